Background: an optimization exercise with open tools, aiming at small area and a short achievable clock period. Do not read the settings as production practice. RTL that was checked went through simulation tests only; none was proved equivalent to the original. Runs are listed by start time; runs that overlapped did not see each other's results, and the first one shown may already differ from the original design. The series may have gaps, and a smaller design here may also do less where the tests do not look. For runs 2 to 11, 13, 20 and 21, only the layout was checked, not whether the RTL still works. Power figures rest on the tool's default switching activity, not on a simulated workload.

$ cat config.mk
export PLATFORM = sky130hd
export DESIGN_NAME = i2c_register_transfer_sequencer_top
export DESIGN_NICKNAME = i2c_register_transfer_sequencer_top
export VERILOG_FILES = /design/flow/design.v
export SDC_FILE = /design/flow/constraint.sdc
export NUM_CORES = 4
export LEC_CHECK = 0
export CAP_MARGIN = 20
export CORE_MARGIN = 2
export CORE_UTILIZATION = 30
export SLEW_MARGIN = 20
$ cat constraint.sdc
create_clock -name core_clock -period 7.5 [get_ports {clock}]
set_input_delay 1.5000 -clock core_clock [delete_from_list [all_inputs] [get_ports {clock}]]
set_output_delay 1.5000 -clock core_clock [all_outputs]
set_load 0.01 [all_outputs]
$ cat design.v
package i2crts_pkg;
   localparam int BUFFER_DEPTH_DEF = 256;
   localparam logic [1:0] FUNC_LOAD  = 2'd0;
   localparam logic [1:0] FUNC_WRITE = 2'd1;
   localparam logic [1:0] FUNC_READ  = 2'd2;
   localparam logic [1:0] FUNC_EVENT = 2'd3;
   localparam logic [2:0] ACT_NONE  = 3'd0;
   localparam logic [2:0] ACT_START = 3'd1;
   localparam logic [2:0] ACT_STOP  = 3'd2;
   localparam logic [2:0] ACT_SEND  = 3'd3;
   localparam logic [2:0] ACT_RECV  = 3'd4;
   localparam logic [2:0] ACT_ACK   = 3'd5;
   localparam logic [2:0] ACT_NACK  = 3'd6;
   localparam logic [1:0] ST_PENDING = 2'd0;
   localparam logic [1:0] ST_SUCCESS = 2'd1;
   localparam logic [1:0] ST_FAILED  = 2'd2;
   typedef struct packed {
      logic       en;
      logic       we;
      logic [7:0] addr;
      logic [7:0] wdata;
   } buf_req_type;
endpackage
module i2crts_wbuf #(
   parameter int BUFFER_DEPTH = i2crts_pkg::BUFFER_DEPTH_DEF
) (
   input  logic                    clock,
   input  i2crts_pkg::buf_req_type buf_req,
   output logic [7:0]              rd_data
);
   localparam int AW = (BUFFER_DEPTH > 1) ? $clog2(BUFFER_DEPTH) : 1;
   logic [7:0] buffer_ff [BUFFER_DEPTH];
   logic [7:0] rd_data_ff;
   logic [AW-1:0] addr;
   assign addr = buf_req.addr[AW-1:0];
   always_ff @(posedge clock) begin
      if (buf_req.en) begin
         if (buf_req.we) begin
            buffer_ff[addr] <= buf_req.wdata;
         end else begin
            rd_data_ff <= buffer_ff[addr];
         end
      end
   end
   assign rd_data = rd_data_ff;
endmodule
module i2crts_ctrl #(
   parameter int BUFFER_DEPTH = i2crts_pkg::BUFFER_DEPTH_DEF
) (
   input  logic                    clock,
   input  logic                    reset,
   input  logic                    req_valid,
   output logic                    req_ready,
   input  logic [1:0]              req_func,
   input  logic [6:0]              req_slave_address,
   input  logic [7:0]              req_register_address,
   input  logic [7:0]              req_byte_count,
   input  logic [7:0]              req_buffer_index,
   input  logic [7:0]              req_write_byte,
   input  logic                    req_nack_seen,
   input  logic                    req_bus_collision,
   input  logic [7:0]              req_received_byte,
   output logic                    rsp_valid,
   input  logic                    rsp_ready,
   output logic                    rsp_accepted,
   output logic [2:0]              rsp_bus_action,
   output logic [7:0]              rsp_tx_byte,
   output logic                    rsp_rx_valid,
   output logic [7:0]              rsp_rx_index,
   output logic [7:0]              rsp_rx_data,
   output logic [1:0]              rsp_transfer_status,
   output i2crts_pkg::buf_req_type buf_req,
   input  logic [7:0]              rd_data
);
   localparam int AW = (BUFFER_DEPTH > 1) ? $clog2(BUFFER_DEPTH) : 1;
   localparam logic [8:0] DEPTH9 = 9'(BUFFER_DEPTH);
   localparam logic [AW-1:0] PTR_LAST = AW'(BUFFER_DEPTH - 1);
   typedef enum logic [3:0] {
      PH_IDLE, PH_SEND_ADDR, PH_SEND_REG, PH_SEND_DATA, PH_RS_STOP, PH_RS_START,
      PH_READ_ADDR, PH_FIRST_RX, PH_RX_BYTE, PH_EN_RX, PH_NACK_DONE, PH_FAIL_END,
      PH_OK_END
   } phase_type;
   phase_type     phase_ff, phase_in;
   logic [1:0]    status_ff, status_in;
   logic [7:0]    addr_ff, addr_in;
   logic [7:0]    reg_ff, reg_in;
   logic [7:0]    count_ff, count_in;
   logic [7:0]    pos_ff, pos_in;
   logic          is_read_ff, is_read_in;
   logic [AW-1:0] ptr_ff, ptr_in;
   logic          valid_ff, valid_in;
   logic          acc_ff, acc_in;
   logic [2:0]    act_ff, act_in;
   logic [7:0]    tx_ff, tx_in;
   logic          use_mem_ff, use_mem_in;
   logic          rxv_ff, rxv_in;
   logic [7:0]    rxi_ff, rxi_in;
   logic [7:0]    rxd_ff, rxd_in;
   logic          accept;
   logic [7:0]    pos_inc;
   assign req_ready = !valid_ff || rsp_ready;
   assign accept    = req_valid && req_ready;
   assign pos_inc   = pos_ff + 8'd1;
   always_comb begin
      phase_in   = phase_ff;
      status_in  = status_ff;
      addr_in    = addr_ff;
      reg_in     = reg_ff;
      count_in   = count_ff;
      pos_in     = pos_ff;
      is_read_in = is_read_ff;
      ptr_in     = ptr_ff;
      valid_in   = valid_ff && !rsp_ready;
      acc_in     = acc_ff;
      act_in     = act_ff;
      tx_in      = tx_ff;
      use_mem_in = use_mem_ff;
      rxv_in     = rxv_ff;
      rxi_in     = rxi_ff;
      rxd_in     = rxd_ff;
      buf_req.en    = 1'b0;
      buf_req.we    = 1'b0;
      buf_req.addr  = req_buffer_index;
      buf_req.wdata = req_write_byte;
      if (accept) begin
         valid_in   = 1'b1;
         acc_in     = 1'b0;
         act_in     = i2crts_pkg::ACT_NONE;
         tx_in      = 8'd0;
         use_mem_in = 1'b0;
         rxv_in     = 1'b0;
         rxi_in     = 8'd0;
         rxd_in     = 8'd0;
         unique case (req_func)
            i2crts_pkg::FUNC_LOAD: begin
               if ({1'b0, req_buffer_index} < DEPTH9) begin
                  buf_req.en = 1'b1;
                  buf_req.we = 1'b1;
                  acc_in     = 1'b1;
               end
            end
            i2crts_pkg::FUNC_WRITE, i2crts_pkg::FUNC_READ: begin
               if (phase_ff == PH_IDLE) begin
                  addr_in    = {req_slave_address, 1'b0};
                  reg_in     = req_register_address;
                  count_in   = req_byte_count;
                  pos_in     = 8'd0;
                  ptr_in     = '0;
                  is_read_in = (req_func == i2crts_pkg::FUNC_READ);
                  status_in  = i2crts_pkg::ST_PENDING;
                  phase_in   = PH_SEND_ADDR;
                  acc_in     = 1'b1;
                  act_in     = i2crts_pkg::ACT_START;
               end
            end
            default: begin
               if (phase_ff != PH_IDLE) begin
                  acc_in = 1'b1;
                  if (req_bus_collision) begin
                     act_in   = i2crts_pkg::ACT_STOP;
                     phase_in = PH_FAIL_END;
                  end else begin
                     unique case (phase_ff)
                        PH_SEND_ADDR: begin
                           act_in   = i2crts_pkg::ACT_SEND;
                           tx_in    = addr_ff;
                           phase_in = PH_SEND_REG;
                        end
                        PH_SEND_REG: begin
                           if (req_nack_seen) begin
                              act_in   = i2crts_pkg::ACT_STOP;
                              phase_in = PH_FAIL_END;
                           end else begin
                              act_in   = i2crts_pkg::ACT_SEND;
                              tx_in    = reg_ff;
                              phase_in = is_read_ff ? PH_RS_STOP : PH_SEND_DATA;
                           end
                        end
                        PH_SEND_DATA: begin
                           if (req_nack_seen) begin
                              act_in   = i2crts_pkg::ACT_STOP;
                              phase_in = PH_FAIL_END;
                           end else if (pos_ff < count_ff) begin
                              act_in       = i2crts_pkg::ACT_SEND;
                              use_mem_in   = 1'b1;
                              buf_req.en   = 1'b1;
                              buf_req.addr = 8'(ptr_ff);
                              pos_in       = pos_inc;
                              ptr_in       = (ptr_ff == PTR_LAST) ? '0 : ptr_ff + 1'b1;
                           end else begin
                              act_in   = i2crts_pkg::ACT_STOP;
                              phase_in = PH_OK_END;
                           end
                        end
                        PH_RS_STOP: begin
                           act_in   = i2crts_pkg::ACT_STOP;
                           phase_in = PH_RS_START;
                        end
                        PH_RS_START: begin
                           act_in   = i2crts_pkg::ACT_START;
                           phase_in = PH_READ_ADDR;
                        end
                        PH_READ_ADDR: begin
                           act_in   = i2crts_pkg::ACT_SEND;
                           tx_in    = addr_ff + 8'd1;
                           phase_in = PH_FIRST_RX;
                        end
                        PH_FIRST_RX: begin
                           if (req_nack_seen) begin
                              act_in   = i2crts_pkg::ACT_STOP;
                              phase_in = PH_FAIL_END;
                           end else begin
                              act_in   = i2crts_pkg::ACT_RECV;
                              phase_in = PH_RX_BYTE;
                           end
                        end
                        PH_RX_BYTE: begin
                           rxv_in = 1'b1;
                           rxi_in = pos_ff;
                           rxd_in = req_received_byte;
                           pos_in = pos_inc;
                           if (pos_inc < count_ff) begin
                              act_in   = i2crts_pkg::ACT_ACK;
                              phase_in = PH_EN_RX;
                           end else begin
                              act_in   = i2crts_pkg::ACT_NACK;
                              phase_in = PH_NACK_DONE;
                           end
                        end
                        PH_EN_RX: begin
                           act_in   = i2crts_pkg::ACT_RECV;
                           phase_in = PH_RX_BYTE;
                        end
                        PH_NACK_DONE: begin
                           act_in   = i2crts_pkg::ACT_STOP;
                           phase_in = PH_OK_END;
                        end
                        PH_FAIL_END: begin
                           status_in = i2crts_pkg::ST_FAILED;
                           phase_in  = PH_IDLE;
                        end
                        PH_OK_END: begin
                           status_in = i2crts_pkg::ST_SUCCESS;
                           phase_in  = PH_IDLE;
                        end
                        default: begin
                           status_in = i2crts_pkg::ST_FAILED;
                           phase_in  = PH_IDLE;
                        end
                     endcase
                  end
               end
            end
         endcase
      end
   end
   always_ff @(posedge clock) begin
      if (reset) begin
         phase_ff  <= PH_IDLE;
         status_ff <= i2crts_pkg::ST_SUCCESS;
         valid_ff  <= 1'b0;
      end else begin
         phase_ff  <= phase_in;
         status_ff <= status_in;
         valid_ff  <= valid_in;
      end
      addr_ff    <= addr_in;
      reg_ff     <= reg_in;
      count_ff   <= count_in;
      pos_ff     <= pos_in;
      is_read_ff <= is_read_in;
      ptr_ff     <= ptr_in;
      acc_ff     <= acc_in;
      act_ff     <= act_in;
      tx_ff      <= tx_in;
      use_mem_ff <= use_mem_in;
      rxv_ff     <= rxv_in;
      rxi_ff     <= rxi_in;
      rxd_ff     <= rxd_in;
   end
   logic [1:0] st_out_ff;
   always_ff @(posedge clock) begin
      if (accept) begin
         st_out_ff <= status_in;
      end
   end
   assign rsp_valid           = valid_ff;
   assign rsp_accepted        = acc_ff;
   assign rsp_bus_action      = act_ff;
   assign rsp_tx_byte         = use_mem_ff ? rd_data : tx_ff;
   assign rsp_rx_valid        = rxv_ff;
   assign rsp_rx_index        = rxi_ff;
   assign rsp_rx_data         = rxd_ff;
   assign rsp_transfer_status = st_out_ff;
endmodule
module i2c_register_transfer_sequencer_top #(
   parameter int BUFFER_DEPTH = i2crts_pkg::BUFFER_DEPTH_DEF
) (
   input  logic       clock,
   input  logic       reset,
   input  logic       req_valid,
   output logic       req_ready,
   input  logic [1:0] req_func,
   input  logic [6:0] req_slave_address,
   input  logic [7:0] req_register_address,
   input  logic [7:0] req_byte_count,
   input  logic [7:0] req_buffer_index,
   input  logic [7:0] req_write_byte,
   input  logic       req_nack_seen,
   input  logic       req_bus_collision,
   input  logic [7:0] req_received_byte,
   output logic       rsp_valid,
   input  logic       rsp_ready,
   output logic       rsp_accepted,
   output logic [2:0] rsp_bus_action,
   output logic [7:0] rsp_tx_byte,
   output logic       rsp_rx_valid,
   output logic [7:0] rsp_rx_index,
   output logic [7:0] rsp_rx_data,
   output logic [1:0] rsp_transfer_status
);
   i2crts_pkg::buf_req_type buf_req;
   logic [7:0]              rd_data;
   i2crts_ctrl #(
      .BUFFER_DEPTH(BUFFER_DEPTH)
   ) u_ctrl (
      .clock               (clock),
      .reset               (reset),
      .req_valid           (req_valid),
      .req_ready           (req_ready),
      .req_func            (req_func),
      .req_slave_address   (req_slave_address),
      .req_register_address(req_register_address),
      .req_byte_count      (req_byte_count),
      .req_buffer_index    (req_buffer_index),
      .req_write_byte      (req_write_byte),
      .req_nack_seen       (req_nack_seen),
      .req_bus_collision   (req_bus_collision),
      .req_received_byte   (req_received_byte),
      .rsp_valid           (rsp_valid),
      .rsp_ready           (rsp_ready),
      .rsp_accepted        (rsp_accepted),
      .rsp_bus_action      (rsp_bus_action),
      .rsp_tx_byte         (rsp_tx_byte),
      .rsp_rx_valid        (rsp_rx_valid),
      .rsp_rx_index        (rsp_rx_index),
      .rsp_rx_data         (rsp_rx_data),
      .rsp_transfer_status (rsp_transfer_status),
      .buf_req             (buf_req),
      .rd_data             (rd_data)
   );
   i2crts_wbuf #(
      .BUFFER_DEPTH(BUFFER_DEPTH)
   ) u_wbuf (
      .clock  (clock),
      .buf_req(buf_req),
      .rd_data(rd_data)
   );
endmodule
$ cat run.sh
#!/bin/bash
# synth_recipe.tcl (not shown) runs the flow's synth.tcl, then flattens the netlist and writes it again
# the make line also repeats each setting of config.mk as NAME=value (left out here)
make -C /OpenROAD-flow-scripts/flow DESIGN_CONFIG=/design/flow/config.mk WORK_HOME=/design/flow/orfs CLKGATE_MAP_FILE= SYNTH_SCRIPT=/design/flow/synth_recipe.tcl finish
==> results of run 1 <==
## sequential cells by signal (all words and copies together), names as in the netlist, 2 cells and up
signal,count
u_ctrl.reg_ff,8
u_ctrl.ptr_ff,8
u_wbuf.rd_data_ff,8
u_ctrl.act_ff,3
u_ctrl.count_ff,8
u_ctrl.rxi_ff,8
u_ctrl.addr_ff,7
u_wbuf.buffer_ff,2048
u_ctrl.pos_ff,8
u_ctrl.tx_ff,8
u_ctrl.st_out_ff,2
u_ctrl.status_ff,2
u_ctrl.phase_ff,4
u_ctrl.rxd_ff,8
## path summary, 6_finish.rpt
kind	startpoint	endpoint	slack [ns]
hold reg to reg	u_ctrl.reg_ff[5]$_DFFE_PP_	u_ctrl.tx_ff[5]$_SDFFCE_PP0P_	0.58
setup reg to reg	u_ctrl.pos_ff[7]$_SDFFCE_PN0P_	u_wbuf.rd_data_ff[6]$_DFFE_PP_	1.18
hold / removal	u_ctrl.reg_ff[5]$_DFFE_PP_	u_ctrl.tx_ff[5]$_SDFFCE_PP0P_	0.58
setup / recovery	req_nack_seen	u_wbuf.rd_data_ff[6]$_DFFE_PP_	0.88
## cells by family (layout without fill, tap and decap cells)
kind of cell	count (synthesis)	in the layout	share of synthesized area
compound gates	811	811	0.0617
xor+xnor	12	12	0.00122
fa+ha+maj	25	25	0.00373
buf+inv	391	855	0.0210
flops	2135	2135	0.745
mux	524	524	0.0615
other cells	0	8	0
simple gates	2084	2084	0.105
## metrics by stage
step	setup slack [ns]	instance area (sq um)	total power, W
6_report	0.883	100000	0.0253
5_1_grt	0.890	100000	0.0259
4_1_cts	1.17	99900	0.0254
3_5_place_dp	0.238	93000	0.0148
3_3_place_gp	0.266	93000	0.0148
2_1_floorplan	2.94	85900	0.0141
## power by group through the flow
stage | clock network, W | logic [W] | registers, W
CTS | 0.0108 | 0.00138 | 0.0132
global route | 0.0113 | 0.00146 | 0.0132
finish | 0.0107 | 0.00140 | 0.0132
floorplan | 0 | 0.000644 | 0.0134
detailed placement | 0 | 0.00137 | 0.0134
global placement | 0 | 0.00136 | 0.0134
## cell type report
cell class | instances | share of cell area
Timing Repair Buffer | 425 | 0.0385
Sequential cell | 2135 | 0.641
Inverter | 28 | 0.00105
Clock inverter | 151 | 0.0143
Antenna cell | 8 | 0.000200
Clock buffer | 251 | 0.0552
Multi-Input combinational cell | 3456 | 0.203
Tap cell | 3762 | 0.0471
## tightest hold or removal path: cells and delay by family (launching register included)
family	cells	cell delay, ns
DFF	1	0.32
AOI/OAI and AO/OA	1	0.07
and+or+nand+nor	1	0.08
## metal layers
layer / GRT usage / up-vias
li1: - / 23277
met1: 0.253 / 27853
met2: 0.285 / 3492
met3: 0.0359 / 560
met4: 0.0785 / 6
met5: 0 / -
## synthesized netlist by cell type, drive strengths merged, types with 7 or more instances
master	instances	area (sq um)
o22ai	131	820
o21ai	23	115
inv	28	105
nand3	426	2130
buf	212	1140
nor2b	74	463
nand2	1052	3960
and2	26	163
xnor2	7	61.3
clkbuf	151	567
a221oi	80	701
a22oi	36	270
or2	7	43.8
mux2	22	255
a21oi	315	1580
ha	24	300
a311oi	14	123
nand2b	9	56.3
a32oi	22	193
nor3	25	125
dfxtp	7	140
a2111oi	8	108
edfxtp	2128	63900
mux2i	502	5030
a211oi	78	586
o31ai	26	195
nor4	54	338
nor2	330	1240
o21a	10	75.1
a31oi	31	194
nand4	63	394
==> flow_metrics.env, run 1 <==
export IMPL_status="complete, no violations"
export IMPL_crit_top_cell="nand4_1"
export IMPL_relSlewSlack=0.184
export IMPL_dp_hpwl_um=179000
export IMPL_peakVddDrop_mv=0.265
export IMPL_antenna_found_initial=16
export IMPL_power_frac_seq=0.522
export IMPL_synth_seq_cells=2135
export IMPL_routed_via_density=5.40
export IMPL_seq_area_sq_um=64000
export IMPL_remaining_drc_errors=0
export IMPL_cp_arrival_ns=7.18
export IMPL_drt_first_iter_violations=7854
export IMPL_p_comb_frac=0.055
export IMPL_num_io_pins=88
export IMPL_rsz0062_at_grt="false"
export IMPL_maxSlewViolCount=0
export IMPL_hold_violations=0
export IMPL_grt_pass1_vias=52223
export IMPL_worstPathRequired_ns=8.07
export IMPL_path_clk_slew_ns=0.06
export IMPL_htreeDepth=4
export IMPL_wl_met3_um=29400
export IMPL_postCtsSetupRepairBufs=0
export IMPL_wl_per_cell_um=27.2
export IMPL_drive_gt1_frac=0.116
export IMPL_tns_ns=0
export IMPL_area_delta_synth_final_pct=16.4
export IMPL_clkPwrFrac=0.423
export IMPL_critPathLaunchType="primary input"
export IMPL_p_leak_nw=33.4
export IMPL_slowest_stage="o31ai_1"
export IMPL_grt_pass1_wl_um=392000
export IMPL_critical_path_class="primary input to flip-flop"
export IMPL_final_net_count=6340
export IMPL_gp_congestion=0.932
export IMPL_clock_skew_ns=0.0306
export IMPL_start_util=0.301
export IMPL_die_area_sq_um=291000
export IMPL_routed_wl_met2_um=126000
export IMPL_internal_power_w=0.0196
export IMPL_top_layer="met5"
export IMPL_numCtsBuffers=214
export IMPL_grt_max_degree=182
export IMPL_crit_family="compound AO/OA/AOI/OAI gates"
export IMPL_coreArea_sq_um=285000
export IMPL_cp_num_buf_inv=2
export IMPL_synth_cell_types=75
export IMPL_yosys_warnings=2
export IMPL_root_buffer="clkbuf_16"
export IMPL_clockBufferDepth=3
export IMPL_cpPeakStageDelay_ns=1.03
export IMPL_hold_buffers=0
export IMPL_dieWidth_um=539
export IMPL_dp_cells=9806
export IMPL_cts_tree="built"
export IMPL_synth_edf_count=2128
export IMPL_multi_input_area_sq_um=20300
export IMPL_fin_crit_ns=6.62
export IMPL_synth_flop_cell="edfxtp_1"
export IMPL_gr_total_overflow=0
export IMPL_synthArstFlopShare=0
export IMPL_switching_share=0.226
export IMPL_fin_util=0.351
export IMPL_synth_nets=6062
export IMPL_portBuffers=87
export IMPL_drt_antenna_violating_nets=0
export IMPL_syn_area_per_cell_sq_um=14.4
export IMPL_clock_fmax_ghz=0.151
export IMPL_hold_depth=2
export IMPL_rows=196
export IMPL_path_cells="clkdlybuf4s50_1 -> a2111oi_4 -> o211a_1 -> o2111a_2 -> mux2i_2 -> nand2_1 -> buf_4 -> a21oi_1 -> nor4_1 -> nand4_1 -> o31ai_1 -> nand4_1"
export IMPL_mostFrequentLayoutCell="edfxtp_1"
export IMPL_syn_area_sq_um=85900
export IMPL_final_cells=10216
export IMPL_final_cell_mix="2128 x edfxtp_1, 1045 x nand2_1, 485 x mux2i_1"
export IMPL_cts_resized=0
export IMPL_fill_cells=27110
export IMPL_wirelength_um=278000
export IMPL_grt_usage=0.185
export IMPL_cap_violations=0
export IMPL_rr_worst_depth=12
export IMPL_worst_pin_slew_ns=1.20
export IMPL_worst_setup_path_end_kind="flip-flop"
export IMPL_holdWs_ns=0.579
export IMPL_cp_depth=12
export IMPL_powerDensity_nw_per_um2=253
export IMPL_min_path_type="flip-flop to flip-flop"
export IMPL_syn_instance_count=5982
export IMPL_insertion_delay_ns=0.87
export IMPL_wl_met1_um=111000
export IMPL_fin_crit_sh=0.882
export IMPL_first_pass_iters=6
export IMPL_die_height_um=539
export IMPL_clock_sinks=2135
export IMPL_setup_viol=0
export IMPL_power_switching_w=0.00570
export IMPL_critPathMaxFanout=19
export IMPL_num_vias=55188
export IMPL_synth_seq_area_share=0.745
==> run 2: changes to the inputs <==
==> design.v (replaced) <==
package i2crts_pkg;
   localparam logic [1:0] FUNC_LOAD  = 2'd0;
   localparam logic [1:0] FUNC_WRITE = 2'd1;
   localparam logic [1:0] FUNC_READ  = 2'd2;
   localparam logic [1:0] FUNC_EVENT = 2'd3;
   localparam logic [2:0] ACT_NONE  = 3'd0;
   localparam logic [2:0] ACT_START = 3'd1;
   localparam logic [2:0] ACT_STOP  = 3'd2;
   localparam logic [2:0] ACT_SEND  = 3'd3;
   localparam logic [2:0] ACT_RECV  = 3'd4;
   localparam logic [2:0] ACT_ACK   = 3'd5;
   localparam logic [2:0] ACT_NACK  = 3'd6;
   localparam logic [1:0] ST_PENDING = 2'd0;
   localparam logic [1:0] ST_SUCCESS = 2'd1;
   localparam logic [1:0] ST_FAILED  = 2'd2;
endpackage
module i2crts_wbuf (
   input  logic       clock,
   input  logic       wr_en,
   input  logic [7:0] wr_addr,
   input  logic [7:0] wr_data,
   input  logic [7:0] rd_addr,
   output logic [7:0] rd_data
);
   logic [7:0] mem [0:254];
   logic       wp_q;
   logic [7:0] wa_q;
   logic [7:0] wd_q;
   always_ff @(posedge clock) begin
      wp_q <= wr_en;
      wa_q <= wr_addr;
      wd_q <= wr_data;
      if (wp_q) begin
         mem[wa_q] <= wd_q;
      end
   end
   assign rd_data = (wp_q && wa_q == rd_addr) ? wd_q : mem[rd_addr];
endmodule
module i2crts_ctrl (
   input  logic       clock,
   input  logic       reset,
   input  logic       req_valid,
   output logic       req_ready,
   input  logic [1:0] req_func,
   input  logic [6:0] req_slave_address,
   input  logic [7:0] req_register_address,
   input  logic [7:0] req_byte_count,
   input  logic       req_nack_seen,
   input  logic       req_bus_collision,
   input  logic [7:0] req_received_byte,
   output logic       rsp_valid,
   input  logic       rsp_ready,
   output logic       rsp_accepted,
   output logic [2:0] rsp_bus_action,
   output logic [7:0] rsp_tx_byte,
   output logic       rsp_rx_valid,
   output logic [7:0] rsp_rx_index,
   output logic [7:0] rsp_rx_data,
   output logic [1:0] rsp_transfer_status,
   output logic       wr_en,
   output logic [7:0] rd_addr,
   input  logic [7:0] rd_data
);
   localparam logic [3:0] PH_IDLE      = 4'd0;
   localparam logic [3:0] PH_SEND_ADDR = 4'd1;
   localparam logic [3:0] PH_SEND_REG  = 4'd2;
   localparam logic [3:0] PH_SEND_DATA = 4'd3;
   localparam logic [3:0] PH_RS_STOP   = 4'd4;
   localparam logic [3:0] PH_RS_START  = 4'd5;
   localparam logic [3:0] PH_READ_ADDR = 4'd6;
   localparam logic [3:0] PH_FIRST_RX  = 4'd7;
   localparam logic [3:0] PH_RX_BYTE   = 4'd8;
   localparam logic [3:0] PH_EN_RX     = 4'd9;
   localparam logic [3:0] PH_NACK_DONE = 4'd10;
   localparam logic [3:0] PH_FAIL_END  = 4'd11;
   localparam logic [3:0] PH_OK_END    = 4'd12;
   logic [3:0] ph_q;
   logic [1:0] st_q;
   logic [6:0] sa_q;
   logic [7:0] ra_q;
   logic [7:0] cnt_q;
   logic [7:0] pos_q;
   logic       rd_q;
   logic       vld_q;
   logic       acc_q;
   logic [2:0] act_q;
   logic [7:0] dat_q;
   logic       txs_q;
   logic       rxv_q;
   logic       accept;
   logic       lt, lt1;
   logic [8:0] pos_p1;
   assign req_ready = !vld_q || rsp_ready;
   assign accept    = req_valid && req_ready;
   assign pos_p1    = {1'b0, pos_q} + 9'd1;
   assign lt        = pos_q < cnt_q;
   assign lt1       = pos_p1 < {1'b0, cnt_q};
   assign rd_addr   = pos_q;
   assign wr_en     = accept && (req_func == i2crts_pkg::FUNC_LOAD);
   logic [3:0] ph_d;
   logic [1:0] st_d;
   logic [7:0] pos_d;
   logic       acc_d;
   logic [2:0] act_d;
   logic [7:0] dat_d;
   logic       txs_d;
   logic       rxv_d;
   logic       start_d;
   always_comb begin
      ph_d    = ph_q;
      st_d    = st_q;
      pos_d   = pos_q;
      acc_d   = 1'b0;
      act_d   = i2crts_pkg::ACT_NONE;
      txs_d   = 1'b0;
      rxv_d   = 1'b0;
      start_d = 1'b0;
      dat_d   = rd_data;
      unique case (ph_q)
         PH_SEND_ADDR: dat_d = {sa_q, 1'b0};
         PH_SEND_REG:  dat_d = ra_q;
         PH_READ_ADDR: dat_d = {sa_q, 1'b1};
         PH_RX_BYTE:   dat_d = req_received_byte;
         default:      dat_d = rd_data;
      endcase
      unique case (req_func)
         i2crts_pkg::FUNC_LOAD: begin
            acc_d = 1'b1;
         end
         i2crts_pkg::FUNC_WRITE, i2crts_pkg::FUNC_READ: begin
            if (ph_q == PH_IDLE) begin
               start_d = 1'b1;
               pos_d   = 8'd0;
               st_d    = i2crts_pkg::ST_PENDING;
               ph_d    = PH_SEND_ADDR;
               acc_d   = 1'b1;
               act_d   = i2crts_pkg::ACT_START;
            end
         end
         default: begin
            if (ph_q != PH_IDLE) begin
               acc_d = 1'b1;
               if (req_bus_collision) begin
                  act_d = i2crts_pkg::ACT_STOP;
                  ph_d  = PH_FAIL_END;
               end else begin
                  unique case (ph_q)
                     PH_SEND_ADDR: begin
                        act_d = i2crts_pkg::ACT_SEND;
                        txs_d = 1'b1;
                        ph_d  = PH_SEND_REG;
                     end
                     PH_SEND_REG: begin
                        if (req_nack_seen) begin
                           act_d = i2crts_pkg::ACT_STOP;
                           ph_d  = PH_FAIL_END;
                        end else begin
                           act_d = i2crts_pkg::ACT_SEND;
                           txs_d = 1'b1;
                           ph_d  = rd_q ? PH_RS_STOP : PH_SEND_DATA;
                        end
                     end
                     PH_SEND_DATA: begin
                        if (req_nack_seen) begin
                           act_d = i2crts_pkg::ACT_STOP;
                           ph_d  = PH_FAIL_END;
                        end else if (lt) begin
                           act_d = i2crts_pkg::ACT_SEND;
                           txs_d = 1'b1;
                           pos_d = pos_p1[7:0];
                        end else begin
                           act_d = i2crts_pkg::ACT_STOP;
                           ph_d  = PH_OK_END;
                        end
                     end
                     PH_RS_STOP: begin
                        act_d = i2crts_pkg::ACT_STOP;
                        ph_d  = PH_RS_START;
                     end
                     PH_RS_START: begin
                        act_d = i2crts_pkg::ACT_START;
                        ph_d  = PH_READ_ADDR;
                     end
                     PH_READ_ADDR: begin
                        act_d = i2crts_pkg::ACT_SEND;
                        txs_d = 1'b1;
                        ph_d  = PH_FIRST_RX;
                     end
                     PH_FIRST_RX: begin
                        if (req_nack_seen) begin
                           act_d = i2crts_pkg::ACT_STOP;
                           ph_d  = PH_FAIL_END;
                        end else begin
                           act_d = i2crts_pkg::ACT_RECV;
                           ph_d  = PH_RX_BYTE;
                        end
                     end
                     PH_RX_BYTE: begin
                        rxv_d = 1'b1;
                        if (lt1) begin
                           act_d = i2crts_pkg::ACT_ACK;
                           ph_d  = PH_EN_RX;
                        end else begin
                           act_d = i2crts_pkg::ACT_NACK;
                           ph_d  = PH_NACK_DONE;
                        end
                     end
                     PH_EN_RX: begin
                        act_d = i2crts_pkg::ACT_RECV;
                        ph_d  = PH_RX_BYTE;
                        pos_d = pos_p1[7:0];
                     end
                     PH_NACK_DONE: begin
                        act_d = i2crts_pkg::ACT_STOP;
                        ph_d  = PH_OK_END;
                     end
                     PH_OK_END: begin
                        st_d = i2crts_pkg::ST_SUCCESS;
                        ph_d = PH_IDLE;
                     end
                     default: begin
                        st_d = i2crts_pkg::ST_FAILED;
                        ph_d = PH_IDLE;
                     end
                  endcase
               end
            end
         end
      endcase
   end
   always_ff @(posedge clock) begin
      if (reset) begin
         ph_q  <= PH_IDLE;
         st_q  <= i2crts_pkg::ST_SUCCESS;
         vld_q <= 1'b0;
      end else begin
         if (accept) begin
            ph_q <= ph_d;
            st_q <= st_d;
         end
         vld_q <= accept || (vld_q && !rsp_ready);
      end
      if (accept) begin
         pos_q <= pos_d;
      end
      if (accept && start_d) begin
         sa_q  <= req_slave_address;
         ra_q  <= req_register_address;
         cnt_q <= req_byte_count;
         rd_q  <= req_func[1];
      end
      if (req_ready) begin
         acc_q <= acc_d;
         act_q <= act_d;
         dat_q <= dat_d;
         txs_q <= txs_d;
         rxv_q <= rxv_d;
      end
   end
   assign rsp_valid           = vld_q;
   assign rsp_accepted        = acc_q;
   assign rsp_bus_action      = act_q;
   assign rsp_tx_byte         = dat_q & {8{txs_q}};
   assign rsp_rx_valid        = rxv_q;
   assign rsp_rx_index        = pos_q & {8{rxv_q}};
   assign rsp_rx_data         = dat_q & {8{rxv_q}};
   assign rsp_transfer_status = st_q;
endmodule
module i2c_register_transfer_sequencer_top (
   input  logic       clock,
   input  logic       reset,
   input  logic       req_valid,
   output logic       req_ready,
   input  logic [1:0] req_func,
   input  logic [6:0] req_slave_address,
   input  logic [7:0] req_register_address,
   input  logic [7:0] req_byte_count,
   input  logic [7:0] req_buffer_index,
   input  logic [7:0] req_write_byte,
   input  logic       req_nack_seen,
   input  logic       req_bus_collision,
   input  logic [7:0] req_received_byte,
   output logic       rsp_valid,
   input  logic       rsp_ready,
   output logic       rsp_accepted,
   output logic [2:0] rsp_bus_action,
   output logic [7:0] rsp_tx_byte,
   output logic       rsp_rx_valid,
   output logic [7:0] rsp_rx_index,
   output logic [7:0] rsp_rx_data,
   output logic [1:0] rsp_transfer_status
);
   logic       wr_en;
   logic [7:0] rd_addr;
   logic [7:0] rd_data;
   i2crts_ctrl u_ctrl (
      .clock               (clock),
      .reset               (reset),
      .req_valid           (req_valid),
      .req_ready           (req_ready),
      .req_func            (req_func),
      .req_slave_address   (req_slave_address),
      .req_register_address(req_register_address),
      .req_byte_count      (req_byte_count),
      .req_nack_seen       (req_nack_seen),
      .req_bus_collision   (req_bus_collision),
      .req_received_byte   (req_received_byte),
      .rsp_valid           (rsp_valid),
      .rsp_ready           (rsp_ready),
      .rsp_accepted        (rsp_accepted),
      .rsp_bus_action      (rsp_bus_action),
      .rsp_tx_byte         (rsp_tx_byte),
      .rsp_rx_valid        (rsp_rx_valid),
      .rsp_rx_index        (rsp_rx_index),
      .rsp_rx_data         (rsp_rx_data),
      .rsp_transfer_status (rsp_transfer_status),
      .wr_en               (wr_en),
      .rd_addr             (rd_addr),
      .rd_data             (rd_data)
   );
   i2crts_wbuf u_wbuf (
      .clock  (clock),
      .wr_en  (wr_en),
      .wr_addr(req_buffer_index),
      .wr_data(req_write_byte),
      .rd_addr(rd_addr),
      .rd_data(rd_data)
   );
endmodule
--- a/config.mk
+++ b/config.mk
@@ -8,4 +8,5 @@
 export CAP_MARGIN = 20
 export CORE_MARGIN = 2
-export CORE_UTILIZATION = 30
+export CORE_UTILIZATION = 55
+export PLACE_DENSITY = 0.65
 export SLEW_MARGIN = 20
==> flow_metrics.env, run 2 <==
export IMPL_synth_seq_area_share=0.757
export IMPL_die_height_um=394
export IMPL_cts_tree="built"
export IMPL_gp_congestion=0.917
export IMPL_dpl_worst_slack_ns=2.67
export IMPL_grt_pass1_wl_um=305000
export IMPL_clock_skew_ns=0.0631
export IMPL_path_cells="buf_12 -> nand2b_1 -> o221ai_1 -> a21oi_1 -> o31ai_1 -> o22ai_1 -> nor3_1 -> a221o_1"
export IMPL_yosys_warnings=2
export IMPL_use_met2=0.407
export IMPL_area_delta_synth_final_pct=10.9
export IMPL_clock_sinks=2118
export IMPL_largest_register_ffs=2040
export IMPL_synth_commonest_cells="2086 x edfxtp_1, 498 x mux4_2, 341 x nor2_1"
export IMPL_setup_viol=0
export IMPL_syn_area_sq_um=83600
export IMPL_maxSlewViolCount=0
export IMPL_synth_top_area_cell="edfxtp_1"
export IMPL_grt_max_degree=193
export IMPL_synth_most_common_cell="edfxtp_1"
export IMPL_synth_edf_count=2086
export IMPL_crit_family="compound AO/OA/AOI/OAI gates"
export IMPL_power_frac_seq=0.517
export IMPL_hold_violations=0
export IMPL_fin_util=0.612
export IMPL_hold_buffers=0
export IMPL_fin_crit_sh=0.603
export IMPL_worstPathRequired_ns=8.21
export IMPL_worst_setup_path_end_kind="flip-flop"
export IMPL_critical_path_class="flip-flop to flip-flop"
export IMPL_path_clk_slew_ns=0.06
export IMPL_root_buffer="clkbuf_16"
export IMPL_synthTopCellsByArea="edfxtp_1 75%, mux4_2 13%, nor2_1 1.5%"
export IMPL_drive_gt1_frac=0.201
export IMPL_synthXorXnorAreaFrac=0.00147
export IMPL_drt_antenna_violating_nets=0
export IMPL_internal_power_w=0.0195
export IMPL_synth_cell_types=77
export IMPL_numCtsBuffers=209
export IMPL_insertion_delay_ns=0.87
export IMPL_min_path_type="flip-flop to flip-flop"
export IMPL_finalWorstSetupSlack_ns=2.98
export IMPL_cap_violations=0
export IMPL_antenna_found_initial=12
export IMPL_remaining_drc_errors=0
export IMPL_final_cell_mix="2086 x edfxtp_1, 498 x mux4_2, 338 x nor2_1"
export IMPL_portBuffers=87
export IMPL_syn_area_per_cell_sq_um=20.3
export IMPL_critPathLaunchType="flip-flop"
export IMPL_num_io_pins=88
export IMPL_tns_ns=0
export IMPL_htreeDepth=4
export IMPL_die_area_sq_um=155000
export IMPL_use_met3=0.0648
export IMPL_gr_total_overflow=0
export IMPL_synth_seq_cells=2118
export IMPL_critPathMaxFanout=99
export IMPL_grt_usage=0.276
export IMPL_coreArea_sq_um=151000
export IMPL_wl_per_cell_um=33.0
export IMPL_rsz0062_at_grt="false"
export IMPL_dp_hpwl_um=129000
export IMPL_worst_pin_slew_ns=1.13
export IMPL_clkPwrFrac=0.389
export IMPL_power_w=0.0256
export IMPL_p_leak_nw=29.0
export IMPL_synth_top_area_frac=0.750
export IMPL_peakVddDrop_mv=0.276
export IMPL_synth_comb_area_leader="multiplexers"
export IMPL_postCtsSetupRepairBufs=0
export IMPL_synth_nets=4187
export IMPL_rows=143
export IMPL_wirelength_um=213000
export IMPL_clock_fmax_ghz=0.221
export IMPL_status="complete, no violations"
export IMPL_slowest_stage="nand2b_1"
export IMPL_synth_flop_cell="edfxtp_1"
export IMPL_synthMuxAreaShare=0.154
export IMPL_cts_resized=0
export IMPL_power_switching_w=0.00606
export IMPL_cpPeakStageDelay_ns=0.76
export IMPL_fin_crit_ns=4.52
export IMPL_fill_cells=10610
export IMPL_switching_share=0.237
export IMPL_dieWidth_um=394
export IMPL_routed_via_density=6.55
export IMPL_yosys_area_share_simple=0.0376
export IMPL_synth_compound_area_frac=0.0265
export IMPL_powerDensity_nw_per_um2=276
export IMPL_grt_busiest_layer="met1"
export IMPL_relSlewSlack=0.244
export IMPL_start_util=0.552
export IMPL_mostFrequentLayoutCell="edfxtp_1"
export IMPL_syn_instance_count=4111
export IMPL_drt_first_iter_violations=6014
export IMPL_use_met1=0.416
export IMPL_grt_pass1_vias=41295
export IMPL_regMostFlops="u_wbuf.mem"
export IMPL_synth_fa_ha_area_frac=0.00332
export IMPL_num_vias=42220
export IMPL_first_pass_iters=6
export IMPL_clockBufferDepth=3
export IMPL_cp_arrival_ns=5.23
export IMPL_p_comb_frac=0.094
export IMPL_cp_num_buf_inv=1
export IMPL_final_net_count=4324
export IMPL_synthArstFlopShare=0
export IMPL_holdWs_ns=0.492
-- run 2: cell count changes in the layout (fill, tap and decap cells not counted), moves of 95 or more --
cell	before	now
nand2_1	1045	167
mux4_2	0	498
nand3_1	426	57
mux2i_1	485	118
a21oi_1	314	66
buf_4	305	69
o22ai_1	131	36
-- run 2: path summary, 6_finish.rpt --
kind,from,end,slack [ns],cells past startpoint
min reg2reg,u_ctrl.st_q[0]$_SDFFE_PP1P_,u_ctrl.st_q[0]$_SDFFE_PP1P_,0.49,2
max reg2reg,flip-flop,u_ctrl.dat_q[3]$_DFFE_PN_,2.98,8
min,u_ctrl.st_q[0]$_SDFFE_PP1P_,u_ctrl.st_q[0]$_SDFFE_PP1P_,0.49,2
max,flip-flop,u_ctrl.dat_q[3]$_DFFE_PN_,2.98,8
-- run 2: cells by family (layout without fill, tap and decap cells) --
| group | count (synthesis) | count (layout) |
|---|---|---|
| compound gates | 326 | 326 |
| xor+xnor | 14 | 14 |
| fa+ha+maj | 21 | 21 |
| buf+inv | 278 | 582 |
| flops | 2118 | 2118 |
| mux | 635 | 635 |
| other cells | 0 | 1 |
| simple gates | 719 | 719 |
-- run 2: metal layers --
layer / vias up / part of all wire
li1: 17213 / -
met1: 22297 / 0.40
met2: 2381 / 0.46
met3: 329 / 0.11
met4: 0 / 0.032
met5: - / 0
-- run 2: tightest hold or removal path: cells and delay by family (launching register included) --
family / cells / cell delay, ns
buf+inv: 1 / 0.05
flops: 1 / 0.31
compound gates: 1 / 0.08
-- run 2: power groups by stage --
stage          Combinational, W  Clock [W]  Sequential [W]
2_1_floorplan           0.00156          0          0.0134
3_3_place_gp            0.00237          0          0.0135
3_5_place_dp            0.00239          0          0.0135
4_1_cts                 0.00240     0.0101          0.0132
5_1_grt                 0.00251     0.0105          0.0132
6_report                0.00241    0.00996          0.0132
-- run 2: area by class of cell --
| class | count | area [sq um] | share of cell area |
|---|---|---|---|
| Antenna cell | 1 | 2.50 | 0.0000270 |
| Multi-Input combinational cell | 1715 | 18600 | 0.201 |
| Sequential cell | 2118 | 63300 | 0.683 |
| Clock buffer | 266 | 5470 | 0.0590 |
| Timing Repair Buffer | 170 | 1650 | 0.0178 |
| Tap cell | 2030 | 2540 | 0.0274 |
| Clock inverter | 112 | 962 | 0.0104 |
| Inverter | 34 | 131 | 0.00142 |
-- run 2: per-stage QoR --
stage | cell area, sq um | std cells
after floorplan | 83600 | 4111
after global placement | 86200 | 6065
after detailed placement | 86300 | 6067
after CTS | 92700 | 6445
after global routing | 92700 | 6445
final | 92700 | 6446
==> run 3: changes to the inputs <==
--- a/config.mk
+++ b/config.mk
@@ -10,3 +10,4 @@
 export CORE_UTILIZATION = 55
 export PLACE_DENSITY = 0.65
+export SETUP_SLACK_MARGIN = 3.5
 export SLEW_MARGIN = 20
==> flow_metrics.env, run 3 <==
export IMPL_use_met3=0.0636
export IMPL_start_util=0.552
export IMPL_clock_skew_ns=0.0468
export IMPL_grt_pass1_wl_um=305000
export IMPL_drive_gt1_frac=0.205
export IMPL_worstPathRequired_ns=6.00
export IMPL_wl_per_cell_um=33.0
export IMPL_first_pass_iters=6
export IMPL_hold_buffers=0
export IMPL_final_cells=6454
export IMPL_grt_max_degree=139
export IMPL_fill_cells=10612
export IMPL_root_buffer="clkbuf_16"
export IMPL_maxSlewViolCount=0
export IMPL_synthXorXnorAreaFrac=0.00147
export IMPL_num_io_pins=88
export IMPL_synth_most_common_cell="edfxtp_1"
export IMPL_use_met2=0.409
export IMPL_fin_util=0.614
export IMPL_clock_fmax_ghz=0.254
export IMPL_grt_pass1_vias=41327
export IMPL_dieWidth_um=394
export IMPL_synthArstFlopShare=0
export IMPL_status="complete, no violations"
export IMPL_gr_total_overflow=0
export IMPL_fin_crit_sh=0.526
export IMPL_cap_violations=0
export IMPL_min_from="u_ctrl.st_q[0]$_SDFFE_PP1P_"
export IMPL_clockBufferDepth=3
export IMPL_syn_area_per_cell_sq_um=20.3
export IMPL_multi_input_area_sq_um=18700
export IMPL_remaining_drc_errors=0
export IMPL_relSlewSlack=0.263
export IMPL_final_cell_mix="2086 x edfxtp_1, 498 x mux4_2, 340 x nor2_1"
export IMPL_min_path_type="flip-flop to flip-flop"
export IMPL_coreArea_sq_um=151000
export IMPL_grt_busiest_layer="met1"
export IMPL_worst_pin_slew_ns=1.10
export IMPL_synth_top_area_cell="edfxtp_1"
export IMPL_final_net_count=4334
export IMPL_area_delta_synth_final_pct=11.2
export IMPL_synthMuxAreaShare=0.154
export IMPL_worst_setup_path_end_kind="primary output"
export IMPL_mostFrequentLayoutCell="edfxtp_1"
export IMPL_critPathLaunchType="primary input"
export IMPL_htreeDepth=4
export IMPL_startpoint="rsp_ready"
export IMPL_fin_crit_ns=3.94
export IMPL_rows=143
export IMPL_drt_first_iter_violations=5480
export IMPL_portBuffers=87
export IMPL_synthTopCellsByArea="edfxtp_1 75%, mux4_2 13%, nor2_1 1.5%"
export IMPL_antenna_found_initial=7
export IMPL_tns_ns=0
export IMPL_synth_commonest_cells="2086 x edfxtp_1, 498 x mux4_2, 341 x nor2_1"
export IMPL_critPathMaxFanout=2
export IMPL_rsz0062_at_grt="false"
export IMPL_num_vias=42260
export IMPL_cp_arrival_ns=2.44
export IMPL_p_leak_nw=29.2
export IMPL_die_height_um=394
export IMPL_powerDensity_nw_per_um2=276
export IMPL_synth_comb_area_leader="multiplexers"
export IMPL_synth_edf_count=2086
export IMPL_grt_usage=0.276
export IMPL_yosys_area_share_simple=0.0376
export IMPL_insertion_delay_ns=0.86
export IMPL_synth_flop_cell="edfxtp_1"
export IMPL_synth_cell_types=77
export IMPL_routed_via_density=6.55
export IMPL_synth_top_area_frac=0.750
export IMPL_numCtsBuffers=208
export IMPL_die_area_sq_um=155000
export IMPL_synth_compound_area_frac=0.0265
export IMPL_cts_tree="built"
export IMPL_seq_area_sq_um=63300
export IMPL_synth_seq_cells=2118
export IMPL_synth_seq_area_share=0.757
export IMPL_synth_nets=4187
export IMPL_setup_viol=0
export IMPL_critical_path_class="primary input to primary output"
export IMPL_syn_area_sq_um=83600
export IMPL_synth_fa_ha_area_frac=0.00332
export IMPL_wirelength_um=213000
export IMPL_clock_sinks=2118
export IMPL_regMostFlops="u_wbuf.mem"
export IMPL_yosys_warnings=2
export IMPL_largest_register_ffs=2040
export IMPL_path_clk_slew_ns=0.06
export IMPL_drt_antenna_violating_nets=0
export IMPL_syn_instance_count=4111
export IMPL_use_met1=0.412
export IMPL_hold_violations=0
export IMPL_peakVddDrop_mv=0.256
export IMPL_dp_hpwl_um=128000
export IMPL_dp_cells=6067
export IMPL_gp_congestion=0.885
==> run 3: cell counts after synthesis <==
No cell type changed its count.
==> run 3: final timing paths <==
check / depth (start not counted) / slack (ns) / to
hold / removal: 2 / 0.49 / u_ctrl.st_q[0]$_SDFFE_PP1P_
hold reg to reg: 2 / 0.49 / u_ctrl.st_q[0]$_SDFFE_PP1P_
setup / recovery: 4 / 3.56 / req_ready
setup reg to reg: 8 / 3.58 / u_ctrl.dat_q[6]$_DFFE_PN_
==> run 3: power breakdown <==
| part | internal, W | total (W) | switching [W] | leakage, nW |
|---|---|---|---|---|
| sequential | 0.0131 | 0.0132 | 0.000151 | 19.0 |
| combinational | 0.000978 | 0.00245 | 0.00147 | 6.96 |
| clock | 0.00553 | 0.00998 | 0.00446 | 3.15 |
| total | 0.0196 | 0.0256 | 0.00607 | 29.2 |
==> run 3: what timing repair did <==
action | 4_1_cts | 5_1_grt
gates cloned | 1 | 0
gates resized for setup | 11 | 5
setup buffers | 10 | 0
pin swaps | 0 | 0
endpoints found under the setup margin | 9 | 16
==> run 3: logic make-up after synthesis <==
| logic type | Yosys count |
|---|---|
| flops | 2118 |
| simple gates | 719 |
| mux | 635 |
| compound gates | 326 |
| buf+inv | 278 |
| fa+ha+maj | 21 |
| xor+xnor | 14 |
==> run 3: routing by layer <==
| metal | vias to the layer above | part of all wire |
|---|---|---|
| li1 | 17220 | - |
| met1 | 22360 | 0.41 |
| met2 | 2279 | 0.46 |
| met3 | 395 | 0.10 |
| met4 | 6 | 0.033 |
| met5 | - | 0.00020 |
==> run 3: cell type report <==
cell class / count / share of cell area
antenna: 4 / 0.000108
clock buffer: 265 / 0.0585
clock inverter: 107 / 0.0110
inverter: 34 / 0.00147
multi-input combinational: 1715 / 0.201
sequential: 2118 / 0.681
tap: 2030 / 0.0273
timing repair buffer: 181 / 0.0197
==> run 3: metrics by stage <==
step	setup WS (ns)	power, W	hold slack (ns)	area, sq um
2_1_floorplan	3.56	0.0150	0.485	83600
3_3_place_gp	2.71	0.0158	0.478	86300
3_5_place_dp	2.71	0.0159	0.467	86300
4_1_cts	3.51	0.0257	0.479	92900
5_1_grt	3.52	0.0263	0.495	92900
6_report	3.56	0.0256	0.489	93000
==> run 3: critical path, cell delays in order <==
cell and delay (ns):
clkdlybuf4s50_1 0.40, nand2b_4 0.15, buf_12 0.12, dlygate4sd2_1 0.27
==> run 4: changes to the inputs <==
--- a/config.mk
+++ b/config.mk
@@ -10,4 +10,4 @@
 export CORE_UTILIZATION = 55
 export PLACE_DENSITY = 0.65
-export SETUP_SLACK_MARGIN = 3.5
+export SETUP_SLACK_MARGIN = 3.9
 export SLEW_MARGIN = 20
==> flow_metrics.env, run 4 <==
export IMPL_maxSlewViolCount=0
export IMPL_grt_pass1_wl_um=314000
export IMPL_worstHoldEndpoint="u_ctrl.st_q[0]$_SDFFE_PP1P_"
export IMPL_synthArstFlopShare=0
export IMPL_clockBufferDepth=3
export IMPL_worst_setup_path_end_kind="flip-flop"
export IMPL_drt_first_iter_violations=6073
export IMPL_synth_cell_types=77
export IMPL_cp_arrival_ns=4.36
export IMPL_synth_top_area_frac=0.750
export IMPL_coreArea_sq_um=151000
export IMPL_critical_path_class="flip-flop to flip-flop"
export IMPL_syn_instance_count=4111
export IMPL_fin_crit_ns=3.64
export IMPL_reg2reg_slack_ns=3.86
export IMPL_drt_antenna_violating_nets=0
export IMPL_dieWidth_um=394
export IMPL_clock_skew_ns=0.0518
export IMPL_relSlewSlack=0.213
export IMPL_gr_total_overflow=0
export IMPL_die_area_sq_um=155000
export IMPL_final_area_sq_um=94000
export IMPL_cpPeakStageDelay_ns=0.51
export IMPL_critPathLaunchType="flip-flop"
export IMPL_path_cells="buf_4 -> buf_6 -> nor2b_2 -> nand2_1 -> o22ai_1 -> a211oi_1 -> a22oi_1 -> nor2_1 -> nor3_1 -> a221o_1"
export IMPL_root_buffer="clkbuf_16"
export IMPL_place_area_sq_um=86300
export IMPL_start_util=0.552
export IMPL_synth_commonest_cells="2086 x edfxtp_1, 498 x mux4_2, 341 x nor2_1"
export IMPL_synth_nets=4187
export IMPL_cp_num_buf_inv=2
export IMPL_dp_hpwl_um=130000
export IMPL_crit_family="simple AND/OR/NAND/NOR gates"
export IMPL_routed_via_density=6.57
export IMPL_drive_gt1_frac=0.223
export IMPL_grt_pass1_vias=41745
export IMPL_synth_edf_count=2086
export IMPL_worst_pin_slew_ns=1.18
export IMPL_regMostFlops="u_wbuf.mem"
export IMPL_synth_most_common_cell="edfxtp_1"
export IMPL_insertion_delay_ns=0.87
export IMPL_synth_flop_cell="edfxtp_1"
export IMPL_gp_congestion=0.884
export IMPL_peakVddDrop_mv=0.242
export IMPL_grt_usage=0.285
export IMPL_yosys_warnings=2
export IMPL_numCtsBuffers=208
export IMPL_rsz0062_at_grt="true"
export IMPL_powerDensity_nw_per_um2=278
export IMPL_syn_area_sq_um=83600
export IMPL_syn_area_per_cell_sq_um=20.3
export IMPL_first_pass_iters=6
export IMPL_power_w=0.0262
export IMPL_wl_per_cell_um=33.7
export IMPL_tns_ns=0
export IMPL_synth_top_area_cell="edfxtp_1"
export IMPL_fin_util=0.621
export IMPL_synth_seq_cells=2118
export IMPL_path_clk_slew_ns=0.07
export IMPL_slowest_stage="a22oi_1"
export IMPL_mostFrequentLayoutCell="edfxtp_1"
export IMPL_critPathMaxFanout=28
export IMPL_portBuffers=87
export IMPL_remaining_drc_errors=0
export IMPL_final_net_count=4370
export IMPL_clock_sinks=2118
export IMPL_rows=143
export IMPL_clock_fmax_ghz=0.274
export IMPL_synthTopCellsByArea="edfxtp_1 75%, mux4_2 13%, nor2_1 1.5%"
export IMPL_wirelength_um=219000
export IMPL_fin_crit_sh=0.486
export IMPL_hold_violations=0
export IMPL_status="complete, no violations"
export IMPL_min_path_type="flip-flop to flip-flop"
export IMPL_antenna_found_initial=4
export IMPL_timing_rr_end="u_ctrl.dat_q[3]$_DFFE_PN_"
export IMPL_hold_depth=2
export IMPL_rr_worst_depth=10
export IMPL_die_height_um=394
export IMPL_area_delta_synth_final_pct=12.4
export IMPL_final_cell_mix="2086 x edfxtp_1, 498 x mux4_2, 334 x nor2_1"
export IMPL_cts_tree="built"
export IMPL_dp_cells=6071
export IMPL_num_vias=42764
export IMPL_worstPathRequired_ns=8.22
export IMPL_largest_register_ffs=2040
export IMPL_hold_buffers=0
export IMPL_synth_seq_area_share=0.757
export IMPL_num_io_pins=88
export IMPL_final_cells=6507
export IMPL_htreeDepth=4
export IMPL_cap_violations=0
export IMPL_min_from="u_ctrl.st_q[0]$_SDFFE_PP1P_"
export IMPL_p_leak_nw=29.7
export IMPL_grt_max_degree=221
export IMPL_setup_viol=0
## run 4: logic make-up after synthesis
group / synth area share
flops: 0.757
simple gates: 0.0376
mux: 0.154
compound gates: 0.0265
buf+inv: 0.0202
fa+ha+maj: 0.00332
xor+xnor: 0.00147
## run 4: how the worst max path moves through the flow
stage / start / end / slack, ns / cells after the start
CTS: u_ctrl.rxv_q$_SDFFCE_PP0N_ / rsp_rx_index[3] / 3.89 / 3
floorplan: req_func[0] / flip-flop / 3.89 / 9
global placement: flip-flop / u_ctrl.dat_q[0]$_DFFE_PN_ / 2.88 / 9
detailed placement: req_func[1] / flip-flop / 2.89 / 8
global route: u_ctrl.rxv_q$_SDFFCE_PP0N_ / rsp_rx_index[3] / 3.82 / 3
finish: flip-flop / u_ctrl.dat_q[3]$_DFFE_PN_ / 3.86 / 10
## run 4: final cells by class
class                           instances  area, sq um
Timing Repair Buffer                  217         2370
Inverter                               34          143
Multi-Input combinational cell       1715        18800
Fill cell                           10511        57400
Clock inverter                        135         1390
Tap cell                             2030         2540
Sequential cell                      2118        63300
Antenna cell                            2         5.00
Clock buffer                          256         5410
## run 4: power by group
part / switching (W) / leakage (nW) / internal [W] / total (W)
Combinational: 0.00154 / 7.35 / 0.00105 / 0.00259
Clock: 0.00456 / 3.32 / 0.00583 / 0.0104
Sequential: 0.000137 / 19.0 / 0.0131 / 0.0132
Total: 0.00624 / 29.7 / 0.0199 / 0.0262
## run 4: per-stage QoR
step | setup slack [ns] | hold WS [ns]
detailed placement | 2.89 | 0.462
CTS | 3.89 | 0.472
global route | 3.82 | 0.521
floorplan | 3.89 | 0.485
global placement | 2.88 | 0.454
finish | 3.86 | 0.471
## run 4: tightest hold or removal path: stages (launching register included)
cell,delay [ns]
dfxtp_1,0.31
inv_1,0.04
o21ai_0,0.07
## run 4: repair_timing
action,CTS,global route
pin swaps,0,1
setup endpoints to repair,94,126
resized for setup,52,24
setup buffers,31,5
cloned,5,0
## run 4: routing by layer
| layer | wire [um] | part of all wire | vias to the layer above | global-route usage |
|---|---|---|---|---|
| met5 | 11 | 0.000050 | - | 0 |
| met4 | 5540 | 0.025 | 2 | 0.0774 |
| met3 | 23800 | 0.11 | 345 | 0.0653 |
| met2 | 101000 | 0.46 | 2427 | 0.423 |
| met1 | 89200 | 0.41 | 22670 | 0.431 |
| li1 | - | - | 17320 | - |
==> run 5: changes to the inputs <==
--- a/design.v
+++ b/design.v
@@ -16,24 +16,45 @@
 endpackage
 module i2crts_wbuf (
-   input  logic       clock,
-   input  logic       wr_en,
-   input  logic [7:0] wr_addr,
-   input  logic [7:0] wr_data,
-   input  logic [7:0] rd_addr,
-   output logic [7:0] rd_data
+   input  logic        clock,
+   input  logic        wr_en,
+   input  logic [7:0]  wr_addr,
+   input  logic [7:0]  wr_data,
+   input  logic [7:0]  rd_addr,
+   input  logic        rd_en,
+   output logic [7:0]  rd_data
 );
-   logic [7:0] mem [0:254];
-   logic       wp_q;
-   logic [7:0] wa_q;
-   logic [7:0] wd_q;
+   logic [254:0][7:0] mem_q;
+   logic [15:0]       we_lo, we_hi;
+   logic [15:0]       sel_lo, sel_hi;
+   logic [15:0][7:0]  grp;
+   always_comb begin
+      for (int i = 0; i < 16; i++) begin
+         we_lo[i]  = (wr_addr[3:0] == 4'(i));
+         we_hi[i]  = wr_en && (wr_addr[7:4] == 4'(i));
+         sel_lo[i] = (rd_addr[3:0] == 4'(i));
+         sel_hi[i] = rd_en && (rd_addr[7:4] == 4'(i));
+      end
+   end
    always_ff @(posedge clock) begin
-      wp_q <= wr_en;
-      wa_q <= wr_addr;
-      wd_q <= wr_data;
-      if (wp_q) begin
-         mem[wa_q] <= wd_q;
+      for (int i = 0; i < 255; i++) begin
+         if (we_hi[i / 16] && we_lo[i % 16]) begin
+            mem_q[i] <= wr_data;
+         end
+      end
+   end
+   always_comb begin
+      for (int h = 0; h < 16; h++) begin
+         grp[h] = 8'd0;
+         for (int i = 0; i < 16; i++) begin
+            if (h * 16 + i < 255) begin
+               grp[h] = grp[h] | (mem_q[h * 16 + i] & {8{sel_lo[i]}});
+            end
+         end
+      end
+      rd_data = 8'd0;
+      for (int h = 0; h < 16; h++) begin
+         rd_data = rd_data | (grp[h] & {8{sel_hi[h]}});
       end
    end
-   assign rd_data = (wp_q && wa_q == rd_addr) ? wd_q : mem[rd_addr];
 endmodule
 module i2crts_ctrl (
@@ -60,4 +81,5 @@
    output logic       wr_en,
    output logic [7:0] rd_addr,
+   output logic       rd_en,
    input  logic [7:0] rd_data
 );
@@ -97,4 +119,5 @@
    assign lt1       = pos_p1 < {1'b0, cnt_q};
    assign rd_addr   = pos_q;
+   assign rd_en     = (ph_q == PH_SEND_DATA);
    assign wr_en     = accept && (req_func == i2crts_pkg::FUNC_LOAD);
    logic [3:0] ph_d;
@@ -116,12 +139,9 @@
       rxv_d   = 1'b0;
       start_d = 1'b0;
-      dat_d   = rd_data;
-      unique case (ph_q)
-         PH_SEND_ADDR: dat_d = {sa_q, 1'b0};
-         PH_SEND_REG:  dat_d = ra_q;
-         PH_READ_ADDR: dat_d = {sa_q, 1'b1};
-         PH_RX_BYTE:   dat_d = req_received_byte;
-         default:      dat_d = rd_data;
-      endcase
+      dat_d = rd_data
+            | ({8{ph_q == PH_SEND_ADDR}} & {sa_q, 1'b0})
+            | ({8{ph_q == PH_SEND_REG}}  & ra_q)
+            | ({8{ph_q == PH_READ_ADDR}} & {sa_q, 1'b1})
+            | ({8{ph_q == PH_RX_BYTE}}   & req_received_byte);
       unique case (req_func)
          i2crts_pkg::FUNC_LOAD: begin
@@ -293,4 +313,5 @@
    logic       wr_en;
    logic [7:0] rd_addr;
+   logic       rd_en;
    logic [7:0] rd_data;
    i2crts_ctrl u_ctrl (
@@ -317,4 +338,5 @@
       .wr_en               (wr_en),
       .rd_addr             (rd_addr),
+      .rd_en               (rd_en),
       .rd_data             (rd_data)
    );
@@ -325,4 +347,5 @@
       .wr_data(req_write_byte),
       .rd_addr(rd_addr),
+      .rd_en  (rd_en),
       .rd_data(rd_data)
    );
--- a/config.mk
+++ b/config.mk
@@ -10,4 +10,4 @@
 export CORE_UTILIZATION = 55
 export PLACE_DENSITY = 0.65
-export SETUP_SLACK_MARGIN = 3.9
+export SETUP_SLACK_MARGIN = 4.0
 export SLEW_MARGIN = 20
==> flow_metrics.env, run 5 <==
export IMPL_synth_seq_area_share=0.786
export IMPL_synth_flop_cell="edfxtp_1"
export IMPL_coreArea_sq_um=144000
export IMPL_wirelength_um=317000
export IMPL_path_clk_slew_ns=0.07
export IMPL_numCtsBuffers=201
export IMPL_antenna_found_initial=19
export IMPL_synth_top_area_frac=0.784
export IMPL_clockBufferDepth=3
export IMPL_remaining_drc_errors=0
export IMPL_drive_gt1_frac=0.239
export IMPL_fin_crit_ns=4.09
export IMPL_cp_arrival_ns=4.67
export IMPL_relSlewSlack=0.188
export IMPL_synth_nets=4770
export IMPL_routed_via_density=7.63
export IMPL_worst_setup_path_end_kind="flip-flop"
export IMPL_hold_violations=0
export IMPL_yosys_warnings=2
export IMPL_status="complete, no violations"
export IMPL_syn_area_sq_um=79900
export IMPL_rsz0062_at_grt="true"
export IMPL_use_met1=0.537
export IMPL_gp_congestion=1.02
export IMPL_largest_register_ffs=2040
export IMPL_grt_pass1_vias=50178
export IMPL_synth_top_area_cell="edfxtp_1"
export IMPL_htreeDepth=4
export IMPL_rows=139
export IMPL_final_cells=7148
export IMPL_grt_max_degree=175
export IMPL_min_path_type="flip-flop to flip-flop"
export IMPL_use_met3=0.190
export IMPL_final_net_count=5144
export IMPL_regMostFlops="u_wbuf.mem_q"
export IMPL_critPathMaxFanout=13
export IMPL_gr_total_overflow=0
export IMPL_syn_instance_count=4691
export IMPL_powerDensity_nw_per_um2=260
export IMPL_synth_cell_types=84
export IMPL_clock_fmax_ghz=0.245
export IMPL_first_pass_iters=22
export IMPL_area_delta_synth_final_pct=20.8
export IMPL_synth_most_common_cell="edfxtp_1"
export IMPL_reg2reg_slack_ns=3.41
export IMPL_worstPathRequired_ns=8.09
export IMPL_dp_hpwl_um=175000
export IMPL_drt_first_iter_violations=12498
export IMPL_synthTopCellsByArea="edfxtp_1 78%, a22oi_1 3.2%, a22o_1 2.0%"
export IMPL_portBuffers=87
export IMPL_critical_path_class="flip-flop to flip-flop"
export IMPL_clock_skew_ns=0.0373
export IMPL_start_util=0.555
export IMPL_die_height_um=385
export IMPL_die_area_sq_um=148000
export IMPL_insertion_delay_ns=0.88
export IMPL_dp_cells=6505
export IMPL_root_buffer="clkbuf_16"
export IMPL_wl_per_cell_um=44.4
export IMPL_critPathLaunchType="flip-flop"
export IMPL_synthArstFlopShare=0
export IMPL_fin_crit_sh=0.545
export IMPL_clock_sinks=2093
export IMPL_peakVddDrop_mv=0.234
export IMPL_synth_commonest_cells="2086 x edfxtp_1, 339 x nor2_1, 338 x a22oi_1"
export IMPL_dieWidth_um=385
export IMPL_final_cell_mix="2086 x edfxtp_1, 329 x a22oi_1, 242 x buf_4"
export IMPL_maxSlewViolCount=0
export IMPL_worst_pin_slew_ns=1.22
export IMPL_setup_viol=0
export IMPL_p_leak_nw=30.3
export IMPL_cts_tree="built"
export IMPL_num_io_pins=88
export IMPL_hold_buffers=0
export IMPL_use_met2=0.570
export IMPL_synth_edf_count=2086
export IMPL_mostFrequentLayoutCell="edfxtp_1"
export IMPL_synth_seq_cells=2093
export IMPL_num_vias=54558
export IMPL_cap_violations=0
export IMPL_grt_pass1_wl_um=420000
export IMPL_syn_area_per_cell_sq_um=17.0
export IMPL_grt_usage=0.420
export IMPL_hold_depth=1
export IMPL_tns_ns=0
export IMPL_drt_antenna_violating_nets=0
export IMPL_grt_busiest_layer="met2"
export IMPL_rr_worst_depth=13
run 5: timing repair:
action,in CTS,in global routing
setup buffers,149,76
gates cloned,30,5
endpoints found under the hold margin,0,0
setup endpoints to repair,2086,1992
pin swaps,91,84
resized for setup,700,218
run 5: area by class of cell:
class | count | area (sq um)
Fill cell | 9282 | 47300
Timing Repair Buffer | 481 | 5610
Antenna cell | 14 | 35.0
Clock buffer | 234 | 5240
Clock inverter | 135 | 1450
Sequential cell | 2093 | 62800
Inverter | 23 | 93.8
Multi-Input combinational cell | 2265 | 18900
Tap cell | 1903 | 2380
run 5: cells by family after synthesis:
group,Yosys count,synth area share
flip-flops,2093,0.786
AO/OA/AOI/OAI,1252,0.122
AND/OR/NAND/NOR,830,0.0487
buffers and inverters,344,0.0202
multiplexers,142,0.0190
adder cells (fa/ha/maj),24,0.00395
XOR/XNOR,6,0.000658
run 5: path summary, 6_finish.rpt:
path,to,startpoint
max,u_ctrl.dat_q[2]$_DFFE_PN_,u_ctrl.pos_q[0]$_SDFFCE_PN0P_
min,u_ctrl.st_q[0]$_SDFFE_PP1P_,u_ctrl.st_q[0]$_SDFFE_PP1P_
max reg2reg,u_ctrl.dat_q[2]$_DFFE_PN_,u_ctrl.pos_q[0]$_SDFFCE_PN0P_
min reg2reg,u_ctrl.st_q[0]$_SDFFE_PP1P_,u_ctrl.st_q[0]$_SDFFE_PP1P_
run 5: critical path, cell delays in order, from the launching register on:
cell and delay [ns]:
edfxtp_1 0.45, inv_2 0.10, ha_4 0.24, buf_12 0.15, nor3b_4 0.15, buf_12 0.15
buf_4 0.15, buf_4 0.15, buf_8 0.15, a222oi_1 0.56, a31oi_2 0.37, a2111oi_2 0.42
nand4_1 0.15, or4_4 0.58
run 5: report_power, final:
part | internal (W) | leakage (nW) | switching [W]
combinational | 0.000503 | 8.27 | 0.00123
sequential | 0.0129 | 18.8 | 0.0000368
clock | 0.00588 | 3.22 | 0.00455
run 5: per-layer routing:
| layer | share of wire | wire length [um] |
|---|---|---|
| met5 | 0.0017 | 531 |
| met4 | 0.087 | 27600 |
| met3 | 0.18 | 58300 |
| met2 | 0.41 | 129000 |
| met1 | 0.32 | 102000 |
run 5: through the flow:
stage / hold slack [ns] / cell area [sq um] / power [W] / util / setup WS, ns
2_1_floorplan: 0.524 / 79900 / 0.0137 / - / 3.86
3_3_place_gp: 0.544 / 83200 / 0.0145 / 0.578 / 1.71
3_5_place_dp: 0.543 / 83200 / 0.0145 / 0.578 / 1.98
4_1_cts: 0.557 / 94500 / 0.0249 / 0.657 / 3.75
5_1_grt: 0.590 / 96500 / 0.0255 / 0.671 / 3.55
6_report: 0.561 / 96500 / 0.0251 / 0.671 / 3.41
==> run 6: changes to the inputs <==
--- a/config.mk
+++ b/config.mk
@@ -9,4 +9,6 @@
 export CORE_MARGIN = 2
 export CORE_UTILIZATION = 55
+export CTS_CLUSTER_DIAMETER = 80
+export CTS_CLUSTER_SIZE = 30
 export PLACE_DENSITY = 0.65
 export SETUP_SLACK_MARGIN = 4.0
==> flow_metrics.env, run 6 <==
export IMPL_synth_top_area_cell="edfxtp_1"
export IMPL_final_net_count=5046
export IMPL_synth_most_common_cell="edfxtp_1"
export IMPL_cp_num_buf_inv=5
export IMPL_synth_seq_area_share=0.786
export IMPL_die_area_sq_um=148000
export IMPL_tns_ns=0
export IMPL_synth_flop_cell="edfxtp_1"
export IMPL_wl_per_cell_um=45.3
export IMPL_synthMuxAreaShare=0.0190
export IMPL_first_pass_iters=14
export IMPL_setup_viol=0
export IMPL_min_from="u_ctrl.st_q[0]$_SDFFE_PP1P_"
export IMPL_worst_setup_path_end_kind="flip-flop"
export IMPL_status="complete, no violations"
export IMPL_drt_first_iter_violations=12753
export IMPL_reg2reg_slack_ns=3.32
export IMPL_grt_pass1_wl_um=418000
export IMPL_num_io_pins=88
export IMPL_powerDensity_nw_per_um2=226
export IMPL_synthTopCellsByArea="edfxtp_1 78%, a22oi_1 3.2%, a22o_1 2.0%"
export IMPL_slowest_stage="nor3b_4"
export IMPL_routed_via_density=7.73
export IMPL_rsz0062_at_grt="true"
export IMPL_synth_commonest_cells="2086 x edfxtp_1, 339 x nor2_1, 338 x a22oi_1"
export IMPL_path_cells="buf_6 -> inv_4 -> ha_4 -> buf_12 -> nor3b_4 -> buf_4 -> buf_4 -> a22oi_1 -> a21oi_1 -> a211oi_2 -> o2111ai_2 -> or3_1"
export IMPL_syn_area_sq_um=79900
export IMPL_worstHoldEndpoint="u_ctrl.st_q[0]$_SDFFE_PP1P_"
export IMPL_worstReg2RegStart="u_ctrl.pos_q[0]$_SDFFCE_PN0P_"
export IMPL_peakVddDrop_mv=0.169
export IMPL_die_height_um=385
export IMPL_grt_max_degree=175
export IMPL_clock_sinks=2093
export IMPL_clock_fmax_ghz=0.239
export IMPL_syn_area_per_cell_sq_um=17.0
export IMPL_drt_antenna_violating_nets=0
export IMPL_syn_instance_count=4691
export IMPL_timing_rr_end="u_ctrl.dat_q[5]$_DFFE_PN_"
export IMPL_coreArea_sq_um=144000
export IMPL_regMostFlops="u_wbuf.mem_q"
export IMPL_yosys_area_share_simple=0.0487
export IMPL_root_buffer="clkbuf_16"
export IMPL_largest_register_ffs=2040
export IMPL_synth_compound_area_frac=0.122
export IMPL_fin_crit_ns=4.18
export IMPL_dp_hpwl_um=175000
export IMPL_hold_depth=1
export IMPL_p_leak_nw=28.6
export IMPL_htreeDepth=3
export IMPL_synthXorXnorAreaFrac=0.000658
export IMPL_synthArstFlopShare=0
export IMPL_cpPeakStageDelay_ns=0.95
export IMPL_remaining_drc_errors=0
export IMPL_area_delta_synth_final_pct=16.0
export IMPL_num_vias=53633
export IMPL_synth_edf_count=2086
export IMPL_numCtsBuffers=93
export IMPL_antenna_found_initial=19
export IMPL_final_cell_mix="2086 x edfxtp_1, 332 x a22oi_1, 265 x buf_4"
export IMPL_critPathMaxFanout=13
export IMPL_hold_violations=0
export IMPL_critPathLaunchType="flip-flop"
export IMPL_synth_nets=4770
export IMPL_portBuffers=87
export IMPL_wirelength_um=314000
export IMPL_worst_pin_slew_ns=1.17
export IMPL_clockBufferDepth=3
export IMPL_hold_buffers=0
export IMPL_fin_crit_sh=0.557
export IMPL_yosys_warnings=2
export IMPL_cp_arrival_ns=4.81
export IMPL_cap_violations=0
export IMPL_crit_family="compound AO/OA/AOI/OAI gates"
export IMPL_synth_seq_cells=2093
export IMPL_path_clk_slew_ns=0.12
export IMPL_rr_worst_depth=12
export IMPL_mostFrequentLayoutCell="edfxtp_1"
export IMPL_fin_util=0.644
export IMPL_gr_total_overflow=0
export IMPL_synth_top_area_frac=0.784
export IMPL_crit_top_cell="buf_4"
export IMPL_maxSlewViolCount=0
export IMPL_gp_congestion=1.02
export IMPL_insertion_delay_ns=0.78
export IMPL_synth_cell_types=84
export IMPL_min_path_type="flip-flop to flip-flop"
export IMPL_clock_skew_ns=0.0464
export IMPL_dieWidth_um=385
export IMPL_drive_gt1_frac=0.217
export IMPL_synth_comb_area_leader="compound AO/OA/AOI/OAI gates"
export IMPL_grt_usage=0.418
export IMPL_synth_fa_ha_area_frac=0.00395
export IMPL_grt_pass1_vias=49233
export IMPL_start_util=0.555
export IMPL_critical_path_class="flip-flop to flip-flop"
export IMPL_rows=139
export IMPL_worstPathRequired_ns=8.14
export IMPL_relSlewSlack=0.220
export IMPL_cts_tree="built"
run 6: cell counts after synthesis:
Identical to the previous run, type by type.
run 6: routing by layer:
| layer | wire length [um] | share of wire | track usage | vias to the layer above |
|---|---|---|---|---|
| met5 | 409 | 0.0013 | 0.0110 | - |
| met4 | 26300 | 0.084 | 0.278 | 16 |
| met3 | 57200 | 0.18 | 0.170 | 1291 |
| met2 | 128000 | 0.41 | 0.574 | 6207 |
| met1 | 102000 | 0.32 | 0.548 | 26290 |
| li1 | - | - | - | 19829 |
run 6: logic make-up after synthesis:
group / count (synthesis)
compound gates: 1252
buf+inv: 344
simple gates: 830
xor+xnor: 6
mux: 142
flops: 2093
fa+ha+maj: 24
run 6: how the worst max path moves through the flow:
stage	endpoint	slack (ns)	startpoint	depth (start not counted)
2_1_floorplan	u_wbuf.mem_q[1688]$_DFFE_PP_	3.86	rsp_ready	6
6_report	u_ctrl.dat_q[5]$_DFFE_PN_	3.32	u_ctrl.pos_q[0]$_SDFFCE_PN0P_	12
3_3_place_gp	u_wbuf.mem_q[1776]$_DFFE_PP_	1.71	rsp_ready	7
3_5_place_dp	u_wbuf.mem_q[1827]$_DFFE_PP_	1.98	rsp_ready	6
4_1_cts	u_ctrl.dat_q[2]$_DFFE_PN_	3.70	u_ctrl.pos_q[1]$_SDFFCE_PN0P_	10
5_1_grt	u_ctrl.dat_q[5]$_DFFE_PN_	3.52	u_ctrl.pos_q[1]$_SDFFCE_PN0P_	12
run 6: repair_timing:
action / 4_1_cts / 5_1_grt
resized for setup: 757 / 76
setup endpoints to repair: 2080 / 1799
pin swaps: 107 / 45
gates cloned: 35 / 3
setup buffers: 188 / 44
run 6: metrics by stage:
stage	instances	worst slack, ns	cell area, sq um	total power, W	hold slack, ns
floorplan	4691	3.86	79900	0.0137	0.524
global placement	6505	1.71	83200	0.0145	0.544
detailed placement	6505	1.98	83200	0.0145	0.543
CTS	6871	3.70	91800	0.0207	0.565
global route	6923	3.52	92600	0.0212	0.598
finish	6937	3.32	92700	0.0210	0.556
run 6: layout make-up:
cell class	instances	area, sq um
antenna	19	47.5
clock buffer	98	2390
clock inverter	45	559
fill	9740	51200
inverter	23	93.8
multi-input combinational	2265	18700
sequential	2093	62800
tap	1903	2380
timing repair buffer	491	5730
run 6: where the power goes:
group	switching, W	leakage (nW)	internal [W]
Combinational	0.00123	8.37	0.000514
Clock	0.00382	1.43	0.00248
Sequential	0.0000326	18.8	0.0129
==> run 7: changes to the inputs <==
--- a/design.v
+++ b/design.v
@@ -15,48 +15,65 @@
    localparam logic [1:0] ST_FAILED  = 2'd2;
 endpackage
-module i2crts_wbuf (
-   input  logic        clock,
-   input  logic        wr_en,
-   input  logic [7:0]  wr_addr,
-   input  logic [7:0]  wr_data,
-   input  logic [7:0]  rd_addr,
-   input  logic        rd_en,
-   output logic [7:0]  rd_data
+module i2crts_aoi3 (
+   input  logic a0,
+   input  logic b0,
+   input  logic a1,
+   input  logic b1,
+   input  logic a2,
+   input  logic b2,
+   output logic y
 );
-   logic [254:0][7:0] mem_q;
-   logic [15:0]       we_lo, we_hi;
-   logic [15:0]       sel_lo, sel_hi;
-   logic [15:0][7:0]  grp;
-   always_comb begin
-      for (int i = 0; i < 16; i++) begin
-         we_lo[i]  = (wr_addr[3:0] == 4'(i));
-         we_hi[i]  = wr_en && (wr_addr[7:4] == 4'(i));
-         sel_lo[i] = (rd_addr[3:0] == 4'(i));
-         sel_hi[i] = rd_en && (rd_addr[7:4] == 4'(i));
-      end
-   end
-   always_ff @(posedge clock) begin
-      for (int i = 0; i < 255; i++) begin
-         if (we_hi[i / 16] && we_lo[i % 16]) begin
-            mem_q[i] <= wr_data;
-         end
-      end
+   assign y = ~((a0 & b0) | (a1 & b1) | (a2 & b2));
+endmodule
+module i2crts_aoi2 (
+   input  logic a0,
+   input  logic b0,
+   input  logic a1,
+   input  logic b1,
+   output logic y
+);
+   assign y = ~((a0 & b0) | (a1 & b1));
+endmodule
+module i2crts_nand2 (
+   input  logic a,
+   input  logic b,
+   output logic y
+);
+   assign y = ~(a & b);
+endmodule
+module i2crts_rgrp #(
+   parameter int SLOTS = 16
+) (
+   input  logic [15:0] sel,
+   input  logic [15:0] d,
+   output logic [1:0]  p
+);
+   logic [5:0] n;
+   for (genvar k = 0; k < 5; k++) begin : g_aoi
+      i2crts_aoi3 u_aoi (
+         .a0(sel[3 * k]),     .b0(d[3 * k]),
+         .a1(sel[3 * k + 1]), .b1(d[3 * k + 1]),
+         .a2(sel[3 * k + 2]), .b2(d[3 * k + 2]),
+         .y (n[k])
+      );
    end
-   always_comb begin
-      for (int h = 0; h < 16; h++) begin
-         grp[h] = 8'd0;
-         for (int i = 0; i < 16; i++) begin
-            if (h * 16 + i < 255) begin
-               grp[h] = grp[h] | (mem_q[h * 16 + i] & {8{sel_lo[i]}});
-            end
-         end
-      end
-      rd_data = 8'd0;
-      for (int h = 0; h < 16; h++) begin
-         rd_data = rd_data | (grp[h] & {8{sel_hi[h]}});
-      end
+   i2crts_nand3 u_p0 (.a(n[0]), .b(n[1]), .c(n[2]), .y(p[0]));
+   if (SLOTS == 16) begin : g_full
+      i2crts_nand2 u_n5 (.a(sel[15]), .b(d[15]), .y(n[5]));
+      i2crts_nand3 u_p1 (.a(n[3]), .b(n[4]), .c(n[5]), .y(p[1]));
+   end else begin : g_short
+      assign n[5] = 1'b1;
+      i2crts_nand2 u_p1 (.a(n[3]), .b(n[4]), .y(p[1]));
    end
 endmodule
-module i2crts_ctrl (
+module i2crts_nand3 (
+   input  logic a,
+   input  logic b,
+   input  logic c,
+   output logic y
+);
+   assign y = ~(a & b & c);
+endmodule
+module i2c_register_transfer_sequencer_top (
    input  logic       clock,
    input  logic       reset,
@@ -67,4 +84,6 @@
    input  logic [7:0] req_register_address,
    input  logic [7:0] req_byte_count,
+   input  logic [7:0] req_buffer_index,
+   input  logic [7:0] req_write_byte,
    input  logic       req_nack_seen,
    input  logic       req_bus_collision,
@@ -78,9 +97,5 @@
    output logic [7:0] rsp_rx_index,
    output logic [7:0] rsp_rx_data,
-   output logic [1:0] rsp_transfer_status,
-   output logic       wr_en,
-   output logic [7:0] rd_addr,
-   output logic       rd_en,
-   input  logic [7:0] rd_data
+   output logic [1:0] rsp_transfer_status
 );
    localparam logic [3:0] PH_IDLE      = 4'd0;
@@ -97,4 +112,5 @@
    localparam logic [3:0] PH_FAIL_END  = 4'd11;
    localparam logic [3:0] PH_OK_END    = 4'd12;
+   logic [254:0][7:0] mem_q;
    logic [3:0] ph_q;
    logic [1:0] st_q;
@@ -107,18 +123,90 @@
    logic       acc_q;
    logic [2:0] act_q;
-   logic [7:0] dat_q;
+   logic [7:0] dat_n_q;
    logic       txs_q;
    logic       rxv_q;
-   logic       accept;
-   logic       lt, lt1;
-   logic [8:0] pos_p1;
+   logic accept;
    assign req_ready = !vld_q || rsp_ready;
    assign accept    = req_valid && req_ready;
-   assign pos_p1    = {1'b0, pos_q} + 9'd1;
-   assign lt        = pos_q < cnt_q;
-   assign lt1       = pos_p1 < {1'b0, cnt_q};
-   assign rd_addr   = pos_q;
-   assign rd_en     = (ph_q == PH_SEND_DATA);
-   assign wr_en     = accept && (req_func == i2crts_pkg::FUNC_LOAD);
+   logic [15:0] we_lo, we_hi;
+   logic        load_acc;
+   assign load_acc = accept && (req_func == i2crts_pkg::FUNC_LOAD);
+   always_comb begin
+      for (int i = 0; i < 16; i++) begin
+         we_lo[i] = (req_buffer_index[3:0] == 4'(i));
+         we_hi[i] = load_acc && (req_buffer_index[7:4] == 4'(i));
+      end
+   end
+   always_ff @(posedge clock) begin
+      for (int i = 0; i < 255; i++) begin
+         if (we_hi[i / 16] && we_lo[i % 16]) begin
+            mem_q[i] <= req_write_byte;
+         end
+      end
+   end
+   logic [15:0] sel_lo, sel_hi;
+   logic        ph_sa, ph_sr, ph_ra, ph_rx;
+   always_comb begin
+      for (int i = 0; i < 16; i++) begin
+         sel_lo[i] = (pos_q[3:0] == 4'(i));
+         sel_hi[i] = (ph_q == PH_SEND_DATA) && (pos_q[7:4] == 4'(i));
+      end
+   end
+   assign ph_sa = (ph_q == PH_SEND_ADDR);
+   assign ph_sr = (ph_q == PH_SEND_REG);
+   assign ph_ra = (ph_q == PH_READ_ADDR);
+   assign ph_rx = (ph_q == PH_RX_BYTE);
+   logic [7:0] dat_n_d;
+   for (genvar b = 0; b < 8; b++) begin : g_lane
+      logic [15:0][1:0] p;
+      logic [10:0]      m;
+      logic             o1, o2;
+      for (genvar h = 0; h < 16; h++) begin : g_grp
+         logic [15:0] d;
+         for (genvar i = 0; i < 16; i++) begin : g_d
+            if (h * 16 + i < 255) begin : g_slot
+               assign d[i] = mem_q[h * 16 + i][b];
+            end else begin : g_none
+               assign d[i] = 1'b0;
+            end
+         end
+         i2crts_rgrp #(
+            .SLOTS(h == 15 ? 15 : 16)
+         ) u_grp (
+            .sel(sel_lo),
+            .d  (d),
+            .p  (p[h])
+         );
+      end
+      for (genvar k = 0; k < 10; k++) begin : g_l2
+         localparam int J0 = 3 * k;
+         localparam int J1 = 3 * k + 1;
+         localparam int J2 = 3 * k + 2;
+         i2crts_aoi3 u_aoi (
+            .a0(sel_hi[J0 / 2]), .b0(p[J0 / 2][J0 % 2]),
+            .a1(sel_hi[J1 / 2]), .b1(p[J1 / 2][J1 % 2]),
+            .a2(sel_hi[J2 / 2]), .b2(p[J2 / 2][J2 % 2]),
+            .y (m[k])
+         );
+      end
+      i2crts_aoi2 u_l2_last (
+         .a0(sel_hi[15]), .b0(p[15][0]),
+         .a1(sel_hi[15]), .b1(p[15][1]),
+         .y (m[10])
+      );
+      i2crts_aoi3 u_other (
+         .a0(ph_sa), .b0(b == 0 ? 1'b0 : sa_q[b == 0 ? 0 : b - 1]),
+         .a1(ph_sr), .b1(ra_q[b]),
+         .a2(ph_ra), .b2(b == 0 ? 1'b1 : sa_q[b == 0 ? 0 : b - 1]),
+         .y (o1)
+      );
+      i2crts_nand2 u_rx (.a(ph_rx), .b(req_received_byte[b]), .y(o2));
+      assign dat_n_d[b] = &{m, o1, o2};
+   end
+   logic       lt, lt1;
+   logic [8:0] pos_p1;
+   assign pos_p1 = {1'b0, pos_q} + 9'd1;
+   assign lt     = pos_q < cnt_q;
+   assign lt1    = pos_p1 < {1'b0, cnt_q};
    logic [3:0] ph_d;
    logic [1:0] st_d;
@@ -126,5 +214,4 @@
    logic       acc_d;
    logic [2:0] act_d;
-   logic [7:0] dat_d;
    logic       txs_d;
    logic       rxv_d;
@@ -139,9 +226,4 @@
       rxv_d   = 1'b0;
       start_d = 1'b0;
-      dat_d = rd_data
-            | ({8{ph_q == PH_SEND_ADDR}} & {sa_q, 1'b0})
-            | ({8{ph_q == PH_SEND_REG}}  & ra_q)
-            | ({8{ph_q == PH_READ_ADDR}} & {sa_q, 1'b1})
-            | ({8{ph_q == PH_RX_BYTE}}   & req_received_byte);
       unique case (req_func)
          i2crts_pkg::FUNC_LOAD: begin
@@ -271,9 +353,9 @@
       end
       if (req_ready) begin
-         acc_q <= acc_d;
-         act_q <= act_d;
-         dat_q <= dat_d;
-         txs_q <= txs_d;
-         rxv_q <= rxv_d;
+         acc_q   <= acc_d;
+         act_q   <= act_d;
+         dat_n_q <= dat_n_d;
+         txs_q   <= txs_d;
+         rxv_q   <= rxv_d;
       end
    end
@@ -281,72 +363,8 @@
    assign rsp_accepted        = acc_q;
    assign rsp_bus_action      = act_q;
-   assign rsp_tx_byte         = dat_q & {8{txs_q}};
+   assign rsp_tx_byte         = ~dat_n_q & {8{txs_q}};
    assign rsp_rx_valid        = rxv_q;
    assign rsp_rx_index        = pos_q & {8{rxv_q}};
-   assign rsp_rx_data         = dat_q & {8{rxv_q}};
+   assign rsp_rx_data         = ~dat_n_q & {8{rxv_q}};
    assign rsp_transfer_status = st_q;
 endmodule
-module i2c_register_transfer_sequencer_top (
-   input  logic       clock,
-   input  logic       reset,
-   input  logic       req_valid,
-   output logic       req_ready,
-   input  logic [1:0] req_func,
-   input  logic [6:0] req_slave_address,
-   input  logic [7:0] req_register_address,
-   input  logic [7:0] req_byte_count,
-   input  logic [7:0] req_buffer_index,
-   input  logic [7:0] req_write_byte,
-   input  logic       req_nack_seen,
-   input  logic       req_bus_collision,
-   input  logic [7:0] req_received_byte,
-   output logic       rsp_valid,
-   input  logic       rsp_ready,
-   output logic       rsp_accepted,
-   output logic [2:0] rsp_bus_action,
-   output logic [7:0] rsp_tx_byte,
-   output logic       rsp_rx_valid,
-   output logic [7:0] rsp_rx_index,
-   output logic [7:0] rsp_rx_data,
-   output logic [1:0] rsp_transfer_status
-);
-   logic       wr_en;
-   logic [7:0] rd_addr;
-   logic       rd_en;
-   logic [7:0] rd_data;
-   i2crts_ctrl u_ctrl (
-      .clock               (clock),
-      .reset               (reset),
-      .req_valid           (req_valid),
-      .req_ready           (req_ready),
-      .req_func            (req_func),
-      .req_slave_address   (req_slave_address),
-      .req_register_address(req_register_address),
-      .req_byte_count      (req_byte_count),
-      .req_nack_seen       (req_nack_seen),
-      .req_bus_collision   (req_bus_collision),
-      .req_received_byte   (req_received_byte),
-      .rsp_valid           (rsp_valid),
-      .rsp_ready           (rsp_ready),
-      .rsp_accepted        (rsp_accepted),
-      .rsp_bus_action      (rsp_bus_action),
-      .rsp_tx_byte         (rsp_tx_byte),
-      .rsp_rx_valid        (rsp_rx_valid),
-      .rsp_rx_index        (rsp_rx_index),
-      .rsp_rx_data         (rsp_rx_data),
-      .rsp_transfer_status (rsp_transfer_status),
-      .wr_en               (wr_en),
-      .rd_addr             (rd_addr),
-      .rd_en               (rd_en),
-      .rd_data             (rd_data)
-   );
-   i2crts_wbuf u_wbuf (
-      .clock  (clock),
-      .wr_en  (wr_en),
-      .wr_addr(req_buffer_index),
-      .wr_data(req_write_byte),
-      .rd_addr(rd_addr),
-      .rd_en  (rd_en),
-      .rd_data(rd_data)
-   );
-endmodule
--- a/config.mk
+++ b/config.mk
@@ -9,7 +9,9 @@
 export CORE_MARGIN = 2
 export CORE_UTILIZATION = 55
-export CTS_CLUSTER_DIAMETER = 80
-export CTS_CLUSTER_SIZE = 30
+export CTS_CLUSTER_DIAMETER = 60
+export CTS_CLUSTER_SIZE = 20
 export PLACE_DENSITY = 0.65
-export SETUP_SLACK_MARGIN = 4.0
+export SETUP_SLACK_MARGIN = 3.9
 export SLEW_MARGIN = 20
+export SYNTH_HIERARCHICAL = 1
+export SYNTH_MINIMUM_KEEP_SIZE = 0
==> flow_metrics.env, run 7 <==
export IMPL_min_path_type="flip-flop to flip-flop"
export IMPL_mostFrequentLayoutCell="edfxtp_1"
export IMPL_die_area_sq_um=139000
export IMPL_start_util=0.554
export IMPL_syn_area_per_cell_sq_um=19.5
export IMPL_clock_fmax_ghz=0.236
export IMPL_path_clk_slew_ns=0.08
export IMPL_coreArea_sq_um=135000
export IMPL_final_area_sq_um=87500
export IMPL_finalWorstSetupSlack_ns=3.26
export IMPL_grt_max_degree=171
export IMPL_diodes=0
export IMPL_final_cell_mix="2086 x edfxtp_1, 728 x a222oi_1, 259 x nand3_1"
export IMPL_synth_commonest_cells="2086 x edfxtp_1, 728 x a222oi_1, 294 x nor2_1"
export IMPL_rows=135
export IMPL_antenna_found_initial=7
export IMPL_path_cells="buf_6 -> ha_4 -> and2_4 -> buf_4 -> clkbuf_16 -> a222oi_1 -> nand3_1 -> a222oi_1 -> nand4_1 -> nor4_4"
export IMPL_cts_tree="built"
export IMPL_grt_pass1_wl_um=312000
export IMPL_synth_seq_cells=2093
export IMPL_worstPathRequired_ns=8.07
export IMPL_setup_viol=0
export IMPL_cp_num_buf_inv=3
export IMPL_worst_setup_path_end_kind="flip-flop"
export IMPL_p_leak_nw=26.6
export IMPL_clockBufferDepth=3
export IMPL_rsz0062_at_grt="true"
export IMPL_critPathMaxFanout=5
export IMPL_critPathLaunchType="flip-flop"
export IMPL_gr_total_overflow=0
export IMPL_min_from="st_q[1]$_SDFFE_PP0P_"
export IMPL_num_io_pins=88
export IMPL_place_area_sq_um=78700
export IMPL_grt_usage=0.317
export IMPL_rr_worst_depth=10
export IMPL_numCtsBuffers=137
export IMPL_hold_buffers=0
export IMPL_drt_first_iter_violations=10678
export IMPL_synth_edf_count=2086
export IMPL_hold_violations=0
export IMPL_clock_skew_ns=0.0267
export IMPL_syn_area_sq_um=75000
export IMPL_htreeDepth=4
export IMPL_dp_hpwl_um=124000
export IMPL_peakVddDrop_mv=0.153
export IMPL_portBuffers=87
export IMPL_insertion_delay_ns=0.79
export IMPL_maxSlewViolCount=0
export IMPL_powerDensity_nw_per_um2=248
export IMPL_synthTopCellsByArea="edfxtp_1 83%, a222oi_1 9.7%, nand3_1 1.8%"
export IMPL_synth_top_area_cell="edfxtp_1"
export IMPL_relSlewSlack=0.209
export IMPL_synth_flop_cell="edfxtp_1"
export IMPL_fill_cells=9022
export IMPL_dieWidth_um=373
export IMPL_cap_violations=0
export IMPL_wl_per_cell_um=37.6
export IMPL_num_vias=45039
export IMPL_dpl_worst_slack_ns=1.94
export IMPL_fin_crit_ns=4.24
export IMPL_tns_ns=0
export IMPL_drive_gt1_frac=0.183
export IMPL_synth_cell_types=53
export IMPL_status="complete, no violations"
export IMPL_fin_crit_sh=0.565
export IMPL_synth_seq_area_share=0.837
export IMPL_worst_pin_slew_ns=1.18
export IMPL_hold_depth=2
export IMPL_syn_instance_count=3839
export IMPL_routed_via_density=7.38
export IMPL_worstReg2RegStart="pos_q[1]$_SDFFCE_PN0P_"
export IMPL_crit_top_cell="a222oi_1"
export IMPL_synth_most_common_cell="edfxtp_1"
export IMPL_cp_arrival_ns=4.81
export IMPL_synth_top_area_frac=0.835
export IMPL_remaining_drc_errors=0
export IMPL_wirelength_um=230000
export IMPL_slowest_stage="a222oi_1"
export IMPL_clock_sinks=2093
export IMPL_regMostFlops="mem_q"
export IMPL_reg2reg_slack_ns=3.26
export IMPL_synth_nets=3918
export IMPL_die_height_um=373
export IMPL_critical_path_class="flip-flop to flip-flop"
export IMPL_worstHoldEndpoint="st_q[1]$_SDFFE_PP0P_"
export IMPL_crit_family="simple AND/OR/NAND/NOR gates"
export IMPL_power_w=0.0217
export IMPL_root_buffer="clkbuf_16"
export IMPL_gp_congestion=0.900
export IMPL_drt_antenna_violating_nets=0
export IMPL_largest_register_ffs=2040
export IMPL_cpPeakStageDelay_ns=0.68
export IMPL_first_pass_iters=13
export IMPL_timing_rr_end="dat_n_q[1]$_DFFE_PN_"
export IMPL_final_net_count=4335
export IMPL_seq_area_sq_um=62800
export IMPL_synthArstFlopShare=0
export IMPL_area_delta_synth_final_pct=16.6
export IMPL_fin_util=0.646
export IMPL_multi_input_area_sq_um=14600
export IMPL_grt_pass1_vias=41864
export IMPL_yosys_warnings=7
## run 7: cell families (layout without fill, tap and decap cells)
group / count (synthesis) / after routing / share of synthesized area
flops: 2093 / 2093 / 0.837
mux: 2 / 2 / 0.000267
compound gates: 782 / 782 / 0.103
simple gates: 865 / 889 / 0.0521
fa+ha+maj: 24 / 24 / 0.00410
buf+inv: 65 / 520 / 0.00328
xor+xnor: 6 / 6 / 0.000700
other cells: 2 / 2 / 0.000100
## run 7: power breakdown
part / internal (W) / leakage, nW / total (W) / switching (W)
clock: 0.00376 / 2.05 / 0.00760 / 0.00384
sequential: 0.0129 / 18.8 / 0.0129 / 0.0000264
combinational: 0.000345 / 5.74 / 0.00119 / 0.000844
total: 0.0170 / 26.6 / 0.0217 / 0.00471
## run 7: worst max path at each step
stage	startpoint	to	slack, ns	cells past startpoint
after floorplan	rsp_ready	mem_q[1560]$_DFFE_PP_	3.99	6
after global placement	req_func[1]	mem_q[1889]$_DFFE_PP_	2.01	8
after detailed placement	req_func[1]	mem_q[1833]$_DFFE_PP_	1.94	8
after CTS	pos_q[0]$_SDFFCE_PN0P_	dat_n_q[2]$_DFFE_PN_	3.50	9
after global routing	pos_q[1]$_SDFFCE_PN0P_	dat_n_q[4]$_DFFE_PN_	3.32	9
final	pos_q[1]$_SDFFCE_PN0P_	dat_n_q[1]$_DFFE_PN_	3.26	10
## run 7: what timing repair did
action / in CTS / in global routing
setup buffers: 78 / 46
cloned: 31 / 14
setup endpoints to repair: 2082 / 1409
resized for setup: 510 / 193
pin swaps: 116 / 60
## run 7: layer usage
layer,vias up,GRT usage,share of wire
met5,-,0,0.00014
met4,6,0.122,0.036
met3,445,0.103,0.16
met2,3969,0.460,0.44
met1,22550,0.451,0.36
li1,18069,-,-
## run 7: layout make-up
cell class                      count  share of cell area
Tap cell                         1781              0.0255
Timing Repair Buffer              301              0.0415
Inverter                           18            0.000801
Clock buffer                      157              0.0420
Multi-Input combinational cell   1705               0.167
Sequential cell                  2093               0.717
Clock inverter                     44             0.00591
## run 7: worst min-delay path, stage by stage (launching register included)
cell	delay [ns]
dfxtp_1	0.33
nand3b_1	0.09
o31ai_1	0.06
## run 7: per-stage QoR
step / cells / hold slack, ns
floorplan: 3839 / 0.512
global placement: 5729 / 0.488
detailed placement: 5729 / 0.516
CTS: 6039 / 0.534
global route: 6099 / 0.546
finish: 6099 / 0.527
## run 7: per-module statistics from Yosys (local to each module, per instance), excerpt
module / flops+latches / cell area (sq um)
i2crts_nand2: 0 / 3.75
i2crts_aoi3: 0 / 10.0
i2crts_aoi2: 0 / 12.5
i2c_register_transfer_sequencer_top: 2093 / 65900
i2crts_nand3: 0 / 5.00
==> run 8: changes to the inputs <==
--- a/config.mk
+++ b/config.mk
@@ -9,6 +9,4 @@
 export CORE_MARGIN = 2
 export CORE_UTILIZATION = 55
-export CTS_CLUSTER_DIAMETER = 60
-export CTS_CLUSTER_SIZE = 20
 export PLACE_DENSITY = 0.65
 export SETUP_SLACK_MARGIN = 3.9
==> flow_metrics.env, run 8 <==
export IMPL_tns_ns=0
export IMPL_clock_sinks=2093
export IMPL_synth_top_area_frac=0.835
export IMPL_gr_total_overflow=0
export IMPL_p_comb_frac=0.048
export IMPL_final_area_sq_um=89600
export IMPL_fin_crit_ns=4.32
export IMPL_p_leak_nw=27.7
export IMPL_status="complete, no violations"
export IMPL_final_cells=6249
export IMPL_worstPathRequired_ns=8.08
export IMPL_drt_first_iter_violations=10103
export IMPL_internal_power_w=0.0192
export IMPL_syn_instance_count=3839
export IMPL_clock_skew_ns=0.0257
export IMPL_cpPeakStageDelay_ns=0.69
export IMPL_remaining_drc_errors=0
export IMPL_crit_top_cell="a222oi_1"
export IMPL_wirelength_um=230000
export IMPL_clock_fmax_ghz=0.232
export IMPL_final_net_count=4372
export IMPL_dp_hpwl_um=124000
export IMPL_syn_area_per_cell_sq_um=19.5
export IMPL_power_frac_seq=0.530
export IMPL_clkPwrFrac=0.422
export IMPL_synth_top_area_cell="edfxtp_1"
export IMPL_mostFrequentLayoutCell="edfxtp_1"
export IMPL_start_util=0.554
export IMPL_num_vias=45246
export IMPL_worst_setup_path_end_kind="flip-flop"
export IMPL_grt_pass1_wl_um=316000
export IMPL_regMostFlops="mem_q"
export IMPL_num_io_pins=88
export IMPL_dieWidth_um=373
export IMPL_cp_arrival_ns=4.90
export IMPL_htreeDepth=4
export IMPL_peakVddDrop_mv=0.196
export IMPL_numCtsBuffers=197
export IMPL_synth_cell_types=53
export IMPL_antenna_found_initial=9
export IMPL_first_pass_iters=13
export IMPL_area_delta_synth_final_pct=19.4
export IMPL_drt_antenna_violating_nets=0
export IMPL_insertion_delay_ns=0.82
export IMPL_portBuffers=87
export IMPL_path_cells="inv_2 -> ha_4 -> and2_4 -> buf_4 -> buf_16 -> a222oi_1 -> nand3_1 -> a222oi_1 -> nand4_1 -> nor4_4"
export IMPL_relSlewSlack=0.237
export IMPL_routed_via_density=7.24
export IMPL_switching_share=0.212
export IMPL_synth_nets=3918
export IMPL_synth_edf_count=2086
export IMPL_holdWs_ns=0.516
export IMPL_critical_path_class="flip-flop to flip-flop"
export IMPL_powerDensity_nw_per_um2=272
export IMPL_synthArstFlopShare=0
export IMPL_synth_most_common_cell="edfxtp_1"
export IMPL_critPathLaunchType="flip-flop"
export IMPL_rows=135
export IMPL_synthTopCellsByArea="edfxtp_1 83%, a222oi_1 9.7%, nand3_1 1.8%"
export IMPL_fill_cells=8808
export IMPL_synth_commonest_cells="2086 x edfxtp_1, 728 x a222oi_1, 294 x nor2_1"
export IMPL_hold_buffers=0
export IMPL_rsz0062_at_grt="true"
export IMPL_worst_pin_slew_ns=1.15
export IMPL_power_switching_w=0.00517
export IMPL_grt_pass1_vias=42615
export IMPL_final_cell_mix="2086 x edfxtp_1, 728 x a222oi_1, 259 x nand3_1"
export IMPL_gp_congestion=0.900
export IMPL_die_height_um=373
export IMPL_synth_flop_cell="edfxtp_1"
export IMPL_setup_viol=0
export IMPL_path_clk_slew_ns=0.06
export IMPL_slowest_stage="a222oi_1"
export IMPL_cts_tree="built"
export IMPL_synth_seq_area_share=0.837
export IMPL_min_path_type="flip-flop to flip-flop"
export IMPL_syn_area_sq_um=75000
export IMPL_die_area_sq_um=139000
export IMPL_dp_cells=5729
export IMPL_root_buffer="clkbuf_16"
export IMPL_synth_seq_cells=2093
export IMPL_coreArea_sq_um=135000
export IMPL_maxSlewViolCount=0
export IMPL_hold_violations=0
export IMPL_power_w=0.0244
export IMPL_wl_per_cell_um=36.8
export IMPL_grt_max_degree=171
export IMPL_place_area_sq_um=78700
export IMPL_fin_crit_sh=0.576
export IMPL_drive_gt1_frac=0.199
export IMPL_grt_usage=0.320
export IMPL_yosys_warnings=7
export IMPL_clockBufferDepth=3
export IMPL_cap_violations=0
export IMPL_largest_register_ffs=2040
export IMPL_critPathMaxFanout=22
## run 8: cell counts after synthesis
Identical to the previous run, type by type.
## run 8: worst paths after layout
path	cells after the start	from	slack (ns)	endpoint
setup / recovery	10	pos_q[0]$_SDFFCE_PN0P_	3.18	dat_n_q[5]$_DFFE_PN_
hold / removal	2	st_q[1]$_SDFFE_PP0P_	0.52	st_q[1]$_SDFFE_PP0P_
setup reg to reg	10	pos_q[0]$_SDFFCE_PN0P_	3.18	dat_n_q[5]$_DFFE_PN_
hold reg to reg	2	st_q[1]$_SDFFE_PP0P_	0.52	st_q[1]$_SDFFE_PP0P_
## run 8: critical path, delay by kind of cell, from the launching register on
kind	cells	cell delay [ns]
AOI/OAI and AO/OA	2	1.10
adders and majority gates	1	0.20
buffers and inverters	3	0.49
DFF	1	0.52
and+or+nand+nor	4	1.74
## run 8: logic make-up after synthesis
logic type,synth area share
buffers and inverters,0.00328
DFF,0.837
other,0.000100
adders and majority gates,0.00410
and+or+nand+nor,0.0521
muxes,0.000267
xor gates and xnor gates,0.000700
AOI/OAI and AO/OA,0.103
## run 8: repair_timing
item,CTS,global route
setup buffers,64,44
setup endpoints to repair,2078,1529
gates cloned,30,8
pin swaps,97,36
gates resized for setup,513,156
## run 8: area by class of cell
class | instances | area, sq um | area share
sequential | 2093 | 62800 | 0.701
multi-input combinational | 1702 | 14400 | 0.161
clock buffer | 228 | 5130 | 0.0573
timing repair buffer | 281 | 3410 | 0.0381
tap | 1781 | 2230 | 0.0249
clock inverter | 136 | 1540 | 0.0172
inverter | 18 | 72.6 | 0.000810
antenna | 10 | 25.0 | 0.000279
## run 8: stage by stage
stage	utilization	setup WS [ns]
floorplan	-	3.99
global placement	0.581	2.01
detailed placement	0.581	1.94
CTS	0.651	3.49
global route	0.661	3.19
finish	0.661	3.18
## run 8: routing by layer
layer,vias up,part of all wire,track usage
met2,3846,0.45,0.468
li1,18237,-,-
met3,486,0.16,0.0986
met4,8,0.039,0.121
met1,22669,0.36,0.457
met5,-,0.00021,0
## run 8: modules after synthesis (local to each module, per instance), a selection
module / area [sq um] / cells / flip-flops and latches / times used
i2crts_aoi2: 12.5 / 1 / 0 / 8
i2crts_nand3: 5.00 / 1 / 0 / 248
i2c_register_transfer_sequencer_top: 65900 / 2719 / 2093 / 1
i2crts_nand2: 3.75 / 1 / 0 / 136
i2crts_aoi3: 10.0 / 1 / 0 / 728
## run 8: power by group through the flow
stage               Clock, W  Combinational, W  Sequential [W]
finish                0.0103           0.00117          0.0129
global route          0.0108           0.00121          0.0129
CTS                   0.0103           0.00110          0.0129
detailed placement         0          0.000964          0.0132
global placement           0          0.000957          0.0132
floorplan                  0          0.000391          0.0132
==> run 9: changes to the inputs <==
--- a/design.v
+++ b/design.v
@@ -26,13 +26,4 @@
    assign y = ~((a0 & b0) | (a1 & b1) | (a2 & b2));
 endmodule
-module i2crts_aoi2 (
-   input  logic a0,
-   input  logic b0,
-   input  logic a1,
-   input  logic b1,
-   output logic y
-);
-   assign y = ~((a0 & b0) | (a1 & b1));
-endmodule
 module i2crts_nand2 (
    input  logic a,
@@ -42,37 +33,4 @@
    assign y = ~(a & b);
 endmodule
-module i2crts_rgrp #(
-   parameter int SLOTS = 16
-) (
-   input  logic [15:0] sel,
-   input  logic [15:0] d,
-   output logic [1:0]  p
-);
-   logic [5:0] n;
-   for (genvar k = 0; k < 5; k++) begin : g_aoi
-      i2crts_aoi3 u_aoi (
-         .a0(sel[3 * k]),     .b0(d[3 * k]),
-         .a1(sel[3 * k + 1]), .b1(d[3 * k + 1]),
-         .a2(sel[3 * k + 2]), .b2(d[3 * k + 2]),
-         .y (n[k])
-      );
-   end
-   i2crts_nand3 u_p0 (.a(n[0]), .b(n[1]), .c(n[2]), .y(p[0]));
-   if (SLOTS == 16) begin : g_full
-      i2crts_nand2 u_n5 (.a(sel[15]), .b(d[15]), .y(n[5]));
-      i2crts_nand3 u_p1 (.a(n[3]), .b(n[4]), .c(n[5]), .y(p[1]));
-   end else begin : g_short
-      assign n[5] = 1'b1;
-      i2crts_nand2 u_p1 (.a(n[3]), .b(n[4]), .y(p[1]));
-   end
-endmodule
-module i2crts_nand3 (
-   input  logic a,
-   input  logic b,
-   input  logic c,
-   output logic y
-);
-   assign y = ~(a & b & c);
-endmodule
 module i2c_register_transfer_sequencer_top (
    input  logic       clock,
@@ -145,6 +103,7 @@
       end
    end
-   logic [15:0] sel_lo, sel_hi;
-   logic        ph_sa, ph_sr, ph_ra, ph_rx;
+   logic [15:0]  sel_lo, sel_hi;
+   logic [254:0] sel;
+   logic         ph_sa, ph_sr, ph_ra, ph_rx;
    always_comb begin
       for (int i = 0; i < 16; i++) begin
@@ -152,4 +111,7 @@
          sel_hi[i] = (ph_q == PH_SEND_DATA) && (pos_q[7:4] == 4'(i));
       end
+      for (int i = 0; i < 255; i++) begin
+         sel[i] = sel_hi[i / 16] && sel_lo[i % 16];
+      end
    end
    assign ph_sa = (ph_q == PH_SEND_ADDR);
@@ -159,40 +121,14 @@
    logic [7:0] dat_n_d;
    for (genvar b = 0; b < 8; b++) begin : g_lane
-      logic [15:0][1:0] p;
-      logic [10:0]      m;
-      logic             o1, o2;
-      for (genvar h = 0; h < 16; h++) begin : g_grp
-         logic [15:0] d;
-         for (genvar i = 0; i < 16; i++) begin : g_d
-            if (h * 16 + i < 255) begin : g_slot
-               assign d[i] = mem_q[h * 16 + i][b];
-            end else begin : g_none
-               assign d[i] = 1'b0;
-            end
-         end
-         i2crts_rgrp #(
-            .SLOTS(h == 15 ? 15 : 16)
-         ) u_grp (
-            .sel(sel_lo),
-            .d  (d),
-            .p  (p[h])
-         );
-      end
-      for (genvar k = 0; k < 10; k++) begin : g_l2
-         localparam int J0 = 3 * k;
-         localparam int J1 = 3 * k + 1;
-         localparam int J2 = 3 * k + 2;
+      logic [84:0] n;
+      logic        o1, o2;
+      for (genvar k = 0; k < 85; k++) begin : g_aoi
          i2crts_aoi3 u_aoi (
-            .a0(sel_hi[J0 / 2]), .b0(p[J0 / 2][J0 % 2]),
-            .a1(sel_hi[J1 / 2]), .b1(p[J1 / 2][J1 % 2]),
-            .a2(sel_hi[J2 / 2]), .b2(p[J2 / 2][J2 % 2]),
-            .y (m[k])
+            .a0(sel[3 * k]),     .b0(mem_q[3 * k][b]),
+            .a1(sel[3 * k + 1]), .b1(mem_q[3 * k + 1][b]),
+            .a2(sel[3 * k + 2]), .b2(mem_q[3 * k + 2][b]),
+            .y (n[k])
          );
       end
-      i2crts_aoi2 u_l2_last (
-         .a0(sel_hi[15]), .b0(p[15][0]),
-         .a1(sel_hi[15]), .b1(p[15][1]),
-         .y (m[10])
-      );
       i2crts_aoi3 u_other (
          .a0(ph_sa), .b0(b == 0 ? 1'b0 : sa_q[b == 0 ? 0 : b - 1]),
@@ -202,5 +138,5 @@
       );
       i2crts_nand2 u_rx (.a(ph_rx), .b(req_received_byte[b]), .y(o2));
-      assign dat_n_d[b] = &{m, o1, o2};
+      assign dat_n_d[b] = &{n, o1, o2};
    end
    logic       lt, lt1;
--- a/config.mk
+++ b/config.mk
@@ -9,4 +9,6 @@
 export CORE_MARGIN = 2
 export CORE_UTILIZATION = 55
+export CTS_CLUSTER_DIAMETER = 60
+export CTS_CLUSTER_SIZE = 20
 export PLACE_DENSITY = 0.65
 export SETUP_SLACK_MARGIN = 3.9
==> flow_metrics.env, run 9 <==
export IMPL_worstPathRequired_ns=7.94
export IMPL_grt_usage=0.303
export IMPL_die_height_um=374
export IMPL_grt_pass1_wl_um=302000
export IMPL_clock_sinks=2093
export IMPL_min_path_type="flip-flop to flip-flop"
export IMPL_rsz0062_at_grt="true"
export IMPL_cap_violations=0
export IMPL_routed_via_density=7.25
export IMPL_status="complete, no violations"
export IMPL_synth_edf_count=2086
export IMPL_start_util=0.555
export IMPL_critical_path_class="primary input to flip-flop"
export IMPL_insertion_delay_ns=0.81
export IMPL_worst_pin_slew_ns=1.28
export IMPL_numCtsBuffers=140
export IMPL_coreArea_sq_um=136000
export IMPL_worst_setup_path_end_kind="flip-flop"
export IMPL_drive_gt1_frac=0.207
export IMPL_maxSlewViolCount=0
export IMPL_dp_hpwl_um=128000
export IMPL_synth_top_area_frac=0.833
export IMPL_cts_tree="built"
export IMPL_syn_instance_count=3927
export IMPL_fin_crit_ns=3.74
export IMPL_gp_congestion=0.952
export IMPL_critPathMaxFanout=15
export IMPL_synth_nets=4006
export IMPL_place_area_sq_um=78600
export IMPL_synth_seq_cells=2093
export IMPL_relSlewSlack=0.146
export IMPL_peakVddDrop_mv=0.232
export IMPL_portBuffers=87
export IMPL_path_clk_slew_ns=0.07
export IMPL_area_delta_synth_final_pct=15.6
export IMPL_p_leak_nw=26.0
export IMPL_first_pass_iters=10
export IMPL_synth_commonest_cells="2086 x edfxtp_1, 688 x a222oi_1, 548 x nor2_1"
export IMPL_final_net_count=4348
export IMPL_root_buffer="clkbuf_16"
export IMPL_num_io_pins=88
export IMPL_mostFrequentLayoutCell="edfxtp_1"
export IMPL_num_vias=44461
export IMPL_hold_violations=0
export IMPL_grt_pass1_vias=41246
export IMPL_synth_top_area_cell="edfxtp_1"
export IMPL_regMostFlops="mem_q"
export IMPL_powerDensity_nw_per_um2=246
export IMPL_final_area_sq_um=87000
export IMPL_drt_first_iter_violations=9954
export IMPL_die_area_sq_um=140000
export IMPL_drt_antenna_violating_nets=0
export IMPL_synthTopCellsByArea="edfxtp_1 83%, a222oi_1 9.2%, nor2_1 2.7%"
export IMPL_setup_viol=0
export IMPL_syn_area_sq_um=75200
export IMPL_remaining_drc_errors=0
export IMPL_clock_fmax_ghz=0.267
export IMPL_synth_seq_area_share=0.834
export IMPL_largest_register_ffs=2040
export IMPL_yosys_warnings=7
export IMPL_tns_ns=0
export IMPL_fin_crit_sh=0.499
export IMPL_critPathLaunchType="primary input"
export IMPL_cp_arrival_ns=4.19
export IMPL_final_cell_mix="2086 x edfxtp_1, 688 x a222oi_1, 292 x nor2_2"
export IMPL_wirelength_um=219000
export IMPL_synth_flop_cell="edfxtp_1"
export IMPL_clockBufferDepth=3
export IMPL_synth_most_common_cell="edfxtp_1"
export IMPL_clock_skew_ns=0.0302
export IMPL_grt_max_degree=163
export IMPL_gr_total_overflow=0
export IMPL_rows=135
export IMPL_synth_cell_types=55
export IMPL_syn_area_per_cell_sq_um=19.2
export IMPL_dieWidth_um=374
export IMPL_htreeDepth=4
export IMPL_antenna_found_initial=6
export IMPL_wl_per_cell_um=35.7
export IMPL_synthArstFlopShare=0
-- run 9: critical path, cell delays in order --
cell	delay [ns]
clkdlybuf4s50_1	0.50
inv_1	0.12
ha_1	0.26
nand4_1	0.28
nor2_2	0.56
nand3_4	0.41
nor2_2	0.51
-- run 9: cells by family (layout without fill, tap and decap cells) --
group                      count (synthesis)  after routing  synth area share
DFF                                     2093           2093             0.834
and+or+nand+nor                          953            955            0.0585
AOI/OAI and AO/OA                        744            744            0.0967
buffers and inverters                    103            523           0.00525
adders and majority gates                 24             24           0.00409
xor gates and xnor gates                   6              6          0.000699
other                                      2              6         0.0000998
muxes                                      2              2          0.000266
-- run 9: power by group --
part	internal, W	switching (W)
registers	0.0129	0.0000316
logic	0.000181	0.000533
clock network	0.00389	0.00391
total	0.0170	0.00447
-- run 9: per-layer routing --
metal / vias to the layer above / share of wire / global-route usage
met3: 541 / 0.13 / 0.0702
met2: 3552 / 0.46 / 0.458
li1: 18121 / - / -
met4: 2 / 0.049 / 0.143
met1: 22245 / 0.37 / 0.423
met5: - / 0.000059 / 0
-- run 9: final cells by class --
| type | count | area, sq um |
|---|---|---|
| well taps | 1781 | 2230 |
| clock buffers | 161 | 3740 |
| fillers | 9081 | 48600 |
| inverters | 20 | 75.1 |
| flip-flops and latches | 2093 | 62800 |
| clock inverters | 61 | 708 |
| diodes | 4 | 10.0 |
| multi-input cells | 1733 | 14500 |
| repair buffers | 281 | 2910 |
-- run 9: worst paths after layout --
path	slack, ns	endpoint	cells past startpoint	startpoint
worst max register to register	3.77	dat_n_q[4]$_DFFE_PN_	10	pos_q[1]$_SDFFCE_PN0P_
worst max-delay path	3.76	mem_q[1935]$_DFFE_PP_	7	req_func[1]
worst min-delay path	0.48	st_q[1]$_SDFFE_PP0P_	2	st_q[1]$_SDFFE_PP0P_
worst min register to register	0.48	st_q[1]$_SDFFE_PP0P_	2	st_q[1]$_SDFFE_PP0P_
-- run 9: per-stage QoR --
step,total power [W],cells,hold WS [ns],setup slack [ns],utilization
final,0.0214,6134,0.477,3.76,0.641
after global routing,0.0219,6132,0.505,3.69,0.641
after detailed placement,0.0138,5763,0.459,2.16,0.579
after floorplan,0.0133,3927,0.483,3.94,-
after CTS,0.0214,6022,0.479,3.70,0.627
after global placement,0.0138,5763,0.457,2.17,0.579
-- run 9: repair_timing --
item / CTS / global route
gates cloned: 1 / 4
pin swaps: 28 / 73
gates resized for setup: 478 / 219
setup buffers: 36 / 104
setup endpoints to repair: 2066 / 1796
hold buffers: 0 / 0
-- run 9: per-module statistics from Yosys (local to each module, per instance) --
module / flops+latches / times used / cells inside / cell area [sq um]
i2crts_nand2: 0 / 8 / 1 / 3.75
i2crts_aoi3: 0 / 688 / 1 / 10.0
i2c_register_transfer_sequencer_top: 2093 / 1 / 3231 / 68300
==> run 10: changes to the inputs <==
--- a/config.mk
+++ b/config.mk
@@ -8,8 +8,8 @@
 export CAP_MARGIN = 20
 export CORE_MARGIN = 2
-export CORE_UTILIZATION = 55
+export CORE_UTILIZATION = 65
 export CTS_CLUSTER_DIAMETER = 60
 export CTS_CLUSTER_SIZE = 20
-export PLACE_DENSITY = 0.65
+export PLACE_DENSITY = 0.75
 export SETUP_SLACK_MARGIN = 3.9
 export SLEW_MARGIN = 20
==> flow_metrics.env, run 10 <==
export IMPL_synthTopCellsByArea="edfxtp_1 83%, a222oi_1 9.2%, nor2_1 2.7%"
export IMPL_worst_pin_slew_ns=1.16
export IMPL_path_cells="clkdlybuf4s50_1 -> inv_1 -> ha_2 -> nand3_1 -> nor3_1 -> buf_4 -> nand2_2 -> nor2_2"
export IMPL_worst_setup_path_end_kind="flip-flop"
export IMPL_dp_hpwl_um=122000
export IMPL_final_net_count=4334
export IMPL_critPathLaunchType="primary input"
export IMPL_portBuffers=87
export IMPL_clock_skew_ns=0.0262
export IMPL_slowest_stage="nor2_2"
export IMPL_synthXorXnorAreaFrac=0.000698
export IMPL_maxSlewViolCount=0
export IMPL_synth_compound_area_frac=0.0967
export IMPL_grt_pass1_wl_um=297000
export IMPL_drt_first_iter_violations=11404
export IMPL_clockBufferDepth=3
export IMPL_yosys_area_share_simple=0.0585
export IMPL_start_util=0.657
export IMPL_finalWorstSetupSlack_ns=3.71
export IMPL_synth_top_area_frac=0.833
export IMPL_clock_fmax_ghz=0.264
export IMPL_drt_antenna_violating_nets=0
export IMPL_setup_viol=0
export IMPL_relSlewSlack=0.226
export IMPL_rsz0062_at_grt="true"
export IMPL_holdWs_ns=0.467
export IMPL_num_vias=45428
export IMPL_syn_area_sq_um=75200
export IMPL_status="complete, no violations"
export IMPL_remaining_drc_errors=0
export IMPL_critPathMaxFanout=16
export IMPL_worstPathRequired_ns=7.92
export IMPL_synth_seq_cells=2093
export IMPL_synth_fa_ha_area_frac=0.00409
export IMPL_p_leak_nw=25.8
export IMPL_syn_instance_count=3927
export IMPL_synth_comb_area_leader="compound AO/OA/AOI/OAI gates"
export IMPL_htreeDepth=4
export IMPL_synth_flop_cell="edfxtp_1"
export IMPL_cap_violations=0
export IMPL_root_buffer="clkbuf_16"
export IMPL_fin_crit_ns=3.79
export IMPL_fin_util=0.751
export IMPL_fin_crit_sh=0.505
export IMPL_synthMuxAreaShare=0.000266
export IMPL_regMostFlops="mem_q"
export IMPL_synth_top_area_cell="edfxtp_1"
export IMPL_powerDensity_nw_per_um2=244
export IMPL_synth_edf_count=2086
export IMPL_yosys_warnings=7
export IMPL_coreArea_sq_um=115000
export IMPL_first_pass_iters=13
export IMPL_die_area_sq_um=118000
export IMPL_gr_total_overflow=0
export IMPL_numCtsBuffers=134
export IMPL_hold_buffers=0
export IMPL_tns_ns=0
export IMPL_peakVddDrop_mv=0.219
export IMPL_grt_max_degree=170
export IMPL_antenna_found_initial=6
export IMPL_cpPeakStageDelay_ns=0.57
export IMPL_cp_num_buf_inv=3
export IMPL_power_w=0.0210
export IMPL_routed_via_density=7.79
export IMPL_synth_cell_types=55
export IMPL_mostFrequentLayoutCell="edfxtp_1"
export IMPL_dieWidth_um=344
export IMPL_synth_nets=4006
export IMPL_gp_congestion=0.974
export IMPL_cts_tree="built"
export IMPL_hold_violations=0
export IMPL_insertion_delay_ns=0.78
export IMPL_synth_commonest_cells="2086 x edfxtp_1, 688 x a222oi_1, 548 x nor2_1"
export IMPL_rows=124
export IMPL_wl_per_cell_um=37.1
export IMPL_crit_family="simple AND/OR/NAND/NOR gates"
export IMPL_min_path_type="flip-flop to flip-flop"
export IMPL_die_height_um=344
export IMPL_critical_path_class="primary input to flip-flop"
export IMPL_synthArstFlopShare=0
export IMPL_synth_most_common_cell="edfxtp_1"
export IMPL_drive_gt1_frac=0.194
export IMPL_path_clk_slew_ns=0.08
export IMPL_area_delta_synth_final_pct=14.2
export IMPL_dpl_worst_slack_ns=2.12
export IMPL_clock_sinks=2093
export IMPL_cp_arrival_ns=4.20
export IMPL_syn_area_per_cell_sq_um=19.2
export IMPL_final_cell_mix="2086 x edfxtp_1, 688 x a222oi_1, 274 x nor2_2"
export IMPL_num_io_pins=88
export IMPL_synth_seq_area_share=0.834
export IMPL_largest_register_ffs=2040
export IMPL_grt_usage=0.356
export IMPL_wirelength_um=217000
export IMPL_grt_pass1_vias=41772
## run 10: final timing paths
path	to	cells past startpoint	slack [ns]	from
setup reg to reg	dat_n_q[1]$_DFFE_PN_	10	3.76	pos_q[3]$_SDFFCE_PN0P_
setup / recovery	mem_q[134]$_DFFE_PP_	8	3.71	req_func[0]
hold reg to reg	st_q[0]$_SDFFE_PP1P_	1	0.47	st_q[0]$_SDFFE_PP1P_
hold / removal	st_q[0]$_SDFFE_PP1P_	1	0.47	st_q[0]$_SDFFE_PP1P_
## run 10: timing repair
action / CTS / global route
setup endpoints to repair: 2090 / 1996
pin swaps: 35 / 70
gates cloned: 1 / 2
setup buffers: 32 / 102
gates resized for setup: 420 / 220
## run 10: final cells by class
type                    count  area, sq um
flip-flops and latches   2093        62800
fillers                  6190        28500
well taps                1512         1890
repair buffers            274         2920
inverters                  20         75.1
clock buffers             148         3530
multi-input cells        1732        14200
diodes                      2         5.00
clock inverters            53          528
## run 10: power breakdown
group	internal (W)	total [W]	switching, W
clock network	0.00358	0.00736	0.00378
logic	0.000176	0.000699	0.000523
registers	0.0129	0.0129	0.0000309
## run 10: Yosys stat by module (local to each module, per instance)
module,times used,flops+latches,cells
i2c_register_transfer_sequencer_top,1,2093,3231
i2crts_aoi3,688,0,1
i2crts_nand2,8,0,1
## run 10: through the flow
step,cells,instance area [sq um]
final,5834,85900
after global routing,5832,85900
after CTS,5728,84000
after floorplan,3927,75200
after detailed placement,5494,78300
after global placement,5493,78200
## run 10: cell families (layout without fill, tap and decap cells)
kind of cell | after synthesis | count (layout)
compound gates | 744 | 744
xor+xnor | 6 | 6
fa+ha+maj | 24 | 24
buf+inv | 103 | 495
flops | 2093 | 2093
mux | 2 | 2
other cells | 2 | 4
simple gates | 953 | 954
## run 10: routing by layer
layer  share of wire  vias to the layer above  global-route usage
met5         0.00025                        -                   0
met4           0.060                        8               0.192
met3            0.16                      746              0.0893
met2            0.45                     4528               0.526
met1            0.34                    22089               0.498
li1                -                    18057                   -
==> run 11: changes to the inputs <==
--- a/design.v
+++ b/design.v
@@ -87,11 +87,17 @@
    assign req_ready = !vld_q || rsp_ready;
    assign accept    = req_valid && req_ready;
+   logic        wp_q;
+   logic [7:0]  wa_q;
+   logic [7:0]  wd_q;
    logic [15:0] we_lo, we_hi;
-   logic        load_acc;
-   assign load_acc = accept && (req_func == i2crts_pkg::FUNC_LOAD);
+   always_ff @(posedge clock) begin
+      wp_q <= accept && (req_func == i2crts_pkg::FUNC_LOAD);
+      wa_q <= req_buffer_index;
+      wd_q <= req_write_byte;
+   end
    always_comb begin
       for (int i = 0; i < 16; i++) begin
-         we_lo[i] = (req_buffer_index[3:0] == 4'(i));
-         we_hi[i] = load_acc && (req_buffer_index[7:4] == 4'(i));
+         we_lo[i] = (wa_q[3:0] == 4'(i));
+         we_hi[i] = wp_q && (wa_q[7:4] == 4'(i));
       end
    end
@@ -99,5 +105,5 @@
       for (int i = 0; i < 255; i++) begin
          if (we_hi[i / 16] && we_lo[i % 16]) begin
-            mem_q[i] <= req_write_byte;
+            mem_q[i] <= wd_q;
          end
       end
@@ -105,9 +111,11 @@
    logic [15:0]  sel_lo, sel_hi;
    logic [254:0] sel;
-   logic         ph_sa, ph_sr, ph_ra, ph_rx;
+   logic         ph_sa, ph_sr, ph_ra, ph_rx, ph_sd, byp;
+   assign ph_sd = (ph_q == PH_SEND_DATA);
+   assign byp   = wp_q && (wa_q == pos_q);
    always_comb begin
       for (int i = 0; i < 16; i++) begin
          sel_lo[i] = (pos_q[3:0] == 4'(i));
-         sel_hi[i] = (ph_q == PH_SEND_DATA) && (pos_q[7:4] == 4'(i));
+         sel_hi[i] = ph_sd && !byp && (pos_q[7:4] == 4'(i));
       end
       for (int i = 0; i < 255; i++) begin
@@ -122,5 +130,5 @@
    for (genvar b = 0; b < 8; b++) begin : g_lane
       logic [84:0] n;
-      logic        o1, o2;
+      logic        o1, o2, o3;
       for (genvar k = 0; k < 85; k++) begin : g_aoi
          i2crts_aoi3 u_aoi (
@@ -138,5 +146,6 @@
       );
       i2crts_nand2 u_rx (.a(ph_rx), .b(req_received_byte[b]), .y(o2));
-      assign dat_n_d[b] = &{n, o1, o2};
+      i2crts_nand2 u_byp (.a(ph_sd && byp), .b(wd_q[b]), .y(o3));
+      assign dat_n_d[b] = &{n, o1, o2, o3};
    end
    logic       lt, lt1;
--- a/config.mk
+++ b/config.mk
@@ -8,8 +8,8 @@
 export CAP_MARGIN = 20
 export CORE_MARGIN = 2
-export CORE_UTILIZATION = 65
+export CORE_UTILIZATION = 55
 export CTS_CLUSTER_DIAMETER = 60
 export CTS_CLUSTER_SIZE = 20
-export PLACE_DENSITY = 0.75
+export PLACE_DENSITY = 0.65
 export SETUP_SLACK_MARGIN = 3.9
 export SLEW_MARGIN = 20
==> flow_metrics.env, run 11 <==
export IMPL_power_frac_seq=0.607
export IMPL_synthXorXnorAreaFrac=0.00162
export IMPL_routed_via_density=7.30
export IMPL_synth_seq_cells=2110
export IMPL_relSlewSlack=-0.0201
export IMPL_syn_instance_count=3957
export IMPL_synthMuxAreaShare=0.000397
export IMPL_gr_total_overflow=0
export IMPL_largest_register_ffs=2040
export IMPL_syn_area_per_cell_sq_um=19.1
export IMPL_clock_sinks=2110
export IMPL_mostFrequentLayoutCell="edfxtp_1"
export IMPL_synth_comb_area_leader="compound AO/OA/AOI/OAI gates"
export IMPL_hold_violations=0
export IMPL_synth_compound_area_frac=0.0955
export IMPL_grt_usage=0.306
export IMPL_synthTopCellsByArea="edfxtp_1 83%, a222oi_1 9.1%, nor2_1 2.7%"
export IMPL_die_height_um=375
export IMPL_grt_pass1_vias=41933
export IMPL_wl_per_cell_um=35.8
export IMPL_slowest_stage="nor4_4"
export IMPL_clock_skew_ns=0.0383
export IMPL_finalWorstSetupSlack_ns=3.60
export IMPL_worstPathRequired_ns=8.16
export IMPL_start_util=0.552
export IMPL_remaining_drc_errors=0
export IMPL_grt_pass1_wl_um=306000
export IMPL_cp_arrival_ns=4.56
export IMPL_yosys_warnings=7
export IMPL_crit_family="simple AND/OR/NAND/NOR gates"
export IMPL_synth_fa_ha_area_frac=0.00406
export IMPL_critical_path_class="flip-flop to flip-flop"
export IMPL_fin_crit_sh=0.520
export IMPL_synth_edf_count=2086
export IMPL_hold_depth=1
export IMPL_grt_max_degree=199
export IMPL_regMostFlops="mem_q"
export IMPL_synth_most_common_cell="edfxtp_1"
export IMPL_synth_top_area_frac=0.827
export IMPL_clkPwrFrac=0.359
export IMPL_clock_fmax_ghz=0.256
export IMPL_so_faults="capacitance limit, slew limit"
export IMPL_dpl_worst_slack_ns=2.30
export IMPL_setup_viol=0
export IMPL_yosys_area_share_simple=0.0592
export IMPL_cap_violations=1
export IMPL_area_delta_synth_final_pct=13.9
export IMPL_worst_pin_slew_ns=1.52
export IMPL_synth_cell_types=54
export IMPL_worstReg2RegStart="pos_q[4]$_SDFFCE_PN0P_"
export IMPL_drt_antenna_violating_nets=0
export IMPL_drive_gt1_frac=0.161
export IMPL_htreeDepth=4
export IMPL_final_cell_mix="2086 x edfxtp_1, 688 x a222oi_1, 306 x nor2_1"
export IMPL_drt_first_iter_violations=10227
export IMPL_path_cells="xnor2_1 -> nand3_1 -> nor4_4 -> buf_6 -> nor3_4 -> buf_12 -> nand2_4 -> buf_12 -> nor2_4 -> a222oi_1 -> nand4_1 -> nor4_4 -> nand4_1 -> nor2_1"
export IMPL_power_switching_w=0.00455
export IMPL_final_net_count=4339
export IMPL_synth_commonest_cells="2086 x edfxtp_1, 688 x a222oi_1, 544 x nor2_1"
export IMPL_status="finished with violations"
export IMPL_p_leak_nw=25.8
export IMPL_antenna_found_initial=12
export IMPL_synth_seq_area_share=0.834
export IMPL_holdWs_ns=0.462
export IMPL_worst_setup_path_end_kind="flip-flop"
export IMPL_synthArstFlopShare=0
export IMPL_dieWidth_um=375
export IMPL_rows=136
export IMPL_num_vias=44736
export IMPL_critPathMaxFanout=8
export IMPL_num_io_pins=88
export IMPL_insertion_delay_ns=0.81
export IMPL_powerDensity_nw_per_um2=250
export IMPL_first_pass_iters=10
export IMPL_min_from="st_q[0]$_SDFFE_PP1P_"
export IMPL_peakVddDrop_mv=0.225
export IMPL_coreArea_sq_um=137000
export IMPL_p_comb_frac=0.034
export IMPL_internal_power_w=0.0170
export IMPL_cts_tree="built"
export IMPL_syn_area_sq_um=75700
export IMPL_wirelength_um=219000
export IMPL_rsz0062_at_grt="true"
export IMPL_fin_crit_ns=3.90
export IMPL_final_cells=6132
export IMPL_die_area_sq_um=141000
export IMPL_power_w=0.0215
export IMPL_synth_top_area_cell="edfxtp_1"
export IMPL_dp_hpwl_um=137000
export IMPL_numCtsBuffers=139
export IMPL_root_buffer="clkbuf_16"
export IMPL_clockBufferDepth=3
export IMPL_switching_share=0.211
export IMPL_dp_cells=5815
export IMPL_tns_ns=0
export IMPL_cp_depth=14
export IMPL_min_path_type="flip-flop to flip-flop"
export IMPL_portBuffers=87
export IMPL_startpoint="pos_q[4]$_SDFFCE_PN0P_"
export IMPL_synth_nets=4036
export IMPL_cp_num_buf_inv=3
export IMPL_rr_worst_depth=14
export IMPL_critPathLaunchType="flip-flop"
export IMPL_path_clk_slew_ns=0.08
export IMPL_cpPeakStageDelay_ns=0.58
export IMPL_maxSlewViolCount=6
export IMPL_gp_congestion=0.969
export IMPL_synth_flop_cell="edfxtp_1"
==> run 11: cell count changes after synthesis, moves of 4 or more <==
| cell | previous run | this run |
|---|---|---|
| buf_2 | 7 | 26 |
| clkbuf_1 | 75 | 58 |
| dfxtp_1 | 7 | 24 |
| nand2_2 | 0 | 11 |
| nand2b_1 | 4 | 8 |
| nand3_1 | 32 | 21 |
| nand4_1 | 181 | 187 |
| nor2_1 | 548 | 544 |
| o21a_1 | 1 | 5 |
| o21ai_0 | 10 | 6 |
| xnor2_1 | 3 | 10 |
==> run 11: what timing repair did <==
item,in CTS,in global routing
endpoints found under the setup margin,31,15
cloned,1,3
hold buffers,0,0
resized for setup,363,101
pin swaps,48,77
setup buffers,48,45
==> run 11: metrics by stage <==
stage / util / area, sq um
2_1_floorplan: - / 75700
3_3_place_gp: 0.577 / 79100
3_5_place_dp: 0.577 / 79200
4_1_cts: 0.622 / 85400
5_1_grt: 0.629 / 86300
6_report: 0.629 / 86300
==> run 11: logic make-up after synthesis <==
kind of cell	after synthesis
AO/OA/AOI/OAI	741
XOR/XNOR	14
adder cells (fa/ha/maj)	24
buffers and inverters	104
flip-flops	2110
multiplexers	3
other	2
AND/OR/NAND/NOR	959
==> run 11: final timing paths <==
check / endpoint / slack (ns)
min: st_q[0]$_SDFFE_PP1P_ / 0.46
max reg2reg: dat_n_q[2]$_DFFE_PN_ / 3.60
max: dat_n_q[2]$_DFFE_PN_ / 3.60
min reg2reg: st_q[0]$_SDFFE_PP1P_ / 0.46
==> run 11: per-layer routing <==
layer,GRT usage,up-vias,share of wire,wire length (um)
li1,-,18073,-,-
met1,0.445,22637,0.38,82900
met2,0.452,3569,0.44,97000
met3,0.0778,455,0.14,30600
met4,0.115,2,0.041,8930
met5,0,-,0.000087,19
==> run 11: cell type report <==
class	count	area (sq um)
fillers	9351	50900
flip-flops and latches	2110	63200
multi-input cells	1746	14100
inverters	18	67.6
well taps	1794	2240
diodes	3	7.51
repair buffers	245	2410
clock inverters	59	714
clock buffers	157	3610
==> run 11: power groups by stage <==
stage | Clock, W | Sequential [W] | Combinational, W
global route | 0.00817 | 0.0131 | 0.000769
global placement | 0 | 0.0134 | 0.000599
detailed placement | 0 | 0.0134 | 0.000614
finish | 0.00773 | 0.0131 | 0.000742
CTS | 0.00779 | 0.0131 | 0.000703
floorplan | 0 | 0.0134 | 0.000204
==> run 11: modules after synthesis (local to each module, per instance) <==
module                               area (sq um)  cells  times used
i2crts_aoi3                                  10.0      1         688
i2crts_nand2                                 3.75      1          16
i2c_register_transfer_sequencer_top         68800   3253           1
==> run 12: changes to the inputs <==
--- a/design.v
+++ b/design.v
@@ -84,4 +84,6 @@
    logic       txs_q;
    logic       rxv_q;
+   logic [15:0] sel_lo_n_q;
+   logic [15:0] sel_hi_n_q;
    logic accept;
    assign req_ready = !vld_q || rsp_ready;
@@ -109,16 +111,9 @@
       end
    end
-   logic [15:0]  sel_lo, sel_hi;
    logic [254:0] sel;
-   logic         ph_sa, ph_sr, ph_ra, ph_rx, ph_sd, byp;
-   assign ph_sd = (ph_q == PH_SEND_DATA);
-   assign byp   = wp_q && (wa_q == pos_q);
+   logic         ph_sa, ph_sr, ph_ra, ph_rx, byp;
    always_comb begin
-      for (int i = 0; i < 16; i++) begin
-         sel_lo[i] = (pos_q[3:0] == 4'(i));
-         sel_hi[i] = ph_sd && !byp && (pos_q[7:4] == 4'(i));
-      end
       for (int i = 0; i < 255; i++) begin
-         sel[i] = sel_hi[i / 16] && sel_lo[i % 16];
+         sel[i] = !(sel_hi_n_q[i / 16] || sel_lo_n_q[i % 16]);
       end
    end
@@ -127,8 +122,9 @@
    assign ph_ra = (ph_q == PH_READ_ADDR);
    assign ph_rx = (ph_q == PH_RX_BYTE);
+   assign byp   = wp_q && (wa_q == pos_q) && (ph_q == PH_SEND_DATA);
    logic [7:0] dat_n_d;
    for (genvar b = 0; b < 8; b++) begin : g_lane
       logic [84:0] n;
-      logic        o1, o2, o3;
+      logic        o1, o2;
       for (genvar k = 0; k < 85; k++) begin : g_aoi
          i2crts_aoi3 u_aoi (
@@ -146,6 +142,5 @@
       );
       i2crts_nand2 u_rx (.a(ph_rx), .b(req_received_byte[b]), .y(o2));
-      i2crts_nand2 u_byp (.a(ph_sd && byp), .b(wd_q[b]), .y(o3));
-      assign dat_n_d[b] = &{n, o1, o2, o3};
+      assign dat_n_d[b] = byp ? !wd_q[b] : &{n, o1, o2};
    end
    logic       lt, lt1;
@@ -290,4 +285,14 @@
       if (accept) begin
          pos_q <= pos_d;
+         for (int i = 0; i < 16; i++) begin
+            sel_hi_n_q[i] <= (pos_d[7:4] != 4'(i));
+         end
+      end
+      if (reset) begin
+         sel_lo_n_q <= '1;
+      end else if (accept) begin
+         for (int i = 0; i < 16; i++) begin
+            sel_lo_n_q[i] <= (ph_d != PH_SEND_DATA) || (pos_d[3:0] != 4'(i));
+         end
       end
       if (accept && start_d) begin
--- a/config.mk
+++ b/config.mk
@@ -12,5 +12,5 @@
 export CTS_CLUSTER_SIZE = 20
 export PLACE_DENSITY = 0.65
-export SETUP_SLACK_MARGIN = 3.9
+export SETUP_SLACK_MARGIN = 4.0
 export SLEW_MARGIN = 20
 export SYNTH_HIERARCHICAL = 1
==> flow_metrics.env, run 12 <==
export IMPL_rr_worst_depth=9
export IMPL_clock_fmax_ghz=0.280
export IMPL_drt_antenna_violating_nets=0
export IMPL_fin_crit_sh=0.476
export IMPL_setup_viol=0
export IMPL_reg_top3="mem_q: 2040 flops, sel_hi_n_q: 16 flops, sel_lo_n_q: 16 flops"
export IMPL_hold_depth=2
export IMPL_critical_path_class="flip-flop to flip-flop"
export IMPL_synth_nets=4178
export IMPL_min_path_type="flip-flop to flip-flop"
export IMPL_worstPathRequired_ns=8.13
export IMPL_area_delta_synth_final_pct=11.2
export IMPL_coreArea_sq_um=139000
export IMPL_synthTopCellsByArea="edfxtp_1 82%, a222oi_1 8.9%, nor2_1 2.7%"
export IMPL_yosys_warnings=7
export IMPL_portBuffers=87
export IMPL_fin_crit_ns=3.57
export IMPL_regMostFlops="mem_q"
export IMPL_gr_total_overflow=0
export IMPL_holdWs_ns=0.518
export IMPL_reg2reg_slack_ns=3.93
export IMPL_synth_top_area_frac=0.818
export IMPL_num_io_pins=88
export IMPL_p_leak_nw=25.8
export IMPL_diodes=0
export IMPL_worst_setup_path_end_kind="flip-flop"
export IMPL_min_from="st_q[1]$_SDFFE_PP0P_"
export IMPL_insertion_delay_ns=0.80
export IMPL_num_vias=44756
export IMPL_antenna_found_initial=6
export IMPL_synth_seq_area_share=0.828
export IMPL_powerDensity_nw_per_um2=252
export IMPL_rows=137
export IMPL_dpl_worst_slack_ns=2.94
export IMPL_hold_buffers=0
export IMPL_synth_edf_count=2102
export IMPL_synthArstFlopShare=0
export IMPL_rsz0062_at_grt="true"
export IMPL_htreeDepth=4
export IMPL_critPathMaxFanout=16
export IMPL_path_clk_slew_ns=0.08
export IMPL_final_net_count=4384
export IMPL_grt_pass1_vias=42312
export IMPL_hold_violations=0
export IMPL_dieWidth_um=379
export IMPL_numCtsBuffers=142
export IMPL_synth_commonest_cells="2102 x edfxtp_1, 688 x a222oi_1, 556 x nor2_1"
export IMPL_largest_register_ffs=2040
export IMPL_grt_usage=0.297
export IMPL_worstHoldEndpoint="st_q[1]$_SDFFE_PP0P_"
export IMPL_wl_per_cell_um=34.3
export IMPL_maxSlewViolCount=0
export IMPL_worstReg2RegStart="sel_lo_n_q[14]$_SDFFE_PP1P_"
export IMPL_remaining_drc_errors=0
export IMPL_clockBufferDepth=3
export IMPL_synth_cell_types=73
export IMPL_drt_first_iter_violations=9247
export IMPL_die_area_sq_um=143000
export IMPL_clock_sinks=2142
export IMPL_routed_via_density=7.15
export IMPL_cts_tree="built"
export IMPL_status="complete, no violations"
export IMPL_synth_seq_cells=2142
export IMPL_root_buffer="clkbuf_16"
export IMPL_clock_skew_ns=0.0384
export IMPL_syn_area_per_cell_sq_um=18.8
export IMPL_syn_area_sq_um=77200
export IMPL_dp_hpwl_um=130000
export IMPL_start_util=0.554
export IMPL_cp_arrival_ns=4.20
export IMPL_grt_pass1_wl_um=302000
export IMPL_syn_instance_count=4102
export IMPL_synth_top_area_cell="edfxtp_1"
export IMPL_final_cell_mix="2102 x edfxtp_1, 688 x a222oi_1, 556 x nor2_1"
export IMPL_drive_gt1_frac=0.0937
export IMPL_cap_violations=0
export IMPL_tns_ns=0
export IMPL_peakVddDrop_mv=0.187
export IMPL_gp_congestion=0.922
export IMPL_mostFrequentLayoutCell="edfxtp_1"
export IMPL_fin_util=0.616
export IMPL_first_pass_iters=9
export IMPL_wirelength_um=215000
export IMPL_worst_pin_slew_ns=1.24
export IMPL_critPathLaunchType="flip-flop"
export IMPL_timing_rr_end="dat_n_q[4]$_DFFE_PN_"
export IMPL_synth_flop_cell="edfxtp_1"
export IMPL_finalWorstSetupSlack_ns=3.93
export IMPL_synth_most_common_cell="edfxtp_1"
export IMPL_relSlewSlack=0.173
export IMPL_die_height_um=379
export IMPL_power_w=0.0216
export IMPL_grt_max_degree=211
run 12: cell count changes after synthesis, moves of 16 or more:
cell	before	now
clkbuf_1	58	106
nand3_1	21	49
buf_2	26	2
a31oi_1	1	20
nand4_1	187	170
dfxtp_1	24	40
edfxtp_1	2086	2102
run 12: logic make-up after synthesis:
logic type / Yosys count / synth area share
mux: 10 / 0.00130
compound gates: 791 / 0.0984
simple gates: 974 / 0.0591
xor+xnor: 16 / 0.00182
buf+inv: 146 / 0.00749
fa+ha+maj: 21 / 0.00350
other cells: 2 / 0.0000973
flops: 2142 / 0.828
run 12: metal layers:
metal,vias up,share of wire,track usage
met1,22831,0.38,0.427
li1,18398,-,-
met4,4,0.039,0.109
met3,418,0.12,0.0586
met2,3105,0.46,0.454
met5,-,0.00018,0
run 12: power breakdown:
part	internal [W]	switching, W
registers	0.0131	0.0000723
logic	0.000113	0.000339
clock network	0.00402	0.00394
total	0.0173	0.00435
run 12: critical path: stages (launching register included):
cell and delay [ns]:
dfxtp_2 0.46, buf_6 0.39, nor2_1 0.27, a222oi_1 0.48, nand4_1 0.32, nor4_1 0.62
nand2_1 0.27, nor4_1 0.30, nand3_1 0.13, mux2i_1 0.19
run 12: final cells by class:
cell class | instances | area, sq um
clock inverter | 54 | 653
tap | 1876 | 2350
sequential | 2142 | 64000
timing repair buffer | 185 | 1890
fill | 9873 | 53500
multi-input combinational | 1814 | 13000
inverter | 23 | 95.1
clock buffer | 167 | 3850
run 12: per-stage QoR:
step | area, sq um | cells
2_1_floorplan | 77200 | 4102
3_3_place_gp | 80500 | 5986
3_5_place_dp | 80500 | 5987
4_1_cts | 85500 | 6249
5_1_grt | 85800 | 6261
6_report | 85800 | 6261
run 12: worst max path at each step:
stage                                            from                           to  cells past startpoint
final                     sel_lo_n_q[14]$_SDFFE_PP1P_         dat_n_q[4]$_DFFE_PN_                      9
after global routing                    req_nack_seen   sel_lo_n_q[8]$_SDFFE_PP1P_                      8
after CTS                         rxv_q$_SDFFCE_PP0N_              rsp_rx_index[5]                      4
after detailed placement                  req_func[1]     sel_hi_n_q[13]$_DFFE_PP_                      7
after global placement                      rsp_ready                    req_ready                      3
after floorplan                           req_func[0]  sel_lo_n_q[12]$_SDFFE_PP1P_                      8
run 12: Yosys stat by module, one instance, submodules excluded:
module	flip-flops and latches	area, sq um	cells	times used
i2c_register_transfer_sequencer_top	2142	70300	3406	1
i2crts_nand2	0	3.75	1	8
i2crts_aoi3	0	10.0	1	688
run 12: repair_timing:
item                                    CTS  global route
endpoints found under the setup margin   64            48
resized for setup                        63            44
pin swaps                                 4            10
cloned                                    1             0
setup buffers                            40            12
==> run 13: changes to the inputs <==
--- a/design.v
+++ b/design.v
@@ -33,4 +33,37 @@
    assign y = ~(a & b);
 endmodule
+module i2crts_nand3 (
+   input  logic a,
+   input  logic b,
+   input  logic c,
+   output logic y
+);
+   assign y = ~(a & b & c);
+endmodule
+module i2crts_nand4 (
+   input  logic a,
+   input  logic b,
+   input  logic c,
+   input  logic d,
+   output logic y
+);
+   assign y = ~(a & b & c & d);
+endmodule
+module i2crts_nor2 (
+   input  logic a,
+   input  logic b,
+   output logic y
+);
+   assign y = ~(a | b);
+endmodule
+module i2crts_nor4 (
+   input  logic a,
+   input  logic b,
+   input  logic c,
+   input  logic d,
+   output logic y
+);
+   assign y = ~(a | b | c | d);
+endmodule
 module i2c_register_transfer_sequencer_top (
    input  logic       clock,
@@ -142,5 +175,26 @@
       );
       i2crts_nand2 u_rx (.a(ph_rx), .b(req_received_byte[b]), .y(o2));
-      assign dat_n_d[b] = byp ? !wd_q[b] : &{n, o1, o2};
+      logic [87:0] t;
+      logic [21:0] u;
+      logic [5:0]  v;
+      logic [1:0]  w;
+      assign t = {1'b1, o2, o1, n};
+      for (genvar j = 0; j < 21; j++) begin : g_l1
+         i2crts_nand4 u_nand (
+            .a(t[4 * j]), .b(t[4 * j + 1]), .c(t[4 * j + 2]), .d(t[4 * j + 3]),
+            .y(u[j])
+         );
+      end
+      i2crts_nand3 u_l1_last (.a(t[84]), .b(t[85]), .c(t[86]), .y(u[21]));
+      for (genvar k = 0; k < 5; k++) begin : g_l2
+         i2crts_nor4 u_nor (
+            .a(u[4 * k]), .b(u[4 * k + 1]), .c(u[4 * k + 2]), .d(u[4 * k + 3]),
+            .y(v[k])
+         );
+      end
+      i2crts_nor2 u_l2_last (.a(u[20]), .b(u[21]), .y(v[5]));
+      i2crts_nand3 u_l3_0 (.a(v[0]), .b(v[1]), .c(v[2]), .y(w[0]));
+      i2crts_nand3 u_l3_1 (.a(v[3]), .b(v[4]), .c(v[5]), .y(w[1]));
+      assign dat_n_d[b] = byp ? !wd_q[b] : !(w[0] || w[1]);
    end
    logic       lt, lt1;
--- a/config.mk
+++ b/config.mk
@@ -12,5 +12,5 @@
 export CTS_CLUSTER_SIZE = 20
 export PLACE_DENSITY = 0.65
-export SETUP_SLACK_MARGIN = 4.0
+export SETUP_SLACK_MARGIN = 4.1
 export SLEW_MARGIN = 20
 export SYNTH_HIERARCHICAL = 1
==> flow_metrics.env, run 13 <==
export IMPL_status="complete, no violations"
export IMPL_dieWidth_um=380
export IMPL_fin_util=0.618
export IMPL_hold_depth=2
export IMPL_htreeDepth=4
export IMPL_cts_tree="built"
export IMPL_synth_nets=4199
export IMPL_clock_skew_ns=0.0452
export IMPL_synth_most_common_cell="edfxtp_1"
export IMPL_final_net_count=4427
export IMPL_routed_via_density=7.12
export IMPL_synth_seq_cells=2142
export IMPL_drive_gt1_frac=0.106
export IMPL_synthTopCellsByArea="edfxtp_1 81%, a222oi_1 8.9%, nor2_1 2.8%"
export IMPL_yosys_area_share_simple=0.0617
export IMPL_synthXorXnorAreaFrac=0.00169
export IMPL_powerDensity_nw_per_um2=249
export IMPL_cap_violations=0
export IMPL_setup_viol=0
export IMPL_grt_usage=0.291
export IMPL_area_delta_synth_final_pct=11.3
export IMPL_synth_commonest_cells="2102 x edfxtp_1, 689 x a222oi_1, 579 x nor2_1"
export IMPL_hold_violations=0
export IMPL_die_area_sq_um=144000
export IMPL_worst_setup_path_end_kind="flip-flop"
export IMPL_antenna_found_initial=7
export IMPL_rr_worst_depth=9
export IMPL_critPathMaxFanout=10
export IMPL_critPathLaunchType="flip-flop"
export IMPL_portBuffers=87
export IMPL_die_height_um=380
export IMPL_worstPathRequired_ns=8.13
export IMPL_synthMuxAreaShare=0.000258
export IMPL_maxSlewViolCount=0
export IMPL_clockBufferDepth=3
export IMPL_num_vias=44870
export IMPL_path_clk_slew_ns=0.08
export IMPL_final_cell_mix="2102 x edfxtp_1, 689 x a222oi_1, 568 x nor2_1"
export IMPL_synth_top_area_frac=0.814
export IMPL_first_pass_iters=9
export IMPL_coreArea_sq_um=140000
export IMPL_critical_path_class="flip-flop to flip-flop"
export IMPL_synth_compound_area_frac=0.100
export IMPL_synth_flop_cell="edfxtp_1"
export IMPL_gp_congestion=0.912
export IMPL_drt_first_iter_violations=9422
export IMPL_gr_total_overflow=0
export IMPL_largest_register_ffs=2040
export IMPL_insertion_delay_ns=0.78
export IMPL_relSlewSlack=0.176
export IMPL_tns_ns=0
export IMPL_remaining_drc_errors=0
export IMPL_syn_area_per_cell_sq_um=18.8
export IMPL_numCtsBuffers=139
export IMPL_synth_fa_ha_area_frac=0.00348
export IMPL_synth_seq_area_share=0.824
export IMPL_grt_pass1_wl_um=303000
export IMPL_dp_hpwl_um=132000
export IMPL_worst_pin_slew_ns=1.23
export IMPL_syn_instance_count=4123
export IMPL_fin_crit_sh=0.458
export IMPL_min_path_type="flip-flop to flip-flop"
export IMPL_root_buffer="clkbuf_16"
export IMPL_hold_buffers=0
export IMPL_grt_pass1_vias=41985
export IMPL_grt_max_degree=191
export IMPL_synthArstFlopShare=0
export IMPL_synth_cell_types=77
export IMPL_clock_fmax_ghz=0.291
export IMPL_yosys_warnings=7
export IMPL_rsz0062_at_grt="true"
export IMPL_synth_top_area_cell="edfxtp_1"
export IMPL_syn_area_sq_um=77600
export IMPL_peakVddDrop_mv=0.169
export IMPL_p_leak_nw=26.0
export IMPL_fin_crit_ns=3.43
export IMPL_synth_comb_area_leader="compound AO/OA/AOI/OAI gates"
export IMPL_wirelength_um=215000
export IMPL_drt_antenna_violating_nets=0
export IMPL_wl_per_cell_um=34.1
export IMPL_synth_edf_count=2102
export IMPL_start_util=0.555
export IMPL_num_io_pins=88
export IMPL_rows=137
export IMPL_regMostFlops="mem_q"
export IMPL_mostFrequentLayoutCell="edfxtp_1"
export IMPL_clock_sinks=2142
export IMPL_cp_arrival_ns=4.06
export IMPL_reg_top3="mem_q: 2040 flops, sel_hi_n_q: 16 flops, sel_lo_n_q: 16 flops"
## run 13: path summary, 6_finish.rpt
kind | start | to | slack (ns)
worst max-delay path | sel_lo_n_q[2]$_SDFFE_PP1P_ | dat_n_q[3]$_DFFE_PN_ | 4.07
worst min-delay path | st_q[1]$_SDFFE_PP0P_ | st_q[1]$_SDFFE_PP0P_ | 0.51
worst max register to register | sel_lo_n_q[2]$_SDFFE_PP1P_ | dat_n_q[3]$_DFFE_PN_ | 4.07
worst min register to register | st_q[1]$_SDFFE_PP0P_ | st_q[1]$_SDFFE_PP0P_ | 0.51
## run 13: power by group
part	switching (W)	internal [W]	leakage (nW)
sequential	0.0000801	0.0131	19.2
combinational	0.000332	0.000116	4.70
clock	0.00392	0.00388	2.11
## run 13: kinds of logic after synthesis
kind of cell               count (synthesis)
DFF                                     2142
AOI/OAI and AO/OA                        811
other                                      2
muxes                                      2
and+or+nand+nor                          983
adders and majority gates                 21
xor gates and xnor gates                  15
buffers and inverters                    147
## run 13: cell type report
| type | count | area (sq um) |
|---|---|---|
| Timing Repair Buffer | 213 | 2150 |
| Tap cell | 1876 | 2350 |
| Antenna cell | 1 | 2.50 |
| Inverter | 21 | 78.8 |
| Sequential cell | 2142 | 64000 |
| Multi-Input combinational cell | 1834 | 13400 |
| Clock inverter | 53 | 648 |
| Fill cell | 9770 | 53400 |
| Clock buffer | 162 | 3710 |
## run 13: metrics by stage
stage	hold WS [ns]	cells	power [W]	worst slack, ns	instance area, sq um
2_1_floorplan	0.531	4123	0.0137	4.14	77600
3_3_place_gp	0.483	6006	0.0139	2.89	80700
3_5_place_dp	0.503	6007	0.0139	2.77	80700
4_1_cts	0.519	6277	0.0215	4.00	85900
5_1_grt	0.556	6301	0.0220	4.05	86300
6_report	0.511	6302	0.0215	4.07	86300
## run 13: worst max-delay path, stage by stage (launching register included)
cell and delay, ns:
dfxtp_4 0.58, buf_4 0.33, nor2_1 0.20, a222oi_1 0.41, nand4_1 0.31, nor4_2 0.75, nand3_1 0.34, nor2_1 0.17
nor2_1 0.05, a21oi_1 0.14
## run 13: layer usage
layer | part of all wire | up-vias | global-route usage
met2 | 0.47 | 3085 | 0.453
met4 | 0.036 | 6 | 0.0972
met5 | 0.00052 | - | 0
met1 | 0.37 | 22842 | 0.416
met3 | 0.12 | 430 | 0.0587
li1 | - | 18507 | -
## run 13: timing repair
item | 4_1_cts | 5_1_grt
cloned | 1 | 0
gates resized for setup | 128 | 45
endpoints found under the setup margin | 172 | 127
pin swaps | 7 | 29
setup buffers | 54 | 24
## run 13: per-module statistics from Yosys, one instance, submodules excluded
module	flip-flops and latches	cells inside	cell area [sq um]	times used
i2crts_nor4	0	1	12.5	40
i2crts_nor2	0	1	3.75	8
i2c_register_transfer_sequencer_top	2142	3187	69000	1
i2crts_nand3	0	1	5.00	24
i2crts_aoi3	0	1	10.0	688
i2crts_nand4	0	1	6.26	168
i2crts_nand2	0	1	3.75	8
==> run 14: changes to the inputs <==
--- a/design.v
+++ b/design.v
@@ -66,4 +66,12 @@
    assign y = ~(a | b | c | d);
 endmodule
+module i2crts_nor3 (
+   input  logic a,
+   input  logic b,
+   input  logic c,
+   output logic y
+);
+   assign y = ~(a | b | c);
+endmodule
 module i2c_register_transfer_sequencer_top (
    input  logic       clock,
@@ -122,22 +130,21 @@
    assign req_ready = !vld_q || rsp_ready;
    assign accept    = req_valid && req_ready;
-   logic        wp_q;
-   logic [7:0]  wa_q;
+   logic [15:0] wr_hi_n_q;
+   logic [15:0] wr_lo_n_q;
    logic [7:0]  wd_q;
-   logic [15:0] we_lo, we_hi;
+   logic        byp_q;
+   logic        load_acc;
+   assign load_acc = accept && (req_func == i2crts_pkg::FUNC_LOAD);
    always_ff @(posedge clock) begin
-      wp_q <= accept && (req_func == i2crts_pkg::FUNC_LOAD);
-      wa_q <= req_buffer_index;
-      wd_q <= req_write_byte;
-   end
-   always_comb begin
       for (int i = 0; i < 16; i++) begin
-         we_lo[i] = (wa_q[3:0] == 4'(i));
-         we_hi[i] = wp_q && (wa_q[7:4] == 4'(i));
+         wr_hi_n_q[i] <= !(load_acc && (req_buffer_index[7:4] == 4'(i)));
+         wr_lo_n_q[i] <= (req_buffer_index[3:0] != 4'(i));
       end
+      wd_q  <= req_write_byte;
+      byp_q <= load_acc && (req_buffer_index == pos_q) && (ph_q == PH_SEND_DATA);
    end
    always_ff @(posedge clock) begin
       for (int i = 0; i < 255; i++) begin
-         if (we_hi[i / 16] && we_lo[i % 16]) begin
+         if (!(wr_hi_n_q[i / 16] || wr_lo_n_q[i % 16])) begin
             mem_q[i] <= wd_q;
          end
@@ -145,5 +152,5 @@
    end
    logic [254:0] sel;
-   logic         ph_sa, ph_sr, ph_ra, ph_rx, byp;
+   logic         ph_sa, ph_sr, ph_ra, ph_rx;
    always_comb begin
       for (int i = 0; i < 255; i++) begin
@@ -155,5 +162,4 @@
    assign ph_ra = (ph_q == PH_READ_ADDR);
    assign ph_rx = (ph_q == PH_RX_BYTE);
-   assign byp   = wp_q && (wa_q == pos_q) && (ph_q == PH_SEND_DATA);
    logic [7:0] dat_n_d;
    for (genvar b = 0; b < 8; b++) begin : g_lane
@@ -175,9 +181,9 @@
       );
       i2crts_nand2 u_rx (.a(ph_rx), .b(req_received_byte[b]), .y(o2));
-      logic [87:0] t;
+      logic [86:0] t;
       logic [21:0] u;
-      logic [5:0]  v;
+      logic [7:0]  v;
       logic [1:0]  w;
-      assign t = {1'b1, o2, o1, n};
+      assign t = {o2, o1, n};
       for (genvar j = 0; j < 21; j++) begin : g_l1
          i2crts_nand4 u_nand (
@@ -187,14 +193,17 @@
       end
       i2crts_nand3 u_l1_last (.a(t[84]), .b(t[85]), .c(t[86]), .y(u[21]));
-      for (genvar k = 0; k < 5; k++) begin : g_l2
-         i2crts_nor4 u_nor (
-            .a(u[4 * k]), .b(u[4 * k + 1]), .c(u[4 * k + 2]), .d(u[4 * k + 3]),
-            .y(v[k])
-         );
+      for (genvar k = 0; k < 6; k++) begin : g_l2
+         i2crts_nor3 u_nor (.a(u[3 * k]), .b(u[3 * k + 1]), .c(u[3 * k + 2]), .y(v[k]));
       end
-      i2crts_nor2 u_l2_last (.a(u[20]), .b(u[21]), .y(v[5]));
-      i2crts_nand3 u_l3_0 (.a(v[0]), .b(v[1]), .c(v[2]), .y(w[0]));
-      i2crts_nand3 u_l3_1 (.a(v[3]), .b(v[4]), .c(v[5]), .y(w[1]));
-      assign dat_n_d[b] = byp ? !wd_q[b] : !(w[0] || w[1]);
+      i2crts_nor2 u_l2_6 (.a(u[18]), .b(u[19]), .y(v[6]));
+      i2crts_nor2 u_l2_7 (.a(u[20]), .b(u[21]), .y(v[7]));
+      i2crts_nand4 u_l3_0 (.a(v[0]), .b(v[1]), .c(v[2]), .d(v[3]), .y(w[0]));
+      i2crts_nand4 u_l3_1 (.a(v[4]), .b(v[5]), .c(v[6]), .d(v[7]), .y(w[1]));
+      i2crts_aoi3 u_out (
+         .a0(!byp_q), .b0(w[0]),
+         .a1(!byp_q), .b1(w[1]),
+         .a2(byp_q),  .b2(wd_q[b]),
+         .y (dat_n_d[b])
+      );
    end
    logic       lt, lt1;
--- a/config.mk
+++ b/config.mk
@@ -12,5 +12,5 @@
 export CTS_CLUSTER_SIZE = 20
 export PLACE_DENSITY = 0.65
-export SETUP_SLACK_MARGIN = 4.1
+export SETUP_SLACK_MARGIN = 4.2
 export SLEW_MARGIN = 20
 export SYNTH_HIERARCHICAL = 1
==> flow_metrics.env, run 14 <==
export IMPL_clkPwrFrac=0.362
export IMPL_fill_cells=10015
export IMPL_rows=138
export IMPL_critPathLaunchType="flip-flop"
export IMPL_num_vias=44718
export IMPL_critPathMaxFanout=17
export IMPL_drt_antenna_violating_nets=0
export IMPL_synth_commonest_cells="2102 x edfxtp_1, 696 x a222oi_1, 576 x nor2_1"
export IMPL_synth_seq_area_share=0.827
export IMPL_synthArstFlopShare=0
export IMPL_cap_violations=0
export IMPL_tns_ns=0
export IMPL_synth_edf_count=2102
export IMPL_synth_cell_types=65
export IMPL_switching_share=0.201
export IMPL_worstReg2RegStart="sel_lo_n_q[2]$_SDFFE_PP1P_"
export IMPL_cp_arrival_ns=3.96
export IMPL_use_met3=0.0572
export IMPL_critical_path_class="flip-flop to flip-flop"
export IMPL_grt_busiest_layer="met2"
export IMPL_dieWidth_um=380
export IMPL_cts_tree="built"
export IMPL_status="complete, no violations"
export IMPL_dp_hpwl_um=129000
export IMPL_worst_setup_path_end_kind="flip-flop"
export IMPL_grt_pass1_wl_um=301000
export IMPL_area_delta_synth_final_pct=10.8
export IMPL_syn_area_per_cell_sq_um=18.8
export IMPL_die_height_um=380
export IMPL_clock_fmax_ghz=0.298
export IMPL_gr_total_overflow=0
export IMPL_rr_worst_depth=6
export IMPL_min_path_type="flip-flop to flip-flop"
export IMPL_regMostFlops="mem_q"
export IMPL_drive_gt1_frac=0.103
export IMPL_internal_power_w=0.0173
export IMPL_cp_num_buf_inv=0
export IMPL_final_cells=6300
export IMPL_clock_skew_ns=0.0295
export IMPL_min_from="sel_lo_n_q[7]$_SDFFE_PP1P_"
export IMPL_drt_first_iter_violations=9317
export IMPL_final_net_count=4407
export IMPL_maxSlewViolCount=0
export IMPL_synth_most_common_cell="edfxtp_1"
export IMPL_synth_top_area_cell="edfxtp_1"
export IMPL_num_io_pins=88
export IMPL_powerDensity_nw_per_um2=251
export IMPL_fin_crit_sh=0.447
export IMPL_rsz0062_at_grt="true"
export IMPL_timing_rr_end="dat_n_q[6]$_DFFE_PN_"
export IMPL_fin_crit_ns=3.36
export IMPL_crit_family="simple AND/OR/NAND/NOR gates"
export IMPL_grt_pass1_vias=41984
export IMPL_portBuffers=87
export IMPL_yosys_warnings=7
export IMPL_hold_violations=0
export IMPL_clock_sinks=2166
export IMPL_hold_depth=2
export IMPL_p_comb_frac=0.019
export IMPL_die_area_sq_um=145000
export IMPL_worst_pin_slew_ns=1.27
export IMPL_final_cell_mix="2102 x edfxtp_1, 696 x a222oi_1, 575 x nor2_1"
export IMPL_start_util=0.552
export IMPL_holdWs_ns=0.505
export IMPL_power_switching_w=0.00435
export IMPL_use_met1=0.425
export IMPL_root_buffer="clkbuf_16"
export IMPL_mostFrequentLayoutCell="edfxtp_1"
export IMPL_slowest_stage="dfxtp_4"
export IMPL_peakVddDrop_mv=0.181
export IMPL_gp_congestion=0.892
export IMPL_power_frac_seq=0.618
export IMPL_coreArea_sq_um=141000
export IMPL_routed_via_density=7.10
export IMPL_path_cells="nor2_1 -> a222oi_1 -> nand4_1 -> nor3_2 -> nand4_1 -> a222oi_1"
export IMPL_p_leak_nw=25.8
export IMPL_worstHoldEndpoint="sel_lo_n_q[7]$_SDFFE_PP1P_"
export IMPL_remaining_drc_errors=0
export IMPL_synthTopCellsByArea="edfxtp_1 81%, a222oi_1 8.9%, nor2_1 2.8%"
export IMPL_relSlewSlack=0.152
export IMPL_syn_instance_count=4153
export IMPL_grt_usage=0.290
export IMPL_cpPeakStageDelay_ns=0.80
export IMPL_setup_viol=0
export IMPL_antenna_found_initial=10
export IMPL_syn_area_sq_um=77900
export IMPL_wl_per_cell_um=33.8
export IMPL_htreeDepth=4
export IMPL_dp_cells=6017
export IMPL_synth_top_area_frac=0.810
export IMPL_use_met2=0.446
export IMPL_clockBufferDepth=3
export IMPL_reg2reg_slack_ns=4.14
export IMPL_path_clk_slew_ns=0.08
export IMPL_power_w=0.0216
export IMPL_numCtsBuffers=139
export IMPL_insertion_delay_ns=0.81
export IMPL_synth_seq_cells=2166
export IMPL_first_pass_iters=10
export IMPL_worstPathRequired_ns=8.11
export IMPL_largest_register_ffs=2040
export IMPL_synth_flop_cell="edfxtp_1"
export IMPL_wirelength_um=213000
export IMPL_synth_nets=4229
export IMPL_grt_max_degree=202
run 14: final cells by class:
type                    count  area, sq um  share of cell area
flip-flops and latches   2166        64500               0.747
multi-input cells        1814        13100               0.152
clock buffers             166         3790              0.0439
well taps                1890         2360              0.0274
repair buffers            184         1890              0.0219
clock inverters            52          589             0.00683
inverters                  26          113             0.00130
diodes                      2         5.00           0.0000580
run 14: worst min-delay path: stages (launching register included):
cell and delay, ns:
dfxtp_2 0.33, nor2_1 0.10, a31oi_1 0.04
run 14: repair_timing:
item | 4_1_cts | 5_1_grt
endpoints found under the setup margin | 72 | 60
resized for setup | 157 | 38
pin swaps | 11 | 11
setup buffers | 46 | 16
hold buffers | 0 | 0
run 14: modules after synthesis (local to each module, per instance):
module	flops+latches	area, sq um
i2crts_nand3	0	5.00
i2c_register_transfer_sequencer_top	2166	69200
i2crts_nor3	0	10.0
i2crts_nand4	0	6.26
i2crts_aoi3	0	10.0
i2crts_nor2	0	3.75
i2crts_nand2	0	3.75
run 14: per-layer routing:
metal,wire (um),vias to the layer above,share of wire
met4,7040,8,0.033
met5,55,-,0.00026
li1,-,18467,-
met1,81000,22898,0.38
met3,26500,386,0.12
met2,98500,2959,0.46
run 14: through the flow:
step | instance area, sq um | utilization | setup WS [ns]
CTS | 85900 | 0.609 | 4.11
floorplan | 77900 | - | 4.20
global route | 86300 | 0.612 | 4.14
global placement | 80900 | 0.574 | 3.12
detailed placement | 81000 | 0.574 | 3.04
finish | 86300 | 0.612 | 4.14
run 14: worst max-delay path by stage:
stage                            endpoint  slack (ns)  cells after the start                       start
2_1_floorplan  sel_lo_n_q[0]$_SDFFE_PP1P_        4.20                      8                   rsp_ready
3_3_place_gp                    req_ready        3.12                      3                   rsp_ready
3_5_place_dp           pos_q[1]$_DFFE_PP_        3.04                      8                 req_func[1]
4_1_cts                   rsp_rx_index[2]        4.11                      3         rxv_q$_SDFFCE_PP0N_
5_1_grt                    rsp_rx_data[3]        4.14                      4         rxv_q$_SDFFCE_PP0N_
6_report             dat_n_q[6]$_DFFE_PN_        4.14                      6  sel_lo_n_q[2]$_SDFFE_PP1P_
run 14: power groups by stage:
stage	Sequential (W)	Clock, W	Combinational (W)
2_1_floorplan	0.0137	0	0.000123
3_3_place_gp	0.0137	0	0.000328
3_5_place_dp	0.0137	0	0.000339
4_1_cts	0.0134	0.00791	0.000391
5_1_grt	0.0134	0.00833	0.000444
6_report	0.0134	0.00784	0.000419
run 14: cell families after synthesis:
logic type,Yosys count,synth area share
buf+inv,173,0.00837
fa+ha+maj,21,0.00347
simple gates,987,0.0613
compound gates,785,0.0976
mux,3,0.000466
flops,2166,0.827
other cells,2,0.0000964
xor+xnor,16,0.00180
==> run 15: changes to the inputs <==
--- a/config.mk
+++ b/config.mk
@@ -9,6 +9,6 @@
 export CORE_MARGIN = 2
 export CORE_UTILIZATION = 55
-export CTS_CLUSTER_DIAMETER = 60
-export CTS_CLUSTER_SIZE = 20
+export CTS_CLUSTER_DIAMETER = 80
+export CTS_CLUSTER_SIZE = 28
 export PLACE_DENSITY = 0.65
 export SETUP_SLACK_MARGIN = 4.2
==> flow_metrics.env, run 15 <==
export IMPL_status="complete, no violations"
export IMPL_wirelength_um=213000
export IMPL_fin_crit_ns=3.37
export IMPL_synthArstFlopShare=0
export IMPL_area_delta_synth_final_pct=9.50
export IMPL_grt_pass1_vias=41605
export IMPL_fin_crit_sh=0.449
export IMPL_drive_gt1_frac=0.0922
export IMPL_start_util=0.552
export IMPL_tns_ns=0
export IMPL_drt_antenna_violating_nets=0
export IMPL_dp_cells=6017
export IMPL_final_net_count=4379
export IMPL_grt_usage=0.287
export IMPL_synthTopCellsByArea="edfxtp_1 81%, a222oi_1 8.9%, nor2_1 2.8%"
export IMPL_fill_cells=10094
export IMPL_grt_max_degree=202
export IMPL_root_buffer="clkbuf_16"
export IMPL_gp_congestion=0.892
export IMPL_relSlewSlack=0.133
export IMPL_final_cells=6261
export IMPL_die_height_um=380
export IMPL_num_io_pins=88
export IMPL_peakVddDrop_mv=0.186
export IMPL_min_path_type="flip-flop to flip-flop"
export IMPL_mostFrequentLayoutCell="edfxtp_1"
export IMPL_cap_violations=0
export IMPL_synth_commonest_cells="2102 x edfxtp_1, 696 x a222oi_1, 576 x nor2_1"
export IMPL_synth_top_area_frac=0.810
export IMPL_dieWidth_um=380
export IMPL_holdWs_ns=0.513
export IMPL_syn_area_per_cell_sq_um=18.8
export IMPL_path_clk_slew_ns=0.11
export IMPL_clock_fmax_ghz=0.297
export IMPL_powerDensity_nw_per_um2=238
export IMPL_rows=138
export IMPL_hold_violations=0
export IMPL_portBuffers=87
export IMPL_synth_cell_types=65
export IMPL_synth_seq_area_share=0.827
export IMPL_cts_tree="built"
export IMPL_gr_total_overflow=0
export IMPL_syn_area_sq_um=77900
export IMPL_numCtsBuffers=97
export IMPL_setup_viol=0
export IMPL_regMostFlops="mem_q"
export IMPL_place_area_sq_um=81000
export IMPL_htreeDepth=3
export IMPL_grt_pass1_wl_um=299000
export IMPL_syn_instance_count=4153
export IMPL_clock_sinks=2166
export IMPL_critPathMaxFanout=9
export IMPL_insertion_delay_ns=0.75
export IMPL_worstPathRequired_ns=8.05
export IMPL_wl_per_cell_um=34.0
export IMPL_synth_seq_cells=2166
export IMPL_antenna_found_initial=8
export IMPL_worst_pin_slew_ns=1.30
export IMPL_worst_setup_path_end_kind="flip-flop"
export IMPL_critical_path_class="flip-flop to flip-flop"
export IMPL_routed_via_density=7.13
export IMPL_num_vias=44628
export IMPL_remaining_drc_errors=0
export IMPL_hold_buffers=0
export IMPL_p_leak_nw=25.3
export IMPL_synth_edf_count=2102
export IMPL_cp_arrival_ns=3.92
export IMPL_synth_nets=4229
export IMPL_critPathLaunchType="flip-flop"
export IMPL_final_area_sq_um=85300
export IMPL_clock_skew_ns=0.0436
export IMPL_clockBufferDepth=3
export IMPL_maxSlewViolCount=0
export IMPL_yosys_warnings=7
export IMPL_rsz0062_at_grt="true"
export IMPL_dp_hpwl_um=129000
export IMPL_power_w=0.0203
export IMPL_largest_register_ffs=2040
export IMPL_die_area_sq_um=145000
export IMPL_first_pass_iters=10
export IMPL_final_cell_mix="2102 x edfxtp_1, 696 x a222oi_1, 575 x nor2_1"
export IMPL_synth_flop_cell="edfxtp_1"
export IMPL_synth_top_area_cell="edfxtp_1"
export IMPL_drt_first_iter_violations=8889
export IMPL_synth_most_common_cell="edfxtp_1"
export IMPL_coreArea_sq_um=141000
-- run 15: cell counts after synthesis --
No cell type changed its count.
-- run 15: cell type report --
cell class | count | area [sq um] | share of cell area
Sequential cell | 2166 | 64500 | 0.756
Timing Repair Buffer | 198 | 2070 | 0.0242
Tap cell | 1890 | 2360 | 0.0277
Clock buffer | 130 | 2730 | 0.0320
Clock inverter | 35 | 409 | 0.00480
Antenna cell | 2 | 5.00 | 0.0000587
Inverter | 26 | 113 | 0.00132
Multi-Input combinational cell | 1814 | 13100 | 0.154
-- run 15: logic make-up (layout without fill, tap and decap cells) --
group,count (synthesis),count (layout),synth area share
multiplexers,3,3,0.000466
other,2,4,0.0000964
adder cells (fa/ha/maj),21,21,0.00347
AND/OR/NAND/NOR,987,987,0.0613
AO/OA/AOI/OAI,785,785,0.0976
flip-flops,2166,2166,0.827
buffers and inverters,173,389,0.00837
XOR/XNOR,16,16,0.00180
-- run 15: per-stage QoR --
stage                util  setup WS (ns)
finish              0.605           4.13
global route        0.604           4.16
CTS                 0.601           4.14
detailed placement  0.574           3.04
global placement    0.574           3.12
floorplan               -           4.20
-- run 15: Yosys stat by module, one instance, submodules excluded --
module / times used / cells inside / flops+latches / cell area, sq um
i2c_register_transfer_sequencer_top: 1 / 3193 / 2166 / 69200
i2crts_nand2: 8 / 1 / 0 / 3.75
i2crts_nand3: 8 / 1 / 0 / 5.00
i2crts_nand4: 184 / 1 / 0 / 6.26
i2crts_nor2: 16 / 1 / 0 / 3.75
i2crts_aoi3: 696 / 1 / 0 / 10.0
i2crts_nor3: 48 / 1 / 0 / 10.0
-- run 15: metal layers --
metal / global-route usage / wire [um]
met4: 0.0827 / 6710
met1: 0.422 / 81200
met5: 0 / 34
met2: 0.448 / 99100
met3: 0.0501 / 25800
-- run 15: critical path: stages (launching register included) --
cell and delay, ns:
dfxtp_4 0.55, buf_4 0.44, nor2_1 0.26, a222oi_1 0.57, nand4_1 0.23, nor3_2 0.48, nand4_1 0.24, a222oi_1 0.38
-- run 15: worst paths after layout --
| path | slack, ns | startpoint | cells past startpoint | endpoint |
|---|---|---|---|---|
| setup / recovery | 4.13 | sel_lo_n_q[12]$_SDFFE_PP1P_ | 7 | dat_n_q[5]$_DFFE_PN_ |
| hold / removal | 0.51 | sel_lo_n_q[7]$_SDFFE_PP1P_ | 2 | sel_lo_n_q[7]$_SDFFE_PP1P_ |
| setup reg to reg | 4.13 | sel_lo_n_q[12]$_SDFFE_PP1P_ | 7 | dat_n_q[5]$_DFFE_PN_ |
| hold reg to reg | 0.51 | sel_lo_n_q[7]$_SDFFE_PP1P_ | 2 | sel_lo_n_q[7]$_SDFFE_PP1P_ |
-- run 15: report_power, final --
group	internal [W]	switching [W]
sequential	0.0133	0.000106
clock	0.00273	0.00373
combinational	0.000122	0.000303
total	0.0161	0.00414
-- run 15: what timing repair did --
item,in CTS,in global routing
gates resized for setup,131,43
pin swaps,10,18
endpoints found under the hold margin,0,0
setup endpoints to repair,74,56
setup buffers,53,22
cloned,0,1
==> run 16: changes to the inputs <==
--- a/config.mk
+++ b/config.mk
@@ -9,6 +9,7 @@
 export CORE_MARGIN = 2
 export CORE_UTILIZATION = 55
-export CTS_CLUSTER_DIAMETER = 80
-export CTS_CLUSTER_SIZE = 28
+export CTS_BUF_LIST = sky130_fd_sc_hd__clkbuf_8
+export CTS_CLUSTER_DIAMETER = 50
+export CTS_CLUSTER_SIZE = 17
 export PLACE_DENSITY = 0.65
 export SETUP_SLACK_MARGIN = 4.2
==> flow_metrics.env, run 16 <==
export IMPL_critical_path_class="flip-flop to primary output"
export IMPL_synth_flop_cell="edfxtp_1"
export IMPL_synth_top_area_cell="edfxtp_1"
export IMPL_die_height_um=380
export IMPL_dp_cells=6017
export IMPL_wl_per_cell_um=33.5
export IMPL_remaining_drc_errors=0
export IMPL_min_from="sel_lo_n_q[7]$_SDFFE_PP1P_"
export IMPL_largest_register_ffs=2040
export IMPL_start_util=0.552
export IMPL_synth_commonest_cells="2102 x edfxtp_1, 696 x a222oi_1, 576 x nor2_1"
export IMPL_hold_buffers=0
export IMPL_internal_power_w=0.0163
export IMPL_cap_violations=0
export IMPL_grt_pass1_wl_um=302000
export IMPL_antenna_found_initial=5
export IMPL_cts_tree="built"
export IMPL_drt_antenna_violating_nets=0
export IMPL_worst_pin_slew_ns=1.27
export IMPL_fin_crit_ns=3.45
export IMPL_reg2reg_slack_ns=4.14
export IMPL_dp_hpwl_um=129000
export IMPL_worstHoldEndpoint="sel_lo_n_q[7]$_SDFFE_PP1P_"
export IMPL_min_path_type="flip-flop to flip-flop"
export IMPL_tns_ns=0
export IMPL_rr_worst_depth=6
export IMPL_rsz0062_at_grt="true"
export IMPL_syn_area_per_cell_sq_um=18.8
export IMPL_final_cell_mix="2102 x edfxtp_1, 696 x a222oi_1, 573 x nor2_1"
export IMPL_fill_cells=10140
export IMPL_crit_family="buffers and inverters"
export IMPL_grt_pass1_vias=42290
export IMPL_gr_total_overflow=0
export IMPL_holdWs_ns=0.520
export IMPL_synth_top_area_frac=0.810
export IMPL_dieWidth_um=380
export IMPL_power_switching_w=0.00434
export IMPL_synthTopCellsByArea="edfxtp_1 81%, a222oi_1 8.9%, nor2_1 2.8%"
export IMPL_relSlewSlack=0.152
export IMPL_insertion_delay_ns=0.96
export IMPL_synth_seq_cells=2166
export IMPL_maxSlewViolCount=0
export IMPL_rows=138
export IMPL_grt_max_degree=202
export IMPL_hold_violations=0
export IMPL_numCtsBuffers=172
export IMPL_dpl_worst_slack_ns=3.04
export IMPL_syn_area_sq_um=77900
export IMPL_critPathMaxFanout=9
export IMPL_gp_congestion=0.892
export IMPL_powerDensity_nw_per_um2=240
export IMPL_final_net_count=4450
export IMPL_root_buffer="clkbuf_8"
export IMPL_area_delta_synth_final_pct=10.1
export IMPL_peakVddDrop_mv=0.171
export IMPL_status="complete, no violations"
export IMPL_synth_edf_count=2102
export IMPL_synth_cell_types=65
export IMPL_num_io_pins=88
export IMPL_syn_instance_count=4153
export IMPL_use_met2=0.445
export IMPL_die_area_sq_um=145000
export IMPL_clkPwrFrac=0.330
export IMPL_timing_rr_end="dat_n_q[2]$_DFFE_PN_"
export IMPL_grt_busiest_layer="met2"
export IMPL_clock_fmax_ghz=0.290
export IMPL_num_vias=45093
export IMPL_yosys_warnings=7
export IMPL_clock_sinks=2166
export IMPL_cp_num_buf_inv=3
export IMPL_drive_gt1_frac=0.121
export IMPL_htreeDepth=4
export IMPL_slowest_stage="edfxtp_1"
export IMPL_p_leak_nw=25.7
export IMPL_p_comb_frac=0.021
export IMPL_drt_first_iter_violations=8795
export IMPL_clock_skew_ns=0.0645
export IMPL_routed_via_density=7.06
export IMPL_synth_nets=4229
export IMPL_coreArea_sq_um=141000
export IMPL_finalWorstSetupSlack_ns=4.05
export IMPL_path_clk_slew_ns=0.10
export IMPL_path_cells="buf_12 -> buf_8 -> nor2b_1 -> buf_2"
export IMPL_final_cells=6389
export IMPL_grt_usage=0.290
export IMPL_switching_share=0.211
export IMPL_use_met3=0.0584
export IMPL_wirelength_um=214000
export IMPL_synthArstFlopShare=0
export IMPL_worst_setup_path_end_kind="primary output"
export IMPL_cp_arrival_ns=1.95
export IMPL_synth_seq_area_share=0.827
export IMPL_setup_viol=0
export IMPL_fin_crit_sh=0.460
export IMPL_critPathLaunchType="flip-flop"
export IMPL_final_area_sq_um=85800
export IMPL_first_pass_iters=10
export IMPL_worstReg2RegStart="sel_lo_n_q[5]$_SDFFE_PP1P_"
export IMPL_power_frac_seq=0.649
export IMPL_use_met1=0.424
export IMPL_synth_most_common_cell="edfxtp_1"
export IMPL_hold_depth=2
export IMPL_clockBufferDepth=3
export IMPL_cpPeakStageDelay_ns=0.42
export IMPL_portBuffers=87
export IMPL_worstPathRequired_ns=6.00
export IMPL_place_area_sq_um=81000
export IMPL_regMostFlops="mem_q"
export IMPL_mostFrequentLayoutCell="edfxtp_1"
[run 16: repair_timing]
action / 4_1_cts / 5_1_grt
gates resized for setup: 169 / 52
setup buffers: 49 / 22
pin swaps: 9 / 30
endpoints found under the setup margin: 76 / 69
[run 16: cell families after synthesis]
| group | after synthesis | share of synthesized area |
|---|---|---|
| and+or+nand+nor | 987 | 0.0613 |
| other | 2 | 0.0000964 |
| buffers and inverters | 173 | 0.00837 |
| adders and majority gates | 21 | 0.00347 |
| xor gates and xnor gates | 16 | 0.00180 |
| DFF | 2166 | 0.827 |
| AOI/OAI and AO/OA | 785 | 0.0976 |
| muxes | 3 | 0.000466 |
[run 16: worst max path at each step]
| stage | from | end | slack (ns) | cells after the start |
|---|---|---|---|---|
| 6_report | rxv_q$_SDFFCE_PP0N_ | rsp_rx_data[3] | 4.05 | 4 |
| 5_1_grt | rxv_q$_SDFFCE_PP0N_ | rsp_rx_data[3] | 3.98 | 4 |
| 4_1_cts | rxv_q$_SDFFCE_PP0N_ | rsp_rx_data[1] | 3.96 | 4 |
| 3_5_place_dp | req_func[1] | pos_q[1]$_DFFE_PP_ | 3.04 | 8 |
| 3_3_place_gp | rsp_ready | req_ready | 3.12 | 3 |
| 2_1_floorplan | rsp_ready | sel_lo_n_q[0]$_SDFFE_PP1P_ | 4.20 | 8 |
[run 16: layer usage]
metal	wire, um	vias to the layer above
li1	-	18550
met1	80000	23100
met2	98900	3055
met3	27600	386
met4	7440	2
met5	11	-
[run 16: worst min-delay path, cell delays in order, from the launching register on]
cell     delay, ns
dfxtp_2       0.34
nor2_1        0.10
a31oi_1       0.05
[run 16: final cells by class]
type | count | area (sq um) | share of cell area
Sequential cell | 2166 | 64500 | 0.752
Multi-Input combinational cell | 1814 | 13100 | 0.153
Clock buffer | 184 | 2530 | 0.0295
Tap cell | 1890 | 2360 | 0.0276
Timing Repair Buffer | 194 | 2030 | 0.0237
Clock inverter | 111 | 1110 | 0.0129
Inverter | 26 | 115 | 0.00134
Antenna cell | 4 | 10.0 | 0.000117
[run 16: through the flow]
step	power [W]	utilization
2_1_floorplan	0.0138	-
3_3_place_gp	0.0140	0.574
3_5_place_dp	0.0140	0.574
4_1_cts	0.0207	0.604
5_1_grt	0.0212	0.608
6_report	0.0206	0.608
[run 16: per-module statistics from Yosys, one instance, submodules excluded]
module                               times used  area [sq um]
i2c_register_transfer_sequencer_top           1         69200
i2crts_aoi3                                 696          10.0
i2crts_nand2                                  8          3.75
i2crts_nand3                                  8          5.00
i2crts_nand4                                184          6.26
i2crts_nor2                                  16          3.75
i2crts_nor3                                  48          10.0
[run 16: power by group through the flow]
stage	logic [W]	registers (W)	clock network, W
after global placement	0.000328	0.0137	0
after CTS	0.000395	0.0134	0.00689
after global routing	0.000450	0.0134	0.00732
after detailed placement	0.000339	0.0137	0
after floorplan	0.000123	0.0137	0
final	0.000426	0.0134	0.00681
==> run 17: changes to the inputs <==
--- a/design.v
+++ b/design.v
@@ -126,5 +126,4 @@
    logic       rxv_q;
    logic [15:0] sel_lo_n_q;
-   logic [15:0] sel_hi_n_q;
    logic accept;
    assign req_ready = !vld_q || rsp_ready;
@@ -151,9 +150,13 @@
       end
    end
+   logic [15:0]  sel_hi_n;
    logic [254:0] sel;
    logic         ph_sa, ph_sr, ph_ra, ph_rx;
    always_comb begin
+      for (int i = 0; i < 16; i++) begin
+         sel_hi_n[i] = (pos_q[7:4] != 4'(i));
+      end
       for (int i = 0; i < 255; i++) begin
-         sel[i] = !(sel_hi_n_q[i / 16] || sel_lo_n_q[i % 16]);
+         sel[i] = !(sel_hi_n[i / 16] || sel_lo_n_q[i % 16]);
       end
    end
@@ -348,7 +351,4 @@
       if (accept) begin
          pos_q <= pos_d;
-         for (int i = 0; i < 16; i++) begin
-            sel_hi_n_q[i] <= (pos_d[7:4] != 4'(i));
-         end
       end
       if (reset) begin
--- a/config.mk
+++ b/config.mk
@@ -9,7 +9,6 @@
 export CORE_MARGIN = 2
 export CORE_UTILIZATION = 55
-export CTS_BUF_LIST = sky130_fd_sc_hd__clkbuf_8
-export CTS_CLUSTER_DIAMETER = 50
-export CTS_CLUSTER_SIZE = 17
+export CTS_CLUSTER_DIAMETER = 80
+export CTS_CLUSTER_SIZE = 28
 export PLACE_DENSITY = 0.65
 export SETUP_SLACK_MARGIN = 4.2
==> flow_metrics.env, run 17 <==
export IMPL_status="complete, no violations"
export IMPL_synth_top_area_cell="edfxtp_1"
export IMPL_yosys_area_share_simple=0.0618
export IMPL_hold_buffers=0
export IMPL_min_from="st_q[1]$_SDFFE_PP0P_"
export IMPL_maxSlewViolCount=0
export IMPL_clkPwrFrac=0.314
export IMPL_first_pass_iters=10
export IMPL_power_frac_seq=0.664
export IMPL_dieWidth_um=379
export IMPL_grt_pass1_vias=41675
export IMPL_final_cell_mix="2086 x edfxtp_1, 696 x a222oi_1, 463 x nor2_1"
export IMPL_power_w=0.0200
export IMPL_dp_hpwl_um=130000
export IMPL_wl_met3_um=26900
export IMPL_hold_violations=0
export IMPL_start_util=0.554
export IMPL_synth_commonest_cells="2086 x edfxtp_1, 696 x a222oi_1, 571 x nor2_1"
export IMPL_rr_worst_depth=7
export IMPL_htreeDepth=3
export IMPL_min_path_type="flip-flop to flip-flop"
export IMPL_remaining_drc_errors=0
export IMPL_insertion_delay_ns=0.75
export IMPL_p_comb_frac=0.022
export IMPL_synthMuxAreaShare=0.000599
export IMPL_wl_met1_um=80600
export IMPL_synth_edf_count=2086
export IMPL_num_vias=44310
export IMPL_power_switching_w=0.00410
export IMPL_drt_first_iter_violations=8433
export IMPL_clock_sinks=2150
export IMPL_antenna_found_initial=7
export IMPL_synth_seq_cells=2150
export IMPL_synthXorXnorAreaFrac=0.00159
export IMPL_drive_gt1_frac=0.116
export IMPL_gp_congestion=0.909
export IMPL_peakVddDrop_mv=0.257
export IMPL_wirelength_um=218000
export IMPL_switching_share=0.205
export IMPL_wl_per_cell_um=35.2
export IMPL_critical_path_class="flip-flop to flip-flop"
export IMPL_syn_area_per_cell_sq_um=18.8
export IMPL_hold_depth=2
export IMPL_grt_usage=0.299
export IMPL_synth_compound_area_frac=0.0972
export IMPL_regMostFlops="mem_q"
export IMPL_clock_fmax_ghz=0.285
export IMPL_num_io_pins=88
export IMPL_mostFrequentLayoutCell="edfxtp_1"
export IMPL_clock_skew_ns=0.0414
export IMPL_internal_power_w=0.0159
export IMPL_die_area_sq_um=144000
export IMPL_gr_total_overflow=0
export IMPL_die_height_um=379
export IMPL_routed_wl_met2_um=102000
export IMPL_setup_viol=0
export IMPL_worstPathRequired_ns=8.05
export IMPL_worstHoldEndpoint="st_q[1]$_SDFFE_PP0P_"
export IMPL_worst_pin_slew_ns=1.31
export IMPL_syn_instance_count=4117
export IMPL_clockBufferDepth=3
export IMPL_rows=137
export IMPL_critPathLaunchType="flip-flop"
export IMPL_synth_flop_cell="edfxtp_1"
export IMPL_dp_cells=5980
export IMPL_coreArea_sq_um=140000
export IMPL_top_layer="met5"
export IMPL_largest_register_ffs=2040
export IMPL_worst_setup_path_end_kind="flip-flop"
export IMPL_synthTopCellsByArea="edfxtp_1 81%, a222oi_1 9.0%, nor2_1 2.8%"
export IMPL_portBuffers=87
export IMPL_final_cells=6195
export IMPL_tns_ns=0
export IMPL_grt_max_degree=220
export IMPL_grt_pass1_wl_um=305000
export IMPL_synth_nets=4195
export IMPL_relSlewSlack=0.128
export IMPL_worstReg2RegStart="sel_lo_n_q[8]$_SDFFE_PP1P_"
export IMPL_path_clk_slew_ns=0.10
export IMPL_routed_via_density=7.15
export IMPL_fin_crit_ns=3.51
export IMPL_fin_crit_sh=0.468
export IMPL_root_buffer="clkbuf_16"
export IMPL_cts_tree="built"
export IMPL_synth_seq_area_share=0.827
export IMPL_syn_area_sq_um=77300
export IMPL_holdWs_ns=0.522
export IMPL_yosys_warnings=7
export IMPL_p_leak_nw=25.1
export IMPL_synth_most_common_cell="edfxtp_1"
export IMPL_drt_antenna_violating_nets=0
export IMPL_timing_rr_end="dat_n_q[5]$_DFFE_PN_"
export IMPL_rsz0062_at_grt="true"
export IMPL_area_delta_synth_final_pct=9.62
export IMPL_numCtsBuffers=95
export IMPL_cap_violations=0
export IMPL_final_net_count=4337
export IMPL_fin_util=0.607
export IMPL_synth_comb_area_leader="compound AO/OA/AOI/OAI gates"
export IMPL_reg2reg_slack_ns=3.99
export IMPL_critPathMaxFanout=12
export IMPL_synthArstFlopShare=0
export IMPL_synth_fa_ha_area_frac=0.00392
export IMPL_cp_arrival_ns=4.06
export IMPL_synth_top_area_frac=0.810
export IMPL_synth_cell_types=64
export IMPL_powerDensity_nw_per_um2=236
[run 17: cell count changes after synthesis, sizes merged, moves of 5 or more]
cell / previous run / this run
edfxtp: 2102 / 2086
clkbuf: 144 / 114
nand2: 57 / 68
nor2: 577 / 571
buf: 3 / 24
o22ai: 0 / 5
[run 17: how the worst max path moves through the flow]
| stage | startpoint | to | slack [ns] | depth (start not counted) |
|---|---|---|---|---|
| final | sel_lo_n_q[8]$_SDFFE_PP1P_ | dat_n_q[5]$_DFFE_PN_ | 3.99 | 7 |
| after global routing | sel_lo_n_q[8]$_SDFFE_PP1P_ | dat_n_q[5]$_DFFE_PN_ | 4.12 | 7 |
| after CTS | rxv_q$_SDFFCE_PP0N_ | rsp_rx_data[5] | 4.16 | 4 |
| after detailed placement | rsp_ready | req_ready | 3.11 | 3 |
| after global placement | rsp_ready | req_ready | 3.11 | 3 |
| after floorplan | req_func[1] | sel_lo_n_q[12]$_SDFFE_PP1P_ | 4.22 | 9 |
[run 17: kinds of logic (layout without fill, tap and decap cells)]
family | after synthesis | after routing
flip-flops | 2150 | 2150
AND/OR/NAND/NOR | 988 | 990
AO/OA/AOI/OAI | 776 | 776
buffers and inverters | 160 | 359
adder cells (fa/ha/maj) | 23 | 23
XOR/XNOR | 14 | 14
multiplexers | 4 | 4
other | 2 | 3
[run 17: per-layer routing]
layer | global-route usage | vias to the layer above
met2 | 0.469 | 2922
met3 | 0.0637 | 372
met5 | 0 | -
met4 | 0.103 | 8
met1 | 0.422 | 22782
li1 | - | 18226
[run 17: cell type report]
type	count	area [sq um]
tap	1876	2350
multi-input combinational	1809	13500
antenna	1	2.50
inverter	22	82.6
fill	10021	54800
timing repair buffer	181	1880
sequential	2150	64000
clock inverter	34	390
clock buffer	122	2580
[run 17: Yosys stat by module (local to each module, per instance)]
module	flip-flops and latches	area, sq um	cells inside
i2crts_nor3	0	10.0	1
i2crts_nand2	0	3.75	1
i2crts_nand4	0	6.26	1
i2c_register_transfer_sequencer_top	2150	68600	3157
i2crts_nand3	0	5.00	1
i2crts_aoi3	0	10.0	1
i2crts_nor2	0	3.75	1
[run 17: through the flow]
stage / worst slack, ns / instance area, sq um
after floorplan: 4.22 / 77400
after global placement: 3.11 / 80400
after detailed placement: 3.11 / 80500
after CTS: 4.16 / 84200
after global routing: 4.12 / 84700
final: 3.99 / 84700
[run 17: power groups by stage]
stage / Combinational, W / Clock [W] / Sequential, W
2_1_floorplan: 0.000129 / 0 / 0.0136
3_3_place_gp: 0.000366 / 0 / 0.0136
4_1_cts: 0.000415 / 0.00632 / 0.0133
5_1_grt: 0.000461 / 0.00671 / 0.0133
6_report: 0.000439 / 0.00628 / 0.0133
3_5_place_dp: 0.000378 / 0 / 0.0136
[run 17: critical path, cell delays in order, from the launching register on]
cell,delay [ns]
dfxtp_2,0.61
buf_8,0.37
nor2_1,0.23
a222oi_1,0.60
nand4_1,0.45
nor3_4,0.40
nand4_1,0.25
a222oi_1,0.38
[run 17: timing repair]
item                                    CTS  global route
gates resized for setup                 225           105
setup buffers                            33            19
endpoints found under the setup margin   56            39
pin swaps                                39            71
gates cloned                              3             2
==> run 18: changes to the inputs <==
--- a/design.v
+++ b/design.v
@@ -126,4 +126,5 @@
    logic       rxv_q;
    logic [15:0] sel_lo_n_q;
+   logic [15:0] sel_hi_n_q;
    logic accept;
    assign req_ready = !vld_q || rsp_ready;
@@ -150,13 +151,9 @@
       end
    end
-   logic [15:0]  sel_hi_n;
    logic [254:0] sel;
    logic         ph_sa, ph_sr, ph_ra, ph_rx;
    always_comb begin
-      for (int i = 0; i < 16; i++) begin
-         sel_hi_n[i] = (pos_q[7:4] != 4'(i));
-      end
       for (int i = 0; i < 255; i++) begin
-         sel[i] = !(sel_hi_n[i / 16] || sel_lo_n_q[i % 16]);
+         sel[i] = !(sel_hi_n_q[i / 16] || sel_lo_n_q[i % 16]);
       end
    end
@@ -351,4 +348,7 @@
       if (accept) begin
          pos_q <= pos_d;
+         for (int i = 0; i < 16; i++) begin
+            sel_hi_n_q[i] <= (pos_d[7:4] != 4'(i));
+         end
       end
       if (reset) begin
--- a/config.mk
+++ b/config.mk
@@ -9,6 +9,7 @@
 export CORE_MARGIN = 2
 export CORE_UTILIZATION = 55
-export CTS_CLUSTER_DIAMETER = 80
-export CTS_CLUSTER_SIZE = 28
+export CTS_BUF_LIST = sky130_fd_sc_hd__clkbuf_8
+export CTS_CLUSTER_DIAMETER = 45
+export CTS_CLUSTER_SIZE = 14
 export PLACE_DENSITY = 0.65
 export SETUP_SLACK_MARGIN = 4.2
==> flow_metrics.env, run 18 <==
export IMPL_rows=138
export IMPL_path_clk_slew_ns=0.09
export IMPL_gr_total_overflow=0
export IMPL_grt_max_degree=202
export IMPL_wl_met1_um=81100
export IMPL_synthXorXnorAreaFrac=0.00180
export IMPL_gp_congestion=0.892
export IMPL_cp_arrival_ns=1.96
export IMPL_finalWorstSetupSlack_ns=4.04
export IMPL_grt_usage=0.291
export IMPL_dpl_worst_slack_ns=3.04
export IMPL_num_io_pins=88
export IMPL_synth_cell_types=65
export IMPL_critPathLaunchType="flip-flop"
export IMPL_final_net_count=4482
export IMPL_drt_first_iter_violations=9013
export IMPL_worst_pin_slew_ns=1.25
export IMPL_synth_seq_cells=2166
export IMPL_dp_hpwl_um=129000
export IMPL_clock_sinks=2166
export IMPL_synth_compound_area_frac=0.0976
export IMPL_critPathMaxFanout=7
export IMPL_first_pass_iters=9
export IMPL_setup_viol=0
export IMPL_synth_most_common_cell="edfxtp_1"
export IMPL_peakVddDrop_mv=0.139
export IMPL_worstHoldEndpoint="sel_lo_n_q[7]$_SDFFE_PP1P_"
export IMPL_syn_instance_count=4153
export IMPL_fin_crit_sh=0.461
export IMPL_yosys_area_share_simple=0.0613
export IMPL_clock_fmax_ghz=0.289
export IMPL_hold_depth=2
export IMPL_synth_edf_count=2102
export IMPL_synth_seq_area_share=0.827
export IMPL_min_path_type="flip-flop to flip-flop"
export IMPL_coreArea_sq_um=141000
export IMPL_hold_violations=0
export IMPL_num_vias=44967
export IMPL_insertion_delay_ns=0.97
export IMPL_largest_register_ffs=2040
export IMPL_synth_top_area_frac=0.810
export IMPL_cap_violations=0
export IMPL_portBuffers=87
export IMPL_reg2reg_slack_ns=4.19
export IMPL_timing_rr_end="dat_n_q[6]$_DFFE_PN_"
export IMPL_worst_setup_path_end_kind="primary output"
export IMPL_synthTopCellsByArea="edfxtp_1 81%, a222oi_1 8.9%, nor2_1 2.8%"
export IMPL_die_height_um=380
export IMPL_top_layer="met5"
export IMPL_rr_worst_depth=6
export IMPL_synth_nets=4229
export IMPL_rsz0062_at_grt="true"
export IMPL_remaining_drc_errors=0
export IMPL_maxSlewViolCount=0
export IMPL_synthArstFlopShare=0
export IMPL_final_cell_mix="2102 x edfxtp_1, 696 x a222oi_1, 572 x nor2_1"
export IMPL_final_cells=6443
export IMPL_grt_pass1_vias=42492
export IMPL_synthMuxAreaShare=0.000466
export IMPL_wirelength_um=214000
export IMPL_min_from="sel_lo_n_q[7]$_SDFFE_PP1P_"
export IMPL_worstReg2RegStart="sel_lo_n_q[2]$_SDFFE_PP1P_"
export IMPL_relSlewSlack=0.168
export IMPL_synth_top_area_cell="edfxtp_1"
export IMPL_synth_flop_cell="edfxtp_1"
export IMPL_area_delta_synth_final_pct=10.6
export IMPL_p_leak_nw=26.0
export IMPL_critical_path_class="flip-flop to primary output"
export IMPL_syn_area_per_cell_sq_um=18.8
export IMPL_numCtsBuffers=199
export IMPL_synth_fa_ha_area_frac=0.00347
export IMPL_tns_ns=0
export IMPL_synth_commonest_cells="2102 x edfxtp_1, 696 x a222oi_1, 576 x nor2_1"
export IMPL_wl_met3_um=27100
export IMPL_start_util=0.552
export IMPL_regMostFlops="mem_q"
export IMPL_drive_gt1_frac=0.124
export IMPL_clockBufferDepth=3
export IMPL_routed_via_density=6.98
export IMPL_status="complete, no violations"
export IMPL_die_area_sq_um=145000
export IMPL_fin_crit_ns=3.46
export IMPL_routed_wl_met2_um=99500
export IMPL_synth_comb_area_leader="compound AO/OA/AOI/OAI gates"
export IMPL_drt_antenna_violating_nets=0
export IMPL_dp_cells=6017
export IMPL_yosys_warnings=7
export IMPL_wl_per_cell_um=33.3
export IMPL_powerDensity_nw_per_um2=242
export IMPL_antenna_found_initial=8
export IMPL_root_buffer="clkbuf_8"
export IMPL_worstPathRequired_ns=6.00
export IMPL_dieWidth_um=380
export IMPL_grt_pass1_wl_um=302000
export IMPL_syn_area_sq_um=77900
export IMPL_mostFrequentLayoutCell="edfxtp_1"
export IMPL_holdWs_ns=0.523
export IMPL_htreeDepth=4
export IMPL_fin_util=0.611
export IMPL_clock_skew_ns=0.0555
export IMPL_hold_buffers=0
export IMPL_cts_tree="built"
[run 18: worst max-delay path by stage]
stage / startpoint / end / slack (ns)
6_report: rxv_q$_SDFFCE_PP0N_ / rsp_rx_index[5] / 4.04
5_1_grt: rxv_q$_SDFFCE_PP0N_ / rsp_rx_index[5] / 3.96
4_1_cts: rxv_q$_SDFFCE_PP0N_ / rsp_rx_data[1] / 3.95
3_5_place_dp: req_func[1] / pos_q[1]$_DFFE_PP_ / 3.04
3_3_place_gp: rsp_ready / req_ready / 3.12
2_1_floorplan: rsp_ready / sel_lo_n_q[0]$_SDFFE_PP1P_ / 4.20
[run 18: Yosys stat by module (local to each module, per instance)]
module	times used	cells inside	flops+latches	area, sq um
i2c_register_transfer_sequencer_top	1	3193	2166	69200
i2crts_aoi3	696	1	0	10.0
i2crts_nand2	8	1	0	3.75
i2crts_nand3	8	1	0	5.00
i2crts_nand4	184	1	0	6.26
i2crts_nor2	16	1	0	3.75
i2crts_nor3	48	1	0	10.0
[run 18: logic make-up after synthesis]
| logic type | Yosys count |
|---|---|
| AOI/OAI and AO/OA | 785 |
| xor gates and xnor gates | 16 |
| adders and majority gates | 21 |
| buffers and inverters | 173 |
| DFF | 2166 |
| muxes | 3 |
| other | 2 |
| and+or+nand+nor | 987 |
[run 18: repair_timing]
action | CTS | global route
gates cloned | 0 | 1
setup buffers | 49 | 25
gates resized for setup | 171 | 49
endpoints found under the setup margin | 76 | 71
pin swaps | 12 | 18
[run 18: critical path, cell delays in order, from the launching register on]
cell and delay, ns:
edfxtp_1 0.42, buf_12 0.17, clkbuf_16 0.15, and2_1 0.13
buf_2 0.13
[run 18: final cells by class]
| type | instances | area (sq um) |
|---|---|---|
| repair buffers | 199 | 2090 |
| multi-input cells | 1814 | 13100 |
| fillers | 10067 | 54900 |
| clock inverters | 134 | 1040 |
| clock buffers | 211 | 2900 |
| inverters | 26 | 113 |
| well taps | 1890 | 2360 |
| diodes | 3 | 7.51 |
| flip-flops and latches | 2166 | 64500 |
[run 18: report_power, final]
group	internal (W)	switching [W]
clock network	0.00307	0.00396
registers	0.0133	0.000105
logic	0.000123	0.000307
[run 18: stage by stage]
stage | area, sq um | total power (W)
after global placement | 80900 | 0.0140
after detailed placement | 81000 | 0.0140
after global routing | 86100 | 0.0214
final | 86100 | 0.0208
after floorplan | 77900 | 0.0138
after CTS | 85500 | 0.0209
[run 18: metal layers]
metal  vias up  GRT usage
met5         -          0
met4         6     0.0861
met1     22952      0.425
met2      2988      0.449
met3       383     0.0585
li1      18638          -
==> run 19: changes to the inputs <==
--- a/config.mk
+++ b/config.mk
@@ -13,5 +13,5 @@
 export CTS_CLUSTER_SIZE = 14
 export PLACE_DENSITY = 0.65
-export SETUP_SLACK_MARGIN = 4.2
+export SETUP_SLACK_MARGIN = 4.4
 export SLEW_MARGIN = 20
 export SYNTH_HIERARCHICAL = 1
==> flow_metrics.env, run 19 <==
export IMPL_synth_seq_area_share=0.827
export IMPL_synth_flop_cell="edfxtp_1"
export IMPL_drive_gt1_frac=0.143
export IMPL_dp_cells=6025
export IMPL_grt_max_degree=208
export IMPL_routed_via_density=7.05
export IMPL_final_cells=6487
export IMPL_start_util=0.552
export IMPL_yosys_warnings=7
export IMPL_numCtsBuffers=198
export IMPL_fill_cells=10066
export IMPL_power_switching_w=0.00442
export IMPL_switching_share=0.210
export IMPL_grt_pass1_vias=43315
export IMPL_worst_setup_path_end_kind="primary output"
export IMPL_path_cells="buf_12 -> buf_12 -> and2_4 -> buf_6"
export IMPL_regMostFlops="mem_q"
export IMPL_dieWidth_um=380
export IMPL_mostFrequentLayoutCell="edfxtp_1"
export IMPL_dp_hpwl_um=130000
export IMPL_p_leak_nw=26.5
export IMPL_critPathLaunchType="flip-flop"
export IMPL_hold_violations=0
export IMPL_antenna_found_initial=10
export IMPL_synth_most_common_cell="edfxtp_1"
export IMPL_remaining_drc_errors=0
export IMPL_grt_usage=0.299
export IMPL_synth_edf_count=2102
export IMPL_tns_ns=0
export IMPL_seq_area_sq_um=64500
export IMPL_powerDensity_nw_per_um2=241
export IMPL_gp_congestion=0.912
export IMPL_gr_total_overflow=0
export IMPL_synthArstFlopShare=0
export IMPL_relSlewSlack=0.124
export IMPL_cts_tree="built"
export IMPL_final_net_count=4534
export IMPL_clock_sinks=2166
export IMPL_root_buffer="clkbuf_8"
export IMPL_critPathMaxFanout=7
export IMPL_rows=138
export IMPL_rr_worst_depth=15
export IMPL_grt_pass1_wl_um=309000
export IMPL_syn_area_sq_um=77900
export IMPL_crit_top_cell="buf_12"
export IMPL_wirelength_um=222000
export IMPL_path_clk_slew_ns=0.08
export IMPL_power_frac_seq=0.636
export IMPL_timing_rr_end="sel_lo_n_q[5]$_SDFFE_PP1P_"
export IMPL_largest_register_ffs=2040
export IMPL_num_vias=45720
export IMPL_cpPeakStageDelay_ns=0.43
export IMPL_clock_skew_ns=0.0642
export IMPL_synth_commonest_cells="2102 x edfxtp_1, 696 x a222oi_1, 576 x nor2_1"
export IMPL_synth_top_area_frac=0.810
export IMPL_synth_top_area_cell="edfxtp_1"
export IMPL_min_from="st_q[1]$_SDFFE_PP0P_"
export IMPL_clkPwrFrac=0.342
export IMPL_hold_depth=2
export IMPL_use_met1=0.423
export IMPL_num_io_pins=88
export IMPL_fin_crit_sh=0.467
export IMPL_peakVddDrop_mv=0.179
export IMPL_p_comb_frac=0.023
export IMPL_worstPathRequired_ns=6.00
export IMPL_cp_arrival_ns=2.00
export IMPL_maxSlewViolCount=0
export IMPL_synth_cell_types=65
export IMPL_reg2reg_slack_ns=4.23
export IMPL_min_path_type="flip-flop to flip-flop"
export IMPL_die_height_um=380
export IMPL_rsz0062_at_grt="true"
export IMPL_drt_first_iter_violations=8509
export IMPL_htreeDepth=4
export IMPL_portBuffers=87
export IMPL_wl_per_cell_um=34.2
export IMPL_area_delta_synth_final_pct=12.0
export IMPL_fin_util=0.618
export IMPL_fin_crit_ns=3.50
export IMPL_worstReg2RegStart="pos_q[4]$_DFFE_PP_"
export IMPL_worstHoldEndpoint="st_q[1]$_SDFFE_PP0P_"
export IMPL_clock_fmax_ghz=0.286
export IMPL_worst_pin_slew_ns=1.31
export IMPL_coreArea_sq_um=141000
export IMPL_use_met2=0.457
export IMPL_final_cell_mix="2102 x edfxtp_1, 696 x a222oi_1, 567 x nor2_1"
export IMPL_slowest_stage="edfxtp_1"
export IMPL_clockBufferDepth=3
export IMPL_syn_area_per_cell_sq_um=18.8
export IMPL_grt_busiest_layer="met2"
export IMPL_critical_path_class="flip-flop to primary output"
export IMPL_synth_seq_cells=2166
export IMPL_first_pass_iters=9
export IMPL_syn_instance_count=4153
export IMPL_synth_nets=4229
export IMPL_setup_viol=0
export IMPL_insertion_delay_ns=0.98
export IMPL_synthTopCellsByArea="edfxtp_1 81%, a222oi_1 8.9%, nor2_1 2.8%"
export IMPL_cap_violations=0
export IMPL_status="complete, no violations"
export IMPL_drt_antenna_violating_nets=0
export IMPL_die_area_sq_um=145000
export IMPL_internal_power_w=0.0166
export IMPL_use_met3=0.0711
export IMPL_multi_input_area_sq_um=13500
## run 19: cell counts after synthesis
Identical to the previous run, type by type.
## run 19: timing repair
| item | 4_1_cts | 5_1_grt |
|---|---|---|
| gates resized for setup | 290 | 74 |
| pin swaps | 70 | 59 |
| gates cloned | 2 | 2 |
| endpoints found under the setup margin | 80 | 73 |
| hold buffers | 0 | 0 |
| setup buffers | 71 | 47 |
## run 19: worst max-delay path by stage
stage	start	endpoint	slack (ns)	cells after the start
finish	rxv_q$_SDFFCE_PP0N_	rsp_rx_index[3]	4.00	4
global route	rxv_q$_SDFFCE_PP0N_	rsp_rx_index[2]	3.92	4
CTS	rxv_q$_SDFFCE_PP0N_	rsp_rx_index[3]	3.93	4
detailed placement	req_func[1]	sel_lo_n_q[2]$_SDFFE_PP1P_	3.09	9
global placement	rsp_ready	req_ready	3.11	3
floorplan	rsp_ready	sel_lo_n_q[0]$_SDFFE_PP1P_	4.26	8
## run 19: cell families (layout without fill, tap and decap cells)
| group | count (synthesis) | in the layout | share of synthesized area |
|---|---|---|---|
| multiplexers | 3 | 3 | 0.000466 |
| buffers and inverters | 173 | 607 | 0.00837 |
| adder cells (fa/ha/maj) | 21 | 21 | 0.00347 |
| other | 2 | 11 | 0.0000964 |
| flip-flops | 2166 | 2166 | 0.827 |
| AO/OA/AOI/OAI | 785 | 786 | 0.0976 |
| AND/OR/NAND/NOR | 987 | 987 | 0.0613 |
| XOR/XNOR | 16 | 16 | 0.00180 |
## run 19: cell type report
cell class | count | share of cell area
timing repair inverter | 1 | 0.0000861
clock inverter | 123 | 0.0129
clock buffer | 207 | 0.0327
inverter | 26 | 0.00153
timing repair buffer | 250 | 0.0309
antenna | 9 | 0.000258
multi-input combinational | 1815 | 0.155
sequential | 2166 | 0.739
tap | 1890 | 0.0271
## run 19: stage by stage
stage / power [W] / area (sq um) / hold slack [ns] / setup WS, ns
global placement: 0.0140 / 81100 / 0.481 / 3.11
floorplan: 0.0138 / 78000 / 0.528 / 4.26
finish: 0.0210 / 87200 / 0.534 / 4.00
detailed placement: 0.0140 / 81100 / 0.502 / 3.09
global route: 0.0216 / 87200 / 0.566 / 3.92
CTS: 0.0211 / 86300 / 0.533 / 3.93
## run 19: critical path, delay by kind of cell (launching register included)
family	cells	cell delay (ns)
buf+inv	3	0.44
flops	1	0.43
simple gates	1	0.16
## run 19: routing by layer
metal / share of wire / vias up
met5: 0.000050 / -
met4: 0.036 / 2
met3: 0.13 / 417
met2: 0.46 / 3091
met1: 0.37 / 23468
li1: - / 18742
## run 19: power groups by stage
stage	combinational, W	sequential, W	clock (W)
6_report	0.000474	0.0134	0.00718
5_1_grt	0.000495	0.0134	0.00769
4_1_cts	0.000433	0.0134	0.00725
3_5_place_dp	0.000362	0.0137	0
3_3_place_gp	0.000353	0.0137	0
2_1_floorplan	0.000127	0.0137	0
## run 19: modules after synthesis (local to each module, per instance)
module                               area, sq um  flops+latches
i2crts_nor2                                 3.75              0
i2crts_nor3                                 10.0              0
i2crts_nand3                                5.00              0
i2c_register_transfer_sequencer_top        69200           2166
i2crts_nand4                                6.26              0
i2crts_nand2                                3.75              0
i2crts_aoi3                                 10.0              0
==> run 20: changes to the inputs <==
--- a/design.v
+++ b/design.v
@@ -125,6 +125,6 @@
    logic       txs_q;
    logic       rxv_q;
-   logic [15:0] sel_lo_n_q;
-   logic [15:0] sel_hi_n_q;
+   logic [1:0][15:0] sel_lo_n_q;
+   logic [15:0]      sel_hi_n_q;
    logic accept;
    assign req_ready = !vld_q || rsp_ready;
@@ -155,5 +155,5 @@
    always_comb begin
       for (int i = 0; i < 255; i++) begin
-         sel[i] = !(sel_hi_n_q[i / 16] || sel_lo_n_q[i % 16]);
+         sel[i] = !(sel_hi_n_q[i / 16] || sel_lo_n_q[i / 128][i % 16]);
       end
    end
@@ -356,5 +356,6 @@
       end else if (accept) begin
          for (int i = 0; i < 16; i++) begin
-            sel_lo_n_q[i] <= (ph_d != PH_SEND_DATA) || (pos_d[3:0] != 4'(i));
+            sel_lo_n_q[0][i] <= (ph_d != PH_SEND_DATA) || pos_d[7] || (pos_d[3:0] != 4'(i));
+            sel_lo_n_q[1][i] <= (ph_d != PH_SEND_DATA) || !pos_d[7] || (pos_d[3:0] != 4'(i));
          end
       end
--- a/config.mk
+++ b/config.mk
@@ -13,5 +13,5 @@
 export CTS_CLUSTER_SIZE = 14
 export PLACE_DENSITY = 0.65
-export SETUP_SLACK_MARGIN = 4.4
+export SETUP_SLACK_MARGIN = 4.2
 export SLEW_MARGIN = 20
 export SYNTH_HIERARCHICAL = 1
==> flow_metrics.env, run 20 <==
export IMPL_worstPathRequired_ns=6.00
export IMPL_critPathLaunchType="flip-flop"
export IMPL_synth_nets=4301
export IMPL_wl_per_cell_um=33.9
export IMPL_cts_tree="built"
export IMPL_routed_via_density=7.04
export IMPL_syn_instance_count=4225
export IMPL_p_leak_nw=26.3
export IMPL_synth_seq_area_share=0.823
export IMPL_synth_top_area_frac=0.802
export IMPL_crit_family="buffers and inverters"
export IMPL_synth_most_common_cell="edfxtp_1"
export IMPL_syn_area_sq_um=78700
export IMPL_worstReg2RegStart="sel_lo_n_q[20]$_SDFFE_PP1P_"
export IMPL_cp_arrival_ns=2.00
export IMPL_die_height_um=382
export IMPL_final_cell_mix="2102 x edfxtp_1, 696 x a222oi_1, 574 x nor2_1"
export IMPL_dpl_worst_slack_ns=2.40
export IMPL_clock_sinks=2182
export IMPL_maxSlewViolCount=0
export IMPL_dp_hpwl_um=135000
export IMPL_synth_commonest_cells="2102 x edfxtp_1, 696 x a222oi_1, 579 x nor2_1"
export IMPL_first_pass_iters=8
export IMPL_mostFrequentLayoutCell="edfxtp_1"
export IMPL_numCtsBuffers=199
export IMPL_gr_total_overflow=0
export IMPL_cpPeakStageDelay_ns=0.45
export IMPL_antenna_found_initial=10
export IMPL_status="complete, no violations"
export IMPL_worst_pin_slew_ns=1.25
export IMPL_synth_top_area_cell="edfxtp_1"
export IMPL_fin_crit_sh=0.467
export IMPL_drt_antenna_violating_nets=0
export IMPL_yosys_warnings=7
export IMPL_relSlewSlack=0.165
export IMPL_area_delta_synth_final_pct=10.4
export IMPL_wirelength_um=220000
export IMPL_setup_viol=0
export IMPL_synthTopCellsByArea="edfxtp_1 80%, a222oi_1 8.9%, nor2_1 2.8%"
export IMPL_worst_setup_path_end_kind="primary output"
export IMPL_hold_depth=1
export IMPL_coreArea_sq_um=142000
export IMPL_fin_crit_ns=3.50
export IMPL_synth_edf_count=2102
export IMPL_powerDensity_nw_per_um2=245
export IMPL_final_net_count=4540
export IMPL_insertion_delay_ns=1.00
export IMPL_synth_flop_cell="edfxtp_1"
export IMPL_peakVddDrop_mv=0.158
export IMPL_reg_top3="mem_q: 2040 flops, sel_lo_n_q: 32 flops"
export IMPL_rsz0062_at_grt="true"
export IMPL_grt_pass1_wl_um=308000
export IMPL_cp_num_buf_inv=3
export IMPL_regMostFlops="mem_q"
export IMPL_tns_ns=0
export IMPL_cap_violations=0
export IMPL_die_area_sq_um=146000
export IMPL_min_from="sel_lo_n_q[12]$_SDFFE_PP1P_"
export IMPL_largest_register_ffs=2040
export IMPL_remaining_drc_errors=0
export IMPL_reg2reg_slack_ns=4.17
export IMPL_grt_usage=0.296
export IMPL_clock_skew_ns=0.0665
export IMPL_root_buffer="clkbuf_8"
export IMPL_path_clk_slew_ns=0.08
export IMPL_clock_fmax_ghz=0.286
export IMPL_slowest_stage="edfxtp_1"
export IMPL_critPathMaxFanout=8
export IMPL_crit_top_cell="buf_12"
export IMPL_rr_worst_depth=6
export IMPL_synth_seq_cells=2182
export IMPL_synth_cell_types=79
export IMPL_start_util=0.555
export IMPL_grt_pass1_vias=43505
export IMPL_num_vias=45733
export IMPL_syn_area_per_cell_sq_um=18.6
export IMPL_synthArstFlopShare=0
export IMPL_grt_max_degree=218
export IMPL_num_io_pins=88
export IMPL_hold_buffers=0
export IMPL_dieWidth_um=382
export IMPL_clockBufferDepth=3
export IMPL_portBuffers=87
export IMPL_holdWs_ns=0.500
export IMPL_path_cells="buf_12 -> buf_12 -> nor2b_1 -> buf_2"
export IMPL_drt_first_iter_violations=8510
export IMPL_hold_violations=0
export IMPL_finalWorstSetupSlack_ns=4.00
export IMPL_timing_rr_end="dat_n_q[5]$_DFFE_PN_"
export IMPL_gp_congestion=0.889
export IMPL_worstHoldEndpoint="sel_lo_n_q[12]$_SDFFE_PP1P_"
export IMPL_htreeDepth=4
export IMPL_drive_gt1_frac=0.124
export IMPL_min_path_type="flip-flop to flip-flop"
export IMPL_critical_path_class="flip-flop to primary output"
export IMPL_rows=138
==> run 20: cell count changes after synthesis, moves of 12 or more <==
cell / delta
dfxtp_1: +16
nand3_1: -12
a31oi_1: -16
buf_1: +23
clkbuf_1: -20
a21oi_1: +23
==> run 20: report_power, final <==
| group | internal (W) | switching (W) |
|---|---|---|
| logic | 0.000143 | 0.000349 |
| registers | 0.0134 | 0.000105 |
| clock network | 0.00333 | 0.00399 |
| total | 0.0168 | 0.00444 |
==> run 20: repair_timing <==
action / CTS / global route
gates resized for setup: 175 / 32
pin swaps: 1 / 4
setup buffers: 47 / 17
cloned: 1 / 0
setup endpoints to repair: 94 / 81
==> run 20: logic make-up after synthesis <==
kind of cell,synth area share
other,0.0000955
adders and majority gates,0.00344
muxes,0.000636
xor gates and xnor gates,0.00178
and+or+nand+nor,0.0632
AOI/OAI and AO/OA,0.0992
buffers and inverters,0.00888
DFF,0.823
==> run 20: worst max-delay path by stage <==
stage	from	to	slack (ns)	depth (start not counted)
2_1_floorplan	req_func[0]	sel_lo_n_q[24]$_SDFFE_PP1P_	4.18	11
3_3_place_gp	req_func[0]	sel_lo_n_q[10]$_SDFFE_PP1P_	2.58	10
3_5_place_dp	req_func[0]	sel_lo_n_q[22]$_SDFFE_PP1P_	2.40	10
4_1_cts	rxv_q$_SDFFCE_PP0N_	rsp_rx_data[5]	3.93	4
5_1_grt	rxv_q$_SDFFCE_PP0N_	rsp_rx_data[0]	3.93	4
6_report	rxv_q$_SDFFCE_PP0N_	rsp_rx_data[0]	4.00	4
==> run 20: cell type report <==
| cell class | instances | area [sq um] |
|---|---|---|
| antenna | 8 | 20.0 |
| clock buffer | 211 | 2900 |
| clock inverter | 121 | 1180 |
| fill | 10077 | 54900 |
| inverter | 19 | 95.1 |
| multi-input combinational | 1867 | 13500 |
| sequential | 2182 | 64800 |
| tap | 1890 | 2360 |
| timing repair buffer | 195 | 2000 |
==> run 20: worst register-to-register path, cell delays in order, from the launching register on <==
cell	delay [ns]
dfxtp_2	0.73
nor2_1	0.33
a222oi_1	0.56
nand4_1	0.33
nor3_2	0.58
nand4_1	0.35
a222oi_1	0.29
==> run 20: Yosys stat by module, one instance, submodules excluded <==
module | copies in the design | cell area (sq um)
i2crts_nor3 | 48 | 10.0
i2c_register_transfer_sequencer_top | 1 | 69900
i2crts_nand3 | 8 | 5.00
i2crts_nor2 | 16 | 3.75
i2crts_aoi3 | 696 | 10.0
i2crts_nand2 | 8 | 3.75
i2crts_nand4 | 184 | 6.26
==> run 20: per-stage QoR <==
step | total power [W] | cells | instance area, sq um | utilization
detailed placement | 0.0142 | 6088 | 81800 | 0.577
global placement | 0.0142 | 6088 | 81800 | 0.577
floorplan | 0.0139 | 4225 | 78800 | -
finish | 0.0213 | 6493 | 86900 | 0.613
CTS | 0.0213 | 6468 | 86600 | 0.611
global route | 0.0218 | 6486 | 86900 | 0.613
==> run 20: routing by layer <==
metal	GRT usage	wire length, um	vias to the layer above
met1	0.417	83100	23502
met2	0.452	101000	2966
met5	0	25	-
met4	0.0986	7560	4
met3	0.0800	28000	418
li1	-	-	18843
==> run 21: changes to the inputs <==
--- a/config.mk
+++ b/config.mk
@@ -9,7 +9,6 @@
 export CORE_MARGIN = 2
 export CORE_UTILIZATION = 55
-export CTS_BUF_LIST = sky130_fd_sc_hd__clkbuf_8
-export CTS_CLUSTER_DIAMETER = 45
-export CTS_CLUSTER_SIZE = 14
+export CTS_CLUSTER_DIAMETER = 80
+export CTS_CLUSTER_SIZE = 28
 export PLACE_DENSITY = 0.65
 export SETUP_SLACK_MARGIN = 4.2
==> flow_metrics.env, run 21 <==
export IMPL_synth_commonest_cells="2102 x edfxtp_1, 696 x a222oi_1, 579 x nor2_1"
export IMPL_drt_antenna_violating_nets=0
export IMPL_synthMuxAreaShare=0.000636
export IMPL_critPathMaxFanout=8
export IMPL_cp_arrival_ns=3.98
export IMPL_rows=138
export IMPL_dp_cells=6088
export IMPL_min_path_type="flip-flop to flip-flop"
export IMPL_hold_depth=1
export IMPL_first_pass_iters=9
export IMPL_routed_via_density=7.17
export IMPL_worst_pin_slew_ns=1.29
export IMPL_gp_congestion=0.889
export IMPL_start_util=0.555
export IMPL_crit_family="simple AND/OR/NAND/NOR gates"
export IMPL_synthArstFlopShare=0
export IMPL_hold_buffers=0
export IMPL_syn_area_per_cell_sq_um=18.6
export IMPL_relSlewSlack=0.140
export IMPL_synthTopCellsByArea="edfxtp_1 80%, a222oi_1 8.9%, nor2_1 2.8%"
export IMPL_grt_pass1_wl_um=306000
export IMPL_peakVddDrop_mv=0.196
export IMPL_mostFrequentLayoutCell="edfxtp_1"
export IMPL_synth_cell_types=79
export IMPL_die_height_um=382
export IMPL_reg_top3="mem_q: 2040 flops, sel_lo_n_q: 32 flops"
export IMPL_synth_flop_cell="edfxtp_1"
export IMPL_regMostFlops="mem_q"
export IMPL_final_cells=6315
export IMPL_wirelength_um=218000
export IMPL_cpPeakStageDelay_ns=0.63
export IMPL_cp_depth=7
export IMPL_setup_viol=0
export IMPL_grt_max_degree=218
export IMPL_final_cell_mix="2102 x edfxtp_1, 696 x a222oi_1, 574 x nor2_1"
export IMPL_cp_num_buf_inv=1
export IMPL_rsz0062_at_grt="true"
export IMPL_powerDensity_nw_per_um2=238
export IMPL_synth_nets=4301
export IMPL_worst_setup_path_end_kind="flip-flop"
export IMPL_yosys_area_share_simple=0.0632
export IMPL_maxSlewViolCount=0
export IMPL_die_area_sq_um=146000
export IMPL_grt_usage=0.292
export IMPL_yosys_warnings=7
export IMPL_synth_top_area_frac=0.802
export IMPL_synth_fa_ha_area_frac=0.00344
export IMPL_syn_area_sq_um=78700
export IMPL_synthXorXnorAreaFrac=0.00178
export IMPL_fill_cells=10151
export IMPL_critical_path_class="flip-flop to flip-flop"
export IMPL_htreeDepth=3
export IMPL_synth_compound_area_frac=0.0992
export IMPL_cts_tree="built"
export IMPL_synth_edf_count=2102
export IMPL_fin_crit_ns=3.39
export IMPL_coreArea_sq_um=142000
export IMPL_numCtsBuffers=99
export IMPL_clock_fmax_ghz=0.295
export IMPL_synth_most_common_cell="edfxtp_1"
export IMPL_synth_seq_cells=2182
export IMPL_num_io_pins=88
export IMPL_cap_violations=0
export IMPL_p_leak_nw=25.6
export IMPL_synth_seq_area_share=0.823
export IMPL_area_delta_synth_final_pct=9.04
export IMPL_critPathLaunchType="flip-flop"
export IMPL_hold_violations=0
export IMPL_clock_sinks=2182
export IMPL_path_clk_slew_ns=0.11
export IMPL_status="complete, no violations"
export IMPL_dieWidth_um=382
export IMPL_wl_per_cell_um=34.6
export IMPL_syn_instance_count=4225
export IMPL_drive_gt1_frac=0.0963
export IMPL_grt_pass1_vias=42762
export IMPL_synth_comb_area_leader="compound AO/OA/AOI/OAI gates"
export IMPL_dp_hpwl_um=135000
export IMPL_fin_crit_sh=0.452
export IMPL_slowest_stage="dfxtp_1"
export IMPL_path_cells="buf_4 -> nor2_1 -> a222oi_1 -> nand4_1 -> nor3_2 -> nand4_1 -> a222oi_1"
export IMPL_gr_total_overflow=0
export IMPL_clock_skew_ns=0.0504
export IMPL_num_vias=45308
export IMPL_rr_worst_depth=7
export IMPL_clockBufferDepth=3
export IMPL_antenna_found_initial=8
export IMPL_largest_register_ffs=2040
export IMPL_root_buffer="clkbuf_16"
export IMPL_portBuffers=87
export IMPL_remaining_drc_errors=0
export IMPL_insertion_delay_ns=0.77
export IMPL_worstPathRequired_ns=8.09
export IMPL_synth_top_area_cell="edfxtp_1"
export IMPL_drt_first_iter_violations=8599
export IMPL_final_net_count=4438
export IMPL_tns_ns=0
run 21: layer usage:
layer  routed length [um]  vias to the layer above  share of wire  track usage
li1                     -                    18610              -            -
met1                82500                    23489           0.38        0.422
met2               101000                     2861           0.46        0.453
met3                27100                      344           0.12       0.0592
met4                 7230                        4          0.033       0.0921
met5                   24                        -        0.00011            0
run 21: cells by family after synthesis:
group | count (synthesis)
mux | 5
other cells | 2
buf+inv | 176
compound gates | 808
flops | 2182
simple gates | 1015
xor+xnor | 16
fa+ha+maj | 21
run 21: path summary, 6_finish.rpt:
kind	slack [ns]	from	end
hold / removal	0.50	sel_lo_n_q[12]$_SDFFE_PP1P_	sel_lo_n_q[12]$_SDFFE_PP1P_
setup reg to reg	4.11	sel_lo_n_q[9]$_SDFFE_PP1P_	dat_n_q[0]$_DFFE_PN_
setup / recovery	4.11	sel_lo_n_q[9]$_SDFFE_PP1P_	dat_n_q[0]$_DFFE_PN_
hold reg to reg	0.50	sel_lo_n_q[12]$_SDFFE_PP1P_	sel_lo_n_q[12]$_SDFFE_PP1P_
run 21: cell type report:
type,count,area (sq um),area share
Inverter,19,95.1,0.00111
Timing Repair Buffer,193,1910,0.0222
Sequential cell,2182,64800,0.755
Antenna cell,1,2.50,0.0000292
Clock buffer,120,2630,0.0307
Multi-Input combinational cell,1867,13500,0.157
Tap cell,1890,2360,0.0276
Clock inverter,43,503,0.00586
run 21: metrics by stage:
stage               instance area (sq um)   util  setup slack [ns]  total power, W  hold slack [ns]
floorplan                           78800      -              4.18          0.0139            0.507
global placement                    81800  0.577              2.58          0.0142            0.466
detailed placement                  81800  0.577              2.40          0.0142            0.479
CTS                                 85500  0.603              4.05          0.0205            0.504
global route                        85800  0.605              4.10          0.0209            0.517
finish                              85800  0.605              4.11          0.0204            0.501
run 21: power by group:
group          switching, W  leakage [nW]  internal, W
sequential         0.000103          19.5       0.0134
clock               0.00381          1.51      0.00266
combinational      0.000349          4.54     0.000140
total               0.00427          25.6       0.0162
run 21: Yosys stat by module, one instance, submodules excluded:
module                               copies in the design  cell area, sq um  cells inside
i2crts_nor3                                            48              10.0             1
i2crts_nand3                                            8              5.00             1
i2crts_aoi3                                           696              10.0             1
i2crts_nor2                                            16              3.75             1
i2crts_nand4                                          184              6.26             1
i2c_register_transfer_sequencer_top                     1             69900          3265
i2crts_nand2                                            8              3.75             1
run 21: repair_timing:
item                                    4_1_cts  5_1_grt
gates resized for setup                     136       37
endpoints found under the setup margin       92       64
gates cloned                                  0        0
setup buffers                                51       12
pin swaps                                     1        3
hold endpoints to repair                      0        0
run 21: worst register-to-register path: stages (launching register included):
cell,delay [ns]
dfxtp_1,0.63
buf_4,0.36
nor2_1,0.22
a222oi_1,0.58
nand4_1,0.23
nor3_2,0.48
nand4_1,0.33
a222oi_1,0.39
==> run 22: changes to the inputs <==
--- a/design.v
+++ b/design.v
@@ -125,6 +125,5 @@
    logic       txs_q;
    logic       rxv_q;
-   logic [1:0][15:0] sel_lo_n_q;
-   logic [15:0]      sel_hi_n_q;
+   logic [15:0] sel_lo_n_q;
    logic accept;
    assign req_ready = !vld_q || rsp_ready;
@@ -151,9 +150,13 @@
       end
    end
+   logic [15:0]  sel_hi_n;
    logic [254:0] sel;
    logic         ph_sa, ph_sr, ph_ra, ph_rx;
    always_comb begin
+      for (int i = 0; i < 16; i++) begin
+         sel_hi_n[i] = (pos_q[7:4] != 4'(i));
+      end
       for (int i = 0; i < 255; i++) begin
-         sel[i] = !(sel_hi_n_q[i / 16] || sel_lo_n_q[i / 128][i % 16]);
+         sel[i] = !(sel_hi_n[i / 16] || sel_lo_n_q[i % 16]);
       end
    end
@@ -348,7 +351,4 @@
       if (accept) begin
          pos_q <= pos_d;
-         for (int i = 0; i < 16; i++) begin
-            sel_hi_n_q[i] <= (pos_d[7:4] != 4'(i));
-         end
       end
       if (reset) begin
@@ -356,6 +356,5 @@
       end else if (accept) begin
          for (int i = 0; i < 16; i++) begin
-            sel_lo_n_q[0][i] <= (ph_d != PH_SEND_DATA) || pos_d[7] || (pos_d[3:0] != 4'(i));
-            sel_lo_n_q[1][i] <= (ph_d != PH_SEND_DATA) || !pos_d[7] || (pos_d[3:0] != 4'(i));
+            sel_lo_n_q[i] <= (ph_d != PH_SEND_DATA) || (pos_d[3:0] != 4'(i));
          end
       end
--- a/config.mk
+++ b/config.mk
@@ -9,6 +9,7 @@
 export CORE_MARGIN = 2
 export CORE_UTILIZATION = 55
-export CTS_CLUSTER_DIAMETER = 80
-export CTS_CLUSTER_SIZE = 28
+export CTS_BUF_LIST = sky130_fd_sc_hd__clkbuf_8
+export CTS_CLUSTER_DIAMETER = 45
+export CTS_CLUSTER_SIZE = 14
 export PLACE_DENSITY = 0.65
 export SETUP_SLACK_MARGIN = 4.2
==> flow_metrics.env, run 22 <==
export IMPL_wl_per_cell_um=34.5
export IMPL_timing_rr_end="dat_n_q[5]$_DFFE_PN_"
export IMPL_synth_edf_count=2086
export IMPL_reg2reg_slack_ns=4.07
export IMPL_worst_pin_slew_ns=1.22
export IMPL_critical_path_endpoint="rsp_rx_index[3]"
export IMPL_synthTopCellsByArea="edfxtp_1 81%, a222oi_1 9.0%, nor2_1 2.8%"
export IMPL_path_clk_slew_ns=0.08
export IMPL_drt_first_iter_violations=8469
export IMPL_cp_arrival_ns=2.07
export IMPL_synth_nets=4195
export IMPL_rsz0062_at_grt="true"
export IMPL_start_util=0.554
export IMPL_dp_hpwl_um=130000
export IMPL_cts_tree="built"
export IMPL_powerDensity_nw_per_um2=240
export IMPL_area_delta_synth_final_pct=11.0
export IMPL_portBuffers=87
export IMPL_final_cell_mix="2086 x edfxtp_1, 696 x a222oi_1, 451 x nor2_1"
export IMPL_maxSlewViolCount=0
export IMPL_numCtsBuffers=197
export IMPL_power_frac_seq=0.644
export IMPL_cap_violations=0
export IMPL_critical_path_class="flip-flop to primary output"
export IMPL_final_net_count=4453
export IMPL_remaining_drc_errors=0
export IMPL_wirelength_um=221000
export IMPL_antenna_found_initial=10
export IMPL_regMostFlops="mem_q"
export IMPL_grt_busiest_layer="met2"
export IMPL_grt_max_degree=220
export IMPL_gp_congestion=0.909
export IMPL_first_pass_iters=8
export IMPL_worstReg2RegStart="sel_lo_n_q[8]$_SDFFE_PP1P_"
export IMPL_gr_total_overflow=0
export IMPL_num_io_pins=88
export IMPL_insertion_delay_ns=0.96
export IMPL_die_height_um=379
export IMPL_relSlewSlack=0.185
export IMPL_fin_util=0.615
export IMPL_final_cells=6387
export IMPL_peakVddDrop_mv=0.166
export IMPL_worstPathRequired_ns=6.00
export IMPL_synth_top_area_cell="edfxtp_1"
export IMPL_critPathLaunchType="flip-flop"
export IMPL_grt_usage=0.302
export IMPL_p_comb_frac=0.022
export IMPL_synth_top_area_frac=0.810
export IMPL_clock_fmax_ghz=0.280
export IMPL_min_path_type="flip-flop to flip-flop"
export IMPL_status="complete, no violations"
export IMPL_holdWs_ns=0.507
export IMPL_synth_flop_cell="edfxtp_1"
export IMPL_rows=137
export IMPL_synth_seq_area_share=0.827
export IMPL_rr_worst_depth=7
export IMPL_clock_sinks=2150
export IMPL_use_met1=0.421
export IMPL_fin_crit_ns=3.57
export IMPL_syn_instance_count=4117
export IMPL_synthArstFlopShare=0
export IMPL_coreArea_sq_um=140000
export IMPL_critPathMaxFanout=4
export IMPL_synth_commonest_cells="2086 x edfxtp_1, 696 x a222oi_1, 571 x nor2_1"
export IMPL_use_met2=0.466
export IMPL_use_met3=0.0740
export IMPL_drt_antenna_violating_nets=0
export IMPL_worst_setup_path_end_kind="primary output"
export IMPL_mostFrequentLayoutCell="edfxtp_1"
export IMPL_grt_pass1_vias=42608
export IMPL_tns_ns=0
export IMPL_grt_pass1_wl_um=306000
export IMPL_clockBufferDepth=3
export IMPL_htreeDepth=4
export IMPL_clock_skew_ns=0.0554
export IMPL_switching_share=0.212
export IMPL_root_buffer="clkbuf_8"
export IMPL_synth_most_common_cell="edfxtp_1"
export IMPL_clkPwrFrac=0.334
export IMPL_p_leak_nw=25.8
export IMPL_setup_viol=0
export IMPL_routed_via_density=7.07
export IMPL_startpoint="rxv_q$_SDFFCE_PP0N_"
export IMPL_largest_register_ffs=2040
export IMPL_yosys_warnings=7
export IMPL_syn_area_per_cell_sq_um=18.8
export IMPL_syn_area_sq_um=77300
export IMPL_fin_crit_sh=0.477
export IMPL_drive_gt1_frac=0.149
export IMPL_hold_violations=0
export IMPL_num_vias=45126
export IMPL_dp_cells=5980
export IMPL_internal_power_w=0.0162
export IMPL_dieWidth_um=379
export IMPL_synth_seq_cells=2150
export IMPL_die_area_sq_um=144000
export IMPL_synth_cell_types=64
export IMPL_power_switching_w=0.00437
run 22: cell count changes in the layout (fill, tap and decap cells not counted), moves of 19 or more:
cell       change
clkbuf_8     +203
nor2_1       -123
clkbuf_16    -101
nor2_2        +98
inv_1         +39
a21oi_1       -22
clkinv_2      +21
clkinv_1      +20
buf_6         +19
dfxtp_1       -19
run 22: worst min path at each step:
stage	slack, ns	start	cells after the start	to
finish	0.51	st_q[1]$_SDFFE_PP0P_	2	st_q[1]$_SDFFE_PP0P_
global route	0.57	st_q[1]$_SDFFE_PP0P_	2	st_q[1]$_SDFFE_PP0P_
detailed placement	0.50	st_q[1]$_SDFFE_PP0P_	2	st_q[1]$_SDFFE_PP0P_
global placement	0.48	st_q[1]$_SDFFE_PP0P_	2	st_q[1]$_SDFFE_PP0P_
CTS	0.51	st_q[1]$_SDFFE_PP0P_	2	st_q[1]$_SDFFE_PP0P_
floorplan	0.53	st_q[1]$_SDFFE_PP0P_	2	st_q[1]$_SDFFE_PP0P_
run 22: through the flow:
step | instance area, sq um | power (W) | worst slack, ns
floorplan | 77400 | 0.0137 | 4.22
global placement | 80400 | 0.0139 | 3.11
detailed placement | 80500 | 0.0139 | 3.11
CTS | 84900 | 0.0207 | 3.89
global route | 85800 | 0.0212 | 3.84
finish | 85800 | 0.0206 | 3.93
run 22: power by group through the flow:
stage               clock network (W)  registers [W]  logic (W)
global route                  0.00740         0.0133   0.000466
global placement                    0         0.0136   0.000366
CTS                           0.00697         0.0133   0.000408
finish                        0.00690         0.0133   0.000444
floorplan                           0         0.0136   0.000129
detailed placement                  0         0.0136   0.000378
run 22: logic make-up after synthesis:
| family | count (synthesis) | synth area share |
|---|---|---|
| other | 2 | 0.0000971 |
| buffers and inverters | 160 | 0.00801 |
| DFF | 2150 | 0.827 |
| adders and majority gates | 23 | 0.00392 |
| muxes | 4 | 0.000599 |
| AOI/OAI and AO/OA | 776 | 0.0972 |
| and+or+nand+nor | 988 | 0.0618 |
| xor gates and xnor gates | 14 | 0.00159 |
run 22: cell type report:
type                       count  area [sq um]
sequential                  2150         64000
fill                        9902         53700
multi-input combinational   1810         13600
clock buffer                 204          2810
tap                         1876          2350
timing repair buffer         194          2010
clock inverter               124           996
inverter                      22          82.6
antenna                        7          17.5
run 22: critical path, stage by stage (launching register included):
cell and delay, ns:
edfxtp_1 0.40, buf_4 0.18, buf_16 0.13, and2_4 0.18, clkdlybuf4s15_2 0.24
run 22: routing by layer:
layer | wire [um] | up-vias
met5 | 54 | -
met4 | 8390 | 4
met3 | 27600 | 416
met2 | 103000 | 3117
met1 | 81400 | 23097
li1 | - | 18492
run 22: per-module statistics from Yosys (local to each module, per instance):
| module | cell area [sq um] | copies in the design | flip-flops and latches |
|---|---|---|---|
| i2c_register_transfer_sequencer_top | 68600 | 1 | 2150 |
| i2crts_aoi3 | 10.0 | 696 | 0 |
| i2crts_nor3 | 10.0 | 48 | 0 |
| i2crts_nand4 | 6.26 | 184 | 0 |
| i2crts_nand3 | 5.00 | 8 | 0 |
| i2crts_nand2 | 3.75 | 8 | 0 |
| i2crts_nor2 | 3.75 | 16 | 0 |
run 22: timing repair:
action,CTS,global route
setup buffers,27,38
setup endpoints to repair,62,51
pin swaps,36,89
hold buffers,0,0
endpoints found under the hold margin,0,0
resized for setup,264,112
cloned,1,4

==> what the ideal ports hide <==
How much do the figures lean on ideal ports? The routed layouts below were timed once more, with nothing changed but the port constraints.
Step 1 sets driving cells, clkbuf_16 on the clock port and buf_2 on the other inputs (assumed; they add their load-dependent delay and slew).
Step 2 adds t to the input delays and takes it off the output delays; t is the mean of the earliest and latest rising clock arrival at the registers after step 1. Input paths then give back, and output paths get back, about the clock's delay inside the block.
Three values: ideal, step 1, step 2; two values: the first two.
run	t, ns	slack for setup (ns)	worst setup path after step 2	latest minus earliest clock arrival (ns)	worst register clock-pin slew, ns
run 1	0.964	0.883 / 0.942 / -0.021	input to register	0.044 / 0.043	0.07 / 0.07
run 2	0.924	2.981 / 2.981 / 2.637	input to register	0.063 / 0.063	0.07 / 0.07
run 3	0.929	3.558 / 3.533 / 2.839	input to register	0.048 / 0.048	0.07 / 0.07
run 4	0.927	3.855 / 3.819 / 3.237	input to register	0.065 / 0.064	0.07 / 0.07
run 5	0.942	3.415 / 3.415 / 2.959	input to register	0.043 / 0.043	0.07 / 0.07
run 6	0.838	3.322 / 3.322 / 3.224	input to register	0.072 / 0.072	0.12 / 0.12
run 7	0.862	3.259 / 3.259 / 2.882	input to register	0.035 / 0.034	0.08 / 0.08
run 8	0.898	3.183 / 3.183 / 2.839	input to register	0.044 / 0.044	0.07 / 0.07
run 9	0.878	3.757 / 3.772 / 2.935	input to register	0.041 / 0.040	0.08 / 0.08
run 10	0.843	3.713 / 3.762 / 2.919	input to register	0.032 / 0.032	0.09 / 0.09
run 11	0.875	3.597 / 3.597 / 3.176	input to register	0.043 / 0.043	0.08 / 0.08
run 12	0.851	3.927 / 3.927 / 3.271	input to register	0.040 / 0.040	0.09 / 0.09
run 13	0.838	4.066 / 4.066 / 3.414	input to register	0.046 / 0.046	0.08 / 0.08
run 14	0.873	4.145 / 4.117 / 3.541	input to register	0.032 / 0.033	0.08 / 0.08
run 15	0.814	4.133 / 4.098 / 3.534	input to register	0.052 / 0.052	0.11 / 0.11
run 16	0.999	4.053 / 3.979 / 3.342	input to register	0.067 / 0.066	0.12 / 0.12
run 17	0.815	3.991 / 3.991 / 3.544	input to register	0.048 / 0.049	0.11 / 0.11
run 18	1.014	4.041 / 3.966 / 3.310	input to register	0.057 / 0.057	0.09 / 0.09
run 19	1.017	3.999 / 3.929 / 3.396	input to register	0.064 / 0.064	0.10 / 0.10
run 20	1.039	4.001 / 3.928 / 3.323	input to register	0.066 / 0.066	0.10 / 0.10
run 21	0.822	4.107 / 4.061 / 3.623	input to register	0.053 / 0.053	0.11 / 0.11
run 22	1.006	3.925 / 3.852 / 3.575	input to register	0.056 / 0.057	0.10 / 0.10
With both steps, setup timing fails in run 1, where it was met with ideal ports. For run 1, which loses most, drivers alone change the setup slack by +0.059 ns; drivers and shift together by -0.904 ns.
